Context: an optimization exercise on an open-source flow, tuned for small area. The choices shown serve that exercise and are no tape-out recipe.
Where RTL was checked, it was by simulation tests only, not by an equivalence proof against the original.
Runs are listed by start time; runs that overlapped did not see each other's results, and the first one shown may already differ from the original design.
Not every run is shown, and edits may drop behaviour that the tests do not exercise.
For runs 4 and 5, only the layout was checked, not whether the RTL still works.
No activity file was given, so power comes from the tool's default toggle rates.

<file path="config.mk">
export PLATFORM = sky130hd
export DESIGN_NAME = clint_top
export DESIGN_NICKNAME = clint_top
export VERILOG_FILES = /design/flow/design.v
export SDC_FILE = /design/flow/constraint.sdc
export NUM_CORES = 4
export LEC_CHECK = 0
export CAP_MARGIN = 20
export CORE_MARGIN = 2
export CORE_UTILIZATION = 40
export SLEW_MARGIN = 20
</file>
<file path="constraint.sdc">
create_clock -name core_clock -period 5.0 [get_ports {clk}]
set_input_delay 1.0000 -clock core_clock [delete_from_list [all_inputs] [get_ports {clk}]]
set_output_delay 1.0000 -clock core_clock [all_outputs]
set_load 0.01 [all_outputs]
</file>
<file path="design.v">
module clint_top (
  input  logic        clk,
  input  logic        rst_n,
  input  logic [31:0] AXI_AWADDR,
  input  logic        AXI_AWVALID,
  output logic        AXI_AWREADY,
  input  logic [31:0] AXI_WDATA,
  input  logic [3:0]  AXI_WSTRB,
  input  logic        AXI_WVALID,
  output logic        AXI_WREADY,
  output logic [1:0]  AXI_BRESP,
  output logic        AXI_BVALID,
  input  logic        AXI_BREADY,
  input  logic [31:0] AXI_ARADDR,
  input  logic        AXI_ARVALID,
  output logic        AXI_ARREADY,
  output logic [31:0] AXI_RDATA,
  output logic [1:0]  AXI_RRESP,
  output logic        AXI_RVALID,
  input  logic        AXI_RREADY,
  output logic [7:0]  hart_swi,
  output logic [7:0]  hart_timeri
);
  armleocpu_clint_timebase #(
    .HART_COUNT(8),
    .HART_COUNT_WIDTH(3),
    .TIMEBASE_DIV(4)
  ) u_clint (
    .clk(clk), .rst_n(rst_n),
    .AXI_AWADDR(AXI_AWADDR), .AXI_AWVALID(AXI_AWVALID), .AXI_AWREADY(AXI_AWREADY),
    .AXI_WDATA(AXI_WDATA), .AXI_WSTRB(AXI_WSTRB), .AXI_WVALID(AXI_WVALID), .AXI_WREADY(AXI_WREADY),
    .AXI_BRESP(AXI_BRESP), .AXI_BVALID(AXI_BVALID), .AXI_BREADY(AXI_BREADY),
    .AXI_ARADDR(AXI_ARADDR), .AXI_ARVALID(AXI_ARVALID), .AXI_ARREADY(AXI_ARREADY),
    .AXI_RDATA(AXI_RDATA), .AXI_RRESP(AXI_RRESP), .AXI_RVALID(AXI_RVALID), .AXI_RREADY(AXI_RREADY),
    .hart_swi(hart_swi), .hart_timeri(hart_timeri)
  );
endmodule

module armleocpu_clint_timebase #(
  parameter int HART_COUNT       = 8,
  parameter int HART_COUNT_WIDTH = 3,
  parameter int TIMEBASE_DIV     = 1
) (
  input  logic                  clk,
  input  logic                  rst_n,
  input  logic [31:0]           AXI_AWADDR,
  input  logic                  AXI_AWVALID,
  output logic                  AXI_AWREADY,
  input  logic [31:0]           AXI_WDATA,
  input  logic [3:0]            AXI_WSTRB,
  input  logic                  AXI_WVALID,
  output logic                  AXI_WREADY,
  output logic [1:0]            AXI_BRESP,
  output logic                  AXI_BVALID,
  input  logic                  AXI_BREADY,
  input  logic [31:0]           AXI_ARADDR,
  input  logic                  AXI_ARVALID,
  output logic                  AXI_ARREADY,
  output logic [31:0]           AXI_RDATA,
  output logic [1:0]            AXI_RRESP,
  output logic                  AXI_RVALID,
  input  logic                  AXI_RREADY,
  output logic [HART_COUNT-1:0] hart_swi,
  output logic [HART_COUNT-1:0] hart_timeri
);
  typedef enum logic [1:0] {IDLE, WRESP, RRESP} state_e;
  typedef enum logic [1:0] {SEL_NONE, SEL_MSIP, SEL_CMP, SEL_MTIME} sel_e;
  typedef struct packed {
    sel_e                        sel;
    logic                        hi;
    logic [HART_COUNT_WIDTH-1:0] idx;
  } dec_t;
  function automatic dec_t decode(input logic [31:0] addr);
    dec_t d;
    d.sel = SEL_NONE;
    d.hi  = addr[2];
    d.idx = '0;
    if (addr[31:16] == 16'h0 && addr[1:0] == 2'b00) begin
      if (addr[15:14] == 2'b00) begin
        if ({20'h0, addr[13:2]} < HART_COUNT) begin
          d.sel = SEL_MSIP;
          d.idx = addr[2 +: HART_COUNT_WIDTH];
        end
      end else if (addr[15:14] == 2'b01) begin
        if ({21'h0, addr[13:3]} < HART_COUNT) begin
          d.sel = SEL_CMP;
          d.idx = addr[3 +: HART_COUNT_WIDTH];
        end
      end else if (addr[15:3] == 13'h17FF) begin
        d.sel = SEL_MTIME;
      end
    end
    decode = d;
  endfunction
  function automatic logic [31:0] merge_bytes(input logic [31:0] old, input logic [31:0] wdata,
                                              input logic [3:0] wstrb);
    logic [31:0] r;
    r = old;
    for (int b = 0; b < 4; b++) begin
      if (wstrb[b]) r[8*b +: 8] = wdata[8*b +: 8];
    end
    merge_bytes = r;
  endfunction
  state_e                state_q;
  logic                  bvalid_q, rvalid_q;
  logic [1:0]            bresp_q, rresp_q, rresp_d;
  logic [31:0]           rdata_q, rdata_d;
  logic [HART_COUNT-1:0] msip_q;
  logic [HART_COUNT-1:0] timeri_q;
  logic [63:0]           mtimecmp_q [HART_COUNT];
  logic [63:0]           mtime_q, mtime_d;
  logic                  tick;
  dec_t                  wdec, rdec;
  logic                  wr_fire, rd_fire;
  assign wdec    = decode(AXI_AWADDR);
  assign rdec    = decode(AXI_ARADDR);
  assign wr_fire = (state_q == IDLE) && AXI_AWVALID && AXI_WVALID;
  assign rd_fire = (state_q == IDLE) && !wr_fire && AXI_ARVALID;
  assign AXI_AWREADY = wr_fire;
  assign AXI_WREADY  = wr_fire;
  assign AXI_ARREADY = rd_fire;
  assign AXI_BVALID  = bvalid_q;
  assign AXI_BRESP   = bresp_q;
  assign AXI_RVALID  = rvalid_q;
  assign AXI_RRESP   = rresp_q;
  assign AXI_RDATA   = rdata_q;
  assign hart_swi    = msip_q;
  assign hart_timeri = timeri_q;
  logic [15:0] presc_q;
  assign tick = (presc_q == 16'(TIMEBASE_DIV - 1));
  always_ff @(posedge clk) begin
    if (!rst_n) presc_q <= '0;
    else        presc_q <= tick ? 16'd0 : presc_q + 16'd1;
  end
  always_comb begin
    mtime_d = mtime_q;
    if (tick) mtime_d = mtime_q + 64'd1;
    if (wr_fire && wdec.sel == SEL_MTIME) begin
      mtime_d = mtime_q;
      if (wdec.hi) mtime_d[63:32] = merge_bytes(mtime_q[63:32], AXI_WDATA, AXI_WSTRB);
      else         mtime_d[31:0]  = merge_bytes(mtime_q[31:0], AXI_WDATA, AXI_WSTRB);
    end
  end
  always_comb begin
    rdata_d = 32'h0;
    rresp_d = 2'b00;
    case (rdec.sel)
      SEL_MSIP:  rdata_d = {31'h0, msip_q[rdec.idx]};
      SEL_CMP:   rdata_d = rdec.hi ? mtimecmp_q[rdec.idx][63:32] : mtimecmp_q[rdec.idx][31:0];
      SEL_MTIME: rdata_d = rdec.hi ? mtime_q[63:32] : mtime_q[31:0];
      default:   rresp_d = 2'b10;
    endcase
  end
  always_ff @(posedge clk) begin
    if (!rst_n) begin
      msip_q   <= '0;
      timeri_q <= '0;
      mtime_q  <= '0;
      for (int h = 0; h < HART_COUNT; h++) mtimecmp_q[h] <= '1;
    end else begin
      mtime_q <= mtime_d;
      for (int h = 0; h < HART_COUNT; h++) timeri_q[h] <= (mtime_q >= mtimecmp_q[h]);
      if (wr_fire && wdec.sel == SEL_MSIP && AXI_WSTRB[0]) msip_q[wdec.idx] <= AXI_WDATA[0];
      if (wr_fire && wdec.sel == SEL_CMP) begin
        if (wdec.hi)
          mtimecmp_q[wdec.idx][63:32] <= merge_bytes(mtimecmp_q[wdec.idx][63:32], AXI_WDATA, AXI_WSTRB);
        else
          mtimecmp_q[wdec.idx][31:0]  <= merge_bytes(mtimecmp_q[wdec.idx][31:0], AXI_WDATA, AXI_WSTRB);
      end
    end
  end
  always_ff @(posedge clk) begin
    if (!rst_n) begin
      state_q  <= IDLE;
      bvalid_q <= 1'b0;
      bresp_q  <= 2'b00;
      rvalid_q <= 1'b0;
      rresp_q  <= 2'b00;
      rdata_q  <= 32'h0;
    end else begin
      case (state_q)
        IDLE: begin
          if (wr_fire) begin
            state_q  <= WRESP;
            bvalid_q <= 1'b1;
            bresp_q  <= (wdec.sel == SEL_NONE) ? 2'b10 : 2'b00;
          end else if (rd_fire) begin
            state_q  <= RRESP;
            rvalid_q <= 1'b1;
            rdata_q  <= rdata_d;
            rresp_q  <= rresp_d;
          end
        end
        WRESP: begin
          if (AXI_BREADY) begin
            state_q  <= IDLE;
            bvalid_q <= 1'b0;
          end
        end
        RRESP: begin
          if (AXI_RREADY) begin
            state_q  <= IDLE;
            rvalid_q <= 1'b0;
          end
        end
        default: state_q <= IDLE;
      endcase
    end
  end
endmodule
</file>
<file path="run.sh">
#!/bin/bash
# synth_recipe.tcl (not shown) runs the flow's synth.tcl, then flattens the netlist and writes it again
# the make line also repeats each setting of config.mk as NAME=value (left out here)
make -C /OpenROAD-flow-scripts/flow DESIGN_CONFIG=/design/flow/config.mk WORK_HOME=/design/flow/orfs CLKGATE_MAP_FILE= SYNTH_SCRIPT=/design/flow/synth_recipe.tcl finish
</file>
==> summary.txt, run 1 <==
Clk_skew = 30.4 ps
Wire length per cell = 26.8 um
Post-CTS Resized = 0
Dpl hpwl = 124000 um
Synth top cells by count = 541 x inv_1, 529 x or3_1, 517 x ha_1
Post-route cell area = 51400 sq um
Gate Count Post-Synth = 4806
Met1 usage = 40.4%
Final slew viol count = 0
Worst-path maximum fanout = 43
Max cap viols = 0
Worst EP arrival = 4360 ps
RSZ-0062 raised after global routing = no
Crit end category = register
Row cnt = 122
GRT Total Usage = 29.9%
H-tree Lvls = 3
GR Overflow Total = 0
Yosys reg bits = 646
Initial drt markers = 4719
Min-delay worst type = reg2reg
First-pass GRT wire length = 249000 um
Cts hold-fix bufs = 0
Max Freq = 245 MHz
Max Buffers Root-to-Sink = 3
Buffer count from post-CTS setup fixing = 0
Power Total = 13.3 mW
Post-synth ARST share = 0%
Largest net degree at the start of global routing = 119
Hold Fails Final Rpt = 0
Vias in the first global route = 37000
Fin crit share = 81.7%
Final WL = 175000 um
Total die area = 114000 sq um
Final setup viols = 0
Tmin final = 4090 ps
Fillers = 10400
Met2 usage = 46.4%
Area of the core = 111000 sq um
Netlist cell types = 81
IO buf count = 161
Nets@finish = 5586
Vias per inst = 6.06
Post-DP Area = 48700 sq um
Most common cell in the netlist = inv_1
Clock Latency Late Sink = 670 ps
Initial antenna violation count = 11
Startpoint Class = input pin
Die H = 338 um
Fraction of layout cells with a size suffix above 1 = 8.91%
Setup TNS = 0 ps
Max rail drop VDD = 0.253 mV
Pwr dens = 258 nW/um^2
Slew HR = 15.7%
Synth top area share = 34.5%
Status = timing/DRC/antenna clean
Number of buffers created by CTS = 77
Kind of critical path = in2reg
Vias = 39500
Clock root cell = clkbuf_16
DRC = 0
Syn Area/Cell = 9.28 sq um
Clock transition at path regs = 60 ps
Leak Pwr = 22.5 nW
Required @ worst endpoint = 5270 ps
Clk sink count = 646
Register area = 18100 sq um
DRT Pass-1 Iters = 7
GRT busiest layer = met2
Post-synthesis sequential area ratio = 40.5%
IO Pins = 164
Worst-Margin Slew = 1260 ps
Area Overhead vs Synth = 15.3%
Starting density of the core = 40.3%
Synth top area cells = edfxtp_1 34%, ha_1 15%, or3_1 7.4%, dfxtp_1 6.0%, inv_1 4.6%
Multi-input logic area = 23400 sq um
DRT antenna net count = 0
Syn. warnings = 1
EDFF count, synth = 512
Die Wd = 338 um
Met3 Use GR = 5.81%
RePlAce Congestion = 0.924
Syn Std Cell Area = 44600 sq um
Post-synth top area cell = edfxtp_1
Main synth FF type = edfxtp_1
CTS tree = done
## placed cells by master (no fill, tap or decap), drive strengths merged, types with 25 or more instances in the layout
| cell | instances |
|---|---|
| a211oi | 43 |
| a21o | 134 |
| a21oi | 229 |
| a31oi | 94 |
| and2 | 25 |
| and3 | 50 |
| buf | 233 |
| clkbuf | 97 |
| clkdlybuf4s50 | 148 |
| dfxtp | 134 |
| edfxtp | 512 |
| ha | 517 |
| inv | 545 |
| mux2i | 37 |
| mux4 | 29 |
| nand2 | 441 |
| nand3 | 64 |
| nand4 | 105 |
| nor2 | 198 |
| nor2b | 29 |
| nor3 | 58 |
| nor4 | 30 |
| o211ai | 129 |
| o21ai | 289 |
| or3 | 529 |
## power breakdown
part	total, mW	switching (mW)	internal [mW]	leakage, nW
Sequential	6.11	0.127	5.99	6.08
Clock	6.12	2.46	3.66	1.30
Combinational	1.06	0.714	0.346	15.1
Total	13.3	3.30	9.99	22.5
## final timing paths
| path | cells past startpoint | start | slack [ps] | end |
|---|---|---|---|---|
| hold reg to reg | 1 | u_clint.presc_q[0]$_SDFF_PP0_ | 460 | u_clint.presc_q[0]$_SDFF_PP0_ |
| hold / removal | 1 | u_clint.presc_q[0]$_SDFF_PP0_ | 460 | u_clint.presc_q[0]$_SDFF_PP0_ |
| setup / recovery | 9 | AXI_AWADDR[20] | 910 | u_clint.mtimecmp_q[4][31]$_SDFFCE_PN1P_ |
| setup reg to reg | 9 | u_clint.mtime_q[9]$_SDFFE_PN0P_ | 1020 | u_clint.timeri_q[6]$_SDFF_PN0_ |
## worst max-delay path, cell delays in order
cell and delay (ps):
clkdlybuf4s50_1 460, nor4_1 360, and3_1 260, and3_1 180
nor2b_1 280, and4b_1 560, nand2_1 190, buf_12 220
o21ai_0 820
## logic make-up after synthesis
kind of cell / after synthesis / share of synthesized area [%]
fa+ha+maj: 517 / 14.5
compound gates: 1116 / 16.2
flops: 646 / 40.5
mux: 67 / 2.33
other cells: 1 / 0.00841
xor+xnor: 14 / 0.275
simple gates: 1597 / 18.9
buf+inv: 848 / 7.33
## flip-flops by register name, summed over array words and instances (netlist names)
register,count
u_clint.bresp_q,1
u_clint.rdata_q,32
u_clint.presc_q,16
u_clint.mtime_q,64
u_clint.state_q,2
u_clint.rresp_q,1
u_clint.msip_q,8
u_clint.rvalid_q,1
u_clint.bvalid_q,1
u_clint.timeri_q,8
u_clint.mtimecmp_q,512
## area by class of cell
cell class	count	share of cell area (%)
flip-flops and latches	646	35.1
clock buffers	95	4.06
inverters	541	3.95
repair buffers	383	6.60
diodes	4	0.0195
clock inverters	49	1.19
well taps	1488	3.62
multi-input cells	3313	45.4
## metrics by stage
stage               std cells  worst slack, ps  hold WS [ps]  util [%]
finish                   6519              914           460      46.5
global route             6515              712           475      46.5
CTS                      6512              900           464      46.5
detailed placement       6368              242           452      44.0
global placement         6367              237           442      44.0
floorplan                4807             1290           426         -
## layer usage
| layer | routed length, um | part of all wire, % |
|---|---|---|
| met5 | 30 | 0.017 |
| met3 | 17800 | 10 |
| met2 | 76800 | 44 |
| met1 | 71200 | 41 |
| met4 | 8770 | 5.0 |
==> run 2, diff against run 1 <==
==> design.v (replaced) <==
module clint_top (
  input  logic        clk,
  input  logic        rst_n,
  input  logic [31:0] AXI_AWADDR,
  input  logic        AXI_AWVALID,
  output logic        AXI_AWREADY,
  input  logic [31:0] AXI_WDATA,
  input  logic [3:0]  AXI_WSTRB,
  input  logic        AXI_WVALID,
  output logic        AXI_WREADY,
  output logic [1:0]  AXI_BRESP,
  output logic        AXI_BVALID,
  input  logic        AXI_BREADY,
  input  logic [31:0] AXI_ARADDR,
  input  logic        AXI_ARVALID,
  output logic        AXI_ARREADY,
  output logic [31:0] AXI_RDATA,
  output logic [1:0]  AXI_RRESP,
  output logic        AXI_RVALID,
  input  logic        AXI_RREADY,
  output logic [7:0]  hart_swi,
  output logic [7:0]  hart_timeri
);
  armleocpu_clint_timebase #(
    .HART_COUNT(8),
    .HART_COUNT_WIDTH(3),
    .TIMEBASE_DIV(4)
  ) u_clint (
    .clk(clk), .rst_n(rst_n),
    .AXI_AWADDR(AXI_AWADDR), .AXI_AWVALID(AXI_AWVALID), .AXI_AWREADY(AXI_AWREADY),
    .AXI_WDATA(AXI_WDATA), .AXI_WSTRB(AXI_WSTRB), .AXI_WVALID(AXI_WVALID), .AXI_WREADY(AXI_WREADY),
    .AXI_BRESP(AXI_BRESP), .AXI_BVALID(AXI_BVALID), .AXI_BREADY(AXI_BREADY),
    .AXI_ARADDR(AXI_ARADDR), .AXI_ARVALID(AXI_ARVALID), .AXI_ARREADY(AXI_ARREADY),
    .AXI_RDATA(AXI_RDATA), .AXI_RRESP(AXI_RRESP), .AXI_RVALID(AXI_RVALID), .AXI_RREADY(AXI_RREADY),
    .hart_swi(hart_swi), .hart_timeri(hart_timeri)
  );
endmodule

module armleocpu_clint_timebase #(
  parameter int HART_COUNT       = 8,
  parameter int HART_COUNT_WIDTH = 3,
  parameter int TIMEBASE_DIV     = 1
) (
  input  logic                  clk,
  input  logic                  rst_n,
  input  logic [31:0]           AXI_AWADDR,
  input  logic                  AXI_AWVALID,
  output logic                  AXI_AWREADY,
  input  logic [31:0]           AXI_WDATA,
  input  logic [3:0]            AXI_WSTRB,
  input  logic                  AXI_WVALID,
  output logic                  AXI_WREADY,
  output logic [1:0]            AXI_BRESP,
  output logic                  AXI_BVALID,
  input  logic                  AXI_BREADY,
  input  logic [31:0]           AXI_ARADDR,
  input  logic                  AXI_ARVALID,
  output logic                  AXI_ARREADY,
  output logic [31:0]           AXI_RDATA,
  output logic [1:0]            AXI_RRESP,
  output logic                  AXI_RVALID,
  input  logic                  AXI_RREADY,
  output logic [HART_COUNT-1:0] hart_swi,
  output logic [HART_COUNT-1:0] hart_timeri
);
  localparam int PW = (TIMEBASE_DIV <= 2)    ? 1  : (TIMEBASE_DIV <= 4)    ? 2  :
                      (TIMEBASE_DIV <= 8)    ? 3  : (TIMEBASE_DIV <= 16)   ? 4  :
                      (TIMEBASE_DIV <= 32)   ? 5  : (TIMEBASE_DIV <= 64)   ? 6  :
                      (TIMEBASE_DIV <= 128)  ? 7  : (TIMEBASE_DIV <= 256)  ? 8  :
                      (TIMEBASE_DIV <= 512)  ? 9  : (TIMEBASE_DIV <= 1024) ? 10 :
                      (TIMEBASE_DIV <= 2048) ? 11 : (TIMEBASE_DIV <= 4096) ? 12 :
                      (TIMEBASE_DIV <= 8192) ? 13 : (TIMEBASE_DIV <= 16384) ? 14 :
                      (TIMEBASE_DIV <= 32768) ? 15 : 16;
  logic                  rst;
  logic                  bvalid_q, rvalid_q, err_q;
  logic [31:0]           rdata_q;
  logic [HART_COUNT-1:0] msip_q;
  logic [HART_COUNT-1:0] timeri_q;
  logic [63:0]           ncmp_q [HART_COUNT];
  logic [63:0]           mtime_q;
  logic                  tick;
  logic                  idle, wr_fire, rd_fire;
  assign rst     = ~rst_n;
  assign idle    = ~(bvalid_q | rvalid_q);
  assign wr_fire = idle & AXI_AWVALID & AXI_WVALID;
  assign rd_fire = idle & ~(AXI_AWVALID & AXI_WVALID) & AXI_ARVALID;
  assign AXI_AWREADY = wr_fire;
  assign AXI_WREADY  = wr_fire;
  assign AXI_ARREADY = rd_fire;
  assign AXI_BVALID  = bvalid_q;
  assign AXI_BRESP   = {err_q, 1'b0};
  assign AXI_RVALID  = rvalid_q;
  assign AXI_RRESP   = {err_q, 1'b0};
  assign AXI_RDATA   = rdata_q;
  assign hart_swi    = msip_q;
  assign hart_timeri = timeri_q;
  logic w_ok, w_msip, w_cmp, w_mt, w_none;
  logic r_ok, r_msip, r_cmp, r_mt, r_none;
  assign w_ok   = (AXI_AWADDR[31:16] == 16'h0) && (AXI_AWADDR[1:0] == 2'b00);
  assign w_msip = w_ok && (AXI_AWADDR[15:14] == 2'b00) && ({20'h0, AXI_AWADDR[13:2]} < HART_COUNT);
  assign w_cmp  = w_ok && (AXI_AWADDR[15:14] == 2'b01) && ({21'h0, AXI_AWADDR[13:3]} < HART_COUNT);
  assign w_mt   = w_ok && (AXI_AWADDR[15:3] == 13'h17FF);
  assign w_none = ~(w_msip | w_cmp | w_mt);
  assign r_ok   = (AXI_ARADDR[31:16] == 16'h0) && (AXI_ARADDR[1:0] == 2'b00);
  assign r_msip = r_ok && (AXI_ARADDR[15:14] == 2'b00) && ({20'h0, AXI_ARADDR[13:2]} < HART_COUNT);
  assign r_cmp  = r_ok && (AXI_ARADDR[15:14] == 2'b01) && ({21'h0, AXI_ARADDR[13:3]} < HART_COUNT);
  assign r_mt   = r_ok && (AXI_ARADDR[15:3] == 13'h17FF);
  assign r_none = ~(r_msip | r_cmp | r_mt);
  always_ff @(posedge clk) begin
    if (rst) begin
      bvalid_q <= 1'b0;
      rvalid_q <= 1'b0;
    end else begin
      if (wr_fire)         bvalid_q <= 1'b1;
      else if (AXI_BREADY) bvalid_q <= 1'b0;
      if (rd_fire)         rvalid_q <= 1'b1;
      else if (AXI_RREADY) rvalid_q <= 1'b0;
    end
  end
  logic [31:0] rdata_d;
  logic [HART_COUNT_WIDTH-1:0] ridx;
  assign ridx = AXI_ARADDR[3 +: HART_COUNT_WIDTH];
  always_comb begin
    rdata_d = 32'h0;
    if (r_cmp)  rdata_d = ~(AXI_ARADDR[2] ? ncmp_q[ridx][63:32] : ncmp_q[ridx][31:0]);
    if (r_mt)   rdata_d = AXI_ARADDR[2] ? mtime_q[63:32] : mtime_q[31:0];
    if (r_msip) rdata_d = {31'h0, msip_q[AXI_ARADDR[2 +: HART_COUNT_WIDTH]]};
  end
  always_ff @(posedge clk) begin
    if (idle) begin
      err_q   <= (AXI_AWVALID & AXI_WVALID) ? w_none : r_none;
      rdata_q <= rdata_d;
    end
  end
  logic [PW-1:0] presc_q;
  assign tick = (presc_q == PW'(TIMEBASE_DIV - 1));
  always_ff @(posedge clk) begin
    if (rst || tick) presc_q <= '0;
    else             presc_q <= presc_q + PW'(1);
  end
  logic        mt_wr;
  logic [63:0] mt_carry;
  logic [63:0] mt_we;
  assign mt_wr = wr_fire & w_mt;
  always_comb begin
    mt_carry[0] = tick & ~mt_wr;
    for (int i = 1; i < 64; i++) mt_carry[i] = mt_carry[i-1] & mtime_q[i-1];
    for (int i = 0; i < 64; i++)
      mt_we[i] = mt_wr & (AXI_AWADDR[2] == i[5]) & AXI_WSTRB[(i / 8) % 4];
  end
  always_ff @(posedge clk) begin
    for (int i = 0; i < 64; i++) begin
      if (rst)           mtime_q[i] <= 1'b0;
      else if (mt_we[i]) mtime_q[i] <= AXI_WDATA[i % 32];
      else if (mt_carry[i]) mtime_q[i] <= ~mtime_q[i];
    end
  end
  logic [HART_COUNT_WIDTH-1:0] widx;
  assign widx = AXI_AWADDR[3 +: HART_COUNT_WIDTH];
  always_ff @(posedge clk) begin
    for (int h = 0; h < HART_COUNT; h++) begin
      if (rst)
        msip_q[h] <= 1'b0;
      else if (wr_fire && w_msip && AXI_WSTRB[0] && AXI_AWADDR[2 +: HART_COUNT_WIDTH] == h)
        msip_q[h] <= AXI_WDATA[0];
    end
  end
  logic [31:0] ncmp_wd;
  assign ncmp_wd = ~(AXI_WDATA | {32{rst}});
  always_ff @(posedge clk) begin
    for (int h = 0; h < HART_COUNT; h++) begin
      for (int i = 0; i < 64; i++) begin
        if (rst || (wr_fire && w_cmp && widx == h && AXI_AWADDR[2] == i[5] && AXI_WSTRB[(i / 8) % 4]))
          ncmp_q[h][i] <= ncmp_wd[i % 32];
      end
    end
  end
  logic [HART_COUNT-1:0] ge;
  always_comb begin
    for (int h = 0; h < HART_COUNT; h++) begin
      logic c;
      c = 1'b1;
      for (int i = 0; i < 64; i++)
        c = (mtime_q[i] & ncmp_q[h][i]) | (mtime_q[i] & c) | (ncmp_q[h][i] & c);
      ge[h] = c;
    end
  end
  always_ff @(posedge clk) begin
    if (rst) timeri_q <= '0;
    else     timeri_q <= ge;
  end
endmodule
==> run 2 against run 1 <==
  * Critical path depth up 2
  * Final area fell by 23%
  * Sequential cell count is 17 lower
  * Routed wire length fell by 17%
  * Hold slack worse by 30 ps
  * First-iteration DRC count is 12% higher
  * Sequential share of layout area rose by 11 points
  * Total power rose by 1.8%
==> summary.txt, run 2 <==
Status = timing/DRC/antenna clean
Crit end category = register
DRC = 0 (unchanged)
Leak Pwr = 13.1 nW (-42%)
Synth top area cells = edfxtp_1 49%, dfxtp_1 5.0%, o22ai_1 3.7%, o21ai_0 3.6%, nor2_1 3.2%
Worst flop-to-flop path startpoint = u_clint.mtime_q[55]$_SDFFE_PN0P_
Largest regs = u_clint.ncmp_q x512, u_clint.mtime_q x64, u_clint.rdata_q x32
RSZ-0062 raised after global routing = no
P_sw = 3.47 mW (+5.1%)
Crit path largest cell delay = 820 ps (about the same)
DRT Pass-1 Iters = 8 (+1)
Total die area = 86100 sq um (-25%)
Clock root cell = clkbuf_16
RePlAce Congestion = 1.04 (+13%)
Worst-path maximum fanout = 23 (-47%)
Int Power = 10.1 mW (+0.65%)
Most common cell after layout, fill and taps aside = edfxtp_1
Max cap viols = 0 (unchanged)
Number of buffers created by CTS = 72 (-6.5%)
Area of the core = 83300 sq um (-25%)
Post-DP Area = 36900 sq um (-24%)
DRT antenna net count = 0 (unchanged)
Main synth FF type = edfxtp_1
Syn. warnings = 2 (+1)
Initial antenna violation count = 3 (-8)
Post-synthesis sequential area ratio = 53.8% (+13 points)
Initial drt markers = 5268 (+12%)
Vias in the first global route = 28000 (-24%)
Die Wd = 293 um (-13%)
Tmin final = 4330 ps (+248 ps)
Max rail drop VDD = 0.249 mV (-1.5%)
Met2 usage = 50.3% (+3.8 points)
CP dominant cell by count = o21ai_1
Post-CTS Resized = 0 (unchanged)
Hold Fails Final Rpt = 0 (unchanged)
Hold wc startpoint = u_clint.presc_q[0]$_SDFF_PP0_
Met1 usage = 43.8% (+3.4 points)
Vias per inst = 6.92 (+14%)
GRT busiest layer = met2
Syn Std Cell Area = 33500 sq um (-25%)
Most common cell in the netlist = edfxtp_1
Clk_skew = 25.1 ps (-5.25 ps)
Startpoint Class = register
Gate Count Post-Synth = 3096 (-36%)
Syn Area/Cell = 10.8 sq um (+17%)
Hold path cells = 1 (unchanged)
IO Pins = 164 (unchanged)
Dpl ws = 623 ps (+381 ps)
Nets@finish = 3359 (-40%)
Vias = 30400 (-23%)
Combinational fraction of design power = 9.6% (+1.6 points)
Post-synth ARST share = 0% (unchanged)
Max Buffers Root-to-Sink = 3 (unchanged)
Setup TNS = 0 ps (unchanged)
Clk sink count = 629 (-2.6%)
Seq pwr share = 48.2% (+2.2 points)
Area Overhead vs Synth = 17.6%
First-pass GRT wire length = 205000 um (-18%)
Worst EP arrival = 4890 ps (+530 ps)
Row cnt = 106 (-13%)
Yosys reg bits = 629 (-2.6%)
Fillers = 7420 (-29%)
Slew HR = 19.4% (+3.7 points)
Starting density of the core = 40.2% (about the same)
Fraction of layout cells with a size suffix above 1 = 13.0% (+4.0 points)
EDFF count, synth = 545 (+6.4%)
Max Freq = 231 MHz (-5.7%)
CTS tree = done
Clock transition at path regs = 70 ps (about the same)
Clock Latency Late Sink = 630 ps (-40 ps)
Final hold slack = 430 ps (-29.8 ps)
Die H = 293 um (-13%)
Clock power frac = 42.2% (-3.8 points)
GRT Total Usage = 32.8% (+2.9 points)
Fin crit share = 86.7% (+5.0 points)
Final slew viol count = 0 (unchanged)
Top reg by flops = u_clint.ncmp_q
Final non-filler cell total = 4394 (-33%)
Final WL = 145000 um (-17%)
Wire length per cell = 33.1 um (+24%)
Commonest cells after routing, fill and taps aside = 545 x edfxtp_1, 274 x nor2_1, 239 x o21ai_0
CP Cell Sequence = nor2_1 -> or4_1 -> a221oi_1 -> buf_4 -> and3_1 -> nand3_1 -> o21ai_1 -> maj3_1 -> o21ai_1 -> o41ai_1 -> o2111a_1
Synth top cells by count = 545 x edfxtp_1, 290 x nor2_1, 239 x o21ai_0
Dpl hpwl = 104000 um (-16%)
H-tree Lvls = 3 (unchanged)
Synth top area share = 48.8% (+14 points)
Worst-Margin Slew = 1200 ps (-56.1 ps)
Kind of critical path = reg2reg
Netlist cell types = 84 (+3.7%)
Post-synth top area cell = edfxtp_1
Net Sw Frac = 25.7% (+0.82 points)
R2r worst-path depth = 11 (+2)
Post-placement cell count = 4255 (-33%)
Final setup viols = 0 (unchanged)
Required @ worst endpoint = 5560 ps (+290 ps)
IO buf count = 161 (unchanged)
Flip-flop count of the largest register after layout = 512 (unchanged)
Min-delay worst type = reg2reg
GR Overflow Total = 0 (unchanged)
Cts hold-fix bufs = 0 (unchanged)
Pwr dens = 343 nW/um^2 (+33%)
Met3 Use GR = 8.34% (+2.5 points)
CP max stage cell = dfxtp_1
Setup ws final = 666 ps (-248 ps)
Post-route cell area = 39400 sq um (-23%)
Largest net degree at the start of global routing = 79 (-34%)
Worst Setup SP = u_clint.mtime_q[55]$_SDFFE_PN0P_
Buffer count from post-CTS setup fixing = 0 (unchanged)
==> run 2: cell count changes after synthesis, moves of 53 or more <==
cell and change:
ha_1 -516, o211ai_1 -112, nand2_1 -249, a21o_1 -120
a221oi_1 +53, a22oi_1 +112, clkbuf_1 -79, or3_1 -517
inv_1 -521, o22ai_1 +195, a21oi_1 -135, nand4_1 -88
nor2_1 +93
==> run 2: power groups by stage <==
stage	registers [mW]	clock network, mW	logic (mW)
floorplan	6.46	0	0.648
global placement	6.59	0	1.25
detailed placement	6.60	0	1.26
CTS	6.49	5.72	1.26
global route	6.54	5.90	1.35
finish	6.52	5.70	1.30
==> run 2: worst max-delay path, delay by kind of cell (launching register included) <==
kind            cells  cell delay, ps
flops               1             820
compound gates      5            1610
fa+ha+maj           1             290
simple gates        4            1270
buf+inv             1             250
==> run 2: worst paths after layout <==
check	endpoint	slack (ps)
max reg2reg	u_clint.timeri_q[7]$_SDFF_PN0_	670
max	u_clint.timeri_q[7]$_SDFF_PN0_	670
min reg2reg	u_clint.presc_q[0]$_SDFF_PP0_	430
min	u_clint.presc_q[0]$_SDFF_PP0_	430
==> run 2: logic make-up after synthesis <==
group           share of synthesized area, %
flops                                   53.8
simple gates                            11.0
compound gates                          23.7
xor+xnor                                1.57
buf+inv                                 3.51
fa+ha+maj                               1.18
mux                                     5.17
other cells                           0.0112
==> run 2: layout make-up <==
class / count / area (sq um) / share of cell area [%]
diodes: 3 / 7.51 / 0.0190
clock buffers: 99 / 2030 / 5.15
clock inverters: 35 / 473 / 1.20
inverters: 21 / 81.3 / 0.206
multi-input cells: 2178 / 14400 / 36.4
flip-flops and latches: 629 / 18000 / 45.8
well taps: 1080 / 1350 / 3.43
repair buffers: 349 / 3080 / 7.81
==> run 2: layer usage <==
metal,share of wire [%],up-vias
met4,5.0,4
met5,0.023,-
met3,13,383
met1,38,15000
met2,44,2361
li1,-,12700
==> run 2: stage by stage <==
stage / power (mW) / util, %
after CTS: 13.5 / 47.3
after detailed placement: 7.86 / 44.3
final: 13.5 / 47.3
after global placement: 7.84 / 44.3
after global routing: 13.8 / 47.3
after floorplan: 7.11 / -
==> run 3, diff against run 2 <==
--- a/config.mk
+++ b/config.mk
@@ -5,7 +5,8 @@
 export SDC_FILE = /design/flow/constraint.sdc
 export NUM_CORES = 4
 export LEC_CHECK = 0
-export CAP_MARGIN = 20
+export CAP_MARGIN = 0
 export CORE_MARGIN = 2
-export CORE_UTILIZATION = 40
-export SLEW_MARGIN = 20
+export CORE_UTILIZATION = 55
+export CTS_BUF_LIST = sky130_fd_sc_hd__clkbuf_4 sky130_fd_sc_hd__clkbuf_8
+export SLEW_MARGIN = 0
==> run 3 against run 2 <==
  * Hold slack gained 16 ps
  * Final area decreased by 1.9%
  * Total power shrank 4.1%
  * Register-to-register slack got worse by 190 ps
  * Sequential cell count did not move
  * Still clean
  * Worst setup slack worse by 190 ps
  * Sequential share of layout area up 0.89 points
  * Area after synthesis unchanged
  * Global-route usage is 11 points higher
  * Critical path depth shrank 1
  * Die area shrank 27%
  * Count of clock-buffer cells in the layout is 59 higher
==> summary.txt, run 3 <==
Required @ worst endpoint = 5630 ps (+70 ps)
EDFF count, synth = 545 (unchanged)
Nets@finish = 3375 (+0.48%)
Clock Latency Late Sink = 760 ps (+130 ps)
Tmin final = 4530 ps (+193 ps)
Hold wc startpoint = u_clint.presc_q[0]$_SDFF_PP0_
Max Buffers Root-to-Sink = 3 (unchanged)
Netlist cell types = 84 (unchanged)
Starting density of the core = 55.5% (+15 points)
Final setup viols = 0 (unchanged)
Cts hold-fix bufs = 0 (unchanged)
Crit path largest cell delay = 990 ps (+170 ps)
Vias = 30900 (+1.7%)
Area of the core = 60400 sq um (-28%)
Hold Fails Final Rpt = 0 (unchanged)
First-pass GRT wire length = 199000 um (-2.6%)
Gate Count Post-Synth = 3096 (unchanged)
Most common cell in the netlist = edfxtp_1
Top Family by Delay on Critical Path = compound AO/OA/AOI/OAI gates
Dpl hpwl = 99700 um (-4.1%)
Row cnt = 90 (-15%)
IO buf count = 161 (unchanged)
Area Overhead vs Synth = 15.4%
Final slew viol count = 0 (unchanged)
Max rail drop VDD = 0.212 mV (-15%)
GR Overflow Total = 0 (unchanged)
Post-synth top area cell = edfxtp_1
Top reg by flops = u_clint.ncmp_q
Clk sink count = 629 (unchanged)
Post-CTS Resized = 0 (unchanged)
Number of buffers created by CTS = 108 (+50%)
GRT Total Usage = 43.7% (+11 points)
Setup TNS = 0 ps (unchanged)
Final WL = 140000 um (-3.5%)
Min-delay worst type = reg2reg
Initial drt markers = 6004 (+14%)
Clock root cell = clkbuf_8
Die H = 251 um (-15%)
Crit path buffers/inverters = 1 (unchanged)
Startpoint Class = register
Clk_skew = 39.8 ps (+14.7 ps)
Fraction of layout cells with a size suffix above 1 = 14.3% (+1.3 points)
CTS tree = done
Main synth FF type = edfxtp_1
Buffer count from post-CTS setup fixing = 0 (unchanged)
Die Wd = 251 um (-15%)
Syn. warnings = 2 (unchanged)
Worst-Margin Slew = 1390 ps (+181 ps)
Synth top area share = 48.8% (unchanged)
Max Freq = 221 MHz (-4.3%)
CP max stage cell = a221oi_1
DRT Pass-1 Iters = 11 (+3)
Fin crit share = 90.5% (+3.9 points)
Worst flop-to-flop path startpoint = u_clint.mtime_q[42]$_SDFFE_PN0P_
Flip-flop count of the largest register after layout = 512 (unchanged)
DRT antenna net count = 0 (unchanged)
IO Pins = 164 (unchanged)
Crit end category = register
Largest net degree at the start of global routing = 79 (unchanged)
Synth top cells by count = 545 x edfxtp_1, 290 x nor2_1, 239 x o21ai_0
Final non-filler cell total = 4147 (-5.6%)
Max cap viols = 0 (unchanged)
Leak Pwr = 13.1 nW (-0.46%)
Most common cell after layout, fill and taps aside = edfxtp_1
Total die area = 62900 sq um (-27%)
Fillers = 4781 (-36%)
CP Cell Sequence = buf_4 -> a22o_1 -> a221oi_1 -> nand3_1 -> a2111oi_0 -> o21ai_1 -> maj3_2 -> a2bb2oi_2 -> a311oi_1 -> a211oi_1
Status = timing/DRC/antenna clean
Synth top area cells = edfxtp_1 49%, dfxtp_1 5.0%, o22ai_1 3.7%, o21ai_0 3.6%, nor2_1 3.2%
Yosys reg bits = 629 (unchanged)
Vias in the first global route = 28200 (+0.76%)
Worst-path maximum fanout = 15 (-35%)
Pwr dens = 335 nW/um^2 (-2.3%)
RSZ-0062 raised after global routing = no
Kind of critical path = reg2reg
Wire length per cell = 33.8 um (+2.2%)
Worst EP arrival = 5160 ps (+270 ps)
H-tree Lvls = 3 (unchanged)
Worst Setup SP = u_clint.mtime_q[42]$_SDFFE_PN0P_
Post-synthesis sequential area ratio = 53.8% (unchanged)
Syn Area/Cell = 10.8 sq um (unchanged)
Initial antenna violation count = 3 (unchanged)
Commonest cells after routing, fill and taps aside = 545 x edfxtp_1, 287 x nor2_1, 239 x o21ai_0
Post-synth ARST share = 0% (unchanged)
Syn Std Cell Area = 33500 sq um (unchanged)
Clock transition at path regs = 60 ps (about the same)
Vias per inst = 7.45 (+7.7%)
Slew HR = 7.30% (-12 points)
Largest regs = u_clint.ncmp_q x512, u_clint.mtime_q x64, u_clint.rdata_q x32
DRC = 0 (unchanged)
Post-placement cell count = 3939 (-7.4%)
RePlAce Congestion = 1.08 (+4.1%)
==> run 3: cell counts after synthesis <==
Identical to the previous run, type by type.
==> run 3: final cells by class <==
class | count | area (sq um) | share of cell area (%)
Inverter | 21 | 81.3 | 0.210
Tap cell | 782 | 978 | 2.53
Sequential cell | 629 | 18000 | 46.7
Antenna cell | 2 | 5.00 | 0.0129
Clock inverter | 48 | 407 | 1.05
Clock buffer | 158 | 1960 | 5.06
Multi-Input combinational cell | 2178 | 14300 | 37.0
Timing Repair Buffer | 329 | 2880 | 7.45
==> run 3: logic make-up after synthesis <==
group / Yosys count / synth area share (%)
AOI/OAI and AO/OA: 1153 / 23.7
other: 1 / 0.0112
adders and majority gates: 39 / 1.18
muxes: 131 / 5.17
xor gates and xnor gates: 60 / 1.57
and+or+nand+nor: 793 / 11.0
DFF: 629 / 53.8
buffers and inverters: 290 / 3.51
==> run 3: where the power goes <==
| group | leakage (nW) | switching [mW] | internal, mW | total, mW |
|---|---|---|---|---|
| sequential | 5.98 | 0.384 | 6.13 | 6.52 |
| clock | 1.26 | 2.31 | 2.84 | 5.15 |
| combinational | 5.81 | 0.810 | 0.486 | 1.30 |
| total | 13.1 | 3.50 | 9.46 | 13.0 |
==> run 3: through the flow <==
stage          worst slack [ps]  hold slack [ps]  power (mW)  area (sq um)  utilization (%)
2_1_floorplan              1090              398        7.11         33500                -
3_3_place_gp                754              406        7.81         36300             60.2
3_5_place_dp                724              432        7.83         36300             60.2
4_1_cts                     748              442        12.9         38700             64.1
5_1_grt                     529              458        13.2         38700             64.1
6_report                    473              445        13.0         38700             64.1
==> run 3: worst reg2reg max path, delay by kind of cell, from the launching register on <==
family,cells,cell delay [ps]
adder cells (fa/ha/maj),1,410
AND/OR/NAND/NOR,1,380
flip-flops,1,560
buffers and inverters,1,340
AO/OA/AOI/OAI,7,2740
==> run 3: metal layers <==
layer | routed length [um] | vias to the layer above | global-route usage, % | part of all wire, %
met5 | 17 | - | 0 | 0.012
met3 | 21100 | 569 | 12.6 | 15
met2 | 58700 | 2868 | 63.3 | 42
li1 | - | 12700 | - | -
met1 | 50500 | 14800 | 59.1 | 36
met4 | 10100 | 2 | 24.9 | 7.2
==> run 3: final timing paths <==
kind	endpoint	slack, ps	depth (start not counted)
worst max-delay path	u_clint.timeri_q[6]$_SDFF_PN0_	470	10
worst max register to register	u_clint.timeri_q[6]$_SDFF_PN0_	470	10
worst min-delay path	u_clint.presc_q[0]$_SDFF_PP0_	450	1
worst min register to register	u_clint.presc_q[0]$_SDFF_PP0_	450	1
==> run 4, diff against run 3 <==
--- a/design.v
+++ b/design.v
@@ -120,11 +120,18 @@
   logic [31:0] rdata_d;
   logic [HART_COUNT_WIDTH-1:0] ridx;
   assign ridx = AXI_ARADDR[3 +: HART_COUNT_WIDTH];
+  logic [2*HART_COUNT-1:0] rsel_cmp;
+  logic [1:0]              rsel_mt;
   always_comb begin
+    for (int k = 0; k < 2 * HART_COUNT; k++)
+      rsel_cmp[k] = r_cmp && (AXI_ARADDR[2 +: HART_COUNT_WIDTH + 1] == k);
+    rsel_mt[0] = r_mt & ~AXI_ARADDR[2];
+    rsel_mt[1] = r_mt &  AXI_ARADDR[2];
     rdata_d = 32'h0;
-    if (r_cmp)  rdata_d = ~(AXI_ARADDR[2] ? ncmp_q[ridx][63:32] : ncmp_q[ridx][31:0]);
-    if (r_mt)   rdata_d = AXI_ARADDR[2] ? mtime_q[63:32] : mtime_q[31:0];
-    if (r_msip) rdata_d = {31'h0, msip_q[AXI_ARADDR[2 +: HART_COUNT_WIDTH]]};
+    for (int k = 0; k < 2 * HART_COUNT; k++)
+      rdata_d = rdata_d | ({32{rsel_cmp[k]}} & ~ncmp_q[k / 2][32 * (k % 2) +: 32]);
+    rdata_d = rdata_d | ({32{rsel_mt[0]}} & mtime_q[31:0]) | ({32{rsel_mt[1]}} & mtime_q[63:32]);
+    rdata_d[0] = rdata_d[0] | (r_msip & msip_q[AXI_ARADDR[2 +: HART_COUNT_WIDTH]]);
   end
   always_ff @(posedge clk) begin
     if (idle) begin
--- a/config.mk
+++ b/config.mk
@@ -8,5 +8,7 @@
 export CAP_MARGIN = 0
 export CORE_MARGIN = 2
 export CORE_UTILIZATION = 55
-export CTS_BUF_LIST = sky130_fd_sc_hd__clkbuf_4 sky130_fd_sc_hd__clkbuf_8
+export CTS_BUF_LIST = sky130_fd_sc_hd__clkbuf_8 sky130_fd_sc_hd__clkbuf_16
+export CTS_CLUSTER_DIAMETER = 100
+export CTS_CLUSTER_SIZE = 30
 export SLEW_MARGIN = 0
==> run 4 against run 3 <==
  * Now fails the layout checks on capacitance limit, slew limit
  * Area after synthesis shrank 1.8%
  * Sequential power grew 2%
  * Sequential share of layout area is 2.7 points higher
  * Sequential cell count did not move
  * Count of clock-buffer cells in the layout shrank 130
  * Critical endpoint is now u_clint.mtime_q[57]$_SDFFE_PN0P_
==> summary.txt, run 4 <==
Clk_skew = 23.8 ps (-16.0 ps)
Yosys reg bits = 629 (unchanged)
Post-synth top area cell = edfxtp_1
Buffer count from post-CTS setup fixing = 0 (unchanged)
Initial drt markers = 6956 (+16%)
Final setup viols = 0 (unchanged)
Post-synthesis sequential area ratio = 54.8% (+0.98 points)
Gate Count Post-Synth = 3039 (-1.8%)
Status = failed layout checks
Dpl hpwl = 111000 um (+11%)
Clock root cell = clkbuf_16
Worst-Margin Slew = 1580 ps (+192 ps)
Area of the core = 59100 sq um (-2.0%)
Combinational fraction of design power = 8.4% (-1.6 points)
Worst flop-to-flop path startpoint = u_clint.mtime_q[19]$_SDFFE_PN0P_
DRC = 0 (unchanged)
H-tree Lvls = 1 (-2)
DRT Pass-1 Iters = 25 (+14)
Vias in the first global route = 28500 (+0.87%)
Syn. warnings = 2 (unchanged)
Clock transition at path regs = 120 ps (+60 ps)
Max Freq = 231 MHz (+4.8%)
Worst-path maximum fanout = 16 (+1)
Crit end category = register
Worst hold path endpoint = u_clint.presc_q[0]$_SDFF_PP0_
GR Overflow Total = 0 (unchanged)
Worst EP arrival = 4830 ps (-330 ps)
DRT antenna net count = 0 (unchanged)
RePlAce Congestion = 1.06 (-2.0%)
Post-placement cell count = 3886 (-1.3%)
Fillers = 4762 (-0.40%)
Slew HR = -6.84% (-14 points)
Vias per inst = 7.98 (+7.1%)
Syn Std Cell Area = 32900 sq um (-1.8%)
IO buf count = 161 (unchanged)
Netlist cell types = 75 (-11%)
Tmin final = 4320 ps (-207 ps)
Nets@finish = 3250 (-3.7%)
Hold path cells = 1 (unchanged)
Max Buffers Root-to-Sink = 3 (unchanged)
Hold Fails Final Rpt = 0 (unchanged)
P_sw = 2.81 mW (-20%)
R2r worst-path depth = 7 (-3)
Syn Area/Cell = 10.8 sq um (about the same)
Most common cell in the netlist = edfxtp_1
Initial antenna violation count = 11 (+8)
Final slew viol count = 2 (+2)
Fin crit share = 86.4% (-4.1 points)
Die H = 249 um (-0.88%)
Int Power = 7.58 mW (-20%)
Clock power frac = 27.8% (-12 points)
Final non-filler cell total = 3938 (-5.0%)
EDFF count, synth = 545 (unchanged)
Flip-flop count of the largest register after layout = 512 (unchanged)
Cts hold-fix bufs = 0 (unchanged)
Net Sw Frac = 27.0% (+0.029 points)
Post-CTS Resized = 0 (unchanged)
Total die area = 61800 sq um (-1.8%)
Hold wc startpoint = u_clint.presc_q[0]$_SDFF_PP0_
Max cap viols = 3 (+3)
Vias = 31400 (+1.7%)
Kind of critical path = in2reg
Row cnt = 89 (-1.1%)
Leak Pwr = 12.1 nW (-7.2%)
Area Overhead vs Synth = 11.0%
Largest regs = u_clint.ncmp_q x512, u_clint.mtime_q x64, u_clint.rdata_q x32
Min-delay worst type = reg2reg
Final WL = 151000 um (+7.8%)
Wire length per cell = 38.4 um (+14%)
Synth top area share = 49.7% (+0.89 points)
Top reg by flops = u_clint.ncmp_q
Synth top cells by count = 545 x edfxtp_1, 354 x o22ai_1, 262 x nor2_1
Largest net degree at the start of global routing = 100 (+27%)
Commonest cells after routing, fill and taps aside = 545 x edfxtp_1, 354 x o22ai_1, 261 x nor2_1
Die Wd = 249 um (-0.88%)
GRT Total Usage = 47.4% (+3.6 points)
Main synth FF type = edfxtp_1
Synth top area cells = edfxtp_1 50%, o22ai_1 6.7%, dfxtp_1 5.1%, nor2_1 3.0%, nand2_1 2.3%
Post-synth ARST share = 0% (unchanged)
Seq pwr share = 63.7% (+13 points)
Setup TNS = 0 ps (unchanged)
First-pass GRT wire length = 211000 um (+5.6%)
Most common cell after layout, fill and taps aside = edfxtp_1
RSZ-0062 raised after global routing = no
Number of buffers created by CTS = 27 (-75%)
R2r endpoint = u_clint.mtime_q[63]$_SDFFE_PN0P_
Max rail drop VDD = 0.263 mV (+24%)
Failed Checks = capacitance limit, slew limit
Starting density of the core = 55.7% (+0.14 points)
IO Pins = 164 (unchanged)
Startpoint Class = input pin
R2R setup slack = 700 ps (+230 ps)
Clock Latency Late Sink = 640 ps (-120 ps)
CTS tree = done
Required @ worst endpoint = 5510 ps (-120 ps)
Clk sink count = 629 (unchanged)
Pwr dens = 284 nW/um^2 (-15%)
Fraction of layout cells with a size suffix above 1 = 9.08% (-5.2 points)
[run 4: cell families (layout without fill, tap and decap cells)]
kind of cell	Yosys count	after routing	synth area share [%]
AND/OR/NAND/NOR	872	872	13.1
other	1	5	0.0114
multiplexers	69	69	2.25
XOR/XNOR	60	60	1.60
flip-flops	629	629	54.8
AO/OA/AOI/OAI	1122	1122	24.0
buffers and inverters	276	398	3.93
adder cells (fa/ha/maj)	10	10	0.312
[run 4: area by class of cell]
cell class	instances	area, sq um	area share [%]
inverters	13	50.0	0.137
clock inverters	21	175	0.479
repair buffers	336	2980	8.15
clock buffers	28	701	1.92
diodes	3	7.51	0.0205
well taps	773	967	2.65
flip-flops and latches	629	18000	49.4
multi-input cells	2135	13600	37.3
[run 4: how the worst max path moves through the flow]
| stage | from | end | slack, ps | depth (start not counted) |
|---|---|---|---|---|
| 4_1_cts | u_clint.mtime_q[55]$_SDFFE_PN0P_ | u_clint.timeri_q[4]$_SDFF_PN0_ | 960 | 7 |
| 2_1_floorplan | u_clint.rvalid_q$_SDFFE_PN0P_ | u_clint.ncmp_q[1][32]$_DFFE_PP_ | 800 | 7 |
| 3_5_place_dp | AXI_AWADDR[4] | u_clint.mtime_q[57]$_SDFFE_PN0P_ | 380 | 8 |
| 5_1_grt | AXI_AWADDR[4] | u_clint.mtime_q[57]$_SDFFE_PN0P_ | 720 | 8 |
| 6_report | AXI_AWADDR[4] | u_clint.mtime_q[57]$_SDFFE_PN0P_ | 680 | 8 |
| 3_3_place_gp | AXI_AWADDR[4] | u_clint.mtime_q[57]$_SDFFE_PN0P_ | 480 | 8 |
[run 4: layer usage]
layer / wire length [um] / global-route usage, % / vias to the layer above
met3: 26900 / 18.4 / 665
met2: 60200 / 65.8 / 3348
met5: 125 / 0.309 / -
met4: 11600 / 26.8 / 16
li1: - / - / 12400
met1: 52600 / 63.2 / 15000
[run 4: worst max-delay path: stages]
cell	delay (ps)
clkdlybuf4s50_1	710
nand4_1	130
or4_1	560
nor4_4	590
and2_1	660
nand2_1	590
o21ai_0	500
a21oi_1	80
[run 4: power by group through the flow]
stage / Sequential (mW) / Clock [mW] / Combinational (mW)
6_report: 6.63 / 2.89 / 0.875
5_1_grt: 6.63 / 3.01 / 0.899
4_1_cts: 6.58 / 2.86 / 0.837
3_5_place_dp: 6.69 / 0 / 0.833
3_3_place_gp: 6.70 / 0 / 0.822
2_1_floorplan: 6.47 / 0 / 0.385
[run 4: per-stage QoR]
step	utilization [%]	cell area (sq um)	power [mW]	setup WS (ps)	hold WS, ps
finish	61.8	36500	10.4	680	487
detailed placement	60.3	35700	7.53	380	447
global placement	60.3	35600	7.52	481	416
floorplan	-	32900	6.85	796	408
CTS	61.8	36500	10.3	960	467
global route	61.8	36500	10.5	719	487
==> run 5, diff against run 4 <==
==> flow/run.sh (new file) <==
#!/bin/bash
# Standard ORFS layout with two changes: port buffers use the smallest buffer cell, and clock-tree
# synthesis clusters more sinks per buffer and inserts no dummy loads.
set -euo pipefail
export BUFFER_PORTS_ARGS="-buffer_cell sky130_fd_sc_hd__buf_1"
export CTS_ARGS="-sink_clustering_enable -repair_clock_nets -dont_use_dummy_load -sink_clustering_size 30 -sink_clustering_max_diameter 100 -buf_list {sky130_fd_sc_hd__clkbuf_8 sky130_fd_sc_hd__clkbuf_16}"
bash standard.sh > flow_make.log 2>&1
==> standard.sh (new file) <==
#!/bin/bash
# synth_recipe.tcl (not shown) runs the flow's synth.tcl, then flattens the netlist and writes it again
# the make line also repeats each setting of config.mk as NAME=value (left out here)
make -C /OpenROAD-flow-scripts/flow DESIGN_CONFIG=/design/flow/config.mk WORK_HOME=/design/flow/orfs CLKGATE_MAP_FILE= SYNTH_SCRIPT=/design/flow/synth_recipe.tcl "${@:-finish}"
--- a/config.mk
+++ b/config.mk
@@ -8,7 +8,4 @@
 export CAP_MARGIN = 0
 export CORE_MARGIN = 2
 export CORE_UTILIZATION = 55
-export CTS_BUF_LIST = sky130_fd_sc_hd__clkbuf_8 sky130_fd_sc_hd__clkbuf_16
-export CTS_CLUSTER_DIAMETER = 100
-export CTS_CLUSTER_SIZE = 30
 export SLEW_MARGIN = 0
removed: run.sh
==> run 5 against run 4 <==
  * Still fails the layout checks on capacitance limit, slew limit
  * Total power decreased by 2.6%
  * Clock skew up 42 ps
  * Hold slack worse by 34 ps
  * Synthesized cell count unchanged
  * Critical endpoint is now u_clint.timeri_q[1]$_SDFF_PN0_
  * Largest power group unchanged
==> summary.txt, run 5 <==
Status = failed layout checks
Failed Checks = capacitance limit, slew limit
Vias = 31300 (-0.26%)
Die Wd = 249 um (unchanged)
CTS tree = done
Power Total = 10.1 mW (-2.6%)
Synth top area share = 49.7% (unchanged)
Required @ worst endpoint = 5570 ps (+60 ps)
Clock Latency Late Sink = 670 ps (+30 ps)
Post-synth top area cell = edfxtp_1
H-tree Lvls = 1 (unchanged)
IO buf count = 161 (unchanged)
Kind of critical path = reg2reg
Leak Pwr = 11.5 nW (-4.8%)
Worst-Margin Slew = 1530 ps (-48.1 ps)
Nets@finish = 3248 (-0.062%)
Clk sink count = 629 (unchanged)
Startpoint Class = register
Vias per inst = 8.00 (+0.25%)
Top reg by flops = u_clint.ncmp_q
Yosys reg bits = 629 (unchanged)
Max cap viols = 3 (unchanged)
Hold path cells = 1 (unchanged)
Flip-flop count of the largest register after layout = 512 (unchanged)
Number of buffers created by CTS = 29 (+7.4%)
DRC = 0 (unchanged)
DRT antenna net count = 0 (unchanged)
Post-placement cell count = 3880 (-0.15%)
Initial drt markers = 7220 (+3.8%)
Met1 usage = 64.0% (+0.78 points)
Gate Count Post-Synth = 3039 (unchanged)
Largest net degree at the start of global routing = 96 (-4.0%)
Fin crit share = 94.8% (+8.4 points)
Most common cell after layout, fill and taps aside = edfxtp_1
Post-CTS Resized = 0 (unchanged)
Clock transition at path regs = 110 ps (about the same)
Area of the core = 59100 sq um (unchanged)
Slew HR = -1.97% (+4.9 points)
EDFF count, synth = 545 (unchanged)
GRT busiest layer = met2
Post-synth ARST share = 0% (unchanged)
Worst-path maximum fanout = 20 (+4)
CP max stage cell = a221oi_1
Total die area = 61800 sq um (unchanged)
GRT Total Usage = 47.6% (+0.28 points)
Worst flop-to-flop path startpoint = u_clint.mtime_q[56]$_SDFFE_PN0P_
Dpl hpwl = 112000 um (+0.55%)
Post-synthesis sequential area ratio = 54.8% (unchanged)
Area Overhead vs Synth = 7.35%
Clk_skew = 65.6 ps (+41.8 ps)
Hold wc startpoint = u_clint.presc_q[0]$_SDFF_PP0_
Min-delay worst type = reg2reg
Wire length per cell = 39.0 um (+1.4%)
Final setup viols = 0 (unchanged)
Final slew viol count = 21 (+19)
Die H = 249 um (unchanged)
Fraction of layout cells with a size suffix above 1 = 8.80% (-0.28 points)
R2r worst-path depth = 8 (+1)
RSZ-0062 raised after global routing = no
Met2 usage = 66.9% (+1.1 points)
Buffer count from post-CTS setup fixing = 0 (unchanged)
Setup TNS = 0 ps (unchanged)
CP Cell Sequence = o22ai_1 -> or3_1 -> a221oi_1 -> o221ai_1 -> a2111oi_1 -> buf_4 -> nor4b_1 -> nor3_1
Worst hold path endpoint = u_clint.presc_q[0]$_SDFF_PP0_
Met3 Use GR = 17.6% (-0.84 points)
Setup ws final = 261 ps (-419 ps)
Max Buffers Root-to-Sink = 3 (unchanged)
Syn Std Cell Area = 32900 sq um (unchanged)
DRT Pass-1 Iters = 24 (-4.0%)
Row cnt = 89 (unchanged)
Tmin final = 4740 ps (+419 ps)
Crit path largest cell delay = 950 ps (+240 ps)
IO Pins = 164 (unchanged)
Initial antenna violation count = 9 (-2)
Max rail drop VDD = 0.404 mV (+54%)
Largest regs = u_clint.ncmp_q x512, u_clint.mtime_q x64, u_clint.rdata_q x32
RePlAce Congestion = 1.05 (-1.0%)
Syn Area/Cell = 10.8 sq um (unchanged)
Worst EP arrival = 5310 ps (+480 ps)
Commonest cells after routing, fill and taps aside = 545 x edfxtp_1, 354 x o22ai_1, 261 x nor2_1
Max Freq = 211 MHz (-8.8%)
Dpl ws = 705 ps (+325 ps)
R2r endpoint = u_clint.timeri_q[1]$_SDFF_PN0_
Starting density of the core = 55.7% (unchanged)
Syn. warnings = 2 (unchanged)
Vias in the first global route = 28300 (-0.61%)
Crit end category = register
Synth top cells by count = 545 x edfxtp_1, 354 x o22ai_1, 262 x nor2_1
Most common cell in the netlist = edfxtp_1
Synth top area cells = edfxtp_1 50%, o22ai_1 6.7%, dfxtp_1 5.1%, nor2_1 3.0%, nand2_1 2.3%
Cts hold-fix bufs = 0 (unchanged)
Final WL = 153000 um (+0.89%)
Final non-filler cell total = 3918 (-0.51%)
Pwr dens = 286 nW/um^2 (+0.67%)
Hold Fails Final Rpt = 0 (unchanged)
First-pass GRT wire length = 211000 um (+0.19%)
Clock root cell = clkbuf_16
GR Overflow Total = 0 (unchanged)
Netlist cell types = 75 (unchanged)
Main synth FF type = edfxtp_1
R2R setup slack = 260 ps (-440 ps)
Layout Utilization = 59.8% (-2.0 points)
run 5: cell counts after synthesis:
Identical to the previous run, type by type.
run 5: kinds of logic (layout without fill, tap and decap cells):
family / count (synthesis) / after routing / share of synthesized area, %
compound gates: 1122 / 1122 / 24.0
simple gates: 872 / 872 / 13.1
flops: 629 / 629 / 54.8
buf+inv: 276 / 374 / 3.93
mux: 69 / 69 / 2.25
xor+xnor: 60 / 60 / 1.60
fa+ha+maj: 10 / 10 / 0.312
other cells: 1 / 9 / 0.0114
run 5: layer usage:
metal  vias to the layer above  routed length, um
li1                      12400                  -
met1                     14900              53600
met2                      3395              61500
met3                       647              26700
met4                        12              10900
met5                         -                 89
run 5: report_power, final:
group	switching, mW	total (mW)	leakage, nW	internal, mW
clock network	1.68	2.71	0.357	1.04
logic	0.549	0.795	5.21	0.247
registers	0.486	6.61	5.97	6.13
run 5: final cells by class:
cell class / count / area [sq um]
Tap cell: 773 / 967
Sequential cell: 629 / 18000
Clock buffer: 29 / 726
Antenna cell: 7 / 17.5
Timing Repair Buffer: 332 / 1920
Fill cell: 4972 / 23800
Inverter: 13 / 50.0
Multi-Input combinational cell: 2135 / 13600
run 5: worst max-delay path, delay by kind of cell (launching register included):
family                 cells  cell delay (ps)
AND/OR/NAND/NOR            3              790
flip-flops                 1              920
AO/OA/AOI/OAI              4             2640
buffers and inverters      1              280
run 5: stage by stage:
stage | hold slack (ps) | cell area (sq um)
2_1_floorplan | 408 | 32900
3_3_place_gp | 418 | 34600
3_5_place_dp | 437 | 34600
4_1_cts | 451 | 35300
5_1_grt | 480 | 35300
6_report | 453 | 35300
run 5: how the worst max path moves through the flow:
| stage | startpoint | to | slack [ps] | depth (start not counted) |
|---|---|---|---|---|
| 2_1_floorplan | u_clint.rvalid_q$_SDFFE_PN0P_ | u_clint.ncmp_q[1][32]$_DFFE_PP_ | 800 | 7 |
| 3_3_place_gp | AXI_AWADDR[28] | u_clint.ncmp_q[1][56]$_DFFE_PP_ | 810 | 9 |
| 3_5_place_dp | AXI_AWADDR[28] | u_clint.ncmp_q[1][56]$_DFFE_PP_ | 710 | 9 |
| 4_1_cts | u_clint.mtime_q[56]$_SDFFE_PN0P_ | u_clint.timeri_q[1]$_SDFF_PN0_ | 840 | 8 |
| 5_1_grt | u_clint.mtime_q[55]$_SDFFE_PN0P_ | u_clint.timeri_q[1]$_SDFF_PN0_ | 320 | 8 |
| 6_report | u_clint.mtime_q[56]$_SDFFE_PN0P_ | u_clint.timeri_q[1]$_SDFF_PN0_ | 260 | 8 |
==> run 6, diff against run 5 <==
--- a/design.v
+++ b/design.v
@@ -146,21 +146,25 @@
     else             presc_q <= presc_q + PW'(1);
   end
   logic        mt_wr;
+  logic [7:0]  mt_ld;         
+  logic [31:0] mt_wd;         
+  logic [7:0]  mt_blk_ones, mt_blk_cin;
   logic [63:0] mt_carry;
-  logic [63:0] mt_we;
   assign mt_wr = wr_fire & w_mt;
+  assign mt_wd = AXI_WDATA & ~{32{rst}};
   always_comb begin
-    mt_carry[0] = tick & ~mt_wr;
-    for (int i = 1; i < 64; i++) mt_carry[i] = mt_carry[i-1] & mtime_q[i-1];
+    for (int k = 0; k < 8; k++) mt_ld[k] = rst | (mt_wr & (AXI_AWADDR[2] == k[2]) & AXI_WSTRB[k % 4]);
+    for (int k = 0; k < 8; k++) mt_blk_ones[k] = &mtime_q[8*k +: 8];
+    mt_blk_cin[0] = tick;
+    for (int k = 1; k < 8; k++) mt_blk_cin[k] = mt_blk_cin[k-1] & mt_blk_ones[k-1];
+    for (int k = 0; k < 8; k++) begin
+      mt_carry[8*k] = mt_blk_cin[k];
+      for (int j = 1; j < 8; j++) mt_carry[8*k+j] = mt_carry[8*k+j-1] & mtime_q[8*k+j-1];
+    end
+  end
+  always_ff @(posedge clk) begin
     for (int i = 0; i < 64; i++)
-      mt_we[i] = mt_wr & (AXI_AWADDR[2] == i[5]) & AXI_WSTRB[(i / 8) % 4];
-  end
-  always_ff @(posedge clk) begin
-    for (int i = 0; i < 64; i++) begin
-      if (rst)           mtime_q[i] <= 1'b0;
-      else if (mt_we[i]) mtime_q[i] <= AXI_WDATA[i % 32];
-      else if (mt_carry[i]) mtime_q[i] <= ~mtime_q[i];
-    end
+      mtime_q[i] <= mt_ld[i / 8] ? mt_wd[i % 32] : (mtime_q[i] ^ (mt_carry[i] & ~mt_wr));
   end
   logic [HART_COUNT_WIDTH-1:0] widx;
   assign widx = AXI_AWADDR[3 +: HART_COUNT_WIDTH];
@@ -185,11 +189,23 @@
   logic [HART_COUNT-1:0] ge;
   always_comb begin
     for (int h = 0; h < HART_COUNT; h++) begin
-      logic c;
-      c = 1'b1;
-      for (int i = 0; i < 64; i++)
-        c = (mtime_q[i] & ncmp_q[h][i]) | (mtime_q[i] & c) | (ncmp_q[h][i] & c);
-      ge[h] = c;
+      logic c0, c1, c2, t1, t2;
+      c0 = 1'b1;
+      for (int i = 0; i < 22; i++)
+        c0 = (mtime_q[i] & ncmp_q[h][i]) | (mtime_q[i] & c0) | (ncmp_q[h][i] & c0);
+      c1 = 1'b0;
+      t1 = 1'b1;
+      for (int i = 22; i < 43; i++) begin
+        c1 = (mtime_q[i] & ncmp_q[h][i]) | (mtime_q[i] & c1) | (ncmp_q[h][i] & c1);
+        t1 = t1 & (mtime_q[i] | ncmp_q[h][i]);
+      end
+      c2 = 1'b0;
+      t2 = 1'b1;
+      for (int i = 43; i < 64; i++) begin
+        c2 = (mtime_q[i] & ncmp_q[h][i]) | (mtime_q[i] & c2) | (ncmp_q[h][i] & c2);
+        t2 = t2 & (mtime_q[i] | ncmp_q[h][i]);
+      end
+      ge[h] = c2 | (t2 & (c1 | (t1 & c0)));
     end
   end
   always_ff @(posedge clk) begin
==> flow/run.sh (replaced) <==
#!/bin/bash
# Layout flow: the standard ORFS flow (standard.sh) with three changes.
#  1. Synthesis is the standard flow's synthesis script unchanged except that ABC maps the combinational
#     logic with flow/abc_area.script (area-oriented mapping). Registers are mapped by the
#     standard steps before ABC runs, so they are the same as in the standard synthesis.
#  2. Port buffers use the smallest buffer cell (sky130_fd_sc_hd__buf_1).
#  3. Clock-tree synthesis clusters more sinks per buffer and inserts no dummy loads.
# Each tool's full output goes to the ORFS logs under orfs/logs and to flow_make.log here.
set -euo pipefail
W=$PWD
mkdir -p mysynth
sed 's#^\( *\)log_cmd abc {\*}\$abc_args#\1log_cmd abc {*}[lreplace $abc_args 1 1 '"$W"'/flow/abc_area.script]#' \
  "$FLOW_HOME/scripts/synth.tcl" > mysynth/synth.tcl
grep -q 'flow/abc_area.script' mysynth/synth.tcl
sed "s#\$::env(SCRIPTS_DIR)/synth.tcl#$W/mysynth/synth.tcl#" synth_recipe.tcl > mysynth/synth_recipe.tcl
grep -q 'mysynth/synth.tcl' mysynth/synth_recipe.tcl
sed "s#SYNTH_SCRIPT=[^ ]*#SYNTH_SCRIPT=$W/mysynth/synth_recipe.tcl#" standard.sh > mysynth/standard.sh
grep -q 'mysynth/synth_recipe.tcl' mysynth/standard.sh
export BUFFER_PORTS_ARGS="-buffer_cell sky130_fd_sc_hd__buf_1"
export CTS_ARGS="-sink_clustering_enable -repair_clock_nets -dont_use_dummy_load -sink_clustering_size 20 -sink_clustering_max_diameter 80 -buf_list {sky130_fd_sc_hd__clkbuf_8 sky130_fd_sc_hd__clkbuf_16}"
bash mysynth/standard.sh > flow_make.log 2>&1
==> flow/abc_area.script (new file) <==
&get -n
&st
&dch -f
&nf -p -a -F 8 -A 4
&put
buffer -c
topo
stime -c
upsize -c
dnsize -c
--- a/config.mk
+++ b/config.mk
@@ -5,7 +5,7 @@
 export SDC_FILE = /design/flow/constraint.sdc
 export NUM_CORES = 4
 export LEC_CHECK = 0
-export CAP_MARGIN = 0
+export CAP_MARGIN = 20
 export CORE_MARGIN = 2
-export CORE_UTILIZATION = 55
-export SLEW_MARGIN = 0
+export CORE_UTILIZATION = 45
+export SLEW_MARGIN = 20
==> run 6 against run 5 <==
  * Now clean on timing, DRC and antenna
  * Sequential share of layout area up 3.2 points
  * Fmax is 6.8% higher
  * Count of clock-buffer cells in the layout rose by 9
  * Final cell count down 6.2%
  * Total power grew 10%
  * Clock power up 14%
  * First-iteration DRC count shrank 27%
  * Global-route usage fell by 11 points
  * Non-clock buffer count decreased by 10
  * Largest cell class unchanged
==> summary.txt, run 6 <==
Status = timing/DRC/antenna clean
Clk sink count = 629 (unchanged)
Seq pwr share = 59.9% (-5.4 points)
Post-synth ARST share = 0% (unchanged)
Worst flop-to-flop path startpoint = u_clint.mtime_q[4]$_DFF_P_
Largest regs = u_clint.ncmp_q x512, u_clint.mtime_q x64, u_clint.rdata_q x32
Netlist cell types = 64 (-15%)
Net Sw Frac = 28.3% (+1.5 points)
Syn. warnings = 2 (unchanged)
Commonest cells after routing, fill and taps aside = 545 x edfxtp_1, 321 x o22ai_1, 263 x o21ai_0
Cts hold-fix bufs = 0 (unchanged)
Nets@finish = 2910 (-10%)
Leak Pwr = 10.5 nW (-9.0%)
First-pass GRT wire length = 183000 um (-13%)
GR Overflow Total = 0 (unchanged)
Initial antenna violation count = 7 (-2)
IO Pins = 164 (unchanged)
Die H = 263 um (+5.8%)
Kind of critical path = reg2reg
CP Cell Sequence = buf_4 -> a22oi_1 -> a21oi_1 -> o21ai_0 -> a21oi_1 -> o21ai_0 -> a21oi_1 -> o21ai_0 -> a21oi_1 -> o21ai_0 -> a21oi_1 -> buf_4 -> o2111ai_1 -> a2111oi_0 -> o21a_1
Met2 wire length = 56600 um (-8.0%)
Power Total = 11.1 mW (+10%)
Setup ws final = 563 ps (+302 ps)
Min-delay worst type = reg2reg
DRT antenna net count = 0 (unchanged)
Clock root cell = clkbuf_16
IO buf count = 161 (unchanged)
Vias = 27300 (-13%)
Area Overhead vs Synth = 10.0%
Most common cell after layout, fill and taps aside = edfxtp_1
P_sw = 3.16 mW (+16%)
Layout Utilization = 49.8% (-10 points)
Max Freq = 225 MHz (+6.8%)
Flip-flop count of the largest register after layout = 512 (unchanged)
Slew HR = 23.7% (+26 points)
Dpl ws = 624 ps (-81.3 ps)
Tmin final = 4440 ps (-302 ps)
CP max stage cell = o21ai_0
Hold wc startpoint = u_clint.presc_q[0]$_SDFF_PP0_
Final WL = 131000 um (-14%)
Fraction of layout cells with a size suffix above 1 = 8.29% (-0.51 points)
M1 WL = 47900 um (-10%)
Max rail drop VDD = 0.223 mV (-45%)
Post-synth top area cell = edfxtp_1
Post-DP Area = 32300 sq um (-6.6%)
Hold Fails Final Rpt = 0 (unchanged)
Final slew viol count = 0 (-100%)
Crit end category = register
Number of buffers created by CTS = 38 (+31%)
RSZ-0062 raised after global routing = no
Post-CTS Resized = 0 (unchanged)
Worst-Margin Slew = 1130 ps (-396 ps)
Dpl hpwl = 93700 um (-16%)
Synth top cells by count = 545 x edfxtp_1, 321 x o22ai_1, 263 x o21ai_0
Row cnt = 95 (+6.7%)
Synth top area share = 54.1% (+4.4 points)
Worst Setup SP = u_clint.mtime_q[4]$_DFF_P_
Setup TNS = 0 ps (unchanged)
Startpoint Class = register
Pwr dens = 335 nW/um^2 (+17%)
EDFF count, synth = 545 (unchanged)
Clock power frac = 27.8% (+1.0 points)
GRT Total Usage = 36.7% (-11 points)
Max Buffers Root-to-Sink = 3 (unchanged)
Met3 routed WL = 19400 um (-27%)
Post-route cell area = 33300 sq um (-5.9%)
Post-synthesis sequential area ratio = 59.7% (+4.9 points)
Vias per inst = 7.43 (-7.2%)
Most common cell in the netlist = edfxtp_1
Top reg by flops = u_clint.ncmp_q
Combinational fraction of design power = 12.3% (+4.4 points)
Crit path largest cell delay = 630 ps (-320 ps)
Fin crit share = 88.7% (-6.0 points)
Clock transition at path regs = 90 ps (-20 ps)
Starting density of the core = 45.2% (-10 points)
Wire length per cell = 35.8 um (-8.3%)
Vias in the first global route = 24900 (-12%)
RePlAce Congestion = 0.967 (-8.1%)
Gate Count Post-Synth = 2664 (-12%)
Yosys reg bits = 629 (unchanged)
Clock Latency Late Sink = 620 ps (-50 ps)
Buffer count from post-CTS setup fixing = 0 (unchanged)
Initial drt markers = 5306 (-27%)
Worst EP arrival = 4930 ps (-380 ps)
Largest net degree at the start of global routing = 78 (-19%)
CP dominant cell by count = a21oi_1
Clk_skew = 72.9 ps (+7.36 ps)
Area of the core = 66800 sq um (+13%)
Syn Std Cell Area = 30200 sq um (-8.2%)
Int Power = 7.99 mW (+7.9%)
R2R setup slack = 560 ps (+300 ps)
Total die area = 69300 sq um (+12%)
Top sig layer = met5
Max cap viols = 0 (-3)
Worst-path maximum fanout = 14 (-30%)
Final setup viols = 0 (unchanged)
DRC = 0 (unchanged)
Die Wd = 263 um (+5.8%)
H-tree Lvls = 2 (+1)
Syn Area/Cell = 11.3 sq um (+4.7%)
Main synth FF type = edfxtp_1
Synth top area cells = edfxtp_1 54%, o22ai_1 6.6%, dfxtp_1 5.6%, o21ai_0 4.4%, a22oi_1 4.2%
DRT Pass-1 Iters = 8 (-67%)
CTS tree = done
Required @ worst endpoint = 5490 ps (-80 ps)
[run 6: path summary, 6_finish.rpt]
kind | end | cells after the start
worst max-delay path | u_clint.timeri_q[4]$_SDFF_PN0_ | 15
worst max register to register | u_clint.timeri_q[4]$_SDFF_PN0_ | 15
worst min-delay path | u_clint.presc_q[0]$_SDFF_PP0_ | 1
worst min register to register | u_clint.presc_q[0]$_SDFF_PP0_ | 1
[run 6: cell families (layout without fill, tap and decap cells)]
logic type | Yosys count | after routing | share of synthesized area (%)
AO/OA/AOI/OAI | 1215 | 1215 | 27.1
XOR/XNOR | 14 | 14 | 0.406
buffers and inverters | 238 | 373 | 3.08
other | 1 | 5 | 0.0124
flip-flops | 629 | 629 | 59.7
multiplexers | 4 | 4 | 0.215
AND/OR/NAND/NOR | 562 | 562 | 9.41
adder cells (fa/ha/maj) | 1 | 1 | 0.0414
[run 6: critical path, delay by kind of cell (launching register included)]
family | cells | cell delay (ps)
flip-flops | 1 | 510
buffers and inverters | 2 | 450
AO/OA/AOI/OAI | 13 | 3370
[run 6: through the flow]
| stage | cells | hold slack, ps |
|---|---|---|
| floorplan | 2665 | 408 |
| CTS | 3673 | 435 |
| global placement | 3635 | 416 |
| global route | 3673 | 465 |
| finish | 3676 | 441 |
| detailed placement | 3635 | 424 |
[run 6: power groups by stage]
stage | combinational, mW | clock, mW | sequential [mW]
final | 1.37 | 3.10 | 6.68
after global routing | 1.43 | 3.25 | 6.70
after CTS | 1.32 | 3.09 | 6.64
after detailed placement | 1.32 | 0 | 6.75
after global placement | 1.30 | 0 | 6.75
after floorplan | 0.810 | 0 | 6.50
[run 6: layer usage]
metal	vias up	GRT usage, %
met1	13400	49.1
met4	6	17.3
met2	2409	54.8
met3	354	11.0
li1	11200	-
met5	-	0
[run 6: final cells by class]
cell class,count,area [sq um]
multi-input cells,1798,11300
clock buffers,38,951
fillers,5988,33500
diodes,3,7.51
repair buffers,322,1820
flip-flops and latches,629,18000
well taps,873,1090
inverters,13,48.8
==> run 7, diff against run 6 <==
==> run.sh (new file) <==
#!/bin/bash
# synth_recipe.tcl (not shown) runs the flow's synth.tcl, then flattens the netlist and writes it again
# the make line also repeats each setting of config.mk as NAME=value (left out here)
make -C /OpenROAD-flow-scripts/flow DESIGN_CONFIG=/design/flow/config.mk WORK_HOME=/design/flow/orfs CLKGATE_MAP_FILE= SYNTH_SCRIPT=/design/flow/synth_recipe.tcl finish
--- a/config.mk
+++ b/config.mk
@@ -8,4 +8,7 @@
 export CAP_MARGIN = 20
 export CORE_MARGIN = 2
 export CORE_UTILIZATION = 45
+export CTS_BUF_LIST = sky130_fd_sc_hd__clkbuf_8 sky130_fd_sc_hd__clkbuf_16
+export CTS_CLUSTER_DIAMETER = 80
+export CTS_CLUSTER_SIZE = 20
 export SLEW_MARGIN = 20
removed: flow/run.sh
removed: flow/abc_area.script
removed: standard.sh
==> run 7 against run 6 <==
  * Still clean on timing, DRC and antenna
  * Final cell count up 19%
  * Routed wire length grew 21%
  * Sequential cell count unchanged
  * Sequential share of layout area is 6.6 points lower
  * Clock skew down 47 ps
  * Utilization grew 2.3 points
  * Total power is 3.0% higher
  * Worst setup slack improved by 240 ps
==> summary.txt, run 7 <==
Status = timing/DRC/antenna clean
Gate Count Post-Synth = 3198 (+20%)
Dpl hpwl = 118000 um (+26%)
Post-synthesis sequential area ratio = 54.8% (-5.0 points)
Kind of critical path = reg2reg
Leak Pwr = 12.4 nW (+18%)
Die H = 275 um (+4.4%)
Max rail drop VDD = 0.310 mV (+39%)
Vias = 31800 (+17%)
Main synth FF type = edfxtp_1
Initial antenna violation count = 7 (unchanged)
Starting density of the core = 45.3% (+0.081 points)
Required @ worst endpoint = 5520 ps (+30 ps)
RePlAce Congestion = 1.04 (+7.1%)
Largest net degree at the start of global routing = 47 (-40%)
Pwr dens = 303 nW/um^2 (-9.6%)
Final non-filler cell total = 4365 (+19%)
Worst Setup SP = u_clint.mtime_q[47]$_DFF_P_
DRT Pass-1 Iters = 12 (+4)
Vias in the first global route = 28700 (+15%)
Most common cell after layout, fill and taps aside = edfxtp_1
Tmin final = 4190 ps (-244 ps)
Total die area = 75400 sq um (+8.9%)
RSZ-0062 raised after global routing = no
Final slew viol count = 0 (unchanged)
Setup TNS = 0 ps (unchanged)
Syn Std Cell Area = 33000 sq um (+9.0%)
Hold Fails Final Rpt = 0 (unchanged)
Post-CTS Resized = 0 (unchanged)
Row cnt = 99 (+4.2%)
Worst flop-to-flop path startpoint = u_clint.mtime_q[47]$_DFF_P_
Synth top area cells = edfxtp_1 50%, o22ai_1 6.4%, dfxtp_1 5.1%, nor2_1 3.3%, nand2_1 3.2%
Slew HR = 17.6% (-6.1 points)
Max cap viols = 0 (unchanged)
Syn Area/Cell = 10.3 sq um (-9.2%)
Post-synth ARST share = 0% (unchanged)
Synth top cells by count = 545 x edfxtp_1, 339 x o22ai_1, 290 x nor2_1
Vias per inst = 7.29 (-1.9%)
Max Buffers Root-to-Sink = 3 (unchanged)
Fin crit share = 83.9% (-4.9 points)
Number of buffers created by CTS = 43 (+13%)
Fraction of layout cells with a size suffix above 1 = 10.4% (+2.1 points)
Startpoint Class = register
Final WL = 159000 um (+21%)
Top reg by flops = u_clint.ncmp_q
Max Freq = 238 MHz (+5.8%)
DRT antenna net count = 0 (unchanged)
Yosys reg bits = 629 (unchanged)
Nets@finish = 3478 (+20%)
IO Pins = 164 (unchanged)
Cts hold-fix bufs = 0 (unchanged)
Clock root cell = clkbuf_16
Post-placement cell count = 4284 (+18%)
GR Overflow Total = 0 (unchanged)
Initial drt markers = 6605 (+24%)
Largest regs = u_clint.ncmp_q x512, u_clint.mtime_q x64, u_clint.rdata_q x32
Hold wc startpoint = u_clint.presc_q[0]$_SDFF_PP0_
Synth top area share = 49.7% (-4.5 points)
H-tree Lvls = 2 (unchanged)
Netlist cell types = 82 (+28%)
Fillers = 6450 (+7.7%)
Area Overhead vs Synth = 15.0%
EDFF count, synth = 545 (unchanged)
IO buf count = 161 (unchanged)
GRT Total Usage = 41.2% (+4.5 points)
Final setup viols = 0 (unchanged)
Final hold slack = 439 ps (-2.45 ps)
Buffer count from post-CTS setup fixing = 0 (unchanged)
Crit end category = register
Clock Latency Late Sink = 620 ps (about the same)
Wire length per cell = 36.4 um (+1.9%)
Worst EP arrival = 4710 ps (-220 ps)
Clk sink count = 629 (unchanged)
Flip-flop count of the largest register after layout = 512 (unchanged)
DRC = 0 (unchanged)
Syn. warnings = 2 (unchanged)
Most common cell in the netlist = edfxtp_1
Worst-Margin Slew = 1220 ps (+83.1 ps)
Worst-path maximum fanout = 18 (+4)
Post-synth top area cell = edfxtp_1
Commonest cells after routing, fill and taps aside = 545 x edfxtp_1, 339 x o22ai_1, 287 x nor2_1
Min-delay worst type = reg2reg
Die Wd = 275 um (+4.4%)
Area of the core = 72700 sq um (+8.8%)
Clk_skew = 25.5 ps (-47.4 ps)
CTS tree = done
First-pass GRT wire length = 219000 um (+19%)
Clock transition at path regs = 90 ps (about the same)
[run 7: cell families (layout without fill, tap and decap cells)]
| family | count (synthesis) | after routing | synth area share, % |
|---|---|---|---|
| simple gates | 935 | 935 | 12.9 |
| other cells | 1 | 5 | 0.0114 |
| mux | 69 | 69 | 2.25 |
| buf+inv | 276 | 480 | 3.26 |
| compound gates | 1156 | 1156 | 23.0 |
| xor+xnor | 64 | 64 | 1.70 |
| flops | 629 | 629 | 54.8 |
| fa+ha+maj | 68 | 68 | 2.09 |
[run 7: layer usage]
metal | vias up | routed length (um) | global-route usage [%]
met3 | 571 | 20700 | 9.23
met4 | 4 | 11600 | 23.4
li1 | 12900 | - | -
met2 | 2907 | 68600 | 62.4
met5 | - | 27 | 0
met1 | 15400 | 58200 | 54.8
[run 7: critical path: stages, from the launching register on]
cell and delay [ps]:
dfxtp_1 990, buf_4 310, or2_2 170, o221ai_1 120, nor4_1 630, nand4_1 420, nor4_1 850, buf_4 250
o211a_1 150, o41ai_1 60, o211ai_1 140
[run 7: final timing paths]
path	end	slack (ps)	depth (start not counted)
hold reg to reg	u_clint.presc_q[0]$_SDFF_PP0_	440	1
setup reg to reg	u_clint.timeri_q[6]$_SDFF_PN0_	810	10
setup / recovery	u_clint.timeri_q[6]$_SDFF_PN0_	810	10
hold / removal	u_clint.presc_q[0]$_SDFF_PP0_	440	1
[run 7: cell type report]
| cell class | instances | area, sq um | area share (%) |
|---|---|---|---|
| Clock inverter | 30 | 256 | 0.677 |
| Sequential cell | 629 | 18000 | 47.6 |
| Clock buffer | 48 | 1190 | 3.14 |
| Multi-Input combinational cell | 2294 | 13900 | 36.6 |
| Tap cell | 959 | 1200 | 3.17 |
| Antenna cell | 3 | 7.51 | 0.0198 |
| Timing Repair Buffer | 378 | 3240 | 8.55 |
| Inverter | 24 | 90.1 | 0.238 |
[run 7: where the power goes]
| group | total, mW | internal (mW) | switching [mW] | leakage, nW |
|---|---|---|---|---|
| Combinational | 0.957 | 0.377 | 0.580 | 5.66 |
| Clock | 3.86 | 1.86 | 1.99 | 0.750 |
| Sequential | 6.68 | 6.13 | 0.548 | 5.98 |
| Total | 11.5 | 8.37 | 3.12 | 12.4 |
[run 7: per-stage QoR]
| step | cell area [sq um] | power (mW) | utilization [%] | worst slack [ps] |
|---|---|---|---|---|
| 2_1_floorplan | 33000 | 6.90 | - | 949 |
| 3_3_place_gp | 36400 | 7.67 | 50.1 | 559 |
| 3_5_place_dp | 36400 | 7.67 | 50.1 | 547 |
| 4_1_cts | 37900 | 11.4 | 52.1 | 913 |
| 5_1_grt | 37900 | 11.7 | 52.1 | 768 |
| 6_report | 37900 | 11.5 | 52.1 | 806 |
==> run 8, diff against run 7 <==
==> flow/run.sh (new file) <==
#!/bin/bash
# Layout flow: the standard ORFS flow (standard.sh) with these changes.
#  1. Synthesis is the standard flow's synthesis script unchanged except that ABC maps the combinational
#     logic with flow/abc_area.script (area-oriented mapping). Registers are mapped by the
#     standard steps before ABC runs, so they are the same as in the standard synthesis.
#  2. Port buffers use the smallest buffer cell (sky130_fd_sc_hd__buf_1).
#  3. Clock-tree synthesis clusters more sinks per buffer (clkbuf_16 only) and inserts no dummy
#     loads.
#  4. Buffers from synthesis are removed at floorplan (the ABC script inserts none anyway).
#  5. Timing-driven global placement keeps none of its trial resizing.
# Each tool's full output goes to the ORFS logs under orfs/logs and to flow_make.log here.
set -euo pipefail
W=$PWD
mkdir -p mysynth
sed 's#^\( *\)log_cmd abc {\*}\$abc_args#\1log_cmd abc {*}[lreplace $abc_args 1 1 '"$W"'/flow/abc_area.script]#' \
  "$FLOW_HOME/scripts/synth.tcl" > mysynth/synth.tcl
grep -q 'flow/abc_area.script' mysynth/synth.tcl
sed "s#\$::env(SCRIPTS_DIR)/synth.tcl#$W/mysynth/synth.tcl#" synth_recipe.tcl > mysynth/synth_recipe.tcl
grep -q 'mysynth/synth.tcl' mysynth/synth_recipe.tcl
sed "s#SYNTH_SCRIPT=[^ ]*#SYNTH_SCRIPT=$W/mysynth/synth_recipe.tcl#" standard.sh > mysynth/standard.sh
grep -q 'mysynth/synth_recipe.tcl' mysynth/standard.sh
export BUFFER_PORTS_ARGS="-buffer_cell sky130_fd_sc_hd__buf_1"
export CTS_ARGS="-sink_clustering_enable -repair_clock_nets -dont_use_dummy_load -sink_clustering_size 20 -sink_clustering_max_diameter 80 -buf_list {sky130_fd_sc_hd__clkbuf_16}"
export REMOVE_ABC_BUFFERS=1
# Timing-driven global placement guides placement only; its trial buffers are not kept.
export GPL_KEEP_OVERFLOW=0
bash mysynth/standard.sh > flow_make.log 2>&1
==> flow/abc_area.script (new file) <==
&get -n
&st
&dch -f
&nf -p -a -F 8 -A 4
&put
topo
stime -c
upsize -c
dnsize -c
==> standard.sh (new file) <==
#!/bin/bash
# synth_recipe.tcl (not shown) runs the flow's synth.tcl, then flattens the netlist and writes it again
# the make line also repeats each setting of config.mk as NAME=value (left out here)
make -C /OpenROAD-flow-scripts/flow DESIGN_CONFIG=/design/flow/config.mk WORK_HOME=/design/flow/orfs CLKGATE_MAP_FILE= SYNTH_SCRIPT=/design/flow/synth_recipe.tcl "${@:-finish}"
--- a/config.mk
+++ b/config.mk
@@ -8,7 +8,4 @@
 export CAP_MARGIN = 20
 export CORE_MARGIN = 2
 export CORE_UTILIZATION = 45
-export CTS_BUF_LIST = sky130_fd_sc_hd__clkbuf_8 sky130_fd_sc_hd__clkbuf_16
-export CTS_CLUSTER_DIAMETER = 80
-export CTS_CLUSTER_SIZE = 20
 export SLEW_MARGIN = 20
removed: run.sh
==> run 8 against run 7 <==
  * Area after synthesis down 11%
  * Fmax down 12%
  * Register-to-register slack worse by 590 ps
  * Non-clock buffer count down 166
  * First-iteration DRC count down 19%
  * Critical path depth up 1
  * Via count down 15%
  * Critical endpoint is now u_clint.mtime_q[49]$_DFF_P_
==> summary.txt, run 8 <==
Status = timing/DRC/antenna clean
Worst-path maximum fanout = 20 (+2)
Slew HR = 21.3% (+3.7 points)
Largest net degree at the start of global routing = 47 (unchanged)
Fin crit share = 95.6% (+12 points)
Vias in the first global route = 24600 (-14%)
H-tree Lvls = 2 (unchanged)
DRT Pass-1 Iters = 7 (-5)
Max Freq = 209 MHz (-12%)
Startpoint Class = register
Hold path cells = 1 (unchanged)
Kind of critical path = reg2reg
Synth top area cells = edfxtp_1 56%, o22ai_1 6.8%, dfxtp_1 5.7%, o21ai_0 4.4%, a22oi_1 4.3%
Area Overhead vs Synth = 12.4%
Clock transition at path regs = 90 ps (about the same)
Met3 routed WL = 19800 um (-4.0%)
Final WL = 132000 um (-17%)
First-pass GRT wire length = 184000 um (-16%)
Starting density of the core = 45.7% (+0.33 points)
Main synth FF type = edfxtp_1
RePlAce Congestion = 1.04 (+0.68%)
Max Buffers Root-to-Sink = 3 (unchanged)
M1 WL = 49000 um (-16%)
Final setup viols = 0 (unchanged)
Nets@finish = 2800 (-19%)
Clock Latency Late Sink = 610 ps (about the same)
Crit end category = register
Met2 wire length = 55100 um (-20%)
Initial antenna violation count = 6 (-1)
IO buf count = 161 (unchanged)
Max cap viols = 0 (unchanged)
R2r worst-path depth = 11 (+1)
Top sig layer = met5
GR Overflow Total = 0 (unchanged)
Synth top area share = 55.5% (+5.8 points)
Max rail drop VDD = 0.230 mV (-26%)
Layout Utilization = 51.3% (-0.81 points)
Clk_skew = 53.2 ps (+27.6 ps)
DRT antenna net count = 0 (unchanged)
Syn Area/Cell = 12.1 sq um (+17%)
CTS tree = done
Most common cell in the netlist = edfxtp_1
Die Wd = 260 um (-5.3%)
Dpl hpwl = 95500 um (-19%)
Most common cell after layout, fill and taps aside = edfxtp_1
Final slew viol count = 0 (unchanged)
Clk sink count = 629 (unchanged)
GRT Total Usage = 38.1% (-3.1 points)
Initial drt markers = 5338 (-19%)
Hold wc startpoint = u_clint.presc_q[0]$_SDFF_PP0_
Netlist cell types = 62 (-24%)
Worst EP arrival = 5240 ps (+530 ps)
Row cnt = 93 (-6.1%)
Clock root cell = clkbuf_16
Synth top cells by count = 545 x edfxtp_1, 321 x o22ai_1, 262 x o21ai_0
Die H = 260 um (-5.3%)
Pwr dens = 335 nW/um^2 (+11%)
Vias = 27100 (-15%)
Post-synthesis sequential area ratio = 61.2% (+6.4 points)
Hold Fails Final Rpt = 0 (unchanged)
Yosys reg bits = 629 (unchanged)
EDFF count, synth = 545 (unchanged)
Post-synth ARST share = 0% (unchanged)
Worst Setup SP = u_clint.mtime_q[15]$_DFF_P_
Top reg by flops = u_clint.ncmp_q
Gate Count Post-Synth = 2444 (-24%)
Syn Std Cell Area = 29500 sq um (-11%)
Cts hold-fix bufs = 0 (unchanged)
Fraction of layout cells with a size suffix above 1 = 6.51% (-3.9 points)
Area of the core = 64600 sq um (-11%)
Vias per inst = 7.64 (+4.8%)
Largest regs = u_clint.ncmp_q x512, u_clint.mtime_q x64, u_clint.rdata_q x32
Worst flop-to-flop path startpoint = u_clint.mtime_q[15]$_DFF_P_
Number of buffers created by CTS = 38 (-12%)
DRC = 0 (unchanged)
Worst-Margin Slew = 1180 ps (-40.4 ps)
Tmin final = 4780 ps (+586 ps)
Flip-flop count of the largest register after layout = 512 (unchanged)
Min-delay worst type = reg2reg
Setup TNS = 0 ps (unchanged)
Total die area = 67600 sq um (-10%)
Required @ worst endpoint = 5460 ps (-60 ps)
Post-synth top area cell = edfxtp_1
Buffer count from post-CTS setup fixing = 0 (unchanged)
Commonest cells after routing, fill and taps aside = 545 x edfxtp_1, 321 x o22ai_1, 236 x o21ai_0
Syn. warnings = 2 (unchanged)
Leak Pwr = 10.1 nW (-18%)
IO Pins = 164 (unchanged)
RSZ-0062 raised after global routing = no
Wire length per cell = 37.2 um (+2.0%)
==> run 8: changes by cell type after synthesis, moves of 40 or more <==
cell,previous run,this run
clkbuf_1,183,0
buf_1,54,0
a22oi_1,51,169
nor2_1,290,104
o21ai_0,210,262
o22a_1,28,130
maj3_1,62,0
mux2i_1,46,2
a31oi_1,69,5
o31ai_1,40,0
nand2_1,285,154
==> run 8: worst paths after layout <==
check / end / slack, ps
worst max-delay path: u_clint.mtime_q[49]$_DFF_P_ / 220
worst min-delay path: u_clint.presc_q[0]$_SDFF_PP0_ / 450
worst max register to register: u_clint.mtime_q[49]$_DFF_P_ / 220
worst min register to register: u_clint.presc_q[0]$_SDFF_PP0_ / 450
==> run 8: report_power, final <==
part / internal, mW / switching (mW) / leakage [nW]
clock: 1.36 / 1.73 / 0.468
sequential: 6.17 / 0.672 / 5.99
combinational: 0.438 / 0.741 / 3.67
total: 7.96 / 3.14 / 10.1
==> run 8: routing by layer <==
layer,vias to the layer above,GRT usage [%]
li1,11000,-
met1,13300,52.6
met2,2444,55.2
met3,382,11.3
met4,6,17.9
met5,-,0
==> run 8: repair_timing <==
action / in CTS / in global routing
pin swaps: 0 / 0
endpoints found under the setup margin: 3 / 3
gates resized for setup: 3 / 6
==> run 8: cell families (layout without fill, tap and decap cells) <==
family	count (synthesis)	count (layout)	share of synthesized area [%]
AO/OA/AOI/OAI	1215	1215	28.0
flip-flops	629	629	61.2
AND/OR/NAND/NOR	562	562	9.72
buffers and inverters	18	263	0.382
XOR/XNOR	14	14	0.416
multiplexers	4	4	0.221
adder cells (fa/ha/maj)	1	1	0.0424
other	1	5	0.0127
==> run 8: worst max-delay path: stages, from the launching register on <==
cell     delay [ps]
dfxtp_1        1010
nand4_1         350
nor3_1          490
nand4_1         230
nor3_2          570
nor3b_1         430
nand4_1         380
nor3_2          650
nand2_1         190
xnor2_1         190
nand2_1          90
o21ai_0          80
==> run 8: area by class of cell <==
cell class | count | area, sq um
Fill cell | 5715 | 31400
Sequential cell | 629 | 18100
Multi-Input combinational cell | 1798 | 11500
Timing Repair Buffer | 212 | 1460
Tap cell | 855 | 1070
Clock buffer | 38 | 951
Inverter | 13 | 75.1
Antenna cell | 3 | 7.51
==> run 8: per-stage QoR <==
stage                     instances  hold slack, ps  worst slack (ps)  power, mW  area, sq um
final                          3548             454               221       11.1        33100
after global routing           3545             481               169       11.3        33100
after CTS                      3542             460              74.2       11.0        33100
after detailed placement       3504             449              -361       8.03        32100
after global placement         3456             414             -3720       7.98        31100
after floorplan                2440             408              1070       7.25        29500
==> run 9, diff against run 8 <==
--- a/flow/run.sh
+++ b/flow/run.sh
@@ -7,7 +7,6 @@
 #  3. Clock-tree synthesis clusters more sinks per buffer (clkbuf_16 only) and inserts no dummy
 #     loads.
 #  4. Buffers from synthesis are removed at floorplan (the ABC script inserts none anyway).
-#  5. Timing-driven global placement keeps none of its trial resizing.
 # Each tool's full output goes to the ORFS logs under orfs/logs and to flow_make.log here.
 set -euo pipefail
 W=$PWD
@@ -22,6 +21,4 @@
 export BUFFER_PORTS_ARGS="-buffer_cell sky130_fd_sc_hd__buf_1"
 export CTS_ARGS="-sink_clustering_enable -repair_clock_nets -dont_use_dummy_load -sink_clustering_size 20 -sink_clustering_max_diameter 80 -buf_list {sky130_fd_sc_hd__clkbuf_16}"
 export REMOVE_ABC_BUFFERS=1
-# Timing-driven global placement guides placement only; its trial buffers are not kept.
-export GPL_KEEP_OVERFLOW=0
 bash mysynth/standard.sh > flow_make.log 2>&1
--- a/config.mk
+++ b/config.mk
@@ -8,4 +8,5 @@
 export CAP_MARGIN = 20
 export CORE_MARGIN = 2
 export CORE_UTILIZATION = 45
+export GPL_TIMING_DRIVEN = 0
 export SLEW_MARGIN = 20
==> run 9 against run 8 <==
  * Clock power is essentially flat
  * Final cell count down 0.82%
  * Global-route usage fell by 2.2 points
  * Critical path type unchanged
  * Sequential share of layout area up 0.71 points
  * Critical endpoint is now u_clint.timeri_q[4]$_SDFF_PN0_
  * Still clean
  * Sequential power fell by 0.9%
==> summary.txt, run 9 <==
Max Freq = 207 MHz (-0.90%)
Layout Utilization = 50.6% (-0.68 points)
Status = timing/DRC/antenna clean
Dpl ws = -332 ps (+28.7 ps)
Crit path largest cell delay = 870 ps (-140 ps)
IO Pins = 164 (unchanged)
Vias = 26100 (-3.8%)
Kind of critical path = reg2reg
Area of the core = 64600 sq um (unchanged)
Largest net degree at the start of global routing = 47 (unchanged)
Crit end category = register
Fraction of layout cells with a size suffix above 1 = 4.88% (-1.6 points)
Syn. warnings = 2 (unchanged)
Post-synth ARST share = 0% (unchanged)
Tmin final = 4820 ps (+43.4 ps)
Total die area = 67600 sq um (unchanged)
Dpl hpwl = 90400 um (-5.3%)
Clock power frac = 28.1% (+0.3 points)
CP dominant cell by count = a21oi_1
Largest regs = u_clint.ncmp_q x512, u_clint.mtime_q x64, u_clint.rdata_q x32
Synth top area cells = edfxtp_1 56%, o22ai_1 6.8%, dfxtp_1 5.7%, o21ai_0 4.4%, a22oi_1 4.3%
Clock Latency Late Sink = 610 ps (about the same)
Number of buffers created by CTS = 38 (unchanged)
Fin crit share = 96.5% (+0.87 points)
Flip-flop count of the largest register after layout = 512 (unchanged)
Hold Fails Final Rpt = 0 (unchanged)
Yosys reg bits = 629 (unchanged)
Vias per inst = 7.41 (-3.0%)
Worst-Margin Slew = 1200 ps (+25.1 ps)
Final WL = 124000 um (-5.8%)
Die Wd = 260 um (unchanged)
Max Buffers Root-to-Sink = 3 (unchanged)
Post-CTS Resized = 2 (-1)
Setup ws final = 177 ps (-43.4 ps)
Seq pwr share = 61.5% (about the same)
H-tree Lvls = 2 (unchanged)
GR Overflow Total = 0 (unchanged)
First-pass GRT wire length = 174000 um (-5.0%)
Initial antenna violation count = 3 (-3)
EDFF count, synth = 545 (unchanged)
GRT Total Usage = 35.9% (-2.2 points)
Wire length per cell = 35.3 um (-5.1%)
Combinational fraction of design power = 10.4% (-0.2 points)
Startpoint Class = register
DRT Pass-1 Iters = 9 (+2)
Most common cell after layout, fill and taps aside = edfxtp_1
Clk sink count = 629 (unchanged)
Net Sw Frac = 28.0% (-0.34 points)
Clock root cell = clkbuf_16
Slew HR = 19.6% (-1.7 points)
CP max stage cell = dfxtp_1
Required @ worst endpoint = 5520 ps (+60 ps)
Min-delay worst type = reg2reg
Initial drt markers = 4429 (-17%)
Main synth FF type = edfxtp_1
Area Overhead vs Synth = 10.9%
Most common cell in the netlist = edfxtp_1
Clock transition at path regs = 90 ps (about the same)
CP Cell Sequence = a22oi_1 -> a21o_1 -> a21oi_1 -> o21ai_0 -> a21oi_1 -> o21ai_0 -> a21oi_1 -> o21ai_0 -> a21oi_1 -> o21ai_0 -> a21oi_1 -> o2111ai_1 -> a2111oi_0 -> o21a_1
Syn Std Cell Area = 29500 sq um (unchanged)
RePlAce Congestion = 1.02 (-1.9%)
Synth top area share = 55.5% (unchanged)
CTS tree = done
Max rail drop VDD = 0.250 mV (+8.7%)
Pwr dens = 337 nW/um^2 (+0.56%)
Int Power = 7.94 mW (-0.30%)
Cts hold-fix bufs = 0 (unchanged)
DRC = 0 (unchanged)
Final slew viol count = 0 (unchanged)
DRT antenna net count = 0 (unchanged)
Gate Count Post-Synth = 2444 (unchanged)
IO buf count = 161 (unchanged)
Buffer count from post-CTS setup fixing = 0 (unchanged)
Final setup viols = 0 (unchanged)
Starting density of the core = 45.7% (unchanged)
P_sw = 3.08 mW (-2.0%)
Row cnt = 93 (unchanged)
Nets@finish = 2773 (-0.96%)
Top reg by flops = u_clint.ncmp_q
Commonest cells after routing, fill and taps aside = 545 x edfxtp_1, 321 x o22ai_1, 222 x o21ai_0
Vias in the first global route = 24600 (-0.18%)
Netlist cell types = 62 (unchanged)
Worst-path maximum fanout = 21 (+5.0%)
Max cap viols = 0 (unchanged)
Clk_skew = 45.7 ps (-7.41 ps)
Syn Area/Cell = 12.1 sq um (unchanged)
Worst EP arrival = 5350 ps (+110 ps)
Post-synth top area cell = edfxtp_1
RSZ-0062 raised after global routing = no
Fillers = 5796 (+1.4%)
Synth top cells by count = 545 x edfxtp_1, 321 x o22ai_1, 262 x o21ai_0
Die H = 260 um (unchanged)
Setup TNS = 0 ps (unchanged)
Leak Pwr = 9.96 nW (-1.7%)
Post-synthesis sequential area ratio = 61.2% (unchanged)
[run 9: worst paths after layout]
path,from,endpoint,slack [ps],cells past startpoint
setup / recovery,u_clint.mtime_q[2]$_DFF_P_,u_clint.timeri_q[4]$_SDFF_PN0_,180,14
hold / removal,u_clint.presc_q[0]$_SDFF_PP0_,u_clint.presc_q[0]$_SDFF_PP0_,440,1
setup reg to reg,u_clint.mtime_q[2]$_DFF_P_,u_clint.timeri_q[4]$_SDFF_PN0_,180,14
hold reg to reg,u_clint.presc_q[0]$_SDFF_PP0_,u_clint.presc_q[0]$_SDFF_PP0_,440,1
[run 9: logic make-up (layout without fill, tap and decap cells)]
group	count (synthesis)	in the layout	share of synthesized area, %
buffers and inverters	18	236	0.382
and+or+nand+nor	562	562	9.72
muxes	4	4	0.221
AOI/OAI and AO/OA	1215	1215	28.0
xor gates and xnor gates	14	14	0.416
DFF	629	629	61.2
other	1	3	0.0127
adders and majority gates	1	1	0.0424
[run 9: cell type report]
type	instances	area, sq um	area share, %
inverter	13	75.1	0.230
clock buffer	38	951	2.91
timing repair buffer	185	1030	3.16
antenna	1	2.50	0.00765
sequential	629	18100	55.2
tap	855	1070	3.27
multi-input combinational	1798	11500	35.2
[run 9: per-stage QoR]
stage          std cells  cell area (sq um)  total power [mW]  hold slack [ps]
2_1_floorplan       2440              29500              7.25              408
3_3_place_gp        3456              31100              7.93              416
3_5_place_dp        3478              31700              7.97              429
4_1_cts             3516              32600              10.9              441
5_1_grt             3518              32700              11.3              454
6_report            3519              32700              11.0              440
[run 9: worst max-delay path, delay by kind of cell, from the launching register on]
family	cells	cell delay [ps]
AO/OA/AOI/OAI	14	3850
flip-flops	1	870
[run 9: routing by layer]
metal	share of wire [%]	wire (um)	GRT usage, %
met5	0.0081	10	0
met4	4.1	5050	13.2
met3	13	16100	9.30
met2	45	56300	56.3
met1	38	46800	48.2
[run 9: power by group through the flow]
stage	sequential [mW]	combinational, mW	clock [mW]
finish	6.78	1.14	3.10
global route	6.80	1.21	3.26
CTS	6.73	1.12	3.09
detailed placement	6.85	1.12	0
global placement	6.85	1.08	0
floorplan	6.61	0.637	0
==> run 10, diff against run 9 <==
--- a/design.v
+++ b/design.v
@@ -191,17 +191,18 @@
     for (int h = 0; h < HART_COUNT; h++) begin
       logic c0, c1, c2, t1, t2;
       c0 = 1'b1;
-      for (int i = 0; i < 22; i++)
+      for (int i = 0; i < 24; i++) begin
         c0 = (mtime_q[i] & ncmp_q[h][i]) | (mtime_q[i] & c0) | (ncmp_q[h][i] & c0);
+      end
       c1 = 1'b0;
       t1 = 1'b1;
-      for (int i = 22; i < 43; i++) begin
+      for (int i = 24; i < 44; i++) begin
         c1 = (mtime_q[i] & ncmp_q[h][i]) | (mtime_q[i] & c1) | (ncmp_q[h][i] & c1);
         t1 = t1 & (mtime_q[i] | ncmp_q[h][i]);
       end
       c2 = 1'b0;
       t2 = 1'b1;
-      for (int i = 43; i < 64; i++) begin
+      for (int i = 44; i < 64; i++) begin
         c2 = (mtime_q[i] & ncmp_q[h][i]) | (mtime_q[i] & c2) | (ncmp_q[h][i] & c2);
         t2 = t2 & (mtime_q[i] | ncmp_q[h][i]);
       end
==> flow/abc_area.script (replaced) <==
&get -n
&st
&dch -f
&nf -p -a -F 8 -A 4
&put
==> run 10 against run 9 <==
  * The layout now fails its checks (setup timing)
  * First-iteration DRC count up 11%
  * Critical path depth up 2
  * Fmax down 5.0%
  * Register-to-register slack got worse by 250 ps
  * Largest power group unchanged
==> summary.txt, run 10 <==
Status = failed layout checks
Failed Checks = setup timing
CP dominant cell by count = o21ai_1
Post-DP Area = 31600 sq um (-0.32%)
Syn Area/Cell = 12.0 sq um (-0.36%)
Post-synthesis sequential area ratio = 62.0% (+0.83 points)
Number of buffers created by CTS = 38 (unchanged)
CTS tree = done
CP Cell Sequence = a22oi_1 -> a21oi_1 -> a221oi_2 -> o21ai_1 -> a222oi_1 -> o21ai_1 -> a222oi_1 -> o21ai_1 -> a222oi_1 -> o21ai_1 -> a222oi_1 -> o21ai_1 -> a22oi_2 -> o22ai_2 -> nand4_1 -> a21oi_1
Netlist cell types = 51 (-18%)
Required @ worst endpoint = 5410 ps (-110 ps)
Area of the core = 64200 sq um (-0.54%)
Net Sw Frac = 28.5% (+0.49 points)
Clock root cell = clkbuf_16
Layout Utilization = 50.9% (+0.28 points)
GRT Total Usage = 35.9% (-0.075 points)
Main synth FF type = edfxtp_1
Min-delay worst type = reg2reg
P_sw = 3.17 mW (+2.9%)
Largest regs = u_clint.ncmp_q x512, u_clint.mtime_q x64, u_clint.rdata_q x32
Fraction of layout cells with a size suffix above 1 = 6.21% (+1.3 points)
Kind of critical path = reg2reg
Synth top area share = 56.3% (+0.75 points)
GR Overflow Total = 0 (unchanged)
DRT antenna net count = 0 (unchanged)
Total die area = 66700 sq um (-1.3%)
Clk_skew = 28.2 ps (-17.5 ps)
Row cnt = 93 (unchanged)
Starting density of the core = 45.3% (-0.37 points)
Crit end category = register
Initial antenna violation count = 5 (+2)
Final slew viol count = 0 (unchanged)
Hold Fails Final Rpt = 0 (unchanged)
Crit path largest cell delay = 610 ps (-260 ps)
Vias = 26400 (+1.4%)
Syn. warnings = 2 (unchanged)
Vias in the first global route = 24500 (-0.42%)
Tmin final = 5080 ps (+254 ps)
Pwr dens = 341 nW/um^2 (+1.1%)
CP max stage cell = a222oi_1
Commonest cells after routing, fill and taps aside = 545 x edfxtp_1, 341 x o22ai_1, 207 x o21ai_0
RePlAce Congestion = 1.00 (-2.2%)
Synth top cells by count = 545 x edfxtp_1, 342 x o22ai_1, 265 x o21ai_0
Worst EP arrival = 5480 ps (+130 ps)
Top reg by flops = u_clint.ncmp_q
Flip-flop count of the largest register after layout = 512 (unchanged)
Clock power frac = 27.6% (-0.5 points)
Most common cell in the netlist = edfxtp_1
EDFF count, synth = 545 (unchanged)
Leak Pwr = 9.86 nW (-0.97%)
Clock transition at path regs = 90 ps (about the same)
Final WL = 123000 um (-0.79%)
Setup ws final = -76.9 ps (-254 ps)
H-tree Lvls = 2 (unchanged)
Final setup viols = 1 (+1)
Combinational fraction of design power = 11.1% (+0.7 points)
Largest net degree at the start of global routing = 51 (+8.5%)
Startpoint Class = register
Seq pwr share = 61.3% (-0.2 points)
Hold path cells = 1 (unchanged)
Slew HR = 11.6% (-8.0 points)
DRT Pass-1 Iters = 7 (-2)
Vias per inst = 7.52 (+1.6%)
Post-synth top area cell = edfxtp_1
Area Overhead vs Synth = 12.4%
R2r worst-path depth = 16 (+2)
IO buf count = 161 (unchanged)
RSZ-0062 raised after global routing = no
Wire length per cell = 35.1 um (-0.64%)
Max cap viols = 0 (unchanged)
Clock Latency Late Sink = 600 ps (about the same)
Fin crit share = 102% (+5.1 points)
Most common cell after layout, fill and taps aside = edfxtp_1
Post-route cell area = 32700 sq um (about the same)
Initial drt markers = 4897 (+11%)
Worst-Margin Slew = 1330 ps (+124 ps)
Dpl hpwl = 90100 um (-0.31%)
Nets@finish = 2767 (-0.22%)
Max Freq = 197 MHz (-5.0%)
Die Wd = 258 um (-0.66%)
Gate Count Post-Synth = 2420 (-0.98%)
Yosys reg bits = 629 (unchanged)
IO Pins = 164 (unchanged)
Max Buffers Root-to-Sink = 3 (unchanged)
Die H = 258 um (-0.66%)
Worst-path maximum fanout = 12 (-43%)
Post-synth ARST share = 0% (unchanged)
Max rail drop VDD = 0.243 mV (-2.5%)
Syn Std Cell Area = 29100 sq um (-1.3%)
First-pass GRT wire length = 174000 um (-0.53%)
Int Power = 7.97 mW (+0.44%)
DRC = 0 (unchanged)
Synth top area cells = edfxtp_1 56%, o22ai_1 7.4%, dfxtp_1 5.8%, o21ai_0 4.6%, a22oi_1 4.1%
Clk sink count = 629 (unchanged)
run 10: routing by layer:
layer  wire length (um)  global-route usage [%]  part of all wire, %  vias to the layer above
met3              15500                    7.75                   13                      331
met2              56600                    57.5                   46                     2124
met1              45200                    47.4                   37                    13100
met5                 36                       0                0.029                        -
li1                   -                       -                    -                    10900
met4               5860                    15.0                  4.8                        6
run 10: final timing paths:
kind	from	to	slack, ps
worst max-delay path	u_clint.mtime_q[2]$_DFF_P_	u_clint.timeri_q[4]$_SDFF_PN0_	-80
worst max register to register	u_clint.mtime_q[2]$_DFF_P_	u_clint.timeri_q[4]$_SDFF_PN0_	-80
worst min-delay path	u_clint.presc_q[0]$_SDFF_PP0_	u_clint.presc_q[0]$_SDFF_PP0_	430
worst min register to register	u_clint.presc_q[0]$_SDFF_PP0_	u_clint.presc_q[0]$_SDFF_PP0_	430
run 10: power groups by stage:
stage	registers [mW]	logic (mW)	clock network [mW]
final	6.83	1.24	3.08
after global routing	6.85	1.30	3.26
after CTS	6.78	1.18	3.09
after detailed placement	6.90	1.17	0
after global placement	6.90	1.12	0
after floorplan	6.64	0.660	0
run 10: metrics by stage:
stage          std cells  hold WS (ps)  power [mW]  setup slack (ps)  TNS (ps)
6_report            3514           433        11.1             -76.9     -76.9
5_1_grt             3512           447        11.4              9.07         0
4_1_cts             3504           437        11.1             -78.2     -78.2
3_5_place_dp        3466           425        8.07              -653     -2810
3_3_place_gp        3432           416        8.03             -5930  -4427230
2_1_floorplan       2416           408        7.30              1210         0
run 10: worst max-delay path, delay by kind of cell (launching register included):
family | cells | cell delay, ps
AO/OA/AOI/OAI | 15 | 4270
flip-flops | 1 | 420
AND/OR/NAND/NOR | 1 | 210
run 10: timing repair:
action,4_1_cts,5_1_grt
gates resized for setup,18,24
pin swaps,6,31
hold buffers,0,0
setup buffers,0,6
setup endpoints to repair,14,18
run 10: final cells by class:
class / instances / area [sq um]
fill: 5700 / 31500
sequential: 629 / 18100
multi-input combinational: 1772 / 11200
timing repair buffer: 203 / 1320
tap: 855 / 1070
clock buffer: 38 / 951
inverter: 15 / 61.3
antenna: 2 / 5.00
run 10: cells by family after synthesis:
logic type / after synthesis / synth area share, %
AO/OA/AOI/OAI: 1149 / 26.8
XOR/XNOR: 22 / 0.662
adder cells (fa/ha/maj): 1 / 0.0430
buffers and inverters: 20 / 0.323
flip-flops: 629 / 62.0
multiplexers: 3 / 0.189
other: 1 / 0.0129
AND/OR/NAND/NOR: 595 / 9.97
==> run 11, diff against run 10 <==
--- a/config.mk
+++ b/config.mk
@@ -7,6 +7,7 @@
 export LEC_CHECK = 0
 export CAP_MARGIN = 20
 export CORE_MARGIN = 2
-export CORE_UTILIZATION = 45
+export CORE_UTILIZATION = 52
 export GPL_TIMING_DRIVEN = 0
+export PLACE_DENSITY = 0.7
 export SLEW_MARGIN = 20
==> run 11 against run 10 <==
  * Still fails the layout checks on setup timing
  * Routed wire length shrank 1.2%
  * Final cell count shrank 3.2%
  * Largest power group unchanged
  * Fmax shrank 0.33%
  * Combinational power is essentially flat
  * Via count grew 2.3%
  * Synthesized cell count is the same
  * Sequential cell count is the same
==> summary.txt, run 11 <==
Max Freq = 196 MHz (-0.33%)
Die Wd = 241 um (-6.9%)
Min-delay worst type = reg2reg
Netlist cell types = 51 (unchanged)
Flip-flop count of the largest register after layout = 512 (unchanged)
P_sw = 3.15 mW (-0.55%)
Combinational fraction of design power = 10.9% (-0.2 points)
DRC = 0 (unchanged)
Pwr dens = 342 nW/um^2 (+0.38%)
RePlAce Congestion = 1.02 (+2.3%)
Clock transition at path regs = 80 ps (about the same)
Gate Count Post-Synth = 2420 (unchanged)
GR Overflow Total = 0 (unchanged)
H-tree Lvls = 2 (unchanged)
Final slew viol count = 0 (unchanged)
Setup ws final = -93.5 ps (-16.6 ps)
First-pass GRT wire length = 171000 um (-1.3%)
Nets@finish = 2764 (-0.11%)
Fillers = 4490 (-21%)
EDFF count, synth = 545 (unchanged)
Most common cell after layout, fill and taps aside = edfxtp_1
Seq pwr share = 61.5% (+0.2 points)
Clock power frac = 27.6% (about the same)
Final hold slack = 438 ps (+5.48 ps)
Row cnt = 86 (-7.5%)
Clock root cell = clkbuf_16
Most common cell in the netlist = edfxtp_1
Synth top area share = 56.3% (unchanged)
Number of buffers created by CTS = 38 (unchanged)
IO buf count = 161 (unchanged)
Total die area = 57900 sq um (-13%)
Dpl ws = -353 ps (+300 ps)
Fraction of layout cells with a size suffix above 1 = 5.99% (-0.22 points)
Slew HR = 14.4% (+2.8 points)
Status = failed layout checks
Commonest cells after routing, fill and taps aside = 545 x edfxtp_1, 342 x o22ai_1, 217 x o21ai_0
DRT Pass-1 Iters = 9 (+2)
Area Overhead vs Synth = 11.8%
Max rail drop VDD = 0.239 mV (-1.8%)
Net Sw Frac = 28.4% (-0.10 points)
Initial antenna violation count = 6 (+1)
Tmin final = 5090 ps (+16.6 ps)
Clk sink count = 629 (unchanged)
Worst-Margin Slew = 1270 ps (-53.3 ps)
Clock Latency Late Sink = 620 ps (+20 ps)
Syn Std Cell Area = 29100 sq um (unchanged)
Area of the core = 55200 sq um (-14%)
Int Power = 7.97 mW (about the same)
Dpl hpwl = 88700 um (-1.6%)
Hold Fails Final Rpt = 0 (unchanged)
Vias = 27000 (+2.3%)
Final setup viols = 2 (+1)
Yosys reg bits = 629 (unchanged)
Worst EP arrival = 5510 ps (+30 ps)
Top reg by flops = u_clint.ncmp_q
Post-synth top area cell = edfxtp_1
IO Pins = 164 (unchanged)
Largest regs = u_clint.ncmp_q x512, u_clint.mtime_q x64, u_clint.rdata_q x32
Syn Area/Cell = 12.0 sq um (unchanged)
CTS tree = done
Register area = 18100 sq um (about the same)
Initial drt markers = 5292 (+8.1%)
Main synth FF type = edfxtp_1
GRT Total Usage = 41.4% (+5.5 points)
Cts hold-fix bufs = 0 (unchanged)
Wire length per cell = 35.8 um (+2.0%)
Starting density of the core = 52.7% (+7.4 points)
Synth top cells by count = 545 x edfxtp_1, 342 x o22ai_1, 265 x o21ai_0
Kind of critical path = reg2reg
Vias in the first global route = 24700 (+0.83%)
Clk_skew = 46.7 ps (+18.4 ps)
Required @ worst endpoint = 5420 ps (about the same)
Post-synthesis sequential area ratio = 62.0% (unchanged)
Die H = 241 um (-6.9%)
Final WL = 122000 um (-1.2%)
Failed Checks = setup timing
Post-synth ARST share = 0% (unchanged)
Startpoint Class = register
Max Buffers Root-to-Sink = 3 (unchanged)
Largest net degree at the start of global routing = 51 (unchanged)
Vias per inst = 7.95 (+5.6%)
Synth top area cells = edfxtp_1 56%, o22ai_1 7.4%, dfxtp_1 5.8%, o21ai_0 4.6%, a22oi_1 4.1%
Max cap viols = 0 (unchanged)
RSZ-0062 raised after global routing = yes
Crit end category = register
Setup TNS = -185 ps (-108 ps)
Leak Pwr = 9.84 nW (-0.23%)
Worst-path maximum fanout = 12 (unchanged)
DRT antenna net count = 0 (unchanged)
Syn. warnings = 2 (unchanged)
Layout Utilization = 58.9% (+8.0 points)
Fin crit share = 102% (+0.33 points)
Multi-input logic area = 11200 sq um (about the same)
## run 11: cell count changes in the layout (fill, tap and decap cells not counted), moves of 3 or more
cell | before | now
a22oi_1 | 157 | 153
o21ai_0 | 207 | 217
a221oi_1 | 78 | 75
o21ai_1 | 49 | 42
a22oi_2 | 3 | 7
o21ai_2 | 9 | 6
a221oi_2 | 2 | 5
## run 11: cell families after synthesis
kind of cell / Yosys count / synth area share (%)
compound gates: 1149 / 26.8
flops: 629 / 62.0
simple gates: 595 / 9.97
xor+xnor: 22 / 0.662
buf+inv: 20 / 0.323
mux: 3 / 0.189
fa+ha+maj: 1 / 0.0430
other cells: 1 / 0.0129
## run 11: power groups by stage
stage | combinational, mW | clock, mW | sequential [mW]
after floorplan | 0.660 | 0 | 6.64
after global placement | 1.10 | 0 | 6.90
after detailed placement | 1.15 | 0 | 6.90
after CTS | 1.16 | 3.05 | 6.79
after global routing | 1.27 | 3.20 | 6.87
final | 1.21 | 3.07 | 6.84
## run 11: repair_timing
item,CTS,global route
gates cloned,0,0
setup endpoints to repair,11,17
setup buffers,0,0
pin swaps,1,19
resized for setup,6,28
## run 11: worst paths after layout
check,slack [ps],startpoint,endpoint,depth (start not counted)
max,-90,u_clint.mtime_q[0]$_DFF_P_,u_clint.timeri_q[1]$_SDFF_PN0_,16
min reg2reg,440,u_clint.presc_q[0]$_SDFF_PP0_,u_clint.presc_q[0]$_SDFF_PP0_,1
min,440,u_clint.presc_q[0]$_SDFF_PP0_,u_clint.presc_q[0]$_SDFF_PP0_,1
max reg2reg,-90,u_clint.mtime_q[0]$_DFF_P_,u_clint.timeri_q[1]$_SDFF_PN0_,16
## run 11: metrics by stage
stage	instances	total power [mW]	cell area (sq um)
3_3_place_gp	3325	8.00	30600
3_5_place_dp	3363	8.05	31400
2_1_floorplan	2416	7.30	29100
5_1_grt	3402	11.3	32500
4_1_cts	3401	11.0	32400
6_report	3403	11.1	32500
## run 11: layout make-up
cell class	count	area share [%]
Multi-Input combinational cell	1772	34.5
Antenna cell	1	0.00770
Timing Repair Buffer	200	3.94
Inverter	15	0.189
Sequential cell	629	55.6
Tap cell	748	2.88
Clock buffer	38	2.92
## run 11: metal layers
layer / share of wire [%] / GRT usage [%] / up-vias
met3: 15 / 10.1 / 440
met2: 44 / 63.0 / 2602
li1: - / - / 10900
met4: 6.1 / 21.2 / 10
met1: 35 / 55.4 / 13100
met5: 0.057 / 0 / -
## run 11: worst max-delay path: stages (launching register included)
cell and delay [ps]:
dfxtp_1 480, o22ai_1 190, a21oi_1 100, a221oi_1 250, o21ai_0 220, a222oi_1 540
o21ai_1 250, a222oi_1 470, o21ai_0 260, a222oi_1 430, o21ai_0 270, a222oi_1 530
o21ai_1 210, a22oi_2 270, o22ai_1 200, nand4_1 100, a21oi_1 150
==> run 12, diff against run 11 <==
--- a/design.v
+++ b/design.v
@@ -191,18 +191,17 @@
     for (int h = 0; h < HART_COUNT; h++) begin
       logic c0, c1, c2, t1, t2;
       c0 = 1'b1;
-      for (int i = 0; i < 24; i++) begin
+      for (int i = 0; i < 22; i++)
         c0 = (mtime_q[i] & ncmp_q[h][i]) | (mtime_q[i] & c0) | (ncmp_q[h][i] & c0);
-      end
       c1 = 1'b0;
       t1 = 1'b1;
-      for (int i = 24; i < 44; i++) begin
+      for (int i = 22; i < 43; i++) begin
         c1 = (mtime_q[i] & ncmp_q[h][i]) | (mtime_q[i] & c1) | (ncmp_q[h][i] & c1);
         t1 = t1 & (mtime_q[i] | ncmp_q[h][i]);
       end
       c2 = 1'b0;
       t2 = 1'b1;
-      for (int i = 44; i < 64; i++) begin
+      for (int i = 43; i < 64; i++) begin
         c2 = (mtime_q[i] & ncmp_q[h][i]) | (mtime_q[i] & c2) | (ncmp_q[h][i] & c2);
         t2 = t2 & (mtime_q[i] | ncmp_q[h][i]);
       end
--- a/flow/run.sh
+++ b/flow/run.sh
@@ -19,6 +19,6 @@
 sed "s#SYNTH_SCRIPT=[^ ]*#SYNTH_SCRIPT=$W/mysynth/synth_recipe.tcl#" standard.sh > mysynth/standard.sh
 grep -q 'mysynth/synth_recipe.tcl' mysynth/standard.sh
 export BUFFER_PORTS_ARGS="-buffer_cell sky130_fd_sc_hd__buf_1"
-export CTS_ARGS="-sink_clustering_enable -repair_clock_nets -dont_use_dummy_load -sink_clustering_size 20 -sink_clustering_max_diameter 80 -buf_list {sky130_fd_sc_hd__clkbuf_16}"
+export CTS_ARGS="-sink_clustering_enable -repair_clock_nets -dont_use_dummy_load -sink_clustering_size 24 -sink_clustering_max_diameter 80 -buf_list {sky130_fd_sc_hd__clkbuf_16}"
 export REMOVE_ABC_BUFFERS=1
 bash mysynth/standard.sh > flow_make.log 2>&1
==> flow/abc_area.script (replaced) <==
&get -n
&st
&dch -f
&nf -p -a -F 8 -A 4
&put
topo
stime -c
upsize -c
dnsize -c
--- a/config.mk
+++ b/config.mk
@@ -7,7 +7,6 @@
 export LEC_CHECK = 0
 export CAP_MARGIN = 20
 export CORE_MARGIN = 2
-export CORE_UTILIZATION = 52
+export CORE_UTILIZATION = 45
 export GPL_TIMING_DRIVEN = 0
-export PLACE_DENSITY = 0.7
 export SLEW_MARGIN = 20
==> run 12 against run 11 <==
  * Total power is 1.2% lower
  * Critical path type unchanged
  * Final area is 0.46% higher
  * First-iteration DRC count is 21% lower
  * Highest routed layer unchanged
  * Global-route usage is 5.5 points lower
  * The run now finishes clean
  * Register-to-register slack better by 290 ps
==> summary.txt, run 12 <==
Status = timing/DRC/antenna clean
Clock root cell = clkbuf_16
RePlAce Congestion = 1.02 (about the same)
Main synth FF type = edfxtp_1
Vias per inst = 7.44 (-6.3%)
Post-placement cell count = 3478 (+3.4%)
Initial drt markers = 4202 (-21%)
Worst hold path endpoint = u_clint.presc_q[0]$_SDFF_PP0_
Initial antenna violation count = 4 (-2)
Slew HR = 19.2% (+4.8 points)
Net Sw Frac = 28.0% (-0.32 points)
R2R setup slack = 200 ps (+290 ps)
Die Wd = 260 um (+8.1%)
Top reg by flops = u_clint.ncmp_q
Final slew viol count = 0 (unchanged)
Netlist cell types = 62 (+22%)
Cts hold-fix bufs = 0 (unchanged)
Crit end category = register
Leak Pwr = 9.94 nW (+1.1%)
Worst flop-to-flop path startpoint = u_clint.mtime_q[5]$_DFF_P_
Top sig layer = met5
Clock Latency Late Sink = 610 ps (about the same)
Fin crit share = 96.1% (-5.8 points)
Synth top area share = 55.5% (-0.75 points)
Dpl hpwl = 90400 um (+2.0%)
DRC = 0 (unchanged)
Worst-path maximum fanout = 22 (+10)
IO buf count = 161 (unchanged)
Final hold slack = 435 ps (-2.97 ps)
H-tree Lvls = 2 (unchanged)
Met2 wire length = 55900 um (+4.8%)
Hold wc startpoint = u_clint.presc_q[0]$_SDFF_PP0_
Dpl ws = -332 ps (+20.8 ps)
Syn Std Cell Area = 29500 sq um (+1.4%)
Area Overhead vs Synth = 10.8%
Pwr dens = 336 nW/um^2 (-1.7%)
Clock transition at path regs = 90 ps (about the same)
Syn Area/Cell = 12.1 sq um (+0.36%)
P_sw = 3.08 mW (-2.4%)
Kind of critical path = reg2reg
IO Pins = 164 (unchanged)
Post-synth top area cell = edfxtp_1
Clk sink count = 629 (unchanged)
Yosys reg bits = 629 (unchanged)
Largest net degree at the start of global routing = 47 (-7.8%)
Int Power = 7.90 mW (-0.80%)
Clk_skew = 44.5 ps (-2.17 ps)
Synth top area cells = edfxtp_1 56%, o22ai_1 6.8%, dfxtp_1 5.7%, o21ai_0 4.4%, a22oi_1 4.3%
M1 WL = 47000 um (+9.1%)
Syn. warnings = 2 (unchanged)
Vias = 26200 (-3.2%)
Final setup viols = 0 (-2)
Power Total = 11.0 mW (-1.2%)
Clock power frac = 27.9% (+0.3 points)
Synth top cells by count = 545 x edfxtp_1, 321 x o22ai_1, 262 x o21ai_0
Seq pwr share = 61.7% (+0.2 points)
Die H = 260 um (+8.1%)
GR Overflow Total = 0 (unchanged)
R2r worst-path depth = 14 (-2)
Row cnt = 93 (+8.1%)
Most common cell after layout, fill and taps aside = edfxtp_1
Buffer count from post-CTS setup fixing = 0 (unchanged)
Flip-flop count of the largest register after layout = 512 (unchanged)
Largest regs = u_clint.ncmp_q x512, u_clint.mtime_q x64, u_clint.rdata_q x32
Number of buffers created by CTS = 37 (-2.6%)
Setup TNS = 0 ps (+185 ps)
Met3 routed WL = 15900 um (-11%)
Startpoint Class = register
Area of the core = 64600 sq um (+17%)
ANT cells = 0 (-1)
RSZ-0062 raised after global routing = no
Required @ worst endpoint = 5450 ps (+30 ps)
Worst Setup SP = u_clint.mtime_q[5]$_DFF_P_
Wire length per cell = 35.4 um (-1.1%)
Nets@finish = 2772 (+0.29%)
R2r endpoint = u_clint.mtime_q[50]$_DFF_P_
Starting density of the core = 45.7% (-7.0 points)
Hold path cells = 1 (unchanged)
Post-synthesis sequential area ratio = 61.2% (-0.83 points)
Combinational fraction of design power = 10.4% (-0.5 points)
Min-delay worst type = reg2reg
Max Freq = 208 MHz (+6.1%)
Tmin final = 4800 ps (-291 ps)
Commonest cells after routing, fill and taps aside = 545 x edfxtp_1, 321 x o22ai_1, 222 x o21ai_0
Fraction of layout cells with a size suffix above 1 = 4.77% (-1.2 points)
DRT antenna net count = 0 (unchanged)
DRT Pass-1 Iters = 9 (unchanged)
GRT Total Usage = 35.9% (-5.5 points)
Total die area = 67600 sq um (+17%)
Most common cell in the netlist = edfxtp_1
Max rail drop VDD = 0.256 mV (+7.1%)
Hold Fails Final Rpt = 0 (unchanged)
First-pass GRT wire length = 175000 um (+2.0%)
Final WL = 124000 um (+2.2%)
Max cap viols = 0 (unchanged)
Gate Count Post-Synth = 2444 (+0.99%)
Max Buffers Root-to-Sink = 3 (unchanged)
Final non-filler cell total = 3517 (+3.3%)
Vias in the first global route = 24600 (-0.31%)
Setup ws final = 197 ps (+291 ps)
CTS tree = done
Worst EP arrival = 5250 ps (-260 ps)
Worst-Margin Slew = 1210 ps (-64.3 ps)
EDFF count, synth = 545 (unchanged)
Post-CTS Resized = 2 (-4)
Post-synth ARST share = 0% (unchanged)
## run 12: cell count changes in the layout (fill, tap and decap cells not counted), sizes merged, moves of 14 or more
| cell | delta |
|---|---|
| a221oi | -44 |
| a22o | +38 |
| o21a | +36 |
| a21oi | +34 |
| nor2 | -27 |
| o22ai | -21 |
| a222oi | -17 |
| buf | -14 |
## run 12: per-stage QoR
| stage | utilization [%] | area (sq um) |
|---|---|---|
| floorplan | - | 29500 |
| detailed placement | 49.1 | 31700 |
| global route | 50.6 | 32700 |
| finish | 50.6 | 32700 |
| CTS | 50.5 | 32600 |
| global placement | 48.2 | 31100 |
## run 12: cell type report
type / instances / area (sq um)
Multi-Input combinational cell: 1798 / 11500
Fill cell: 5801 / 31900
Clock buffer: 37 / 926
Tap cell: 855 / 1070
Timing Repair Buffer: 185 / 1030
Inverter: 13 / 75.1
Sequential cell: 629 / 18000
## run 12: power by group through the flow
stage	Combinational (mW)	Sequential [mW]	Clock [mW]
2_1_floorplan	0.637	6.61	0
3_3_place_gp	1.08	6.85	0
3_5_place_dp	1.12	6.85	0
4_1_cts	1.12	6.73	3.05
5_1_grt	1.21	6.80	3.22
6_report	1.14	6.78	3.06
## run 12: worst max path at each step
stage | end | slack (ps) | cells past startpoint
6_report | u_clint.mtime_q[50]$_DFF_P_ | 200 | 14
2_1_floorplan | u_clint.mtime_q[13]$_DFF_P_ | 1070 | 11
3_5_place_dp | u_clint.mtime_q[50]$_DFF_P_ | -330 | 14
5_1_grt | u_clint.mtime_q[50]$_DFF_P_ | 40 | 14
3_3_place_gp | u_clint.ncmp_q[2][19]$_DFFE_PP_ | -3250 | 2
4_1_cts | u_clint.mtime_q[50]$_DFF_P_ | 200 | 14
## run 12: logic make-up after synthesis
family | after synthesis | share of synthesized area (%)
adders and majority gates | 1 | 0.0424
xor gates and xnor gates | 14 | 0.416
DFF | 629 | 61.2
muxes | 4 | 0.221
and+or+nand+nor | 562 | 9.72
other | 1 | 0.0127
AOI/OAI and AO/OA | 1215 | 28.0
buffers and inverters | 18 | 0.382
## run 12: critical path: stages, from the launching register on
cell     delay (ps)
dfxtp_1         880
nand3_2         130
nor2_1          120
nand4_1         400
nor3_2          620
nand4_1         240
nor3_2          260
buf_4           260
nor3b_1         370
nand4_1         270
nor3_4          540
nand3_1         170
xnor2_1         180
nand2_1          90
o21ai_0         100
## run 12: routing by layer
metal,up-vias,track usage [%]
met2,1972,56.0
met1,13000,48.0
met3,259,9.56
met4,6,13.9
met5,-,0
li1,10900,-
==> run 13, diff against run 12 <==
--- a/flow/run.sh
+++ b/flow/run.sh
@@ -19,6 +19,6 @@
 sed "s#SYNTH_SCRIPT=[^ ]*#SYNTH_SCRIPT=$W/mysynth/synth_recipe.tcl#" standard.sh > mysynth/standard.sh
 grep -q 'mysynth/synth_recipe.tcl' mysynth/standard.sh
 export BUFFER_PORTS_ARGS="-buffer_cell sky130_fd_sc_hd__buf_1"
-export CTS_ARGS="-sink_clustering_enable -repair_clock_nets -dont_use_dummy_load -sink_clustering_size 24 -sink_clustering_max_diameter 80 -buf_list {sky130_fd_sc_hd__clkbuf_16}"
+export CTS_ARGS="-sink_clustering_enable -repair_clock_nets -dont_use_dummy_load -sink_clustering_size 20 -sink_clustering_max_diameter 80 -buf_list {sky130_fd_sc_hd__clkbuf_16}"
 export REMOVE_ABC_BUFFERS=1
 bash mysynth/standard.sh > flow_make.log 2>&1
--- a/config.mk
+++ b/config.mk
@@ -5,8 +5,8 @@
 export SDC_FILE = /design/flow/constraint.sdc
 export NUM_CORES = 4
 export LEC_CHECK = 0
-export CAP_MARGIN = 20
+export CAP_MARGIN = 10
 export CORE_MARGIN = 2
 export CORE_UTILIZATION = 45
 export GPL_TIMING_DRIVEN = 0
-export SLEW_MARGIN = 20
+export SLEW_MARGIN = 10
==> run 13 against run 12 <==
  * Still clean on timing, DRC and antenna
  * Die area did not move
  * Hold slack improved by 4.9 ps
  * Final area grew 0.31%
  * Sequential share of layout area shrank 0.17 points
  * Critical endpoint is now u_clint.timeri_q[4]$_SDFF_PN0_
  * Clock skew grew 3.5 ps
==> summary.txt, run 13 <==
Worst-Margin Slew = 1320 ps (+112 ps)
Most common cell after layout, fill and taps aside = edfxtp_1
Clock transition at path regs = 90 ps (about the same)
Synth top cells by count = 545 x edfxtp_1, 321 x o22ai_1, 262 x o21ai_0
Gate Count Post-Synth = 2444 (unchanged)
Startpoint Class = register
Initial drt markers = 4211 (+0.21%)
Row cnt = 93 (unchanged)
Tmin final = 4860 ps (+52.7 ps)
Top reg by flops = u_clint.ncmp_q
R2r endpoint = u_clint.timeri_q[4]$_SDFF_PN0_
Met2 wire length = 56600 um (+1.2%)
Top Family by Delay on Critical Path = compound AO/OA/AOI/OAI gates
Clock Latency Late Sink = 610 ps (about the same)
RSZ-0062 raised after global routing = no
Starting density of the core = 45.7% (unchanged)
Worst-path maximum fanout = 21 (-4.5%)
DRC = 0 (unchanged)
CTS tree = done
Final WL = 125000 um (+0.33%)
R2r worst-path depth = 14 (unchanged)
Die Wd = 260 um (unchanged)
Fillers = 5784 (-0.29%)
Vias per inst = 7.48 (+0.43%)
Worst hold path endpoint = u_clint.presc_q[0]$_SDFF_PP0_
Die H = 260 um (unchanged)
CP max stage cell = dfxtp_1
IO buf count = 161 (unchanged)
Vias = 26400 (+0.69%)
Total die area = 67600 sq um (unchanged)
Synth top area cells = edfxtp_1 56%, o22ai_1 6.8%, dfxtp_1 5.7%, o21ai_0 4.4%, a22oi_1 4.3%
Int Power = 7.97 mW (+0.84%)
GRT Total Usage = 36.1% (+0.13 points)
Final slew viol count = 0 (unchanged)
RePlAce Congestion = 1.02 (unchanged)
Max Freq = 206 MHz (-1.1%)
Status = timing/DRC/antenna clean
Clock root cell = clkbuf_16
Final setup viols = 0 (unchanged)
Syn Area/Cell = 12.1 sq um (unchanged)
Cts hold-fix bufs = 0 (unchanged)
Hold Fails Final Rpt = 0 (unchanged)
Max cap viols = 0 (unchanged)
DRT Pass-1 Iters = 7 (-2)
Most common cell in the netlist = edfxtp_1
Fraction of layout cells with a size suffix above 1 = 4.64% (-0.13 points)
Post-synthesis sequential area ratio = 61.2% (unchanged)
CP Cell Sequence = a22oi_1 -> a21o_1 -> a21oi_1 -> o21ai_0 -> a21oi_1 -> o21ai_0 -> a21oi_1 -> o21ai_0 -> a21oi_1 -> o21ai_0 -> a21oi_1 -> o2111ai_1 -> a2111oi_0 -> o21a_1
Seq pwr share = 61.2% (-0.5 points)
Commonest cells after routing, fill and taps aside = 545 x edfxtp_1, 321 x o22ai_1, 227 x o21ai_0
ANT cells = 0 (unchanged)
Max Buffers Root-to-Sink = 3 (unchanged)
Combinational fraction of design power = 10.3% (about the same)
CP dominant cell by count = a21oi_1
Flip-flop count of the largest register after layout = 512 (unchanged)
Crit path buffers/inverters = 0 (-1)
Post-DP Area = 31700 sq um (+0.17%)
Netlist cell types = 62 (unchanged)
Kind of critical path = reg2reg
First-pass GRT wire length = 176000 um (+0.52%)
Vias in the first global route = 24800 (+0.67%)
Syn. warnings = 2 (unchanged)
Crit end category = register
Number of buffers created by CTS = 39 (+5.4%)
Area of the core = 64600 sq um (unchanged)
Largest net degree at the start of global routing = 47 (unchanged)
Clk_skew = 47.9 ps (+3.46 ps)
EDFF count, synth = 545 (unchanged)
Max rail drop VDD = 0.242 mV (-5.5%)
Clock power frac = 28.5% (+0.6 points)
Pwr dens = 338 nW/um^2 (+0.49%)
Post-route cell area = 32800 sq um (+0.31%)
Yosys reg bits = 629 (unchanged)
R2R setup slack = 140 ps (-50 ps)
M1 WL = 46900 um (-0.34%)
Main synth FF type = edfxtp_1
Nets@finish = 2781 (+0.32%)
Leak Pwr = 9.99 nW (+0.51%)
DRT antenna net count = 0 (unchanged)
Required @ worst endpoint = 5510 ps (+60 ps)
Slew HR = 11.7% (-7.5 points)
Wire length per cell = 35.4 um (about the same)
Fin crit share = 97.1% (+1.1 points)
Dpl hpwl = 91500 um (+1.2%)
Synth top area share = 55.5% (unchanged)
Net Sw Frac = 28.0% (about the same)
Top sig layer = met5
Area Overhead vs Synth = 11.1%
Layout Utilization = 50.7% (+0.16 points)
H-tree Lvls = 2 (unchanged)
GR Overflow Total = 0 (unchanged)
Min-delay worst type = reg2reg
Worst EP arrival = 5370 ps (+120 ps)
IO Pins = 164 (unchanged)
Initial antenna violation count = 5 (+1)
Post-synth top area cell = edfxtp_1
Syn Std Cell Area = 29500 sq um (unchanged)
Post-synth ARST share = 0% (unchanged)
Crit path largest cell delay = 850 ps (-30 ps)
Met3 routed WL = 16100 um (+1.4%)
Largest regs = u_clint.ncmp_q x512, u_clint.mtime_q x64, u_clint.rdata_q x32
Clk sink count = 629 (unchanged)
Hold path cells = 1 (unchanged)
P_sw = 3.10 mW (+0.74%)
Hold wc startpoint = u_clint.presc_q[0]$_SDFF_PP0_
Worst flop-to-flop path startpoint = u_clint.mtime_q[2]$_DFF_P_
Buffer count from post-CTS setup fixing = 0 (unchanged)
Post-CTS Resized = 1 (-1)
-- run 13: worst register-to-register path: cells and delay by family (launching register included) --
family / cells / cell delay (ps)
compound gates: 14 / 3920
flops: 1 / 850
-- run 13: area by class of cell --
| class | instances | area (sq um) | area share (%) |
|---|---|---|---|
| Clock buffer | 39 | 976 | 2.98 |
| Inverter | 13 | 75.1 | 0.229 |
| Multi-Input combinational cell | 1798 | 11500 | 34.9 |
| Sequential cell | 629 | 18000 | 55.1 |
| Tap cell | 855 | 1070 | 3.26 |
| Timing Repair Buffer | 192 | 1150 | 3.51 |
-- run 13: metal layers --
layer	GRT usage [%]	up-vias
li1	-	10900
met1	48.6	13200
met2	56.4	2020
met3	8.88	255
met4	13.6	10
met5	0	-
-- run 13: through the flow --
stage	setup slack [ps]	TNS, ps	power, mW	hold WS (ps)	instances
2_1_floorplan	1070	0	7.25	408	2440
4_1_cts	13.0	0	11.0	442	3523
6_report	144	0	11.1	440	3526
3_3_place_gp	-3250	-1939480	7.93	416	3456
5_1_grt	19.4	0	11.3	455	3526
3_5_place_dp	-279	-8080	7.96	429	3484
-- run 13: cell families after synthesis --
group,after synthesis,share of synthesized area [%]
and+or+nand+nor,562,9.72
buffers and inverters,18,0.382
other,1,0.0127
muxes,4,0.221
xor gates and xnor gates,14,0.416
AOI/OAI and AO/OA,1215,28.0
adders and majority gates,1,0.0424
DFF,629,61.2
-- run 13: power groups by stage --
stage / logic [mW] / clock network, mW / registers [mW]
after floorplan: 0.637 / 0 / 6.61
after global placement: 1.08 / 0 / 6.85
after detailed placement: 1.11 / 0 / 6.85
after CTS: 1.11 / 3.13 / 6.73
after global routing: 1.21 / 3.30 / 6.80
final: 1.14 / 3.15 / 6.78
-- run 13: worst max-delay path by stage --
stage / slack [ps] / cells after the start / startpoint / endpoint
final: 140 / 14 / u_clint.mtime_q[2]$_DFF_P_ / u_clint.timeri_q[4]$_SDFF_PN0_
after global routing: 20 / 14 / u_clint.mtime_q[1]$_DFF_P_ / u_clint.timeri_q[4]$_SDFF_PN0_
after CTS: 10 / 14 / u_clint.mtime_q[5]$_DFF_P_ / u_clint.mtime_q[50]$_DFF_P_
after detailed placement: -280 / 14 / u_clint.mtime_q[5]$_DFF_P_ / u_clint.mtime_q[50]$_DFF_P_
after global placement: -3250 / 2 / rst_n / u_clint.ncmp_q[2][19]$_DFFE_PP_
after floorplan: 1070 / 11 / AXI_AWADDR[17] / u_clint.mtime_q[13]$_DFF_P_
==> run 14, diff against run 13 <==
--- a/design.v
+++ b/design.v
@@ -189,23 +189,30 @@
   logic [HART_COUNT-1:0] ge;
   always_comb begin
     for (int h = 0; h < HART_COUNT; h++) begin
-      logic c0, c1, c2, t1, t2;
+      logic c0, c1, c2, c3, t1, t2, t3;
       c0 = 1'b1;
-      for (int i = 0; i < 22; i++)
+      for (int i = 0; i < 16; i++) begin
         c0 = (mtime_q[i] & ncmp_q[h][i]) | (mtime_q[i] & c0) | (ncmp_q[h][i] & c0);
+      end
       c1 = 1'b0;
       t1 = 1'b1;
-      for (int i = 22; i < 43; i++) begin
+      for (int i = 16; i < 32; i++) begin
         c1 = (mtime_q[i] & ncmp_q[h][i]) | (mtime_q[i] & c1) | (ncmp_q[h][i] & c1);
         t1 = t1 & (mtime_q[i] | ncmp_q[h][i]);
       end
       c2 = 1'b0;
       t2 = 1'b1;
-      for (int i = 43; i < 64; i++) begin
+      for (int i = 32; i < 48; i++) begin
         c2 = (mtime_q[i] & ncmp_q[h][i]) | (mtime_q[i] & c2) | (ncmp_q[h][i] & c2);
         t2 = t2 & (mtime_q[i] | ncmp_q[h][i]);
       end
-      ge[h] = c2 | (t2 & (c1 | (t1 & c0)));
+      c3 = 1'b0;
+      t3 = 1'b1;
+      for (int i = 48; i < 64; i++) begin
+        c3 = (mtime_q[i] & ncmp_q[h][i]) | (mtime_q[i] & c3) | (ncmp_q[h][i] & c3);
+        t3 = t3 & (mtime_q[i] | ncmp_q[h][i]);
+      end
+      ge[h] = c3 | (t3 & (c2 | (t2 & (c1 | (t1 & c0)))));
     end
   end
   always_ff @(posedge clk) begin
--- a/config.mk
+++ b/config.mk
@@ -5,8 +5,8 @@
 export SDC_FILE = /design/flow/constraint.sdc
 export NUM_CORES = 4
 export LEC_CHECK = 0
-export CAP_MARGIN = 10
+export CAP_MARGIN = 20
 export CORE_MARGIN = 2
 export CORE_UTILIZATION = 45
 export GPL_TIMING_DRIVEN = 0
-export SLEW_MARGIN = 10
+export SLEW_MARGIN = 20
==> run 14 against run 13 <==
  * Critical path type unchanged
  * Still clean on timing, DRC and antenna
  * Sequential power is essentially flat
  * Hold slack got worse by 2.7 ps
  * Count of clock-buffer cells in the layout unchanged
  * Global-route usage is 0.39 points higher
  * Critical path depth fell by 1
  * Largest power group unchanged
  * Highest routed layer unchanged
  * Combinational power barely moved
  * Clock power is essentially flat
  * Synthesized cell count decreased by 0.65%
  * First-iteration DRC count up 2.5%
  * Final area rose by 0.25%
==> summary.txt, run 14 <==
Status = timing/DRC/antenna clean
Worst Setup SP = u_clint.mtime_q[2]$_DFF_P_
Worst-path maximum fanout = 21 (unchanged)
Clock root cell = clkbuf_16
Dpl ws = -282 ps (-3.05 ps)
Post-route cell area = 32800 sq um (+0.25%)
IO buf count = 161 (unchanged)
RSZ-0062 raised after global routing = no
DRC = 0 (unchanged)
Initial drt markers = 4315 (+2.5%)
DRT Pass-1 Iters = 8 (+1)
Post-synth ARST share = 0% (unchanged)
Largest regs = u_clint.ncmp_q x512, u_clint.mtime_q x64, u_clint.rdata_q x32
Syn Area/Cell = 12.1 sq um (+0.19%)
Largest net degree at the start of global routing = 47 (unchanged)
Clk sink count = 629 (unchanged)
IO Pins = 164 (unchanged)
Worst EP arrival = 5380 ps (about the same)
Yosys reg bits = 629 (unchanged)
Cts hold-fix bufs = 0 (unchanged)
R2r endpoint = u_clint.timeri_q[7]$_SDFF_PN0_
Area Overhead vs Synth = 11.9%
R2r worst-path depth = 13 (-1)
Setup ws final = 80.3 ps (-64.1 ps)
Syn. warnings = 2 (unchanged)
Required @ worst endpoint = 5460 ps (-50 ps)
Synth top area cells = edfxtp_1 56%, o22ai_1 7.2%, dfxtp_1 5.7%, o21ai_0 4.7%, a22oi_1 4.5%
Clk_skew = 34.6 ps (-13.3 ps)
Vias = 26500 (+0.49%)
Die Wd = 259 um (-0.23%)
Vias per inst = 7.54 (+0.78%)
First-pass GRT wire length = 177000 um (+1.0%)
Die H = 259 um (-0.23%)
Final setup viols = 0 (unchanged)
Post-synthesis sequential area ratio = 61.5% (+0.28 points)
Max Freq = 203 MHz (-1.3%)
Commonest cells after routing, fill and taps aside = 545 x edfxtp_1, 337 x o22ai_1, 241 x o21ai_0
Flip-flop count of the largest register after layout = 512 (unchanged)
Post-DP Area = 31800 sq um (+0.24%)
Starting density of the core = 45.5% (-0.13 points)
Netlist cell types = 58 (-6.5%)
Hold wc startpoint = u_clint.presc_q[0]$_SDFF_PP0_
GRT Total Usage = 36.5% (+0.39 points)
Number of buffers created by CTS = 39 (unchanged)
Top reg by flops = u_clint.ncmp_q
Kind of critical path = reg2reg
Vias in the first global route = 25100 (+1.5%)
R2R setup slack = 80 ps (-60 ps)
Area of the core = 64500 sq um (-0.18%)
Nets@finish = 2769 (-0.43%)
Gate Count Post-Synth = 2428 (-0.65%)
DRT antenna net count = 0 (unchanged)
Hold Fails Final Rpt = 0 (unchanged)
Wire length per cell = 35.8 um (+1.3%)
Slew HR = 17.4% (+5.7 points)
Max rail drop VDD = 0.324 mV (+34%)
Crit end category = register
Main synth FF type = edfxtp_1
RePlAce Congestion = 1.04 (+1.5%)
Startpoint Class = register
Fin crit share = 98.4% (+1.3 points)
Min-delay worst type = reg2reg
Max Buffers Root-to-Sink = 3 (unchanged)
Syn Std Cell Area = 29400 sq um (-0.46%)
EDFF count, synth = 545 (unchanged)
Synth top cells by count = 545 x edfxtp_1, 337 x o22ai_1, 278 x o21ai_0
Most common cell after layout, fill and taps aside = edfxtp_1
Initial antenna violation count = 3 (-2)
Setup TNS = 0 ps (unchanged)
Power Total = 11.1 mW (about the same)
Leak Pwr = 9.95 nW (-0.40%)
Dpl hpwl = 91700 um (+0.22%)
Final hold slack = 438 ps (-2.68 ps)
Synth top area share = 55.8% (+0.26 points)
Final slew viol count = 0 (unchanged)
GR Overflow Total = 0 (unchanged)
Max cap viols = 0 (unchanged)
Clock transition at path regs = 80 ps (about the same)
Final WL = 126000 um (+0.97%)
Tmin final = 4920 ps (+64.1 ps)
Clock Latency Late Sink = 600 ps (about the same)
Worst hold path endpoint = u_clint.presc_q[0]$_SDFF_PP0_
Total die area = 67300 sq um (-0.45%)
Hold path cells = 1 (unchanged)
Worst-Margin Slew = 1230 ps (-90.1 ps)
CTS tree = done
Worst flop-to-flop path startpoint = u_clint.mtime_q[2]$_DFF_P_
Row cnt = 93 (unchanged)
H-tree Lvls = 2 (unchanged)
Most common cell in the netlist = edfxtp_1
Post-synth top area cell = edfxtp_1
Fraction of layout cells with a size suffix above 1 = 5.60% (+0.96 points)
Pwr dens = 337 nW/um^2 (-0.31%)
## run 14: per-stage QoR
step,utilization (%),std cells
5_1_grt,50.9,3514
6_report,51.0,3516
3_3_place_gp,48.1,3440
3_5_place_dp,49.3,3472
2_1_floorplan,-,2424
4_1_cts,50.9,3511
## run 14: cell type report
class / count / area, sq um
Tap cell: 855 / 1070
Clock buffer: 39 / 976
Fill cell: 5705 / 31600
Multi-Input combinational cell: 1783 / 11400
Timing Repair Buffer: 196 / 1290
Antenna cell: 2 / 5.00
Inverter: 12 / 71.3
Sequential cell: 629 / 18100
## run 14: what timing repair did
| action | CTS | global route |
|---|---|---|
| endpoints found under the setup margin | 12 | 13 |
| resized for setup | 4 | 6 |
| setup buffers | 0 | 0 |
## run 14: kinds of logic (layout without fill, tap and decap cells)
| kind of cell | count (synthesis) | count (layout) | share of synthesized area, % |
|---|---|---|---|
| other | 1 | 4 | 0.0128 |
| adder cells (fa/ha/maj) | 1 | 1 | 0.0426 |
| flip-flops | 629 | 629 | 61.5 |
| XOR/XNOR | 19 | 19 | 0.567 |
| multiplexers | 3 | 3 | 0.188 |
| buffers and inverters | 17 | 247 | 0.371 |
| AND/OR/NAND/NOR | 575 | 575 | 9.83 |
| AO/OA/AOI/OAI | 1183 | 1183 | 27.5 |
## run 14: where the power goes
| part | leakage, nW | internal (mW) | switching (mW) |
|---|---|---|---|
| sequential | 5.99 | 6.17 | 0.645 |
| combinational | 3.48 | 0.421 | 0.707 |
| clock | 0.481 | 1.39 | 1.74 |
## run 14: how the worst max path moves through the flow
stage                                            endpoint  cells past startpoint
final                      u_clint.timeri_q[7]$_SDFF_PN0_                     13
after detailed placement      u_clint.mtime_q[61]$_DFF_P_                     13
after global placement     u_clint.ncmp_q[1][1]$_DFFE_PP_                      2
after global routing          u_clint.mtime_q[50]$_DFF_P_                     12
after CTS                     u_clint.mtime_q[61]$_DFF_P_                     13
after floorplan           u_clint.ncmp_q[5][32]$_DFFE_PP_                      7
## run 14: layer usage
metal / track usage [%] / vias to the layer above / routed length, um
met5: 0 / - / 18
met4: 19.7 / 4 / 7760
met3: 6.41 / 373 / 13400
met2: 60.7 / 2032 / 60200
met1: 45.2 / 13100 / 44700
li1: - / 11000 / -
## run 14: critical path: stages (launching register included)
cell and delay, ps:
dfxtp_2 470, a22oi_1 230, a21oi_1 120, a221oi_1 390, o21ai_0 220, a222oi_1 580
o21ai_0 220, a222oi_1 440, o21ai_0 190, a22oi_1 840, o31a_1 410, o21ai_0 340
nand3_1 220, a21oi_1 90
==> run 15, diff against run 14 <==
--- a/flow/run.sh
+++ b/flow/run.sh
@@ -19,6 +19,6 @@
 sed "s#SYNTH_SCRIPT=[^ ]*#SYNTH_SCRIPT=$W/mysynth/synth_recipe.tcl#" standard.sh > mysynth/standard.sh
 grep -q 'mysynth/synth_recipe.tcl' mysynth/standard.sh
 export BUFFER_PORTS_ARGS="-buffer_cell sky130_fd_sc_hd__buf_1"
-export CTS_ARGS="-sink_clustering_enable -repair_clock_nets -dont_use_dummy_load -sink_clustering_size 20 -sink_clustering_max_diameter 80 -buf_list {sky130_fd_sc_hd__clkbuf_16}"
+export CTS_ARGS="-sink_clustering_enable -repair_clock_nets -dont_use_dummy_load -sink_clustering_size 24 -sink_clustering_max_diameter 80 -buf_list {sky130_fd_sc_hd__clkbuf_16}"
 export REMOVE_ABC_BUFFERS=1
 bash mysynth/standard.sh > flow_make.log 2>&1
==> run 15 against run 14 <==
  * Now fails the layout checks on setup timing
  * Utilization hardly changed
  * Via count is 0.58% lower
  * First-iteration DRC count is 3.8% higher
  * Area after synthesis stayed put
  * Hold slack better by 1.0 ps
  * Non-clock buffer count stayed put
  * Count of clock-buffer cells in the layout is 1 lower
==> summary.txt, run 15 <==
Post-synth ARST share = 0% (unchanged)
Fin crit share = 100% (+1.9 points)
Post-synth top area cell = edfxtp_1
Largest net degree at the start of global routing = 47 (unchanged)
RSZ-0062 raised after global routing = no
Syn. warnings = 2 (unchanged)
Worst flop-to-flop path startpoint = u_clint.mtime_q[2]$_DFF_P_
Crit end category = register
Syn Area/Cell = 12.1 sq um (unchanged)
Die Wd = 259 um (unchanged)
EDFF count, synth = 545 (unchanged)
Min-delay worst type = reg2reg
Yosys reg bits = 629 (unchanged)
Setup TNS = -13.4 ps (-13.4 ps)
Nets@finish = 2768 (-0.036%)
Slew HR = 18.9% (+1.6 points)
Leak Pwr = 9.94 nW (-0.13%)
Tmin final = 5010 ps (+93.7 ps)
Buffer count from post-CTS setup fixing = 0 (unchanged)
Setup ws final = -13.4 ps (-93.7 ps)
Vias per inst = 7.49 (-0.55%)
Clock transition at path regs = 90 ps (about the same)
Worst-Margin Slew = 1210 ps (-15.5 ps)
RePlAce Congestion = 1.04 (unchanged)
Largest regs = u_clint.ncmp_q x512, u_clint.mtime_q x64, u_clint.rdata_q x32
Commonest cells after routing, fill and taps aside = 545 x edfxtp_1, 337 x o22ai_1, 241 x o21ai_0
Clk_skew = 59.6 ps (+24.9 ps)
Total die area = 67300 sq um (unchanged)
Final non-filler cell total = 3515 (-0.028%)
Cts hold-fix bufs = 0 (unchanged)
Main synth FF type = edfxtp_1
R2R setup slack = -10 ps (-90 ps)
CP dominant cell by count = o21ai_0
R2r worst-path depth = 13 (unchanged)
DRT antenna net count = 0 (unchanged)
Area of the core = 64500 sq um (unchanged)
Hold Fails Final Rpt = 0 (unchanged)
IO buf count = 161 (unchanged)
Synth top area share = 55.8% (unchanged)
DRT Pass-1 Iters = 7 (-1)
Required @ worst endpoint = 5440 ps (-20 ps)
GR Overflow Total = 0 (unchanged)
Max cap viols = 0 (unchanged)
Startpoint Class = register
Top reg by flops = u_clint.ncmp_q
Status = failed layout checks
CTS tree = done
Kind of critical path = reg2reg
Pwr dens = 336 nW/um^2 (-0.36%)
Worst Setup SP = u_clint.mtime_q[2]$_DFF_P_
R2r endpoint = u_clint.timeri_q[7]$_SDFF_PN0_
Synth top area cells = edfxtp_1 56%, o22ai_1 7.2%, dfxtp_1 5.7%, o21ai_0 4.7%, a22oi_1 4.5%
Worst EP arrival = 5460 ps (+80 ps)
Die H = 259 um (unchanged)
Vias in the first global route = 25100 (-0.11%)
Row cnt = 93 (unchanged)
CP max stage cell = a22oi_1
Fillers = 5721 (+0.28%)
Post-placement cell count = 3472 (unchanged)
Max Freq = 199 MHz (-1.9%)
Failed Checks = setup timing
Initial drt markers = 4481 (+3.8%)
Wire length per cell = 35.8 um (about the same)
Gate Count Post-Synth = 2428 (unchanged)
Dpl hpwl = 91700 um (unchanged)
Synth top cells by count = 545 x edfxtp_1, 337 x o22ai_1, 278 x o21ai_0
CP Cell Sequence = a22oi_1 -> a21oi_1 -> a221oi_1 -> o21ai_0 -> a222oi_1 -> o21ai_0 -> a222oi_1 -> o21ai_0 -> a22oi_1 -> o31a_1 -> o21ai_0 -> nand3_1 -> a21oi_1
Most common cell in the netlist = edfxtp_1
Fraction of layout cells with a size suffix above 1 = 5.53% (-0.073 points)
Clock Latency Late Sink = 620 ps (+20 ps)
H-tree Lvls = 2 (unchanged)
Most common cell after layout, fill and taps aside = edfxtp_1
Syn Std Cell Area = 29400 sq um (unchanged)
Post-synthesis sequential area ratio = 61.5% (unchanged)
Max Buffers Root-to-Sink = 3 (unchanged)
First-pass GRT wire length = 177000 um (unchanged)
GRT Total Usage = 36.5% (about the same)
Starting density of the core = 45.5% (unchanged)
Crit path largest cell delay = 800 ps (-40 ps)
Critical Path End = u_clint.timeri_q[7]$_SDFF_PN0_
Initial antenna violation count = 4 (+1)
Area Overhead vs Synth = 11.8% (about the same)
Post-DP Area = 31800 sq um (unchanged)
Number of buffers created by CTS = 38 (-2.6%)
Final WL = 126000 um (about the same)
Clk sink count = 629 (unchanged)
Clock root cell = clkbuf_16
Netlist cell types = 58 (unchanged)
DRC = 0 (unchanged)
Power Total = 11.0 mW (-0.44%)
Layout Utilization = 50.9% (about the same)
Post-route cell area = 32800 sq um (about the same)
Worst-path maximum fanout = 21 (unchanged)
Final setup viols = 1 (+1)
Flip-flop count of the largest register after layout = 512 (unchanged)
Final slew viol count = 0 (unchanged)
Vias = 26300 (-0.58%)
IO Pins = 164 (unchanged)
Max rail drop VDD = 0.353 mV (+8.9%)
run 15: cell count changes in the layout (fill, tap and decap cells not counted), sizes merged:
| cell | previous run | this run |
|---|---|---|
| clkbuf | 40 | 39 |
run 15: stage by stage:
step / worst slack, ps / hold slack [ps]
after detailed placement: -282 / 428
after floorplan: 1210 / 408
after global routing: 45.2 / 463
after CTS: 30.5 / 441
final: -13.4 / 439
after global placement: -3240 / 418
run 15: critical path: cells and delay by family (launching register included):
family | cells | cell delay (ps)
AOI/OAI and AO/OA | 12 | 4120
and+or+nand+nor | 1 | 240
DFF | 1 | 480
run 15: kinds of logic after synthesis:
family / after synthesis / synth area share, %
compound gates: 1183 / 27.5
xor+xnor: 19 / 0.567
fa+ha+maj: 1 / 0.0426
buf+inv: 17 / 0.371
flops: 629 / 61.5
mux: 3 / 0.188
other cells: 1 / 0.0128
simple gates: 575 / 9.83
run 15: report_power, final:
part | total, mW | internal [mW] | leakage (nW) | switching [mW]
sequential | 6.81 | 6.17 | 5.99 | 0.645
clock | 3.08 | 1.36 | 0.468 | 1.72
combinational | 1.13 | 0.421 | 3.48 | 0.707
total | 11.0 | 7.94 | 9.94 | 3.07
run 15: cell type report:
class                   count  area [sq um]  area share (%)
repair buffers            196          1290            3.93
well taps                 855          1070            3.26
clock buffers              38           951            2.90
inverters                  12          71.3           0.217
multi-input cells        1783         11400            34.7
diodes                      2          5.00          0.0152
flip-flops and latches    629         18100            55.0
run 15: how the worst min path moves through the flow:
stage / from / endpoint / slack, ps / cells past startpoint
2_1_floorplan: u_clint.presc_q[0]$_SDFF_PP0_ / u_clint.presc_q[0]$_SDFF_PP0_ / 410 / 1
4_1_cts: u_clint.presc_q[0]$_SDFF_PP0_ / u_clint.presc_q[0]$_SDFF_PP0_ / 440 / 1
6_report: u_clint.presc_q[0]$_SDFF_PP0_ / u_clint.presc_q[0]$_SDFF_PP0_ / 440 / 1
5_1_grt: u_clint.presc_q[0]$_SDFF_PP0_ / u_clint.presc_q[0]$_SDFF_PP0_ / 460 / 1
3_3_place_gp: u_clint.presc_q[0]$_SDFF_PP0_ / u_clint.presc_q[0]$_SDFF_PP0_ / 420 / 1
3_5_place_dp: u_clint.presc_q[0]$_SDFF_PP0_ / u_clint.presc_q[0]$_SDFF_PP0_ / 430 / 1
run 15: routing by layer:
metal  track usage (%)  up-vias  routed length (um)
li1                  -    10900                   -
met2              61.0     1974               60600
met4              19.5        6                7590
met1              45.0    13100               45000
met3              6.46      367               12800
met5                 0        -                  27
run 15: repair_timing:
action / 4_1_cts / 5_1_grt
resized for setup: 4 / 6
pin swaps: 0 / 0
endpoints found under the setup margin: 11 / 13
==> run 16, diff against run 15 <==
--- a/design.v
+++ b/design.v
@@ -189,30 +189,23 @@
   logic [HART_COUNT-1:0] ge;
   always_comb begin
     for (int h = 0; h < HART_COUNT; h++) begin
-      logic c0, c1, c2, c3, t1, t2, t3;
+      logic c0, c1, c2, t1, t2;
       c0 = 1'b1;
-      for (int i = 0; i < 16; i++) begin
+      for (int i = 0; i < 22; i++)
         c0 = (mtime_q[i] & ncmp_q[h][i]) | (mtime_q[i] & c0) | (ncmp_q[h][i] & c0);
-      end
       c1 = 1'b0;
       t1 = 1'b1;
-      for (int i = 16; i < 32; i++) begin
+      for (int i = 22; i < 43; i++) begin
         c1 = (mtime_q[i] & ncmp_q[h][i]) | (mtime_q[i] & c1) | (ncmp_q[h][i] & c1);
         t1 = t1 & (mtime_q[i] | ncmp_q[h][i]);
       end
       c2 = 1'b0;
       t2 = 1'b1;
-      for (int i = 32; i < 48; i++) begin
+      for (int i = 43; i < 64; i++) begin
         c2 = (mtime_q[i] & ncmp_q[h][i]) | (mtime_q[i] & c2) | (ncmp_q[h][i] & c2);
         t2 = t2 & (mtime_q[i] | ncmp_q[h][i]);
       end
-      c3 = 1'b0;
-      t3 = 1'b1;
-      for (int i = 48; i < 64; i++) begin
-        c3 = (mtime_q[i] & ncmp_q[h][i]) | (mtime_q[i] & c3) | (ncmp_q[h][i] & c3);
-        t3 = t3 & (mtime_q[i] | ncmp_q[h][i]);
-      end
-      ge[h] = c3 | (t3 & (c2 | (t2 & (c1 | (t1 & c0)))));
+      ge[h] = c2 | (t2 & (c1 | (t1 & c0)));
     end
   end
   always_ff @(posedge clk) begin
==> flow/abc_area.script (replaced) <==
&get -n
&st
&dch -f
&nf -p -a -F 8 -A 4
&put
==> run 16 against run 15 <==
  * The run now finishes clean
  * Via count fell by 0.30%
  * Fmax rose by 4.9%
  * Critical path depth fell by 1
  * Area after synthesis barely moved
  * First-iteration DRC count fell by 1.6%
  * Hold slack got worse by 8.0 ps
  * Non-clock buffer count fell by 2
  * Sequential cell count did not move
  * Global-route usage fell by 1.1 points
  * Worst setup slack improved by 230 ps
  * Sequential power fell by 0.6%
==> summary.txt, run 16 <==
Leak Pwr = 9.98 nW (+0.42%)
Dpl hpwl = 89600 um (-2.3%)
EDFF count, synth = 545 (unchanged)
Worst flop-to-flop path startpoint = u_clint.mtime_q[19]$_DFF_P_
Post-route cell area = 32700 sq um (-0.50%)
Clock root cell = clkbuf_16
Clk_skew = 55.8 ps (-3.73 ps)
Pwr dens = 332 nW/um^2 (-1.0%)
Vias = 26300 (-0.30%)
Final setup viols = 0 (-1)
Area Overhead vs Synth = 11.4%
Syn. warnings = 2 (unchanged)
Max Buffers Root-to-Sink = 3 (unchanged)
Clock transition at path regs = 90 ps (about the same)
Largest regs = u_clint.ncmp_q x512, u_clint.mtime_q x64, u_clint.rdata_q x32
Die H = 259 um (about the same)
DRT antenna net count = 0 (unchanged)
Met1 usage = 46.0% (+0.96 points)
Max rail drop VDD = 0.204 mV (-42%)
Worst-path maximum fanout = 23 (+9.5%)
Vias in the first global route = 24600 (-1.8%)
R2r endpoint = u_clint.mtime_q[61]$_DFF_P_
Seq pwr share = 62.4% (+0.6 points)
Nets@finish = 2779 (+0.40%)
Synth top cells by count = 545 x edfxtp_1, 321 x o22ai_1, 265 x o21ai_0
R2r worst-path depth = 12 (-1)
Crit end category = register
IO buf count = 161 (unchanged)
Post-DP Area = 31600 sq um (-0.50%)
Yosys reg bits = 629 (unchanged)
Min-delay worst type = reg2reg
Combinational fraction of design power = 10.5% (+0.3 points)
Main synth FF type = edfxtp_1
Clk sink count = 629 (unchanged)
Clock power frac = 27.2% (-0.7 points)
GR Overflow Total = 0 (unchanged)
Top reg by flops = u_clint.ncmp_q
Post-synthesis sequential area ratio = 61.5% (about the same)
Total die area = 67200 sq um (about the same)
Power Total = 10.9 mW (-1.5%)
Die Wd = 259 um (about the same)
Hold Fails Final Rpt = 0 (unchanged)
Number of buffers created by CTS = 35 (-7.9%)
GRT busiest layer = met2
CTS tree = done
DRT Pass-1 Iters = 8 (+1)
Max Freq = 209 MHz (+4.9%)
GRT Total Usage = 35.4% (-1.1 points)
Dpl ws = -1070 ps (-787 ps)
Tmin final = 4780 ps (-235 ps)
Worst EP arrival = 5310 ps (-150 ps)
Kind of critical path = reg2reg
Required @ worst endpoint = 5540 ps (+100 ps)
Initial antenna violation count = 3 (-1)
Most common cell after layout, fill and taps aside = edfxtp_1
Met3 Use GR = 9.30% (+2.8 points)
Startpoint Class = register
Clock Latency Late Sink = 610 ps (about the same)
Post-synth ARST share = 0% (unchanged)
RePlAce Congestion = 0.977 (-5.9%)
Met2 usage = 56.0% (-5.0 points)
Commonest cells after routing, fill and taps aside = 545 x edfxtp_1, 321 x o22ai_1, 225 x o21ai_0
Max cap viols = 0 (unchanged)
Final slew viol count = 0 (unchanged)
Fraction of layout cells with a size suffix above 1 = 5.10% (-0.43 points)
H-tree Lvls = 2 (unchanged)
IO Pins = 164 (unchanged)
Int Power = 7.83 mW (-1.4%)
Critical Path End = u_clint.mtime_q[61]$_DFF_P_
Final WL = 122000 um (-3.4%)
Setup ws final = 221 ps (+235 ps)
Row cnt = 93 (unchanged)
Syn Area/Cell = 12.0 sq um (-0.75%)
Cts hold-fix bufs = 0 (unchanged)
Most common cell in the netlist = edfxtp_1
Post-synth top area cell = edfxtp_1
Flip-flop count of the largest register after layout = 512 (unchanged)
Starting density of the core = 45.5% (about the same)
Fin crit share = 95.6% (-4.7 points)
Gate Count Post-Synth = 2444 (+0.66%)
First-pass GRT wire length = 172000 um (-2.8%)
Netlist cell types = 51 (-12%)
RSZ-0062 raised after global routing = no
R2R setup slack = 220 ps (+230 ps)
Synth top area cells = edfxtp_1 56%, o22ai_1 6.8%, dfxtp_1 5.7%, o21ai_0 4.5%, a22oi_1 4.3%
Net Sw Frac = 27.8% (-0.065 points)
Wire length per cell = 34.5 um (-3.7%)
Largest net degree at the start of global routing = 47 (unchanged)
P_sw = 3.02 mW (-1.7%)
Worst Setup SP = u_clint.mtime_q[19]$_DFF_P_
Status = timing/DRC/antenna clean
Vias per inst = 7.45 (-0.58%)
Syn Std Cell Area = 29300 sq um (about the same)
Area of the core = 64500 sq um (unchanged)
Synth top area share = 55.8% (about the same)
Worst-Margin Slew = 1220 ps (+3.50 ps)
Slew HR = 18.5% (-0.42 points)
Initial drt markers = 4410 (-1.6%)
DRC = 0 (unchanged)
==> run 16: cell count changes after synthesis, sizes merged, moves of 8 or more <==
cell | previous run | this run
o21ai | 278 | 265
a21oi | 71 | 102
a221oi | 60 | 36
nand3 | 55 | 46
o21a | 6 | 38
a22o | 0 | 38
nand2b | 34 | 26
o22ai | 337 | 321
a222oi | 48 | 29
==> run 16: layout make-up <==
class	count	area (sq um)
Fill cell	5794	31800
Sequential cell	629	18100
Multi-Input combinational cell	1798	11400
Timing Repair Buffer	194	1190
Tap cell	855	1070
Clock buffer	35	876
Inverter	13	50.0
Antenna cell	1	2.50
==> run 16: logic make-up after synthesis <==
logic type      synth area share [%]
buf+inv                        0.294
other cells                   0.0128
flops                           61.5
simple gates                    9.52
compound gates                  27.9
fa+ha+maj                     0.0427
mux                            0.222
xor+xnor                       0.418
==> run 16: layer usage <==
metal / share of wire [%] / routed length (um)
met1: 36 / 44200
met2: 45 / 55300
met3: 13 / 16100
met4: 5.0 / 6120
met5: 0.0099 / 12
==> run 16: worst min-delay path by stage <==
stage	startpoint	endpoint	cells past startpoint
3_3_place_gp	u_clint.presc_q[0]$_SDFF_PP0_	u_clint.presc_q[0]$_SDFF_PP0_	1
4_1_cts	u_clint.presc_q[0]$_SDFF_PP0_	u_clint.presc_q[0]$_SDFF_PP0_	1
2_1_floorplan	u_clint.presc_q[0]$_SDFF_PP0_	u_clint.presc_q[0]$_SDFF_PP0_	1
6_report	u_clint.presc_q[0]$_SDFF_PP0_	u_clint.presc_q[0]$_SDFF_PP0_	1
5_1_grt	u_clint.presc_q[0]$_SDFF_PP0_	u_clint.presc_q[0]$_SDFF_PP0_	1
3_5_place_dp	u_clint.presc_q[0]$_SDFF_PP0_	u_clint.presc_q[0]$_SDFF_PP0_	1
==> run 16: critical path: stages (launching register included) <==
cell      delay, ps
dfxtp_1        1050
nand3_1         210
or3_1           640
or3_1           520
nor4b_2         470
nor4bb_4        330
buf_12          170
nand3_1         240
nor3_4          500
and3_1          260
o21ai_0          90
a21o_1          190
o21ai_0          60
==> run 16: stage by stage <==
| stage | hold WS (ps) | util, % | setup TNS (ps) | instances |
|---|---|---|---|---|
| final | 431 | 50.7 | 0 | 3525 |
| after global routing | 452 | 50.7 | 0 | 3525 |
| after CTS | 434 | 50.5 | 0 | 3521 |
| after detailed placement | 427 | 49.1 | -9020 | 3484 |
| after global placement | 415 | 48.0 | -3965610 | 3456 |
| after floorplan | 408 | - | 0 | 2440 |
==> run 16: timing repair <==
action                                  in CTS  in global routing
gates resized for setup                      7                  9
endpoints found under the setup margin      13                  9
setup buffers                                2                  0
==> run 16: power groups by stage <==
stage	clock network (mW)	logic, mW	registers, mW
after global placement	0	1.07	6.84
after detailed placement	0	1.10	6.84
after global routing	3.11	1.20	6.80
after CTS	2.96	1.11	6.72
after floorplan	0	0.631	6.61
final	2.95	1.14	6.77

[what the ideal ports hide]
Ports are ideal in the flow. The routed layouts listed here were re-timed in OpenROAD.
Step 1 assumes that a clkbuf_16 drives the clock port and a buf_2 every other input.
Step 2 moves the port delays by t, midway between the first and last clock arrival at a register: inputs arrive t later, outputs are due t later. That takes back most of the time a late clock gives input paths.
a / b / c = ideal ports / drivers / drivers and shift; a / b = the first two.
run	shift t [ns]	setup WS [ns]	worst setup path after step 2	slew at the worst register clock pin (ns)
run 1	0.732	0.914 / 0.967 / 0.235	input to register	0.07 / 0.07
run 2	0.680	0.666 / 0.666 / 0.502	input to register	0.07 / 0.07
run 3	0.804	0.473 / 0.473 / 0.473	register to register	0.07 / 0.07
run 4	0.695	0.680 / 0.703 / 0.032	input to register	0.12 / 0.12
run 5	0.702	0.261 / 0.261 / 0.261	register to register	0.12 / 0.12
run 6	0.657	0.563 / 0.563 / 0.420	input to register	0.09 / 0.09
run 7	0.678	0.806 / 0.806 / 0.372	input to register	0.09 / 0.09
run 8	0.649	0.221 / 0.221 / -0.170	input to register	0.09 / 0.09
run 9	0.653	0.177 / 0.177 / -0.141	input to register	0.09 / 0.09
run 10	0.649	-0.077 / -0.077 / -0.150	input to register	0.09 / 0.09
run 11	0.661	-0.093 / -0.093 / -0.132	input to register	0.09 / 0.09
run 12	0.654	0.197 / 0.197 / -0.245	input to register	0.11 / 0.11
run 13	0.652	0.144 / 0.144 / -0.013	input to register	0.09 / 0.09
run 14	0.655	0.080 / 0.080 / -0.135	input to register	0.09 / 0.09
run 15	0.662	-0.013 / -0.013 / -0.202	input to register	0.10 / 0.10
run 16	0.649	0.221 / 0.221 / 0.007	input to register	0.10 / 0.10
Met with ideal ports but missed after step 2: setup timing in 5 of these runs. For run 1, which loses most, drivers alone change the setup slack by +0.053 ns; drivers and shift together by -0.679 ns.
